Background: an optimization exercise with open tools, aiming at a short achievable clock period and few clock cycles. Do not read the settings as production practice. In this exercise RTL edits were held to simulation tests only and were not proved equivalent to the original. The runs stand in the order in which they began. Some may have run side by side, so a run need not build on the results above it, and the first need not be the original design. The series may have gaps, and a smaller design here may also do less where the tests do not look.

### constraint.sdc
create_clock -name core_clock -period 5.5 [get_ports {CLK}]
set_input_delay 1.1000 -clock core_clock [delete_from_list [all_inputs] [get_ports {CLK}]]
set_output_delay 1.1000 -clock core_clock [all_outputs]
set_load 0.01 [all_outputs]
### config.mk
export PLATFORM = sky130hd
export DESIGN_NAME = pipeline_cpu
export DESIGN_NICKNAME = pipeline_cpu
export VERILOG_FILES = /design/flow/design.v
export SDC_FILE = /design/flow/constraint.sdc
export NUM_CORES = 4
export LEC_CHECK = 0
export CAP_MARGIN = 20
export CORE_MARGIN = 2
export CORE_UTILIZATION = 40
export SLEW_MARGIN = 20
### run.sh
#!/bin/bash
# synth_recipe.tcl (not shown) runs the flow's synth.tcl, then flattens the netlist and writes it again
# the make line also repeats each setting of config.mk as NAME=value (left out here)
make -C /OpenROAD-flow-scripts/flow DESIGN_CONFIG=/design/flow/config.mk WORK_HOME=/design/flow/orfs CLKGATE_MAP_FILE= SYNTH_SCRIPT=/design/flow/synth_recipe.tcl finish
### design.v
package cpu_types_pkg;
  typedef logic [32-1:0] word_t;
  typedef logic [5-1:0] regbits_t;
  typedef enum logic [5:0] {
    RTYPE = 6'h00,
    J     = 6'h02,
    BEQ   = 6'h04,
    BNE   = 6'h05,
    ADDIU = 6'h09,
    ORI   = 6'h0d,
    LUI   = 6'h0f,
    LW    = 6'h23,
    SW    = 6'h2b,
    HALT  = 6'h3f
  } opcode_t;
  typedef enum logic [5:0] {
    ADDU = 6'h21,
    SUBU = 6'h23,
    AND  = 6'h24,
    OR   = 6'h25,
    SLT  = 6'h2a
  } funct_t;
  typedef enum logic [2:0] {
    ALU_ADD = 3'd0,
    ALU_SUB = 3'd1,
    ALU_AND = 3'd2,
    ALU_OR  = 3'd3,
    ALU_SLT = 3'd4,
    ALU_LUI = 3'd5
  } alu_op_t;
  typedef struct packed {
    logic     reg_wen;
    regbits_t dest;
    alu_op_t  alu_op;
    logic     alu_src_imm;
    logic     ext_sign;
    logic     mem_ren;
    logic     mem_wen;
    logic     beq;
    logic     bne;
    logic     jump;
    logic     halt;
  } ctrl_t;
  typedef struct packed {
    logic  valid;
    word_t instr;
    word_t pc_plus4;
  } fd_t;
  typedef struct packed {
    logic        valid;
    ctrl_t       ctrl;
    word_t       rdat1;
    word_t       rdat2;
    word_t       ext_imm;
    logic [25:0] jidx;
    word_t       pc_plus4;
  } de_t;
  typedef struct packed {
    logic  valid;
    ctrl_t ctrl;
    word_t alu_out;
    logic  zero;
    word_t store_data;
    word_t branch_target;
    word_t jump_target;
  } em_t;
  typedef struct packed {
    logic     valid;
    logic     reg_wen;
    regbits_t dest;
    word_t    wdat;
    logic     halt;
  } mw_t;
endpackage
module fetch_stage #(
  parameter logic [32-1:0] PC_INIT = 32'h0000_0000
) (
  input  logic  CLK,
  input  logic  nRST,
  input  logic  freeze,
  input  logic  stall,
  input  logic  halt,
  input  logic  redirect,
  input  cpu_types_pkg::word_t redirect_pc,
  output logic  imem_ren,
  output cpu_types_pkg::word_t imem_addr,
  input  cpu_types_pkg::word_t imem_load,
  output cpu_types_pkg::fd_t   fd
);
  cpu_types_pkg::word_t pc;
  cpu_types_pkg::word_t pc_plus4;
  logic  run;
  assign pc_plus4 = pc + 32'(4);
  assign imem_ren  = run & ~halt;
  assign imem_addr = pc;
  always_ff @(posedge CLK or negedge nRST) begin
    if (!nRST) begin
      run <= 1'b0;
    end else begin
      run <= 1'b1;
    end
  end
  always_ff @(posedge CLK or negedge nRST) begin
    if (!nRST) begin
      pc <= PC_INIT;
      fd <= '0;
    end else if (!freeze) begin
      if (redirect) begin
        pc       <= redirect_pc;
        fd.valid <= 1'b0;
      end else if (halt || !run) begin
        fd.valid <= 1'b0;
      end else if (!stall) begin
        pc          <= pc_plus4;
        fd.valid    <= 1'b1;
        fd.instr    <= imem_load;
        fd.pc_plus4 <= pc_plus4;
      end
    end
  end
endmodule
module decode_stage (
  input  logic     CLK,
  input  logic     nRST,
  input  logic     freeze,
  input  logic     flush,
  input  cpu_types_pkg::fd_t      fd,
  input  logic     em_busy,
  input  cpu_types_pkg::regbits_t em_dest,
  input  cpu_types_pkg::mw_t      mw,
  output logic     stall,
  output cpu_types_pkg::de_t      de
);
  cpu_types_pkg::opcode_t     op;
  cpu_types_pkg::funct_t      fn;
  cpu_types_pkg::regbits_t    rs;
  cpu_types_pkg::regbits_t    rt;
  cpu_types_pkg::regbits_t    rd;
  logic [15:0] imm;
  cpu_types_pkg::ctrl_t       ctrl;
  logic        uses_rs;
  logic        uses_rt;
  logic        hz_rs;
  logic        hz_rt;
  cpu_types_pkg::word_t       rdat1;
  cpu_types_pkg::word_t       rdat2;
  cpu_types_pkg::word_t       regs [32];
  cpu_types_pkg::de_t         de_n;
  assign op  = cpu_types_pkg::opcode_t'(fd.instr[31:26]);
  assign fn  = cpu_types_pkg::funct_t'(fd.instr[5:0]);
  assign rs  = fd.instr[25:21];
  assign rt  = fd.instr[20:16];
  assign rd  = fd.instr[15:11];
  assign imm = fd.instr[15:0];
  always_comb begin
    ctrl    = '0;
    ctrl.alu_op = cpu_types_pkg::ALU_ADD;
    uses_rs = 1'b0;
    uses_rt = 1'b0;
    case (op)
      cpu_types_pkg::RTYPE: begin
        uses_rs      = 1'b1;
        uses_rt      = 1'b1;
        ctrl.dest    = rd;
        ctrl.reg_wen = 1'b1;
        case (fn)
          cpu_types_pkg::ADDU:    ctrl.alu_op = cpu_types_pkg::ALU_ADD;
          cpu_types_pkg::SUBU:    ctrl.alu_op = cpu_types_pkg::ALU_SUB;
          cpu_types_pkg::AND:     ctrl.alu_op = cpu_types_pkg::ALU_AND;
          cpu_types_pkg::OR:      ctrl.alu_op = cpu_types_pkg::ALU_OR;
          cpu_types_pkg::SLT:     ctrl.alu_op = cpu_types_pkg::ALU_SLT;
          default: ctrl.reg_wen = 1'b0;
        endcase
      end
      cpu_types_pkg::ADDIU, cpu_types_pkg::ORI, cpu_types_pkg::LUI, cpu_types_pkg::LW: begin
        uses_rs          = (op != cpu_types_pkg::LUI);
        ctrl.dest        = rt;
        ctrl.reg_wen     = 1'b1;
        ctrl.alu_src_imm = 1'b1;
        ctrl.ext_sign    = (op != cpu_types_pkg::ORI);
        ctrl.mem_ren     = (op == cpu_types_pkg::LW);
        if (op == cpu_types_pkg::ORI) ctrl.alu_op = cpu_types_pkg::ALU_OR;
        if (op == cpu_types_pkg::LUI) ctrl.alu_op = cpu_types_pkg::ALU_LUI;
      end
      cpu_types_pkg::SW: begin
        uses_rs          = 1'b1;
        uses_rt          = 1'b1;
        ctrl.alu_src_imm = 1'b1;
        ctrl.ext_sign    = 1'b1;
        ctrl.mem_wen     = 1'b1;
      end
      cpu_types_pkg::BEQ, cpu_types_pkg::BNE: begin
        uses_rs       = 1'b1;
        uses_rt       = 1'b1;
        ctrl.alu_op   = cpu_types_pkg::ALU_SUB;
        ctrl.ext_sign = 1'b1;
        ctrl.beq      = (op == cpu_types_pkg::BEQ);
        ctrl.bne      = (op == cpu_types_pkg::BNE);
      end
      cpu_types_pkg::J:       ctrl.jump = 1'b1;
      cpu_types_pkg::HALT:    ctrl.halt = 1'b1;
      default: ;
    endcase
    if (ctrl.dest == '0) ctrl.reg_wen = 1'b0;
  end
  always_ff @(posedge CLK) begin
    if (mw.valid && mw.reg_wen) regs[mw.dest] <= mw.wdat;
  end
  always_comb begin
    if (rs == '0) rdat1 = '0;
    else if (mw.valid && mw.reg_wen && mw.dest == rs) rdat1 = mw.wdat;
    else rdat1 = regs[rs];
    if (rt == '0) rdat2 = '0;
    else if (mw.valid && mw.reg_wen && mw.dest == rt) rdat2 = mw.wdat;
    else rdat2 = regs[rt];
  end
  assign hz_rs = uses_rs && ((de.valid && de.ctrl.reg_wen && de.ctrl.dest == rs) ||
                             (em_busy && em_dest == rs));
  assign hz_rt = uses_rt && ((de.valid && de.ctrl.reg_wen && de.ctrl.dest == rt) ||
                             (em_busy && em_dest == rt));
  assign stall = fd.valid & (hz_rs | hz_rt);
  always_comb begin
    de_n.valid    = fd.valid & ~stall & ~flush;
    de_n.ctrl     = ctrl;
    de_n.rdat1    = rdat1;
    de_n.rdat2    = rdat2;
    de_n.ext_imm  = {{16{ctrl.ext_sign & imm[15]}}, imm};
    de_n.jidx     = fd.instr[25:0];
    de_n.pc_plus4 = fd.pc_plus4;
  end
  always_ff @(posedge CLK or negedge nRST) begin
    if (!nRST) begin
      de <= '0;
    end else if (!freeze) begin
      de <= de_n;
    end
  end
endmodule
module execute_stage (
  input  logic CLK,
  input  logic nRST,
  input  logic freeze,
  input  logic flush,
  input  cpu_types_pkg::de_t  de,
  output cpu_types_pkg::em_t  em
);
  cpu_types_pkg::word_t alu_a;
  cpu_types_pkg::word_t alu_b;
  cpu_types_pkg::word_t alu_out;
  cpu_types_pkg::em_t   em_n;
  assign alu_a = de.rdat1;
  assign alu_b = de.ctrl.alu_src_imm ? de.ext_imm : de.rdat2;
  always_comb begin
    case (de.ctrl.alu_op)
      cpu_types_pkg::ALU_ADD: alu_out = alu_a + alu_b;
      cpu_types_pkg::ALU_SUB: alu_out = alu_a - alu_b;
      cpu_types_pkg::ALU_AND: alu_out = alu_a & alu_b;
      cpu_types_pkg::ALU_OR:  alu_out = alu_a | alu_b;
      cpu_types_pkg::ALU_SLT: alu_out = {{(32-1){1'b0}}, $signed(alu_a) < $signed(alu_b)};
      cpu_types_pkg::ALU_LUI: alu_out = {alu_b[15:0], 16'h0000};
      default: alu_out = '0;
    endcase
  end
  always_comb begin
    em_n.valid         = de.valid & ~flush;
    em_n.ctrl          = de.ctrl;
    em_n.alu_out       = alu_out;
    em_n.zero          = (alu_out == '0);
    em_n.store_data    = de.rdat2;
    em_n.branch_target = de.pc_plus4 + {de.ext_imm[32-3:0], 2'b00};
    em_n.jump_target   = {de.pc_plus4[31:28], de.jidx, 2'b00};
  end
  always_ff @(posedge CLK or negedge nRST) begin
    if (!nRST) begin
      em <= '0;
    end else if (!freeze) begin
      em <= em_n;
    end
  end
endmodule
module memory_stage (
  input  logic  CLK,
  input  logic  nRST,
  input  logic  freeze,
  input  cpu_types_pkg::em_t   em,
  output logic  dmem_ren,
  output logic  dmem_wen,
  output cpu_types_pkg::word_t dmem_addr,
  output cpu_types_pkg::word_t dmem_store,
  input  cpu_types_pkg::word_t dmem_load,
  output logic  redirect,
  output cpu_types_pkg::word_t redirect_pc,
  output cpu_types_pkg::mw_t   mw
);
  logic taken;
  cpu_types_pkg::mw_t  mw_n;
  assign dmem_ren   = em.valid & em.ctrl.mem_ren;
  assign dmem_wen   = em.valid & em.ctrl.mem_wen;
  assign dmem_addr  = em.alu_out;
  assign dmem_store = em.store_data;
  assign taken = em.valid & ((em.ctrl.beq & em.zero) |
                             (em.ctrl.bne & ~em.zero) |
                             em.ctrl.jump);
  assign redirect    = taken | (em.valid & em.ctrl.halt);
  assign redirect_pc = em.ctrl.jump ? em.jump_target : em.branch_target;
  always_comb begin
    mw_n.valid   = em.valid;
    mw_n.reg_wen = em.ctrl.reg_wen;
    mw_n.dest    = em.ctrl.dest;
    mw_n.wdat    = em.ctrl.mem_ren ? dmem_load : em.alu_out;
    mw_n.halt    = em.ctrl.halt;
  end
  always_ff @(posedge CLK or negedge nRST) begin
    if (!nRST) begin
      mw <= '0;
    end else if (!freeze) begin
      mw <= mw_n;
    end
  end
endmodule
module pipeline_cpu #(
  parameter logic [32-1:0] PC_INIT = 32'h0000_0000
) (
  input  logic  CLK,
  input  logic  nRST,
  output logic  imem_ren,
  output logic [32-1:0] imem_addr,
  input  logic [32-1:0] imem_load,
  input  logic  ihit,
  output logic  dmem_ren,
  output logic  dmem_wen,
  output logic [32-1:0] dmem_addr,
  output logic [32-1:0] dmem_store,
  input  logic [32-1:0] dmem_load,
  input  logic  dhit,
  output logic  halt
);
  cpu_types_pkg::fd_t   fd;
  cpu_types_pkg::de_t   de;
  cpu_types_pkg::em_t   em;
  cpu_types_pkg::mw_t   mw;
  logic  stall;
  logic  redirect;
  cpu_types_pkg::word_t redirect_pc;
  logic  freeze;
  logic  fetch_halt;
  logic  core_iren;
  logic  core_dren;
  logic  core_dwen;
  cpu_types_pkg::word_t core_iload;
  cpu_types_pkg::word_t core_dload;
  logic  i_done;
  logic  d_done;
  cpu_types_pkg::word_t i_buf;
  cpu_types_pkg::word_t d_buf;
  assign imem_ren = core_iren & ~i_done;
  assign dmem_ren = core_dren & ~d_done;
  assign dmem_wen = core_dwen & ~d_done;
  assign freeze = (imem_ren & ~ihit) | ((dmem_ren | dmem_wen) & ~dhit);
  assign core_iload = i_done ? i_buf : imem_load;
  assign core_dload = d_done ? d_buf : dmem_load;
  always_ff @(posedge CLK or negedge nRST) begin
    if (!nRST) begin
      i_done <= 1'b0;
      d_done <= 1'b0;
    end else if (!freeze) begin
      i_done <= 1'b0;
      d_done <= 1'b0;
    end else begin
      if (imem_ren && ihit) i_done <= 1'b1;
      if ((dmem_ren || dmem_wen) && dhit) d_done <= 1'b1;
    end
  end
  always_ff @(posedge CLK) begin
    if (freeze && imem_ren && ihit) i_buf <= imem_load;
    if (freeze && dmem_ren && dhit) d_buf <= dmem_load;
  end
  assign fetch_halt = halt | (mw.valid & mw.halt);
  always_ff @(posedge CLK or negedge nRST) begin
    if (!nRST) begin
      halt <= 1'b0;
    end else begin
      halt <= halt | (mw.valid & mw.halt & ~freeze);
    end
  end
  fetch_stage #(.PC_INIT(PC_INIT)) u_fetch (
    .CLK, .nRST, .freeze, .stall, .halt(fetch_halt), .redirect, .redirect_pc,
    .imem_ren(core_iren), .imem_addr, .imem_load(core_iload), .fd
  );
  decode_stage u_decode (
    .CLK, .nRST, .freeze, .flush(redirect), .fd,
    .em_busy(em.valid & em.ctrl.reg_wen), .em_dest(em.ctrl.dest),
    .mw, .stall, .de
  );
  execute_stage u_execute (
    .CLK, .nRST, .freeze, .flush(redirect), .de, .em
  );
  memory_stage u_memory (
    .CLK, .nRST, .freeze, .em, .dmem_ren(core_dren), .dmem_wen(core_dwen),
    .dmem_addr, .dmem_store, .dmem_load(core_dload), .redirect, .redirect_pc, .mw
  );
endmodule
==> results of run 1 <==
[path summary, 6_finish.rpt]
check,end,slack (ns),start,depth (start not counted)
max,u_execute.em[96]$_DFFE_PN0P_,0.58,u_decode.de[161]$_DFFE_PN0P_,15
min in group core_clock,u_decode.de[30]$_DFFE_PN0P_,0.46,u_fetch.fd[30]$_DFFE_PN0P_,2
max in group asynchronous,u_memory.mw[12]$_DFFE_PN0P_,3.95,nRST,2
min,u_execute.em[28]$_DFFE_PN0P_,0.32,nRST,1
max reg2reg,u_execute.em[96]$_DFFE_PN0P_,0.58,u_decode.de[161]$_DFFE_PN0P_,15
min reg2reg,u_decode.de[30]$_DFFE_PN0P_,0.46,u_fetch.fd[30]$_DFFE_PN0P_,2
[worst register-to-register path, stage by stage, from the launching register on]
cell	delay (ns)
dfrtp_1	0.49
buf_4	0.26
mux2i_1	0.54
inv_1	0.16
fa_1	0.43
or2_1	0.27
a221oi_2	0.41
o211a_2	0.34
o211ai_2	0.15
a311oi_1	0.32
a31oi_1	0.12
xnor2_1	0.19
a222oi_1	0.60
and4_1	0.34
nand4_1	0.11
o21ai_1	0.15
[stage by stage]
step	instance area (sq um)	hold WS [ns]	instances	util, %
2_1_floorplan	75230	0.4331	5408	-
3_3_place_gp	79990	0.4473	7799	42.68
3_5_place_dp	80010	0.4503	7800	42.69
4_1_cts	85320	0.3595	8097	45.53
5_1_grt	85390	0.3896	8100	45.56
6_report	85390	0.3229	8101	45.57
[routing by layer]
layer	vias to the layer above	track usage, %	wire length (microns)
met4	8	12.00	12720
met1	25650	33.11	96850
met2	2133	41.20	118300
met3	485	4.143	16950
li1	20970	-	-
met5	-	0	45
[layout by cell type (no fill, tap or decap), drive strengths merged, types with 27 or more instances in the layout]
master / netlist / final
ha: 145 / 145
xor2: 48 / 48
a211oi: 31 / 31
inv: 141 / 143
mux2i: 264 / 264
a21oi: 144 / 144
mux4: 548 / 548
nor2: 240 / 240
xnor2: 54 / 54
o22ai: 69 / 69
nand4: 27 / 27
edfxtp: 1088 / 1088
clkdlybuf4s50: 0 / 166
a221oi: 100 / 100
buf: 176 / 171
o211ai: 47 / 47
nand3: 32 / 32
nand2: 786 / 786
nor3: 53 / 53
clkbuf: 262 / 222
dfrtp: 421 / 421
o21ai: 361 / 361
clkinv: 1 / 62
[cell type report]
| class | instances | area [sq um] | area share [%] |
|---|---|---|---|
| Inverter | 142 | 535.5 | 0.6271 |
| Timing Repair Buffer | 337 | 3293 | 3.857 |
| Sequential cell | 1509 | 43260 | 50.67 |
| Clock inverter | 75 | 850.8 | 0.9964 |
| Antenna cell | 2 | 5.005 | 0.005861 |
| Tap cell | 2495 | 3122 | 3.656 |
| Multi-Input combinational cell | 3319 | 29860 | 34.97 |
| Clock buffer | 222 | 4462 | 5.225 |
[cell usage after synthesis (69+ instances only)]
| cell | instances |
|---|---|
| a21oi_1 | 141 |
| a221oi_1 | 98 |
| buf_1 | 75 |
| buf_4 | 69 |
| clkbuf_1 | 262 |
| dfrtp_1 | 421 |
| edfxtp_1 | 1088 |
| ha_1 | 145 |
| inv_1 | 140 |
| mux2i_1 | 264 |
| mux4_2 | 548 |
| nand2_1 | 786 |
| nor2_1 | 240 |
| o21ai_0 | 359 |
| o22ai_1 | 69 |
[logic make-up after synthesis]
group	count (synthesis)	share of synthesized area (%)
simple gates	1275	7.177
other cells	1	0.004985
xor+xnor	102	1.187
buf+inv	580	3.300
flops	1509	57.43
compound gates	967	8.279
mux	826	20.13
fa+ha+maj	148	2.491
==> impl_metrics.yaml, run 1 <==
timing:
  finalHoldViolCount: 0
  fmax_mhz: 203.3
  final.setup.tns_ns: 0
  layout_worst_path_cycle_share_pct: 89.44
  fin_skew_ns: 0.06254
  fin_ws_ns: 0.5810
  min_period_ns: 4.919
  finalSetupViolations: 0
  slew_viol_final: 0
  relSlewSlack_pct: 19.39
  tightest_slew_ns: 1.196
  rsz0062_at_grt: "false"
synthesis:
  synth_edf_count: 1088
  syn_area_sq_um: 75230
  synthArstFlopShare_pct: 27.90
  synthDominantCellAreaShare_pct: 43.43
  yosysWarnings: 5
  ys_ff_latch: 1509
  synthTopCellsByArea: "edfxtp_1 (43%), mux4_2 (16%), dfrtp_1 (14%)"
  ys.flop_type: "edfxtp_1"
  yosys.area.top_type: "edfxtp_1"
  synthCells: 5408
  synth.avg_cell_area_sq_um: 13.91
  synth.yosys.seq_area_share_pct: 57.43
  yosysUniqueCellTypes: 94
die:
  die_area_sq_um: 191600
  die_h_microns: 437.7
  coreArea_sq_um: 187400
  die_x_microns: 437.7
  io_pins: 168
  initial_core_util_pct: 40.14
  rows: 159
final_layout:
  top_regs: "u_decode.regs: 1024 flops, u_decode.de: 140 flops, u_execute.em: 140 flops"
  fill_cells: 16540
  syn2layout_area_growth_pct: 13.51
  drive_gt1_share_pct: 19.20
  finalNetCount: 5687
  top_register: "u_decode.regs"
  largest_reg_flops: 1024
clocking:
  cts_buffers: 162
  ctsResizeCount: 0
  cts.hold.buffers_added: 0
  h-tree-depth: 4
  cts_tree: "done"
  postCtsSetupBuffers: 0
  clockBufferDepth: 3
  cts-root-buf: "clkbuf_16"
  clkSlewWorstSetupHoldPaths_ns: 0.07
  clock_sinks: 1509
  clock_latency_ns: 0.86
place:
  place_congestion: 0.9601
  portBuffers: 167
  dpl.hpwl_microns: 158900
  dp_slack_ns: 0.5811
grt:
  grt_start_max_net_pins: 162
  globalRouteOverflowTotal: 0
  antenna_found_initial: 11
  grt_pass1_vias: 48590
  grt_use_total_pct: 25.30
  grt_pass1_wl_microns: 351100
setup_path:
  endpoint_kind: "flip-flop"
  cp.arrival_ns: 5.71
  cp_slowest_cell: "a222oi_1"
  cpPeakStageDelay_ns: 0.60
  cp_cell_sequence: "buf_4 -> mux2i_1 -> inv_1 -> fa_1 -> or2_1 -> a221oi_2 -> o211a_2 -> o211ai_2 -> a311oi_1 -> a31oi_1 -> xnor2_1 -> a222oi_1 -> and4_1 -> nand4_1 -> o21ai_1"
  cp_max_fo: 8
  path_buf_inv: 2
  crit_path_start_kind: "flip-flop"
  worstSetupPathType: "reg2reg"
  critPathTopFamily: "compound AO/OA/AOI/OAI gates"
  worstPathRequired_ns: 6.29
routing:
  wl_microns: 244900
  vias_per_cell: 6.079
  ant_nets: 0
  drc_errors: 0
  vias: 49250
  drt-pass1-iter-count: 6
  routedWlPerCell_microns: 30.23
  drtIter0Drc: 5561
job:
  drv_cap: 0
min_path:
  hold_class: "in2async"
status:
  status: "timing/DRC/antenna clean"
Testbench counts, summed over its fixed seeds: cycles 112,695.
Power of run 1 is not shown: the default activity estimate is doubtful for this run.
==> run 2: changes to the inputs <==
==> design.v (replaced) <==
package cpu_types_pkg;
  typedef logic [32-1:0] word_t;
  typedef logic [5-1:0] regbits_t;
  typedef enum logic [5:0] {
    RTYPE = 6'h00,
    J     = 6'h02,
    BEQ   = 6'h04,
    BNE   = 6'h05,
    ADDIU = 6'h09,
    ORI   = 6'h0d,
    LUI   = 6'h0f,
    LW    = 6'h23,
    SW    = 6'h2b,
    HALT  = 6'h3f
  } opcode_t;
  typedef enum logic [5:0] {
    ADDU = 6'h21,
    SUBU = 6'h23,
    AND  = 6'h24,
    OR   = 6'h25,
    SLT  = 6'h2a
  } funct_t;
  typedef enum logic [2:0] {
    ALU_ADD = 3'd0,
    ALU_SUB = 3'd1,
    ALU_AND = 3'd2,
    ALU_OR  = 3'd3,
    ALU_SLT = 3'd4,
    ALU_LUI = 3'd5
  } alu_op_t;
  typedef struct packed {
    logic     reg_wen;
    regbits_t dest;
    alu_op_t  alu_op;
    logic     alu_src_imm;
    logic     ext_sign;
    logic     mem_ren;
    logic     mem_wen;
    logic     beq;
    logic     bne;
    logic     jump;
    logic     halt;
  } ctrl_t;
  typedef struct packed {
    logic  valid;
    word_t instr;
    word_t pc_plus4;
  } fd_t;
  typedef struct packed {
    logic        valid;
    ctrl_t       ctrl;
    word_t       rdat1;
    word_t       rdat2;
    word_t       ext_imm;
    logic [25:0] jidx;
    word_t       pc_plus4;
  } de_t;
  typedef struct packed {
    logic  valid;
    ctrl_t ctrl;
    word_t alu_out;
    logic  zero;
    word_t store_data;
    word_t branch_target;
    word_t jump_target;
  } em_t;
  typedef struct packed {
    logic     valid;
    logic     reg_wen;
    regbits_t dest;
    word_t    wdat;
    logic     halt;
  } mw_t;
endpackage
module pipeline_cpu #(
  parameter logic [32-1:0] PC_INIT = 32'h0000_0000
) (
  input  logic  CLK,
  input  logic  nRST,
  output logic  imem_ren,
  output logic [32-1:0] imem_addr,
  input  logic [32-1:0] imem_load,
  input  logic  ihit,
  output logic  dmem_ren,
  output logic  dmem_wen,
  output logic [32-1:0] dmem_addr,
  output logic [32-1:0] dmem_store,
  input  logic [32-1:0] dmem_load,
  input  logic  dhit,
  output logic  halt
);
  logic [29:0] pc;
  logic        fd_valid;
  logic [31:0] fd_instr;
  logic [29:0] fd_pc4;
  logic        fd_pred;
  logic        de_valid;
  logic        de_wen;
  logic [4:0]  de_dest;
  logic        de_add, de_sub, de_and, de_or, de_slt;
  logic        de_load, de_store, de_beq, de_bne, de_pred, de_halt;
  logic [31:0] de_a, de_b, de_c;
  logic        de_cload;
  logic [29:0] de_alt;
  logic        em_valid;
  logic        em_wen;
  logic [4:0]  em_dest;
  logic        em_load, em_store;
  logic [31:0] em_res;
  logic [31:0] em_sdata;
  logic [31:0] regs [1:31];
  logic        freeze;
  logic        d_stall;
  logic        e_mispredict;
  logic [31:0] e_alu;
  logic [31:0] m_wdata;
  logic [29:0] pc4;
  logic [5:0]  f_op;
  logic        f_j, f_beq, f_bne, f_rseq, f_pred;
  logic [16:0] f_lo;
  logic [13:0] f_hi, f_hi_p1, f_hi_m1, f_hi_sel;
  logic [29:0] f_btgt, f_jtgt;
  assign imem_ren  = ~halt;
  assign imem_addr = {pc, 2'b00};
  assign pc4     = pc + 30'd1;
  assign f_op    = imem_load[31:26];
  assign f_j     = (f_op == 6'h02);
  assign f_beq   = (f_op == 6'h04);
  assign f_bne   = (f_op == 6'h05);
  assign f_rseq  = (imem_load[25:21] == imem_load[20:16]);
  assign f_pred  = (f_beq & f_rseq) | (f_bne & ~f_rseq);
  assign f_lo    = {1'b0, pc4[15:0]} + {1'b0, imem_load[15:0]};
  assign f_hi    = pc4[29:16];
  assign f_hi_p1 = f_hi + 14'd1;
  assign f_hi_m1 = f_hi - 14'd1;
  always_comb begin
    case ({imem_load[15], f_lo[16]})
      2'b01:   f_hi_sel = f_hi_p1;
      2'b10:   f_hi_sel = f_hi_m1;
      default: f_hi_sel = f_hi;
    endcase
  end
  assign f_btgt = {f_hi_sel, f_lo[15:0]};
  assign f_jtgt = {pc4[29:26], imem_load[25:0]};
  always_ff @(posedge CLK or negedge nRST) begin
    if (!nRST) begin
      pc <= PC_INIT[31:2];
    end else if (!freeze) begin
      if (e_mispredict) pc <= de_alt;
      else if (ihit && !d_stall && !halt) begin
        if (f_j) pc <= f_jtgt;
        else if (f_pred) pc <= f_btgt;
        else pc <= pc4;
      end
    end
  end
  always_ff @(posedge CLK or negedge nRST) begin
    if (!nRST) begin
      fd_valid <= 1'b0;
    end else if (!freeze) begin
      if (e_mispredict) fd_valid <= 1'b0;
      else if (!d_stall) fd_valid <= ihit & ~halt;
    end
  end
  always_ff @(posedge CLK) begin
    if (!freeze && !d_stall) begin
      fd_instr <= imem_load;
      fd_pc4   <= pc4;
      fd_pred  <= f_pred;
    end
  end
  logic [5:0]  op, fn;
  logic [4:0]  rs, rt, rd;
  logic [15:0] imm;
  logic        d_r, d_fn_ok;
  logic        d_add, d_sub, d_and, d_or, d_slt;
  logic        d_wen;
  logic [4:0]  d_dest;
  logic        d_use_rs, d_use_rt;
  logic        d_load, d_store, d_beq, d_bne, d_halt, d_lui;
  logic [31:0] d_rs_val, d_rt_val, d_b;
  logic [29:0] d_btgt;
  assign op  = fd_instr[31:26];
  assign fn  = fd_instr[5:0];
  assign rs  = fd_instr[25:21];
  assign rt  = fd_instr[20:16];
  assign rd  = fd_instr[15:11];
  assign imm = fd_instr[15:0];
  always_comb begin
    d_r     = (op == 6'h00);
    d_fn_ok = d_r & (fn == 6'h21 || fn == 6'h23 || fn == 6'h24 || fn == 6'h25 || fn == 6'h2a);
    d_load  = (op == 6'h23);
    d_store = (op == 6'h2b);
    d_beq   = (op == 6'h04);
    d_bne   = (op == 6'h05);
    d_halt  = (op == 6'h3f);
    d_lui   = (op == 6'h0f);
    d_sub   = (d_r & fn == 6'h23) | d_beq | d_bne;
    d_and   = d_r & (fn == 6'h24);
    d_or    = (d_r & fn == 6'h25) | (op == 6'h0d);
    d_slt   = d_r & (fn == 6'h2a);
    d_add   = ~(d_sub | d_and | d_or | d_slt);
    if (d_fn_ok) begin
      d_wen  = 1'b1;
      d_dest = rd;
    end else begin
      d_wen  = (op == 6'h09) | (op == 6'h0d) | d_lui | d_load;
      d_dest = rt;
    end
    if (d_dest == 5'd0) d_wen = 1'b0;
    d_use_rs = d_fn_ok | (op == 6'h09) | (op == 6'h0d) | d_load | d_store | d_beq | d_bne;
    d_use_rt = d_fn_ok | d_beq | d_bne;
  end
  logic e_hit_rs, e_hit_rt, m_hit_rs, m_hit_rt;
  assign e_hit_rs = de_valid & de_wen & (de_dest == rs);
  assign e_hit_rt = de_valid & de_wen & (de_dest == rt);
  assign m_hit_rs = em_valid & em_wen & (em_dest == rs);
  assign m_hit_rt = em_valid & em_wen & (em_dest == rt);
  assign d_rs_val = e_hit_rs ? e_alu : m_hit_rs ? m_wdata : (rs == 5'd0) ? 32'd0 : regs[rs];
  assign d_rt_val = e_hit_rt ? e_alu : m_hit_rt ? m_wdata : (rt == 5'd0) ? 32'd0 : regs[rt];
  always_comb begin
    if (d_r || d_beq || d_bne) d_b = d_rt_val;
    else if (d_lui) d_b = {imm, 16'h0000};
    else if (op == 6'h0d) d_b = {16'h0000, imm};
    else d_b = {{16{imm[15]}}, imm};
  end
  assign d_btgt = fd_pc4 + {{14{imm[15]}}, imm};
  assign d_stall = fd_valid & de_valid & de_load & de_wen &
                   ((d_use_rs & de_dest == rs) | (d_use_rt & de_dest == rt));
  always_ff @(posedge CLK or negedge nRST) begin
    if (!nRST) begin
      de_valid <= 1'b0;
    end else if (!freeze) begin
      de_valid <= fd_valid & ~d_stall & ~e_mispredict;
    end
  end
  always_ff @(posedge CLK) begin
    if (!freeze) begin
      de_wen   <= d_wen;
      de_dest  <= d_dest;
      de_add   <= d_add;
      de_sub   <= d_sub;
      de_and   <= d_and;
      de_or    <= d_or;
      de_slt   <= d_slt;
      de_load  <= d_load;
      de_store <= d_store;
      de_beq   <= d_beq;
      de_bne   <= d_bne;
      de_pred  <= fd_pred;
      de_halt  <= d_halt;
      de_a     <= d_lui ? 32'd0 : d_rs_val;
      de_b     <= d_b;
      de_c     <= d_rt_val;
      de_cload <= de_valid & de_load & de_wen & (de_dest == rt);
      de_alt   <= fd_pred ? fd_pc4 : d_btgt;
    end
  end
  logic [31:0] e_sum, e_diff;
  logic        e_lt, e_eq, e_taken;
  assign e_sum  = de_a + de_b;
  assign e_diff = de_a - de_b;
  assign e_lt   = (de_a[31] ^ de_b[31]) ? de_a[31] : e_diff[31];
  assign e_alu  = ({32{de_add}} & e_sum) | ({32{de_sub}} & e_diff) |
                  ({32{de_and}} & (de_a & de_b)) | ({32{de_or}} & (de_a | de_b)) |
                  {31'd0, de_slt & e_lt};
  assign e_eq         = (de_a == de_b);
  assign e_taken      = de_beq ? e_eq : ~e_eq;
  assign e_mispredict = de_valid & (de_beq | de_bne) & (e_taken ^ de_pred);
  always_ff @(posedge CLK or negedge nRST) begin
    if (!nRST) begin
      em_valid <= 1'b0;
    end else if (!freeze) begin
      em_valid <= de_valid;
    end
  end
  always_ff @(posedge CLK) begin
    if (!freeze) begin
      em_wen   <= de_wen;
      em_dest  <= de_dest;
      em_load  <= de_load;
      em_store <= de_store;
      em_res   <= e_alu;
      em_sdata <= de_cload ? dmem_load : de_c;
    end
  end
  assign dmem_addr  = em_res;
  assign dmem_store = em_sdata;
  assign dmem_ren   = em_valid & em_load & ~halt;
  assign dmem_wen   = em_valid & em_store & ~halt;
  assign freeze     = (dmem_ren | dmem_wen) & ~dhit;
  assign m_wdata    = em_load ? dmem_load : em_res;
  always_ff @(posedge CLK) begin
    if (!freeze && em_valid && em_wen) regs[em_dest] <= m_wdata;
  end
  always_ff @(posedge CLK or negedge nRST) begin
    if (!nRST) begin
      halt <= 1'b0;
    end else begin
      halt <= halt | (de_valid & de_halt & ~freeze);
    end
  end
endmodule
==> run 2 against run 1 <==
Effect of this change: still clean on timing, DRC and antenna; via count fell by 10%; synthesized area fell by 9.7%; global-route usage fell by 0.80 points; register-to-register slack got worse by 0.43 ns; final area fell by 7.8%; flip-flop and latch count fell by 194; fmax fell by 8.0%; count of clock-buffer cells in the layout fell by 45; sequential share of layout area fell by 0.79 points; cell count fell by 13%; largest cell class unchanged.
==> impl_metrics.yaml, run 2 <==
grt:
  grt_pass1_vias: 43420
  grt_use_total_pct: 24.50
  grt_pass1_wl_microns: 308700
  grt_start_max_net_pins: 162
  antenna_found_initial: 3
  globalRouteOverflowTotal: 0
timing:
  fmax_mhz: 187.0
  relSlewSlack_pct: 26.40
  min_period_ns: 5.346
  layout_worst_path_cycle_share_pct: 97.21
  finalSetupViolations: 0
  hold_ws_ns: 0.4304
  slew_viol_final: 0
  tightest_slew_ns: 1.100
  fin_skew_ns: 0.03294
  finalHoldViolCount: 0
  rsz0062_at_grt: "true"
final_layout:
  drive_gt1_share_pct: 24.60
  largest_reg_flops: 992
  fill_cells: 14480
  mostFrequentLayoutCell: "edfxtp_1"
  finalNetCount: 4975
  top_register: "regs"
  num_antenna_cells: 0
  syn2layout_area_growth_pct: 15.93
  final_cell_mix: "edfxtp_1 (1,271), mux4_2 (542), a21oi_1 (255), nor2_1 (242), buf_4 (222)"
die:
  die_area_sq_um: 173100
  die_x_microns: 416.0
  io_pins: 168
  die_h_microns: 416.0
  initial_core_util_pct: 40.16
  rows: 151
  coreArea_sq_um: 169100
clocking:
  h-tree-depth: 4
  cts-root-buf: "clkbuf_16"
  clockBufferDepth: 3
  cts_tree: "done"
  cts.hold.buffers_added: 0
  clock_latency_ns: 0.80
  clock_sinks: 1315
  clkSlewWorstSetupHoldPaths_ns: 0.06
  cts_buffers: 142
synthesis:
  synthArstFlopShare_pct: 2.586
  synthAdderAreaFrac_pct: 2.904
  synthXorXnorAreaFrac_pct: 1.397
  yosysWarnings: 1
  synthDominantCellAreaShare_pct: 56.21
  synthTopCellsByArea: "edfxtp_1 (56%), mux4_2 (18%), ha_1 (2.7%)"
  synth_compound_area_share_pct: 8.681
  synthMuxAreaShare_pct: 21.33
  yosys.area.top_type: "edfxtp_1"
  yosysMostFrequentCell: "edfxtp_1"
  yosys.area_share.simple_pct: 5.077
  syn_area_sq_um: 67900
  ys_ff_latch: 1315
  synth_comb_area_leader: "multiplexers"
  synth_common_cells: "edfxtp_1 (1,271), mux4_2 (542), nor2_1 (278), a21oi_1 (260), clkbuf_1 (224)"
  ys.flop_type: "edfxtp_1"
  synthCells: 4491
  synth.avg_cell_area_sq_um: 15.12
  synth_edf_count: 1271
  synth.yosys.seq_area_share_pct: 57.76
  yosysUniqueCellTypes: 90
routing:
  vias_per_cell: 6.244
  routedWlPerCell_microns: 30.19
  wl_met2_microns: 101500
  wl_microns: 214000
  drtIter0Drc: 5477
  top_layer_used: "met4"
  wl_met3_microns: 17840
  ant_nets: 0
  vias: 44250
  m1WireLength_microns: 85510
  drc_errors: 0
  drt-pass1-iter-count: 6
place:
  dpl.hpwl_microns: 136300
  place_congestion: 0.9405
  portBuffers: 165
setup_path:
  crit_path_start_kind: "flip-flop"
  rrSetupSlack_ns: 0.15
  worst-path-stages: 25
  critPathTopFamily: "compound AO/OA/AOI/OAI gates"
  endpoint_kind: "flip-flop"
  cp_slowest_cell: "a2111oi_4"
  path_buf_inv: 2
  r2r_start: "pc[1]$_DFFE_PN0P_"
  r2r-end: "pc[27]$_DFFE_PN0P_"
  cp.arrival_ns: 6.05
  worstSetupPathType: "reg2reg"
  r2r_cells: 25
  cpPeakStageDelay_ns: 0.39
  worstPathRequired_ns: 6.21
  cp_max_fo: 4
min_path:
  hold_class: "reg2reg"
  hold_path_depth: 0
  hold_start: "de_store$_DFFE_PN_"
  holdPathEnd: "em_store$_DFFE_PN_"
status:
  status: "timing/DRC/antenna clean"
job:
  drv_cap: 0
run 2: cell types whose count changed after synthesis, sizes merged, moves of 28 or more:
cell | previous run | this run
a221oi | 100 | 11
buf | 176 | 80
o21ai | 361 | 154
edfxtp | 1088 | 1271
o211ai | 47 | 19
a21oi | 144 | 260
mux2 | 14 | 59
inv | 141 | 192
nor2 | 240 | 278
mux2i | 264 | 161
nand2 | 786 | 203
clkbuf | 262 | 226
dfrtp | 421 | 34
a211oi | 31 | 133
run 2: routing by layer:
metal | vias to the layer above | global-route usage (%)
li1 | 18660 | -
met1 | 22990 | 33.00
met2 | 2217 | 39.28
met3 | 384 | 4.455
met4 | 0 | 10.09
met5 | - | 0
run 2: worst max path at each step:
stage	from	endpoint	slack (ns)
after floorplan	imem_load[0]	pc[27]$_DFFE_PN0P_	0.0007
final	pc[1]$_DFFE_PN0P_	pc[27]$_DFFE_PN0P_	0.15
after global placement	imem_load[0]	pc[25]$_DFFE_PN0P_	-1.02
after CTS	pc[0]$_DFFE_PN0P_	pc[27]$_DFFE_PN0P_	0.001
after global routing	pc[0]$_DFFE_PN0P_	pc[27]$_DFFE_PN0P_	-0.11
after detailed placement	imem_load[0]	pc[25]$_DFFE_PN0P_	-1.04
run 2: worst reg2reg max path, cell delays in order (launching register included):
cell,delay (ns)
dfrtp_1,0.35
ha_2,0.20
buf_6,0.11
nand3_4,0.08
or2_4,0.25
nor2_4,0.13
xor2_2,0.17
ha_1,0.26
o21a_1,0.22
a21boi_2,0.18
o31ai_4,0.30
o21bai_1,0.12
a21oi_2,0.23
ha_4,0.21
ha_4,0.21
o311a_4,0.13
o311a_4,0.36
a2111oi_4,0.39
a21boi_2,0.22
o22ai_2,0.11
a21o_1,0.24
a211oi_4,0.29
buf_4,0.16
o21a_1,0.11
o31ai_1,0.08
a22oi_1,0.17
run 2: cell type report:
cell class	instances	area, sq um	share of cell area [%]
Tap cell	2218	2775	3.526
Multi-Input combinational cell	2678	27360	34.76
Clock buffer	177	3811	4.842
Sequential cell	1315	39260	49.87
Clock inverter	83	782.0	0.9934
Timing Repair Buffer	423	3998	5.078
Inverter	193	730.7	0.9283
run 2: stage by stage:
stage | utilization, % | TNS (ns) | setup slack, ns | cells | cell area, sq um
global route | 46.55 | -0.2169 | -0.1098 | 7087 | 78720
CTS | 46.40 | 0 | 0.001355 | 7081 | 78450
detailed placement | 43.56 | -7.999 | -1.037 | 6803 | 73660
floorplan | - | 0 | 0.0007230 | 4492 | 67940
global placement | 43.56 | -8.118 | -1.017 | 6803 | 73660
finish | 46.55 | 0 | 0.1535 | 7087 | 78720
run 2: cells by family (layout without fill, tap and decap cells):
family                     after synthesis  count (layout)
xor gates and xnor gates               105             105
AOI/OAI and AO/OA                      899             899
DFF                                   1315            1315
and+or+nand+nor                        756             756
buffers and inverters                  499             876
other                                    1               2
muxes                                  762             762
adders and majority gates              154             154
run 2: repair_timing:
action	4_1_cts	5_1_grt
setup endpoints to repair	5	10
pin swaps	23	40
resized for setup	19	41
setup buffers	18	6
Testbench counts for the RTL of run 2, summed over its fixed seeds: cycles 64,131.
Power of run 2 is not shown: the default activity estimate is doubtful for this run.
==> run 3: changes to the inputs <==
--- a/design.v
+++ b/design.v
@@ -117,30 +117,32 @@
   logic [29:0] pc4;
   logic [5:0]  f_op;
   logic        f_j, f_beq, f_bne, f_rseq, f_pred;
-  logic [16:0] f_lo;
+  logic [17:0] f_lo;
+  logic [15:0] imm_f;
   logic [13:0] f_hi, f_hi_p1, f_hi_m1, f_hi_sel;
   logic [29:0] f_btgt, f_jtgt;
   assign imem_ren  = ~halt;
   assign imem_addr = {pc, 2'b00};
   assign pc4     = pc + 30'd1;
   assign f_op    = imem_load[31:26];
+  assign imm_f   = imem_load[15:0];
   assign f_j     = (f_op == 6'h02);
   assign f_beq   = (f_op == 6'h04);
   assign f_bne   = (f_op == 6'h05);
   assign f_rseq  = (imem_load[25:21] == imem_load[20:16]);
   assign f_pred  = (f_beq & f_rseq) | (f_bne & ~f_rseq);
-  assign f_lo    = {1'b0, pc4[15:0]} + {1'b0, imem_load[15:0]};
-  assign f_hi    = pc4[29:16];
+  assign f_lo    = {pc[15:0], 1'b1} + {imm_f, 1'b1};
+  assign f_hi    = pc[29:16];
   assign f_hi_p1 = f_hi + 14'd1;
   assign f_hi_m1 = f_hi - 14'd1;
   always_comb begin
-    case ({imem_load[15], f_lo[16]})
+    case ({imem_load[15], f_lo[17]})
       2'b01:   f_hi_sel = f_hi_p1;
       2'b10:   f_hi_sel = f_hi_m1;
       default: f_hi_sel = f_hi;
     endcase
   end
-  assign f_btgt = {f_hi_sel, f_lo[15:0]};
+  assign f_btgt = {f_hi_sel, f_lo[16:1]};
   assign f_jtgt = {pc4[29:26], imem_load[25:0]};
   always_ff @(posedge CLK or negedge nRST) begin
     if (!nRST) begin
--- a/config.mk
+++ b/config.mk
@@ -8,4 +8,5 @@
 export CAP_MARGIN = 20
 export CORE_MARGIN = 2
 export CORE_UTILIZATION = 40
+export SETUP_SLACK_MARGIN = 2.5
 export SLEW_MARGIN = 20
==> run 3 against run 2 <==
Effect of this change: still clean; via count up 6.2%; clock skew is 0.017 ns higher; die area increased by 0.90%; critical path type is now in2reg; highest routed layer unchanged.
==> impl_metrics.yaml, run 3 <==
clocking:
  h-tree-depth: 4
  cts_tree: "done"
  clkSlewWorstSetupHoldPaths_ns: 0.07
  cts-root-buf: "clkbuf_16"
  clockBufferDepth: 3
  clock_latency_ns: 0.79
  clock_sinks: 1315
  cts_buffers: 143
synthesis:
  synth_edf_count: 1271
  synthMuxAreaShare_pct: 21.10
  synthCells: 4528
  synth_compound_area_share_pct: 9.036
  synth_comb_area_leader: "multiplexers"
  synth.avg_cell_area_sq_um: 15.13
  ys_ff_latch: 1315
  yosysUniqueCellTypes: 100
  yosys.area.top_type: "edfxtp_1"
  synthArstFlopShare_pct: 2.586
  syn_area_sq_um: 68510
  ys.flop_type: "edfxtp_1"
  yosysMostFrequentCell: "edfxtp_1"
  synthDominantCellAreaShare_pct: 55.71
  yosysWarnings: 1
  yosys.area_share.simple_pct: 5.477
  synth.yosys.seq_area_share_pct: 57.24
  synthXorXnorAreaFrac_pct: 1.466
  synthAdderAreaFrac_pct: 2.969
  synthTopCellsByArea: "edfxtp_1 (56%), mux4_2 (18%), ha_1 (2.8%)"
  synth_common_cells: "edfxtp_1 (1,271), mux4_2 (541), nor2_1 (279), a21oi_1 (242), nand2_1 (218)"
place:
  placed_area_sq_um: 73730
  dp_slack_ns: 0.2023
  dpl.hpwl_microns: 137800
  place_congestion: 0.9500
  portBuffers: 165
grt:
  globalRouteOverflowTotal: 0
  antenna_found_initial: 6
  grt_pass1_vias: 45830
  grt_use_total_pct: 25.98
  grt_start_max_net_pins: 65
  grt_pass1_wl_microns: 327600
min_path:
  hold_class: "reg2reg"
final_layout:
  syn2layout_area_growth_pct: 24.84
  multi_input_area_sq_um: 30890
  fin_util_pct: 50.36
  seq_area_sq_um: 39290
  drive_gt1_share_pct: 36.57
  largest_reg_flops: 992
  design_area_sq_um: 85530
  top_register: "regs"
  mostFrequentLayoutCell: "edfxtp_1"
  final_cell_mix: "edfxtp_1 (1,271), mux4_2 (541), buf_4 (323), nor2_1 (213), nand2_1 (203)"
  finalNetCount: 5276
  fill_cells: 13990
routing:
  ant_nets: 0
  drc_errors: 0
  routedWlPerCell_microns: 31.48
  wl_microns: 232500
  vias_per_cell: 6.365
  drt-pass1-iter-count: 5
  vias: 47000
  drtIter0Drc: 5910
timing:
  min_period_ns: 3.700
  tightest_slew_ns: 1.129
  finalSetupViolations: 0
  rsz0062_at_grt: "true"
  finalHoldViolCount: 0
  slew_viol_final: 0
  final.setup.tns_ns: 0
  fin_ws_ns: 1.800
  relSlewSlack_pct: 24.26
  fmax_mhz: 270.3
  layout_worst_path_cycle_share_pct: 67.28
  fin_skew_ns: 0.05016
die:
  rows: 151
  die_h_microns: 417.9
  initial_core_util_pct: 40.34
  coreArea_sq_um: 169800
  io_pins: 168
  die_x_microns: 417.9
  die_area_sq_um: 174600
setup_path:
  cp.arrival_ns: 4.37
  worstPathRequired_ns: 6.17
  worstSetupPathType: "in2reg"
  endpoint_kind: "flip-flop"
  crit_path_start_kind: "primary input"
  cp_max_fo: 6
status:
  status: "timing/DRC/antenna clean"
job:
  drv_cap: 0
-- run 3: layout make-up --
class / instances / share of cell area, %
clock buffers: 177 / 4.394
inverters: 154 / 0.7109
clock inverters: 82 / 1.096
repair buffers: 672 / 8.487
flip-flops and latches: 1315 / 45.94
multi-input cells: 2763 / 36.12
diodes: 4 / 0.01170
well taps: 2218 / 3.244
-- run 3: worst max-delay path: stages --
cell	delay [ns]
buf_4	0.15
inv_12	0.05
ha_4	0.13
inv_2	0.03
fa_2	0.36
a211oi_4	0.28
o21ai_2	0.13
nand3_2	0.10
o2111ai_4	0.13
nor2_4	0.16
buf_12	0.15
buf_6	0.10
ha_4	0.20
or3_1	0.34
o211ai_1	0.17
o21ai_2	0.10
buf_4	0.14
xor2_1	0.13
mux2i_1	0.16
nand2_1	0.07
o21ai_1	0.09
o21ai_1	0.09
-- run 3: metrics by stage --
stage | std cells | hold slack, ns
final | 7385 | 0.4230
after global routing | 7384 | 0.4416
after CTS | 7280 | 0.4226
after detailed placement | 6755 | 0.4088
after global placement | 6755 | 0.4053
after floorplan | 4529 | 0.4003
-- run 3: cells by family after synthesis --
kind of cell	count (synthesis)
multiplexers	758
flip-flops	1315
AND/OR/NAND/NOR	800
buffers and inverters	456
other	1
AO/OA/AOI/OAI	926
XOR/XNOR	113
adder cells (fa/ha/maj)	159
-- run 3: what timing repair did --
action / 4_1_cts / 5_1_grt
hold buffers: 0 / 0
setup buffers: 246 / 94
cloned: 20 / 7
pin swaps: 182 / 149
endpoints found under the setup margin: 1419 / 171
gates resized for setup: 605 / 240
-- run 3: final timing paths --
| kind | endpoint | depth (start not counted) | start | slack [ns] |
|---|---|---|---|---|
| worst min register to register | em_store$_DFFE_PN_ | 0 | de_store$_DFFE_PN_ | 0.42 |
| min in group asynchronous | pc[16]$_DFFE_PN0P_ | 1 | nRST | 0.48 |
| worst min-delay path | em_store$_DFFE_PN_ | 0 | de_store$_DFFE_PN_ | 0.42 |
| worst max register to register | de_a[31]$_SDFFCE_PP0N_ | 15 | de_b[6]$_DFFE_PN_ | 1.80 |
| max in group asynchronous | pc[1]$_DFFE_PN0P_ | 1 | nRST | 4.33 |
| worst max-delay path | pc[26]$_DFFE_PN0P_ | 22 | imem_load[0] | 1.80 |
-- run 3: layer usage --
layer / up-vias / GRT usage, % / wire length (microns)
met5: - / 0 / 0
met4: 0 / 9.600 / 9519
met3: 455 / 4.694 / 21940
met2: 2650 / 40.09 / 107200
met1: 24490 / 36.83 / 93840
li1: 19410 / - / -
Testbench counts for the RTL of run 3, summed over its fixed seeds: cycles 64,131.
Power of run 3 is not shown: the default activity estimate is doubtful for this run.
==> run 4: changes to the inputs <==
--- a/design.v
+++ b/design.v
@@ -117,9 +117,10 @@
   logic [29:0] pc4;
   logic [5:0]  f_op;
   logic        f_j, f_beq, f_bne, f_rseq, f_pred;
-  logic [17:0] f_lo;
+  logic [9:0]  f_lo;
+  logic        f_short, f_redir;
   logic [15:0] imm_f;
-  logic [13:0] f_hi, f_hi_p1, f_hi_m1, f_hi_sel;
+  logic [21:0] f_hi, f_hi_p1, f_hi_m1, f_hi_sel;
   logic [29:0] f_btgt, f_jtgt;
   assign imem_ren  = ~halt;
   assign imem_addr = {pc, 2'b00};
@@ -131,29 +132,32 @@
   assign f_bne   = (f_op == 6'h05);
   assign f_rseq  = (imem_load[25:21] == imem_load[20:16]);
   assign f_pred  = (f_beq & f_rseq) | (f_bne & ~f_rseq);
-  assign f_lo    = {pc[15:0], 1'b1} + {imm_f, 1'b1};
-  assign f_hi    = pc[29:16];
-  assign f_hi_p1 = f_hi + 14'd1;
-  assign f_hi_m1 = f_hi - 14'd1;
-  always_comb begin
-    case ({imem_load[15], f_lo[17]})
-      2'b01:   f_hi_sel = f_hi_p1;
-      2'b10:   f_hi_sel = f_hi_m1;
-      default: f_hi_sel = f_hi;
-    endcase
-  end
-  assign f_btgt = {f_hi_sel, f_lo[16:1]};
+  assign f_short = (imm_f[15:7] == 9'h000) | (imm_f[15:7] == 9'h1ff);
+  assign f_redir = f_pred & f_short;
+  assign f_lo    = {pc[7:0], 1'b1} + {imm_f[7:0], 1'b1};
+  assign f_hi    = pc[29:8];
+  assign f_hi_p1 = f_hi + 22'd1;
+  assign f_hi_m1 = f_hi - 22'd1;
+  assign f_hi_sel = ({22{~imm_f[7] &  f_lo[9]}} & f_hi_p1) |
+                    ({22{ imm_f[7] & ~f_lo[9]}} & f_hi_m1) |
+                    ({22{~(imm_f[7] ^ f_lo[9])}} & f_hi);
+  assign f_btgt = {f_hi_sel, f_lo[8:1]};
   assign f_jtgt = {pc4[29:26], imem_load[25:0]};
+  logic f_adv, s_mis, s_j, s_b, s_seq, s_hold;
+  logic [29:0] pc_next;
+  assign f_adv  = ihit & ~d_stall & ~halt;
+  assign s_mis  = e_mispredict;
+  assign s_j    = ~e_mispredict & f_adv & f_j;
+  assign s_b    = ~e_mispredict & f_adv & ~f_j & f_redir;
+  assign s_seq  = ~e_mispredict & f_adv & ~f_j & ~f_redir;
+  assign s_hold = ~e_mispredict & ~f_adv;
+  assign pc_next = ({30{s_mis}} & de_alt) | ({30{s_j}} & f_jtgt) | ({30{s_b}} & f_btgt) |
+                   ({30{s_seq}} & pc4) | ({30{s_hold}} & pc);
   always_ff @(posedge CLK or negedge nRST) begin
     if (!nRST) begin
       pc <= PC_INIT[31:2];
     end else if (!freeze) begin
-      if (e_mispredict) pc <= de_alt;
-      else if (ihit && !d_stall && !halt) begin
-        if (f_j) pc <= f_jtgt;
-        else if (f_pred) pc <= f_btgt;
-        else pc <= pc4;
-      end
+      pc <= pc_next;
     end
   end
   always_ff @(posedge CLK or negedge nRST) begin
@@ -168,7 +172,7 @@
     if (!freeze && !d_stall) begin
       fd_instr <= imem_load;
       fd_pc4   <= pc4;
-      fd_pred  <= f_pred;
+      fd_pred  <= f_redir;
     end
   end
   logic [5:0]  op, fn;
@@ -180,7 +184,8 @@
   logic [4:0]  d_dest;
   logic        d_use_rs, d_use_rt;
   logic        d_load, d_store, d_beq, d_bne, d_halt, d_lui;
-  logic [31:0] d_rs_val, d_rt_val, d_b;
+  logic [31:0] d_rs_m, d_rt_m, d_a_oth, d_b_oth;
+  logic        d_b_rt, d_a_fe, d_b_fe;
   logic [29:0] d_btgt;
   assign op  = fd_instr[31:26];
   assign fn  = fd_instr[5:0];
@@ -218,14 +223,18 @@
   assign e_hit_rt = de_valid & de_wen & (de_dest == rt);
   assign m_hit_rs = em_valid & em_wen & (em_dest == rs);
   assign m_hit_rt = em_valid & em_wen & (em_dest == rt);
-  assign d_rs_val = e_hit_rs ? e_alu : m_hit_rs ? m_wdata : (rs == 5'd0) ? 32'd0 : regs[rs];
-  assign d_rt_val = e_hit_rt ? e_alu : m_hit_rt ? m_wdata : (rt == 5'd0) ? 32'd0 : regs[rt];
+  assign d_rs_m   = m_hit_rs ? m_wdata : (rs == 5'd0) ? 32'd0 : regs[rs];
+  assign d_rt_m   = m_hit_rt ? m_wdata : (rt == 5'd0) ? 32'd0 : regs[rt];
+  assign d_b_rt   = d_r | d_beq | d_bne;
+  assign d_a_oth  = d_lui ? 32'd0 : d_rs_m;
+  assign d_a_fe   = e_hit_rs & ~d_lui;
   always_comb begin
-    if (d_r || d_beq || d_bne) d_b = d_rt_val;
-    else if (d_lui) d_b = {imm, 16'h0000};
-    else if (op == 6'h0d) d_b = {16'h0000, imm};
-    else d_b = {{16{imm[15]}}, imm};
+    if (d_b_rt) d_b_oth = d_rt_m;
+    else if (d_lui) d_b_oth = {imm, 16'h0000};
+    else if (op == 6'h0d) d_b_oth = {16'h0000, imm};
+    else d_b_oth = {{16{imm[15]}}, imm};
   end
+  assign d_b_fe   = e_hit_rt & d_b_rt;
   assign d_btgt = fd_pc4 + {{14{imm[15]}}, imm};
   assign d_stall = fd_valid & de_valid & de_load & de_wen &
                    ((d_use_rs & de_dest == rs) | (d_use_rt & de_dest == rt));
@@ -251,9 +260,9 @@
       de_bne   <= d_bne;
       de_pred  <= fd_pred;
       de_halt  <= d_halt;
-      de_a     <= d_lui ? 32'd0 : d_rs_val;
-      de_b     <= d_b;
-      de_c     <= d_rt_val;
+      de_a     <= d_a_fe ? e_alu : d_a_oth;
+      de_b     <= d_b_fe ? e_alu : d_b_oth;
+      de_c     <= e_hit_rt ? e_alu : d_rt_m;
       de_cload <= de_valid & de_load & de_wen & (de_dest == rt);
       de_alt   <= fd_pred ? fd_pc4 : d_btgt;
     end
@@ -293,7 +302,7 @@
   assign freeze     = (dmem_ren | dmem_wen) & ~dhit;
   assign m_wdata    = em_load ? dmem_load : em_res;
   always_ff @(posedge CLK) begin
-    if (!freeze && em_valid && em_wen) regs[em_dest] <= m_wdata;
+    if (em_valid && em_wen) regs[em_dest] <= m_wdata;
   end
   always_ff @(posedge CLK or negedge nRST) begin
     if (!nRST) begin
==> run 4 against run 3 <==
Effect of this change: routed wire length up 0.22%; non-clock buffer count decreased by 68; worst hold slack worse by 0.0027 ns; flip-flop and latch count did not move; critical path depth shrank 5; fmax down 4.7%; largest cell class unchanged.
==> impl_metrics.yaml, run 4 <==
grt:
  grt_pass1_vias: 44930
  globalRouteOverflowTotal: 0
  antenna_found_initial: 8
  grt_start_max_net_pins: 146
  grt_pass1_wl_microns: 328600
  grt_use_total_pct: 26.33
setup_path:
  r2r_start: "de_b[10]$_DFFE_PN_"
  worstSetupPathType: "reg2reg"
  path_buf_inv: 2
  cp_slowest_cell: "edfxtp_1"
  cp_max_fo: 3
  r2r-end: "de_a[31]$_DFFE_PN_"
  endpoint_kind: "flip-flop"
  r2r_cells: 17
  crit_path_start_kind: "flip-flop"
  cp.arrival_ns: 4.39
  cp_cell_sequence: "inv_2 -> ha_4 -> nor4_4 -> buf_4 -> nand2_4 -> o22ai_4 -> o21ai_4 -> a2111oi_4 -> o21ai_2 -> a21oi_1 -> nor2_1 -> o21bai_1 -> fa_1 -> nand2_1 -> o211ai_1 -> a21oi_2 -> a211oi_2"
  critPathTopFamily: "compound AO/OA/AOI/OAI gates"
  worstPathRequired_ns: 6.00
  rrSetupSlack_ns: 1.62
  cpPeakStageDelay_ns: 0.49
die:
  coreArea_sq_um: 169100
  die_h_microns: 416.1
  die_area_sq_um: 173100
  io_pins: 168
  rows: 151
  die_x_microns: 416.1
  initial_core_util_pct: 40.17
routing:
  drtIter0Drc: 6384
  wl_microns: 233000
  vias: 46650
  vias_per_cell: 6.448
  ant_nets: 0
  routedWlPerCell_microns: 32.21
  drt-pass1-iter-count: 6
  drc_errors: 0
synthesis:
  synthDominantCellAreaShare_pct: 56.19
  ys_ff_latch: 1315
  synth_edf_count: 1271
  synth.yosys.seq_area_share_pct: 57.73
  ys.flop_type: "edfxtp_1"
  syn_area_sq_um: 67930
  synthCells: 4468
  synth_common_cells: "edfxtp_1 (1,271), mux4_2 (544), nor2_1 (270), a21oi_1 (245), clkbuf_1 (225)"
  synthTopCellsByArea: "edfxtp_1 (56%), mux4_2 (18%), ha_1 (2.5%)"
  yosysUniqueCellTypes: 89
  yosys.area.top_type: "edfxtp_1"
  yosysWarnings: 1
  synth.avg_cell_area_sq_um: 15.20
  synthArstFlopShare_pct: 2.586
  yosysMostFrequentCell: "edfxtp_1"
clocking:
  cts.hold.buffers_added: 0
  clock_sinks: 1315
  clock_latency_ns: 0.81
  cts_tree: "done"
  cts-root-buf: "clkbuf_16"
  clockBufferDepth: 3
  h-tree-depth: 4
  cts_buffers: 143
  clkSlewWorstSetupHoldPaths_ns: 0.06
place:
  dpl.hpwl_microns: 141800
  placed_area_sq_um: 73180
  portBuffers: 165
  dp.cells: 6683
  place_congestion: 0.9313
final_layout:
  mostFrequentLayoutCell: "edfxtp_1"
  design_area_sq_um: 82970
  finalNetCount: 5111
  fill_cells: 14010
  final_cell_mix: "edfxtp_1 (1,271), mux4_2 (544), buf_4 (310), nor2_1 (207), a21oi_1 (184)"
  top_register: "regs"
  seq_area_sq_um: 39290
  largest_reg_flops: 992
  multi_input_area_sq_um: 29240
  finalNonFillerCells: 7234
  drive_gt1_share_pct: 34.08
  syn2layout_area_growth_pct: 22.14
min_path:
  hold_path_depth: 0
  hold_start: "de_store$_DFFE_PN_"
  holdPathEnd: "em_store$_DFFE_PN_"
  hold_class: "reg2reg"
timing:
  fmax_mhz: 257.5
  min_period_ns: 3.884
  finalSetupViolations: 0
  fin_skew_ns: 0.03765
  final.setup.tns_ns: 0
  slew_viol_final: 0
  tightest_slew_ns: 1.146
  finalHoldViolCount: 0
  relSlewSlack_pct: 23.59
  rsz0062_at_grt: "true"
  layout_worst_path_cycle_share_pct: 70.61
  hold_ws_ns: 0.4203
job:
  drv_cap: 0
status:
  status: "timing/DRC/antenna clean"
## run 4: worst max-delay path by stage
| stage | depth (start not counted) | endpoint | slack, ns | startpoint |
|---|---|---|---|---|
| CTS | 17 | de_b[31]$_DFFE_PN_ | 1.69 | de_b[10]$_DFFE_PN_ |
| finish | 17 | de_a[31]$_DFFE_PN_ | 1.62 | de_b[10]$_DFFE_PN_ |
| global placement | 19 | pc[20]$_DFFE_PN0N_ | 0.65 | imem_load[0] |
| floorplan | 17 | pc[14]$_DFFE_PN0N_ | 1.85 | imem_load[0] |
| global route | 17 | de_b[31]$_DFFE_PN_ | 1.47 | de_b[10]$_DFFE_PN_ |
| detailed placement | 19 | pc[20]$_DFFE_PN0N_ | 0.66 | imem_load[0] |
## run 4: cells by family (layout without fill, tap and decap cells)
kind of cell	Yosys count	count (layout)	synth area share, %
AOI/OAI and AO/OA	905	905	8.856
xor gates and xnor gates	119	119	1.534
adders and majority gates	142	142	2.671
buffers and inverters	510	1052	2.940
DFF	1315	1315	57.73
muxes	763	763	21.39
other	1	4	0.005520
and+or+nand+nor	713	716	4.870
## run 4: layer usage
layer | global-route usage, % | vias to the layer above | wire length, microns | part of all wire, %
li1 | - | 19000 | - | -
met1 | 36.78 | 24340 | 92310 | 40
met2 | 40.16 | 2779 | 106400 | 46
met3 | 5.104 | 520 | 23420 | 10
met4 | 11.55 | 8 | 10830 | 4.6
met5 | 0 | - | 57 | 0.024
## run 4: cell type report
cell class	instances	share of cell area, %
Timing Repair Buffer	604	7.581
Sequential cell	1315	47.36
Multi-Input combinational cell	2647	35.24
Clock inverter	83	1.006
Inverter	189	0.9094
Tap cell	2218	3.345
Timing Repair inverter	1	0.009048
Antenna cell	2	0.006032
Clock buffer	175	4.545
## run 4: per-stage QoR
step	setup WS [ns]	utilization [%]
floorplan	1.849	-
global route	1.470	49.07
finish	1.616	49.07
detailed placement	0.6559	43.28
global placement	0.6493	43.25
CTS	1.687	48.12
## run 4: what timing repair did
item                                    in CTS  in global routing
pin swaps                                  105                112
setup buffers                              183                 90
cloned                                      13                  5
endpoints found under the setup margin     440                251
resized for setup                          379                183
Testbench counts for the RTL of run 4, summed over its fixed seeds: cycles 64,131.
Power of run 4 is not shown: the default activity estimate is doubtful for this run.
==> run 5: changes to the inputs <==
--- a/design.v
+++ b/design.v
@@ -72,6 +72,98 @@
     logic     halt;
   } mw_t;
 endpackage
+module fetch_incr (
+  input  logic [29:0] pc,
+  output logic [29:0] pc4,
+  output logic [21:0] hi_p1,
+  output logic [21:0] hi_m1
+);
+  assign pc4   = pc + 30'd1;
+  assign hi_p1 = pc[29:8] + 22'd1;
+  assign hi_m1 = pc[29:8] - 22'd1;
+endmodule
+module fetch_next (
+  input  logic [29:0] pc,
+  input  logic [29:0] pc4,
+  input  logic [21:0] hi_p1,
+  input  logic [21:0] hi_m1,
+  input  logic [31:0] instr,
+  input  logic        ihit,
+  input  logic        stall,
+  input  logic        halt,
+  input  logic        mispredict,
+  input  logic [29:0] alt,
+  output logic [29:0] pc_next,
+  output logic        redir
+);
+  logic [5:0]  op;
+  logic        is_j, is_beq, is_bne, rseq, pred, short_off, adv;
+  logic [9:0]  lo;
+  logic [21:0] hi_sel;
+  logic [29:0] btgt, jtgt;
+  logic        s_mis, s_j, s_b, s_seq, s_hold;
+  assign op        = instr[31:26];
+  assign is_j      = (op == 6'h02);
+  assign is_beq    = (op == 6'h04);
+  assign is_bne    = (op == 6'h05);
+  assign rseq      = (instr[25:21] == instr[20:16]);
+  assign pred      = (is_beq & rseq) | (is_bne & ~rseq);
+  assign short_off = (instr[15:7] == 9'h000) | (instr[15:7] == 9'h1ff);
+  assign redir     = pred & short_off;
+  assign lo      = {pc[7:0], 1'b1} + {instr[7:0], 1'b1};
+  assign hi_sel  = ({22{~instr[7] &  lo[9]}} & hi_p1) |
+                   ({22{ instr[7] & ~lo[9]}} & hi_m1) |
+                   ({22{~(instr[7] ^ lo[9])}} & pc[29:8]);
+  assign btgt    = {hi_sel, lo[8:1]};
+  assign jtgt    = {pc4[29:26], instr[25:0]};
+  assign adv     = ihit & ~stall & ~halt;
+  assign s_mis   = mispredict;
+  assign s_j     = ~mispredict & adv & is_j;
+  assign s_b     = ~mispredict & adv & ~is_j & redir;
+  assign s_seq   = ~mispredict & adv & ~is_j & ~redir;
+  assign s_hold  = ~mispredict & ~adv;
+  assign pc_next = ({30{s_mis}} & alt) | ({30{s_j}} & jtgt) | ({30{s_b}} & btgt) |
+                   ({30{s_seq}} & pc4) | ({30{s_hold}} & pc);
+endmodule
+module exec_alu (
+  input  logic [31:0] a,
+  input  logic [31:0] b,
+  input  logic        op_add,
+  input  logic        op_sub,
+  input  logic        op_and,
+  input  logic        op_or,
+  input  logic        op_slt,
+  input  logic        valid,
+  input  logic        beq,
+  input  logic        bne,
+  input  logic        pred,
+  input  logic        a_fe,
+  input  logic        b_fe,
+  input  logic        c_fe,
+  input  logic [31:0] a_oth,
+  input  logic [31:0] b_oth,
+  input  logic [31:0] c_oth,
+  output logic [31:0] alu,
+  output logic        mispredict,
+  output logic [31:0] a_nx,
+  output logic [31:0] b_nx,
+  output logic [31:0] c_nx
+);
+  logic [31:0] sum, diff;
+  logic        lt, eq, taken;
+  assign sum  = a + b;
+  assign diff = a - b;
+  assign lt   = (a[31] ^ b[31]) ? a[31] : diff[31];
+  assign alu  = ({32{op_add}} & sum) | ({32{op_sub}} & diff) |
+                ({32{op_and}} & (a & b)) | ({32{op_or}} & (a | b)) |
+                {31'd0, op_slt & lt};
+  assign eq         = (a == b);
+  assign taken      = beq ? eq : ~eq;
+  assign mispredict = valid & (beq | bne) & (taken ^ pred);
+  assign a_nx = a_fe ? alu : a_oth;
+  assign b_nx = b_fe ? alu : b_oth;
+  assign c_nx = c_fe ? alu : c_oth;
+endmodule
 module pipeline_cpu #(
   parameter logic [32-1:0] PC_INIT = 32'h0000_0000
 ) (
@@ -114,45 +206,17 @@
   logic        e_mispredict;
   logic [31:0] e_alu;
   logic [31:0] m_wdata;
-  logic [29:0] pc4;
-  logic [5:0]  f_op;
-  logic        f_j, f_beq, f_bne, f_rseq, f_pred;
-  logic [9:0]  f_lo;
-  logic        f_short, f_redir;
-  logic [15:0] imm_f;
-  logic [21:0] f_hi, f_hi_p1, f_hi_m1, f_hi_sel;
-  logic [29:0] f_btgt, f_jtgt;
+  logic [29:0] pc4, pc_next;
+  logic [21:0] pc_hi_p1, pc_hi_m1;
+  logic        f_redir;
   assign imem_ren  = ~halt;
   assign imem_addr = {pc, 2'b00};
-  assign pc4     = pc + 30'd1;
-  assign f_op    = imem_load[31:26];
-  assign imm_f   = imem_load[15:0];
-  assign f_j     = (f_op == 6'h02);
-  assign f_beq   = (f_op == 6'h04);
-  assign f_bne   = (f_op == 6'h05);
-  assign f_rseq  = (imem_load[25:21] == imem_load[20:16]);
-  assign f_pred  = (f_beq & f_rseq) | (f_bne & ~f_rseq);
-  assign f_short = (imm_f[15:7] == 9'h000) | (imm_f[15:7] == 9'h1ff);
-  assign f_redir = f_pred & f_short;
-  assign f_lo    = {pc[7:0], 1'b1} + {imm_f[7:0], 1'b1};
-  assign f_hi    = pc[29:8];
-  assign f_hi_p1 = f_hi + 22'd1;
-  assign f_hi_m1 = f_hi - 22'd1;
-  assign f_hi_sel = ({22{~imm_f[7] &  f_lo[9]}} & f_hi_p1) |
-                    ({22{ imm_f[7] & ~f_lo[9]}} & f_hi_m1) |
-                    ({22{~(imm_f[7] ^ f_lo[9])}} & f_hi);
-  assign f_btgt = {f_hi_sel, f_lo[8:1]};
-  assign f_jtgt = {pc4[29:26], imem_load[25:0]};
-  logic f_adv, s_mis, s_j, s_b, s_seq, s_hold;
-  logic [29:0] pc_next;
-  assign f_adv  = ihit & ~d_stall & ~halt;
-  assign s_mis  = e_mispredict;
-  assign s_j    = ~e_mispredict & f_adv & f_j;
-  assign s_b    = ~e_mispredict & f_adv & ~f_j & f_redir;
-  assign s_seq  = ~e_mispredict & f_adv & ~f_j & ~f_redir;
-  assign s_hold = ~e_mispredict & ~f_adv;
-  assign pc_next = ({30{s_mis}} & de_alt) | ({30{s_j}} & f_jtgt) | ({30{s_b}} & f_btgt) |
-                   ({30{s_seq}} & pc4) | ({30{s_hold}} & pc);
+  fetch_incr u_incr (.pc, .pc4, .hi_p1(pc_hi_p1), .hi_m1(pc_hi_m1));
+  fetch_next u_next (
+    .pc, .pc4, .hi_p1(pc_hi_p1), .hi_m1(pc_hi_m1), .instr(imem_load), .ihit,
+    .stall(d_stall), .halt, .mispredict(e_mispredict), .alt(de_alt),
+    .pc_next, .redir(f_redir)
+  );
   always_ff @(posedge CLK or negedge nRST) begin
     if (!nRST) begin
       pc <= PC_INIT[31:2];
@@ -260,24 +324,21 @@
       de_bne   <= d_bne;
       de_pred  <= fd_pred;
       de_halt  <= d_halt;
-      de_a     <= d_a_fe ? e_alu : d_a_oth;
-      de_b     <= d_b_fe ? e_alu : d_b_oth;
-      de_c     <= e_hit_rt ? e_alu : d_rt_m;
+      de_a     <= e_a_nx;
+      de_b     <= e_b_nx;
+      de_c     <= e_c_nx;
       de_cload <= de_valid & de_load & de_wen & (de_dest == rt);
       de_alt   <= fd_pred ? fd_pc4 : d_btgt;
     end
   end
-  logic [31:0] e_sum, e_diff;
-  logic        e_lt, e_eq, e_taken;
-  assign e_sum  = de_a + de_b;
-  assign e_diff = de_a - de_b;
-  assign e_lt   = (de_a[31] ^ de_b[31]) ? de_a[31] : e_diff[31];
-  assign e_alu  = ({32{de_add}} & e_sum) | ({32{de_sub}} & e_diff) |
-                  ({32{de_and}} & (de_a & de_b)) | ({32{de_or}} & (de_a | de_b)) |
-                  {31'd0, de_slt & e_lt};
-  assign e_eq         = (de_a == de_b);
-  assign e_taken      = de_beq ? e_eq : ~e_eq;
-  assign e_mispredict = de_valid & (de_beq | de_bne) & (e_taken ^ de_pred);
+  logic [31:0] e_a_nx, e_b_nx, e_c_nx;
+  exec_alu u_alu (
+    .a(de_a), .b(de_b), .op_add(de_add), .op_sub(de_sub), .op_and(de_and), .op_or(de_or),
+    .op_slt(de_slt), .valid(de_valid), .beq(de_beq), .bne(de_bne), .pred(de_pred),
+    .a_fe(d_a_fe), .b_fe(d_b_fe), .c_fe(e_hit_rt), .a_oth(d_a_oth), .b_oth(d_b_oth),
+    .c_oth(d_rt_m), .alu(e_alu), .mispredict(e_mispredict), .a_nx(e_a_nx), .b_nx(e_b_nx),
+    .c_nx(e_c_nx)
+  );
   always_ff @(posedge CLK or negedge nRST) begin
     if (!nRST) begin
       em_valid <= 1'b0;
--- a/config.mk
+++ b/config.mk
@@ -10,3 +10,4 @@
 export CORE_UTILIZATION = 40
 export SETUP_SLACK_MARGIN = 2.5
 export SLEW_MARGIN = 20
+export SYNTH_HIERARCHICAL = 1
==> run 5 against run 4 <==
Effect of this change: cell count grew 6.1%; worst setup slack gained 0.17 ns; global-route usage grew 0.38 points; first-iteration DRC count grew 7.3%; register-to-register slack gained 0.17 ns; non-clock buffer count grew 55; clock skew shrank 0.0049 ns; critical endpoint is now pc[28]$_DFFE_PN0N_.
==> impl_metrics.yaml, run 5 <==
status:
  status: "timing/DRC/antenna clean"
synthesis:
  yosys.area_share.simple_pct: 6.675
  synthCells: 4758
  synth_comb_area_leader: "multiplexers"
  ys_ff_latch: 1315
  synthDominantCellAreaShare_pct: 54.53
  synth_edf_count: 1271
  synthAdderAreaFrac_pct: 2.592
  ys.flop_type: "edfxtp_1"
  syn_area_sq_um: 70000
  synthMuxAreaShare_pct: 21.80
  synthTopCellsByArea: "edfxtp_1 (55%), mux4_2 (18%), ha_1 (2.4%)"
  synthXorXnorAreaFrac_pct: 1.589
  yosysUniqueCellTypes: 105
  yosysMostFrequentCell: "edfxtp_1"
  synthArstFlopShare_pct: 2.586
  yosysWarnings: 7
  synth.avg_cell_area_sq_um: 14.71
  yosys.area.top_type: "edfxtp_1"
  synth.yosys.seq_area_share_pct: 56.03
  synth_common_cells: "edfxtp_1 (1,271), mux4_2 (560), nor2_1 (317), a21oi_1 (316), nand2_1 (224)"
  synth_compound_area_share_pct: 7.863
die:
  initial_core_util_pct: 40.27
  die_h_microns: 422.3
  io_pins: 168
  rows: 153
  die_area_sq_um: 178400
  coreArea_sq_um: 173800
  die_x_microns: 422.3
final_layout:
  final_cell_mix: "edfxtp_1 (1,271), mux4_2 (560), buf_4 (307), a21oi_1 (268), nor2_1 (261)"
  finalNetCount: 5440
  syn2layout_area_growth_pct: 24.32
  drive_gt1_share_pct: 35.24
  mostFrequentLayoutCell: "edfxtp_1"
  top_register: "regs"
  largest_reg_flops: 992
  fin_util_pct: 50.06
  fill_cells: 14480
  finalNonFillerCells: 7673
grt:
  globalRouteOverflowTotal: 0
  antenna_found_initial: 8
  grt_pass1_vias: 46720
  grt_start_max_net_pins: 133
  grt_pass1_wl_microns: 343100
  grt_use_total_pct: 26.71
setup_path:
  crit_path_start_kind: "flip-flop"
  timing.critical_path.mode_cell: "buf_4"
  worstSetupPathType: "reg2reg"
  path_buf_inv: 5
  startpoint: "de_a[8]$_DFFE_PN_"
  endpoint_kind: "flip-flop"
  cp_slowest_cell: "or3_4"
  cpPeakStageDelay_ns: 0.46
  cp_max_fo: 8
  r2r_start: "de_a[8]$_DFFE_PN_"
  critPathTopFamily: "simple AND/OR/NAND/NOR gates"
  cp_cell_sequence: "inv_2 -> ha_4 -> buf_4 -> buf_8 -> buf_4 -> nor4_4 -> nand2_2 -> nor3_4 -> xor2_2 -> nor3b_2 -> o21a_4 -> buf_12 -> or3_4 -> or3_1 -> nand3_1 -> mux2_2"
  cp.arrival_ns: 4.46
  worstPathRequired_ns: 6.25
routing:
  drc_errors: 0
  vias: 48750
  routedWlPerCell_microns: 32.13
  wl_microns: 246600
  vias_per_cell: 6.354
  drtIter0Drc: 6849
  ant_nets: 0
  drt-pass1-iter-count: 9
timing:
  fmax_mhz: 269.1
  fin_skew_ns: 0.03277
  finalHoldViolCount: 0
  tightest_slew_ns: 1.328
  slew_viol_final: 0
  min_period_ns: 3.716
  layout_worst_path_cycle_share_pct: 67.57
  rsz0062_at_grt: "true"
  finalSetupViolations: 0
  relSlewSlack_pct: 11.38
  final.setup.tns_ns: 0
clocking:
  clock_latency_ns: 0.82
  cts_tree: "done"
  clock_sinks: 1315
  cts_buffers: 147
  clockBufferDepth: 3
  cts-root-buf: "clkbuf_16"
  clkSlewWorstSetupHoldPaths_ns: 0.06
  h-tree-depth: 4
min_path:
  hold_start: "de_store$_DFFE_PN_"
  hold_class: "reg2reg"
place:
  dp.cells: 7037
  place_congestion: 0.9109
  dpl.hpwl_microns: 146800
  portBuffers: 165
job:
  drv_cap: 0
[run 5: kinds of logic after synthesis]
kind of cell / Yosys count
AO/OA/AOI/OAI: 847
XOR/XNOR: 127
adder cells (fa/ha/maj): 142
buffers and inverters: 550
flip-flops: 1315
multiplexers: 810
other: 1
AND/OR/NAND/NOR: 966
[run 5: through the flow]
step | area [sq um] | setup slack [ns] | hold slack, ns
2_1_floorplan | 70250 | 0.5357 | 0.4003
3_3_place_gp | 74670 | 0.7763 | 0.4205
3_5_place_dp | 74750 | 0.7295 | 0.4193
4_1_cts | 84800 | 1.731 | 0.4268
5_1_grt | 87020 | 1.618 | 0.4394
6_report | 87020 | 1.784 | 0.4379
[run 5: metal layers]
layer | global-route usage [%] | vias up | share of wire, % | routed length, microns
li1 | - | 19970 | - | -
met1 | 34.53 | 25240 | 37 | 92320
met2 | 42.86 | 2906 | 47 | 116900
met3 | 5.014 | 630 | 8.9 | 21960
met4 | 14.11 | 10 | 6.2 | 15270
met5 | 0 | - | 0.044 | 109
[run 5: final timing paths]
check                                endpoint  slack [ns]  cells past startpoint
max reg2reg                pc[28]$_DFFE_PN0N_        1.78                     16
min in group asynchronous  pc[26]$_DFFE_PN0N_        0.47                      1
min reg2reg                em_store$_DFFE_PN_        0.44                      0
min                        em_store$_DFFE_PN_        0.44                      0
max in group asynchronous   pc[3]$_DFFE_PN0N_        4.30                      1
max                        pc[28]$_DFFE_PN0N_        1.78                     16
[run 5: per-module statistics from Yosys, one instance, submodules excluded]
module | cells | cell area (sq um)
fetch_incr | 207 | 1469
exec_alu | 1047 | 6395
pipeline_cpu | 3169 | 60190
fetch_next | 335 | 1944
[run 5: cell type report]
| cell class | instances | area (sq um) | area share (%) |
|---|---|---|---|
| sequential | 1315 | 39290 | 45.15 |
| multi-input combinational | 2898 | 31520 | 36.22 |
| timing repair buffer | 659 | 7596 | 8.729 |
| clock buffer | 163 | 3739 | 4.296 |
| tap | 2325 | 2909 | 3.343 |
| clock inverter | 102 | 1144 | 1.314 |
| inverter | 207 | 805.8 | 0.9259 |
| timing repair inverter | 2 | 12.51 | 0.01438 |
| antenna | 2 | 5.005 | 0.005751 |
[run 5: worst reg2reg max path: cells and delay by family (launching register included)]
family                   cells  cell delay (ns)
AO/OA/AOI/OAI                1             0.26
XOR/XNOR                     1             0.22
adder cells (fa/ha/maj)      1             0.22
buffers and inverters        5             0.62
flip-flops                   1             0.40
multiplexers                 1             0.14
AND/OR/NAND/NOR              7             1.79
[run 5: timing repair]
item,in CTS,in global routing
pin swaps,111,130
endpoints found under the setup margin,603,382
cloned,30,9
hold buffers,0,0
resized for setup,538,235
setup buffers,211,118
hold endpoints to repair,0,0
Testbench counts for the RTL of run 5, summed over its fixed seeds: cycles 64,131.
Power of run 5 is not shown: the default activity estimate is doubtful for this run.
==> run 6: changes to the inputs <==
--- a/design.v
+++ b/design.v
@@ -125,44 +125,60 @@
   assign pc_next = ({30{s_mis}} & alt) | ({30{s_j}} & jtgt) | ({30{s_b}} & btgt) |
                    ({30{s_seq}} & pc4) | ({30{s_hold}} & pc);
 endmodule
-module exec_alu (
-  input  logic [31:0] a,
-  input  logic [31:0] b,
+module exec_lo (
+  input  logic [15:0] a,
+  input  logic [15:0] b,
   input  logic        op_add,
   input  logic        op_sub,
   input  logic        op_and,
   input  logic        op_or,
-  input  logic        op_slt,
-  input  logic        valid,
-  input  logic        beq,
-  input  logic        bne,
-  input  logic        pred,
   input  logic        a_fe,
   input  logic        b_fe,
-  input  logic        c_fe,
-  input  logic [31:0] a_oth,
-  input  logic [31:0] b_oth,
-  input  logic [31:0] c_oth,
-  output logic [31:0] alu,
-  output logic        mispredict,
-  output logic [31:0] a_nx,
-  output logic [31:0] b_nx,
-  output logic [31:0] c_nx
+  input  logic [15:0] a_oth,
+  input  logic [15:0] b_oth,
+  output logic [15:0] res,
+  output logic        carry,
+  output logic        eq,
+  output logic [15:0] a_nx,
+  output logic [15:0] b_nx
 );
-  logic [31:0] sum, diff;
-  logic        lt, eq, taken;
-  assign sum  = a + b;
-  assign diff = a - b;
-  assign lt   = (a[31] ^ b[31]) ? a[31] : diff[31];
-  assign alu  = ({32{op_add}} & sum) | ({32{op_sub}} & diff) |
-                ({32{op_and}} & (a & b)) | ({32{op_or}} & (a | b)) |
-                {31'd0, op_slt & lt};
-  assign eq         = (a == b);
-  assign taken      = beq ? eq : ~eq;
-  assign mispredict = valid & (beq | bne) & (taken ^ pred);
-  assign a_nx = a_fe ? alu : a_oth;
-  assign b_nx = b_fe ? alu : b_oth;
-  assign c_nx = c_fe ? alu : c_oth;
+  logic [16:0] sum, dif;
+  assign sum   = {1'b0, a} + {1'b0, b};
+  assign dif   = {1'b0, a} + {1'b0, ~b} + 17'd1;
+  assign carry = op_sub ? dif[16] : sum[16];
+  assign res   = ({16{op_add}} & sum[15:0]) | ({16{op_sub}} & dif[15:0]) |
+                 ({16{op_and}} & (a & b)) | ({16{op_or}} & (a | b));
+  assign eq    = (a == b);
+  assign a_nx  = a_fe ? res : a_oth;
+  assign b_nx  = b_fe ? res : b_oth;
+endmodule
+module exec_hi (
+  input  logic [15:0] a,
+  input  logic [15:0] b,
+  input  logic        cin,
+  input  logic        op_add,
+  input  logic        op_sub,
+  input  logic        op_and,
+  input  logic        op_or,
+  input  logic        a_fe,
+  input  logic        b_fe,
+  input  logic [15:0] a_oth,
+  input  logic [15:0] b_oth,
+  output logic [15:0] res,
+  output logic        lt,
+  output logic        eq,
+  output logic [15:0] a_nx,
+  output logic [15:0] b_nx
+);
+  logic [15:0] sum, dif;
+  assign sum  = a + b + {15'd0, cin};
+  assign dif  = a + ~b + {15'd0, cin};
+  assign lt   = (a[15] ^ b[15]) ? a[15] : dif[15];
+  assign res  = ({16{op_add}} & sum) | ({16{op_sub}} & dif) |
+                ({16{op_and}} & (a & b)) | ({16{op_or}} & (a | b));
+  assign eq   = (a == b);
+  assign a_nx = a_fe ? res : a_oth;
+  assign b_nx = b_fe ? res : b_oth;
 endmodule
 module pipeline_cpu #(
   parameter logic [32-1:0] PC_INIT = 32'h0000_0000
@@ -186,14 +202,22 @@
   logic [31:0] fd_instr;
   logic [29:0] fd_pc4;
   logic        fd_pred;
-  logic        de_valid;
-  logic        de_wen;
-  logic [4:0]  de_dest;
-  logic        de_add, de_sub, de_and, de_or, de_slt;
-  logic        de_load, de_store, de_beq, de_bne, de_pred, de_halt;
-  logic [31:0] de_a, de_b, de_c;
-  logic        de_cload;
-  logic [29:0] de_alt;
+  logic        x1_valid;
+  logic        x1_wen;
+  logic [4:0]  x1_dest, x1_rs, x1_rt;
+  logic        x1_add, x1_sub, x1_and, x1_or, x1_subr, x1_slt;
+  logic        x1_load, x1_store, x1_beq, x1_bne, x1_pred, x1_halt;
+  logic        x1_a_zero, x1_b_reg;
+  logic [15:0] x1_a_lo, x1_b_lo, x1_bimm_hi;
+  logic [29:0] x1_alt;
+  logic        x2_valid;
+  logic        x2_wen;
+  logic [4:0]  x2_dest, x2_rt;
+  logic        x2_add, x2_sub, x2_and, x2_or, x2_slt;
+  logic        x2_load, x2_store, x2_beq, x2_bne, x2_pred, x2_halt;
+  logic [15:0] x2_a_hi, x2_b_hi, x2_res_lo;
+  logic        x2_carry, x2_eq_lo;
+  logic [29:0] x2_alt;
   logic        em_valid;
   logic        em_wen;
   logic [4:0]  em_dest;
@@ -203,8 +227,7 @@
   logic [31:0] regs [1:31];
   logic        freeze;
   logic        d_stall;
-  logic        e_mispredict;
-  logic [31:0] e_alu;
+  logic        mispredict;
   logic [31:0] m_wdata;
   logic [29:0] pc4, pc_next;
   logic [21:0] pc_hi_p1, pc_hi_m1;
@@ -214,7 +237,7 @@
   fetch_incr u_incr (.pc, .pc4, .hi_p1(pc_hi_p1), .hi_m1(pc_hi_m1));
   fetch_next u_next (
     .pc, .pc4, .hi_p1(pc_hi_p1), .hi_m1(pc_hi_m1), .instr(imem_load), .ihit,
-    .stall(d_stall), .halt, .mispredict(e_mispredict), .alt(de_alt),
+    .stall(d_stall), .halt, .mispredict, .alt(x2_alt),
     .pc_next, .redir(f_redir)
   );
   always_ff @(posedge CLK or negedge nRST) begin
@@ -228,7 +251,7 @@
     if (!nRST) begin
       fd_valid <= 1'b0;
     end else if (!freeze) begin
-      if (e_mispredict) fd_valid <= 1'b0;
+      if (mispredict) fd_valid <= 1'b0;
       else if (!d_stall) fd_valid <= ihit & ~halt;
     end
   end
@@ -243,13 +266,13 @@
   logic [4:0]  rs, rt, rd;
   logic [15:0] imm;
   logic        d_r, d_fn_ok;
-  logic        d_add, d_sub, d_and, d_or, d_slt;
+  logic        d_add, d_sub, d_and, d_or, d_subr, d_slt;
   logic        d_wen;
   logic [4:0]  d_dest;
   logic        d_use_rs, d_use_rt;
-  logic        d_load, d_store, d_beq, d_bne, d_halt, d_lui;
-  logic [31:0] d_rs_m, d_rt_m, d_a_oth, d_b_oth;
-  logic        d_b_rt, d_a_fe, d_b_fe;
+  logic        d_load, d_store, d_beq, d_bne, d_halt, d_lui, d_ori;
+  logic        d_b_reg;
+  logic [15:0] d_bimm_lo, d_bimm_hi;
   logic [29:0] d_btgt;
   assign op  = fd_instr[31:26];
   assign fn  = fd_instr[5:0];
@@ -266,94 +289,169 @@
     d_bne   = (op == 6'h05);
     d_halt  = (op == 6'h3f);
     d_lui   = (op == 6'h0f);
-    d_sub   = (d_r & fn == 6'h23) | d_beq | d_bne;
-    d_and   = d_r & (fn == 6'h24);
-    d_or    = (d_r & fn == 6'h25) | (op == 6'h0d);
+    d_ori   = (op == 6'h0d);
     d_slt   = d_r & (fn == 6'h2a);
-    d_add   = ~(d_sub | d_and | d_or | d_slt);
+    d_subr  = d_r & (fn == 6'h23);
+    d_sub   = d_subr | d_slt;
+    d_and   = d_r & (fn == 6'h24);
+    d_or    = (d_r & fn == 6'h25) | d_ori;
+    d_add   = ~(d_sub | d_and | d_or);
     if (d_fn_ok) begin
       d_wen  = 1'b1;
       d_dest = rd;
     end else begin
-      d_wen  = (op == 6'h09) | (op == 6'h0d) | d_lui | d_load;
+      d_wen  = (op == 6'h09) | d_ori | d_lui | d_load;
       d_dest = rt;
     end
     if (d_dest == 5'd0) d_wen = 1'b0;
-    d_use_rs = d_fn_ok | (op == 6'h09) | (op == 6'h0d) | d_load | d_store | d_beq | d_bne;
+    d_b_reg  = d_r | d_beq | d_bne;
+    d_use_rs = d_fn_ok | (op == 6'h09) | d_ori | d_load | d_store | d_beq | d_bne;
     d_use_rt = d_fn_ok | d_beq | d_bne;
+    if (d_lui) begin
+      d_bimm_lo = 16'h0000;
+      d_bimm_hi = imm;
+    end else begin
+      d_bimm_lo = imm;
+      d_bimm_hi = d_ori ? 16'h0000 : {16{imm[15]}};
+    end
   end
-  logic e_hit_rs, e_hit_rt, m_hit_rs, m_hit_rt;
-  assign e_hit_rs = de_valid & de_wen & (de_dest == rs);
-  assign e_hit_rt = de_valid & de_wen & (de_dest == rt);
-  assign m_hit_rs = em_valid & em_wen & (em_dest == rs);
-  assign m_hit_rt = em_valid & em_wen & (em_dest == rt);
-  assign d_rs_m   = m_hit_rs ? m_wdata : (rs == 5'd0) ? 32'd0 : regs[rs];
-  assign d_rt_m   = m_hit_rt ? m_wdata : (rt == 5'd0) ? 32'd0 : regs[rt];
-  assign d_b_rt   = d_r | d_beq | d_bne;
-  assign d_a_oth  = d_lui ? 32'd0 : d_rs_m;
-  assign d_a_fe   = e_hit_rs & ~d_lui;
-  always_comb begin
-    if (d_b_rt) d_b_oth = d_rt_m;
-    else if (d_lui) d_b_oth = {imm, 16'h0000};
-    else if (op == 6'h0d) d_b_oth = {16'h0000, imm};
-    else d_b_oth = {{16{imm[15]}}, imm};
-  end
-  assign d_b_fe   = e_hit_rt & d_b_rt;
+  logic        e1_rs, e1_rt, e2_rs, e2_rt, e3_rs, e3_rt;
+  logic [15:0] x2_lo_val, d_rs_lo, d_rt_lo, d_a_oth, d_b_oth;
+  logic        d_a_fe, d_b_fe;
+  logic [15:0] x1_res, x1_a_nx, x1_b_nx;
+  logic        x1_carry, x1_eq;
+  logic        x2_lt;
+  assign e1_rs = x1_valid & x1_wen & (x1_dest == rs);
+  assign e1_rt = x1_valid & x1_wen & (x1_dest == rt);
+  assign e2_rs = x2_valid & x2_wen & (x2_dest == rs);
+  assign e2_rt = x2_valid & x2_wen & (x2_dest == rt);
+  assign e3_rs = em_valid & em_wen & (em_dest == rs);
+  assign e3_rt = em_valid & em_wen & (em_dest == rt);
+  assign x2_lo_val = x2_slt ? {15'd0, x2_lt} : x2_res_lo;
+  assign d_rs_lo = e2_rs ? x2_lo_val : e3_rs ? m_wdata[15:0] :
+                   (rs == 5'd0) ? 16'd0 : regs[rs][15:0];
+  assign d_rt_lo = e2_rt ? x2_lo_val : e3_rt ? m_wdata[15:0] :
+                   (rt == 5'd0) ? 16'd0 : regs[rt][15:0];
+  assign d_a_oth = d_lui ? 16'd0 : d_rs_lo;
+  assign d_a_fe  = e1_rs & ~d_lui;
+  assign d_b_oth = d_b_reg ? d_rt_lo : d_bimm_lo;
+  assign d_b_fe  = e1_rt & d_b_reg;
   assign d_btgt = fd_pc4 + {{14{imm[15]}}, imm};
-  assign d_stall = fd_valid & de_valid & de_load & de_wen &
-                   ((d_use_rs & de_dest == rs) | (d_use_rt & de_dest == rt));
+  assign d_stall = fd_valid &
+                   ((d_use_rs & ((e1_rs & (x1_load | x1_slt)) | (e2_rs & x2_load))) |
+                    (d_use_rt & ((e1_rt & (x1_load | x1_slt)) | (e2_rt & x2_load))));
   always_ff @(posedge CLK or negedge nRST) begin
     if (!nRST) begin
-      de_valid <= 1'b0;
+      x1_valid <= 1'b0;
     end else if (!freeze) begin
-      de_valid <= fd_valid & ~d_stall & ~e_mispredict;
+      x1_valid <= fd_valid & ~d_stall & ~mispredict;
     end
   end
   always_ff @(posedge CLK) begin
     if (!freeze) begin
-      de_wen   <= d_wen;
-      de_dest  <= d_dest;
-      de_add   <= d_add;
-      de_sub   <= d_sub;
-      de_and   <= d_and;
-      de_or    <= d_or;
-      de_slt   <= d_slt;
-      de_load  <= d_load;
-      de_store <= d_store;
-      de_beq   <= d_beq;
-      de_bne   <= d_bne;
-      de_pred  <= fd_pred;
-      de_halt  <= d_halt;
-      de_a     <= e_a_nx;
-      de_b     <= e_b_nx;
-      de_c     <= e_c_nx;
-      de_cload <= de_valid & de_load & de_wen & (de_dest == rt);
-      de_alt   <= fd_pred ? fd_pc4 : d_btgt;
-    end
-  end
-  logic [31:0] e_a_nx, e_b_nx, e_c_nx;
-  exec_alu u_alu (
-    .a(de_a), .b(de_b), .op_add(de_add), .op_sub(de_sub), .op_and(de_and), .op_or(de_or),
-    .op_slt(de_slt), .valid(de_valid), .beq(de_beq), .bne(de_bne), .pred(de_pred),
-    .a_fe(d_a_fe), .b_fe(d_b_fe), .c_fe(e_hit_rt), .a_oth(d_a_oth), .b_oth(d_b_oth),
-    .c_oth(d_rt_m), .alu(e_alu), .mispredict(e_mispredict), .a_nx(e_a_nx), .b_nx(e_b_nx),
-    .c_nx(e_c_nx)
+      x1_wen     <= d_wen;
+      x1_dest    <= d_dest;
+      x1_rs      <= rs;
+      x1_rt      <= rt;
+      x1_add     <= d_add;
+      x1_sub     <= d_sub;
+      x1_and     <= d_and;
+      x1_or      <= d_or;
+      x1_subr    <= d_subr;
+      x1_slt     <= d_slt;
+      x1_load    <= d_load;
+      x1_store   <= d_store;
+      x1_beq     <= d_beq;
+      x1_bne     <= d_bne;
+      x1_pred    <= fd_pred;
+      x1_halt    <= d_halt;
+      x1_a_zero  <= d_lui;
+      x1_b_reg   <= d_b_reg;
+      x1_a_lo    <= x1_a_nx;
+      x1_b_lo    <= x1_b_nx;
+      x1_bimm_hi <= d_bimm_hi;
+      x1_alt     <= fd_pred ? fd_pc4 : d_btgt;
+    end
+  end
+  exec_lo u_lo (
+    .a(x1_a_lo), .b(x1_b_lo), .op_add(x1_add), .op_sub(x1_sub), .op_and(x1_and),
+    .op_or(x1_or), .a_fe(d_a_fe), .b_fe(d_b_fe), .a_oth(d_a_oth), .b_oth(d_b_oth),
+    .res(x1_res), .carry(x1_carry), .eq(x1_eq), .a_nx(x1_a_nx), .b_nx(x1_b_nx)
+  );
+  logic        h2_rs, h2_rt, h3_rs, h3_rt;
+  logic [15:0] x1_rs_hi, x1_rt_hi, x1_a_hoth, x1_b_hoth;
+  logic        x1_a_hfe, x1_b_hfe;
+  logic [15:0] x2_res_hi, x2_a_nx, x2_b_nx;
+  logic        x2_eq_hi;
+  assign h2_rs = x2_valid & x2_wen & (x2_dest == x1_rs);
+  assign h2_rt = x2_valid & x2_wen & (x2_dest == x1_rt);
+  assign h3_rs = em_valid & em_wen & (em_dest == x1_rs);
+  assign h3_rt = em_valid & em_wen & (em_dest == x1_rt);
+  assign x1_rs_hi  = h3_rs ? m_wdata[31:16] : (x1_rs == 5'd0) ? 16'd0 : regs[x1_rs][31:16];
+  assign x1_rt_hi  = h3_rt ? m_wdata[31:16] : (x1_rt == 5'd0) ? 16'd0 : regs[x1_rt][31:16];
+  assign x1_a_hoth = x1_a_zero ? 16'd0 : x1_rs_hi;
+  assign x1_a_hfe  = h2_rs & ~x1_a_zero;
+  assign x1_b_hoth = x1_b_reg ? x1_rt_hi : x1_bimm_hi;
+  assign x1_b_hfe  = h2_rt & x1_b_reg;
+  always_ff @(posedge CLK or negedge nRST) begin
+    if (!nRST) begin
+      x2_valid <= 1'b0;
+    end else if (!freeze) begin
+      x2_valid <= x1_valid & ~mispredict;
+    end
+  end
+  always_ff @(posedge CLK) begin
+    if (!freeze) begin
+      x2_wen    <= x1_wen;
+      x2_dest   <= x1_dest;
+      x2_rt     <= x1_rt;
+      x2_add    <= x1_add;
+      x2_sub    <= x1_subr;
+      x2_and    <= x1_and;
+      x2_or     <= x1_or;
+      x2_slt    <= x1_slt;
+      x2_load   <= x1_load;
+      x2_store  <= x1_store;
+      x2_beq    <= x1_beq;
+      x2_bne    <= x1_bne;
+      x2_pred   <= x1_pred;
+      x2_halt   <= x1_halt;
+      x2_a_hi   <= x2_a_nx;
+      x2_b_hi   <= x2_b_nx;
+      x2_res_lo <= x1_res;
+      x2_carry  <= x1_carry;
+      x2_eq_lo  <= x1_eq;
+      x2_alt    <= x1_alt;
+    end
+  end
+  exec_hi u_hi (
+    .a(x2_a_hi), .b(x2_b_hi), .cin(x2_carry), .op_add(x2_add), .op_sub(x2_sub),
+    .op_and(x2_and), .op_or(x2_or), .a_fe(x1_a_hfe), .b_fe(x1_b_hfe),
+    .a_oth(x1_a_hoth), .b_oth(x1_b_hoth), .res(x2_res_hi), .lt(x2_lt), .eq(x2_eq_hi),
+    .a_nx(x2_a_nx), .b_nx(x2_b_nx)
   );
+  logic x2_taken;
+  assign x2_taken   = x2_beq ? (x2_eq_lo & x2_eq_hi) : ~(x2_eq_lo & x2_eq_hi);
+  assign mispredict = x2_valid & (x2_beq | x2_bne) & (x2_taken ^ x2_pred);
+  logic        s3_rt;
+  logic [31:0] x2_sdata;
+  assign s3_rt    = em_valid & em_wen & (em_dest == x2_rt);
+  assign x2_sdata = s3_rt ? m_wdata : (x2_rt == 5'd0) ? 32'd0 : regs[x2_rt];
   always_ff @(posedge CLK or negedge nRST) begin
     if (!nRST) begin
       em_valid <= 1'b0;
     end else if (!freeze) begin
-      em_valid <= de_valid;
+      em_valid <= x2_valid;
     end
   end
   always_ff @(posedge CLK) begin
     if (!freeze) begin
-      em_wen   <= de_wen;
-      em_dest  <= de_dest;
-      em_load  <= de_load;
-      em_store <= de_store;
-      em_res   <= e_alu;
-      em_sdata <= de_cload ? dmem_load : de_c;
+      em_wen   <= x2_wen;
+      em_dest  <= x2_dest;
+      em_load  <= x2_load;
+      em_store <= x2_store;
+      em_res   <= {x2_res_hi, x2_lo_val};
+      em_sdata <= x2_sdata;
     end
   end
   assign dmem_addr  = em_res;
@@ -369,7 +467,7 @@
     if (!nRST) begin
       halt <= 1'b0;
     end else begin
-      halt <= halt | (de_valid & de_halt & ~freeze);
+      halt <= halt | (x2_valid & x2_halt & ~freeze);
     end
   end
 endmodule
--- a/config.mk
+++ b/config.mk
@@ -8,6 +8,6 @@
 export CAP_MARGIN = 20
 export CORE_MARGIN = 2
 export CORE_UTILIZATION = 40
-export SETUP_SLACK_MARGIN = 2.5
+export SETUP_SLACK_MARGIN = 3.0
 export SLEW_MARGIN = 20
 export SYNTH_HIERARCHICAL = 1
==> run 6 against run 5 <==
Effect of this change: still clean on timing, DRC and antenna; register-to-register slack better by 0.24 ns; first-iteration DRC count up 20%; final area up 18%; cell count up 17%; routed wire length up 23%; worst hold slack worse by 0.26 ns; fmax up 6.8%; critical path depth down 2; worst setup slack better by 0.24 ns; core utilization up 1.8 points; highest routed layer unchanged.
==> impl_metrics.yaml, run 6 <==
status:
  status: "timing/DRC/antenna clean"
final_layout:
  drive_gt1_share_pct: 43.45
  final_cell_mix: "edfxtp_1 (1,337), mux4_2 (816), buf_4 (475), nand2_1 (320), nor2_1 (281)"
  top_register: "regs"
  largest_reg_flops: 992
  mostFrequentLayoutCell: "edfxtp_1"
  syn2layout_area_growth_pct: 28.62
  finalNonFillerCells: 8965
  finalNetCount: 6407
clocking:
  cts_buffers: 157
  cts.hold.buffers_added: 0
  cts-root-buf: "clkbuf_16"
  clock_sinks: 1397
  clkSlewWorstSetupHoldPaths_ns: 0.07
  cts_tree: "done"
  clockBufferDepth: 3
  clock_latency_ns: 0.84
  h-tree-depth: 4
timing:
  fmax_mhz: 287.5
  fin_ws_ns: 2.021
  layout_worst_path_cycle_share_pct: 63.25
  rsz0062_at_grt: "true"
  final.setup.tns_ns: 0
  finalHoldViolCount: 0
  tightest_slew_ns: 1.127
  finalSetupViolations: 0
  fin_skew_ns: 0.04157
  slew_viol_final: 0
  min_period_ns: 3.479
  relSlewSlack_pct: 24.60
synthesis:
  yosysMostFrequentCell: "edfxtp_1"
  synthDominantCellAreaShare_pct: 50.34
  synthCells: 5437
  synth_common_cells: "edfxtp_1 (1,337), mux4_2 (816), a21oi_1 (350), nor2_1 (349), nand2_1 (331)"
  synth.yosys.seq_area_share_pct: 52.07
  synthArstFlopShare_pct: 2.505
  synth.avg_cell_area_sq_um: 14.67
  yosys.area.top_type: "edfxtp_1"
  synth_edf_count: 1337
  syn_area_sq_um: 79750
  ys_ff_latch: 1397
  yosysUniqueCellTypes: 108
  synthTopCellsByArea: "edfxtp_1 (50%), mux4_2 (23%), mux2i_1 (2.7%)"
  yosysWarnings: 7
  ys.flop_type: "edfxtp_1"
place:
  place_congestion: 0.8900
  portBuffers: 165
  dp.cells: 7979
  dpl.hpwl_microns: 168400
  dp_slack_ns: 1.180
setup_path:
  rrSetupSlack_ns: 2.02
  timing.critical_path.mode_cell: "nand2_1"
  cp_max_fo: 5
  cp_cell_sequence: "inv_2 -> ha_4 -> or4_4 -> nor3_4 -> nand2_2 -> xnor2_2 -> and2_4 -> o21a_4 -> buf_12 -> or3_4 -> or3b_4 -> o211ai_1 -> nand2_1 -> nand2_1"
  cp_slowest_cell: "or4_4"
  r2r_start: "x2_a_hi[10]$_DFFE_PN_"
  worstPathRequired_ns: 6.26
  r2r-end: "pc[4]$_DFFE_PN0N_"
  crit_path_start_kind: "flip-flop"
  endpoint_kind: "flip-flop"
  cp-endpoint: "pc[4]$_DFFE_PN0N_"
  worstSetupPathType: "reg2reg"
  startpoint: "x2_a_hi[10]$_DFFE_PN_"
  cp.arrival_ns: 4.24
  r2r_cells: 14
  cpPeakStageDelay_ns: 0.56
routing:
  wl_microns: 304000
  routedWlPerCell_microns: 33.91
  vias_per_cell: 6.604
  drtIter0Drc: 8203
  vias: 59200
  drt-pass1-iter-count: 10
  drc_errors: 0
  ant_nets: 0
die:
  die_area_sq_um: 203000
  die_h_microns: 450.5
  rows: 163
  io_pins: 168
  initial_core_util_pct: 40.31
  die_x_microns: 450.5
  coreArea_sq_um: 197800
min_path:
  hold_class: "in2async"
job:
  drv_cap: 0
grt:
  grt_use_total_pct: 28.56
  globalRouteOverflowTotal: 0
  grt_pass1_vias: 56650
  grt_pass1_wl_microns: 417700
  antenna_found_initial: 12
  grt_start_max_net_pins: 87
==> run 6: cell count changes after synthesis, moves of 55 or more <==
| cell | delta |
|---|---|
| a211oi_1 | +105 |
| nand2_1 | +107 |
| mux2_2 | -56 |
| edfxtp_1 | +66 |
| mux2i_1 | +55 |
| mux4_2 | +256 |
==> run 6: modules after synthesis, one instance, submodules excluded <==
module	cells inside	times used	flops+latches
pipeline_cpu	4076	1	1397
exec_lo	418	1	0
exec_hi	401	1	0
fetch_next	335	1	0
fetch_incr	207	1	0
==> run 6: stage by stage <==
| step | hold slack [ns] | area, sq um | utilization (%) |
|---|---|---|---|
| 5_1_grt | 0.1576 | 102600 | 51.85 |
| 6_report | 0.1779 | 102600 | 51.85 |
| 2_1_floorplan | 0.4003 | 80050 | - |
| 4_1_cts | 0.4083 | 98510 | 49.80 |
| 3_3_place_gp | 0.4011 | 84850 | 42.89 |
| 3_5_place_dp | 0.4045 | 84870 | 42.90 |
==> run 6: worst min-delay path by stage <==
stage	end	slack [ns]	cells past startpoint
6_report	halt$_DFF_PN0_	0.18	1
3_3_place_gp	x2_beq$_DFFE_PN_	0.40	0
3_5_place_dp	x2_alt[20]$_DFFE_PN_	0.40	0
5_1_grt	halt$_DFF_PN0_	0.16	1
4_1_cts	x2_alt[15]$_DFFE_PN_	0.41	0
2_1_floorplan	em_store$_DFFE_PN_	0.40	0
==> run 6: critical path, delay by kind of cell (launching register included) <==
kind,cells,cell delay [ns]
buffers and inverters,2,0.22
AO/OA/AOI/OAI,2,0.41
adder cells (fa/ha/maj),1,0.20
AND/OR/NAND/NOR,8,1.98
XOR/XNOR,1,0.17
flip-flops,1,0.42
==> run 6: layer usage <==
layer  share of wire (%)  vias up  GRT usage [%]
li1                    -    23560              -
met2                  46     4342          44.18
met3                  11      906          6.244
met5               0.018        -              0
met4                 6.7        8          16.31
met1                  36    30380          37.27
==> run 6: what timing repair did <==
action,CTS,global route
cloned,53,33
resized for setup,1184,398
endpoints found under the hold margin,0,0
setup endpoints to repair,1607,706
setup buffers,432,176
pin swaps,210,242
==> run 6: kinds of logic (layout without fill, tap and decap cells) <==
logic type | after synthesis | in the layout | share of synthesized area [%]
simple gates | 1083 | 1085 | 6.348
flops | 1397 | 1397 | 52.07
mux | 1068 | 1068 | 26.31
buf+inv | 622 | 1502 | 3.381
other cells | 1 | 7 | 0.004702
compound gates | 951 | 951 | 7.656
fa+ha+maj | 145 | 145 | 2.360
xor+xnor | 170 | 170 | 1.867
==> run 6: final cells by class <==
| class | instances | area (sq um) |
|---|---|---|
| inverter | 192 | 822.0 |
| timing repair inverter | 13 | 150.1 |
| multi-input combinational | 3421 | 39640 |
| clock buffer | 199 | 4378 |
| clock inverter | 86 | 721.9 |
| antenna | 5 | 12.51 |
| fill | 15990 | 95250 |
| tap | 2640 | 3303 |
| sequential | 1397 | 41640 |
| timing repair buffer | 1012 | 11910 |
Testbench counts for the RTL of run 6, summed over its fixed seeds: cycles 67,525.
Power of run 6 is not shown: the default activity estimate is doubtful for this run.
==> run 7: changes to the inputs <==
==> design.v: back to that of run 5 <==
--- a/config.mk
+++ b/config.mk
@@ -7,7 +7,7 @@
 export LEC_CHECK = 0
 export CAP_MARGIN = 20
 export CORE_MARGIN = 2
-export CORE_UTILIZATION = 40
-export SETUP_SLACK_MARGIN = 3.0
+export CORE_UTILIZATION = 60
+export SETUP_SLACK_MARGIN = 2.5
 export SLEW_MARGIN = 20
 export SYNTH_HIERARCHICAL = 1
==> run 7 against run 6 <==
Effect of this change: flip-flop and latch count fell by 82; worst hold slack better by 0.26 ns; die area is 41% lower; still clean on timing, DRC and antenna; routed wire length down 22%.
==> impl_metrics.yaml, run 7 <==
status:
  status: "timing/DRC/antenna clean"
die:
  die_h_microns: 345.6
  rows: 125
  initial_core_util_pct: 60.40
  io_pins: 168
  coreArea_sq_um: 115900
  die_area_sq_um: 119400
  die_x_microns: 345.6
setup_path:
  cp.arrival_ns: 4.22
  endpoint_kind: "flip-flop"
  crit_path_start_kind: "flip-flop"
  cp_cell_sequence: "buf_6 -> ha_4 -> o21bai_4 -> a2111oi_4 -> or3b_4 -> a311oi_4 -> o31ai_4 -> nand3_2 -> buf_4 -> buf_6 -> buf_6 -> buf_6 -> buf_4 -> buf_4 -> buf_6 -> a221oi_4 -> buf_12 -> a21oi_1"
  critPathTopFamily: "compound AO/OA/AOI/OAI gates"
  cpPeakStageDelay_ns: 0.44
  rrSetupSlack_ns: 1.77
  worstSetupPathType: "reg2reg"
  cp_max_fo: 4
  worst-path-stages: 18
  path_buf_inv: 9
  worstPathRequired_ns: 5.98
  timing.critical_path.mode_cell: "buf_6"
  cp_slowest_cell: "edfxtp_1"
  r2r_cells: 18
final_layout:
  final_cell_mix: "edfxtp_1 (1,271), mux4_2 (560), buf_4 (319), nor2_1 (274), a21oi_1 (260)"
  mostFrequentLayoutCell: "edfxtp_1"
  fill_cells: 7258
  finalNetCount: 5419
  drive_gt1_share_pct: 34.58
  top_register: "regs"
  syn2layout_area_growth_pct: 21.43
  largest_reg_flops: 992
synthesis:
  synth.avg_cell_area_sq_um: 14.71
  synth_common_cells: "edfxtp_1 (1,271), mux4_2 (560), nor2_1 (317), a21oi_1 (316), nand2_1 (224)"
  synth.yosys.seq_area_share_pct: 56.03
  yosysUniqueCellTypes: 105
  synthCells: 4758
  syn_area_sq_um: 70000
  yosys.area.top_type: "edfxtp_1"
  synthArstFlopShare_pct: 2.586
  synth_edf_count: 1271
  yosysWarnings: 7
  synthDominantCellAreaShare_pct: 54.53
  synthTopCellsByArea: "edfxtp_1 (55%), mux4_2 (18%), ha_1 (2.4%)"
  yosysMostFrequentCell: "edfxtp_1"
  ys_ff_latch: 1315
  ys.flop_type: "edfxtp_1"
clocking:
  cts_tree: "done"
  cts.hold.buffers_added: 0
  clockBufferDepth: 3
  clock_sinks: 1315
  cts-root-buf: "clkbuf_16"
  clkSlewWorstSetupHoldPaths_ns: 0.06
  h-tree-depth: 4
  clock_latency_ns: 0.78
  cts_buffers: 140
min_path:
  hold_path_depth: 0
  hold_class: "reg2reg"
routing:
  routedWlPerCell_microns: 34.51
  drt-pass1-iter-count: 9
  wl_microns: 236200
  drtIter0Drc: 7169
  ant_nets: 0
  drc_errors: 0
  vias_per_cell: 7.147
  vias: 48910
timing:
  rsz0062_at_grt: "true"
  fin_skew_ns: 0.03942
  fmax_mhz: 267.8
  final.setup.tns_ns: 0
  relSlewSlack_pct: 25.08
  finalHoldViolCount: 0
  min_period_ns: 3.735
  finalSetupViolations: 0
  layout_worst_path_cycle_share_pct: 67.90
  slew_viol_final: 0
  tightest_slew_ns: 1.124
place:
  dpl.hpwl_microns: 138600
  place_congestion: 0.9921
  portBuffers: 165
grt:
  grt_start_max_net_pins: 117
  grt_use_total_pct: 38.89
  grt_pass1_vias: 46880
  antenna_found_initial: 7
  globalRouteOverflowTotal: 0
  grt_pass1_wl_microns: 332800
job:
  drv_cap: 0
run 7: logic make-up after synthesis:
family | count (synthesis) | share of synthesized area [%]
flops | 1315 | 56.03
simple gates | 966 | 6.675
compound gates | 847 | 7.863
mux | 810 | 21.80
buf+inv | 550 | 3.452
fa+ha+maj | 142 | 2.592
xor+xnor | 127 | 1.589
other cells | 1 | 0.005357
run 7: metrics by stage:
step / cells / instance area [sq um] / worst slack (ns) / util, % / hold slack (ns)
2_1_floorplan: 4759 / 70250 / 0.5357 / - / 0.4003
5_1_grt: 6844 / 85000 / 1.606 / 73.34 / 0.4418
4_1_cts: 6720 / 82780 / 1.708 / 71.43 / 0.4419
3_3_place_gp: 6238 / 73660 / 0.7319 / 63.56 / 0.4031
3_5_place_dp: 6240 / 73710 / 0.7084 / 63.60 / 0.4182
6_report: 6844 / 85000 / 1.765 / 73.34 / 0.4332
run 7: what timing repair did:
| action | in CTS | in global routing |
|---|---|---|
| hold endpoints to repair | 0 | 0 |
| pin swaps | 105 | 132 |
| setup buffers | 202 | 111 |
| cloned | 27 | 11 |
| endpoints found under the setup margin | 512 | 564 |
| resized for setup | 448 | 235 |
run 7: final timing paths:
path / from / end
max: de_a[1]$_DFFE_PN_ / de_b[29]$_DFFE_PN_
min: de_store$_DFFE_PN_ / em_store$_DFFE_PN_
max reg2reg: de_a[1]$_DFFE_PN_ / de_b[29]$_DFFE_PN_
min reg2reg: de_store$_DFFE_PN_ / em_store$_DFFE_PN_
max in group asynchronous: nRST / pc[24]$_DFFE_PN0N_
min in group asynchronous: nRST / pc[2]$_DFFE_PN0N_
run 7: modules after synthesis, one instance, submodules excluded:
module	copies in the design	cell area [sq um]	flip-flops and latches
pipeline_cpu	1	60190	1315
exec_alu	1	6395	0
fetch_next	1	1944	0
fetch_incr	1	1469	0
run 7: layout make-up:
class / count / area [sq um] / area share (%)
inverters: 207 / 800.8 / 0.9421
flip-flops and latches: 1315 / 39290 / 46.23
clock buffers: 168 / 3670 / 4.317
clock inverters: 83 / 913.4 / 1.075
multi-input cells: 2901 / 31300 / 36.83
repair inverters: 1 / 7.507 / 0.008832
diodes: 2 / 5.005 / 0.005888
repair buffers: 643 / 7099 / 8.352
well taps: 1524 / 1907 / 2.243
run 7: worst register-to-register path, delay by kind of cell, from the launching register on:
family          cells  cell delay, ns
compound gates      6            1.35
buf+inv             9            1.15
flops               1            0.44
simple gates        2            0.35
fa+ha+maj           1            0.14
run 7: metal layers:
metal	vias up	global-route usage (%)	part of all wire, %
met5	-	0	0.0064
li1	19940	-	-
met2	3393	60.23	46
met3	679	8.568	12
met1	24900	52.99	36
met4	2	18.76	5.9
Testbench counts for the RTL of run 7, summed over its fixed seeds: cycles 64,131.
Power of run 7 is not shown: the default activity estimate is doubtful for this run.
==> run 8: changes to the inputs <==
==> design.v (replaced) <==
package cpu_types_pkg;
  typedef logic [32-1:0] word_t;
  typedef logic [5-1:0] regbits_t;
  typedef enum logic [5:0] {
    RTYPE = 6'h00,
    J     = 6'h02,
    BEQ   = 6'h04,
    BNE   = 6'h05,
    ADDIU = 6'h09,
    ORI   = 6'h0d,
    LUI   = 6'h0f,
    LW    = 6'h23,
    SW    = 6'h2b,
    HALT  = 6'h3f
  } opcode_t;
  typedef enum logic [5:0] {
    ADDU = 6'h21,
    SUBU = 6'h23,
    AND  = 6'h24,
    OR   = 6'h25,
    SLT  = 6'h2a
  } funct_t;
  typedef enum logic [2:0] {
    ALU_ADD = 3'd0,
    ALU_SUB = 3'd1,
    ALU_AND = 3'd2,
    ALU_OR  = 3'd3,
    ALU_SLT = 3'd4,
    ALU_LUI = 3'd5
  } alu_op_t;
  typedef struct packed {
    logic     reg_wen;
    regbits_t dest;
    alu_op_t  alu_op;
    logic     alu_src_imm;
    logic     ext_sign;
    logic     mem_ren;
    logic     mem_wen;
    logic     beq;
    logic     bne;
    logic     jump;
    logic     halt;
  } ctrl_t;
  typedef struct packed {
    logic  valid;
    word_t instr;
    word_t pc_plus4;
  } fd_t;
  typedef struct packed {
    logic        valid;
    ctrl_t       ctrl;
    word_t       rdat1;
    word_t       rdat2;
    word_t       ext_imm;
    logic [25:0] jidx;
    word_t       pc_plus4;
  } de_t;
  typedef struct packed {
    logic  valid;
    ctrl_t ctrl;
    word_t alu_out;
    logic  zero;
    word_t store_data;
    word_t branch_target;
    word_t jump_target;
  } em_t;
  typedef struct packed {
    logic     valid;
    logic     reg_wen;
    regbits_t dest;
    word_t    wdat;
    logic     halt;
  } mw_t;
endpackage
module fetch_incr (
  input  logic [29:0] pc,
  output logic [29:0] pc4,
  output logic [21:0] hi_p1,
  output logic [21:0] hi_m1
);
  assign pc4   = pc + 30'd1;
  assign hi_p1 = pc[29:8] + 22'd1;
  assign hi_m1 = pc[29:8] - 22'd1;
endmodule
module fetch_next (
  input  logic [29:0] pc,
  input  logic [29:0] pc4,
  input  logic [21:0] hi_p1,
  input  logic [21:0] hi_m1,
  input  logic [31:0] instr,
  input  logic        ihit,
  input  logic        stall,
  input  logic        halt,
  input  logic        mispredict,
  input  logic [29:0] alt,
  output logic [29:0] pc_next,
  output logic        redir
);
  logic [5:0]  op;
  logic        is_j, is_beq, is_bne, rseq, pred, short_off, adv;
  logic [9:0]  lo;
  logic [21:0] hi_sel;
  logic [29:0] btgt, jtgt;
  logic        s_mis, s_j, s_b, s_seq, s_hold;
  assign op        = instr[31:26];
  assign is_j      = (op == 6'h02);
  assign is_beq    = (op == 6'h04);
  assign is_bne    = (op == 6'h05);
  assign rseq      = (instr[25:21] == instr[20:16]);
  assign pred      = (is_beq & rseq) | (is_bne & ~rseq);
  assign short_off = (instr[15:7] == 9'h000) | (instr[15:7] == 9'h1ff);
  assign redir     = pred & short_off;
  assign lo      = {pc[7:0], 1'b1} + {instr[7:0], 1'b1};
  assign hi_sel  = ({22{~instr[7] &  lo[9]}} & hi_p1) |
                   ({22{ instr[7] & ~lo[9]}} & hi_m1) |
                   ({22{~(instr[7] ^ lo[9])}} & pc[29:8]);
  assign btgt    = {hi_sel, lo[8:1]};
  assign jtgt    = {pc4[29:26], instr[25:0]};
  assign adv     = ihit & ~stall & ~halt;
  assign s_mis   = mispredict;
  assign s_j     = ~mispredict & adv & is_j;
  assign s_b     = ~mispredict & adv & ~is_j & redir;
  assign s_seq   = ~mispredict & adv & ~is_j & ~redir;
  assign s_hold  = ~mispredict & ~adv;
  assign pc_next = ({30{s_mis}} & alt) | ({30{s_j}} & jtgt) | ({30{s_b}} & btgt) |
                   ({30{s_seq}} & pc4) | ({30{s_hold}} & pc);
endmodule
module exec_lo (
  input  logic [15:0] a,
  input  logic [15:0] b,
  input  logic        op_add,
  input  logic        op_sub,
  input  logic        op_and,
  input  logic        op_or,
  input  logic        a_fe,
  input  logic        b_fe,
  input  logic [15:0] a_oth,
  input  logic [15:0] b_oth,
  output logic [15:0] res,
  output logic        carry,
  output logic        eq,
  output logic [15:0] a_nx,
  output logic [15:0] b_nx
);
  logic [16:0] sum, dif;
  assign sum   = {1'b0, a} + {1'b0, b};
  assign dif   = {1'b0, a} + {1'b0, ~b} + 17'd1;
  assign carry = op_sub ? dif[16] : sum[16];
  assign res   = ({16{op_add}} & sum[15:0]) | ({16{op_sub}} & dif[15:0]) |
                 ({16{op_and}} & (a & b)) | ({16{op_or}} & (a | b));
  assign eq    = (a == b);
  assign a_nx  = a_fe ? res : a_oth;
  assign b_nx  = b_fe ? res : b_oth;
endmodule
module exec_hi (
  input  logic [15:0] a,
  input  logic [15:0] b,
  input  logic        cin,
  input  logic        op_add,
  input  logic        op_sub,
  input  logic        op_and,
  input  logic        op_or,
  input  logic        a_fe,
  input  logic        b_fe,
  input  logic [15:0] a_oth,
  input  logic [15:0] b_oth,
  output logic [15:0] res,
  output logic        lt,
  output logic        eq,
  output logic [15:0] a_nx,
  output logic [15:0] b_nx
);
  logic [15:0] sum, dif;
  assign sum  = a + b + {15'd0, cin};
  assign dif  = a + ~b + {15'd0, cin};
  assign lt   = (a[15] ^ b[15]) ? a[15] : dif[15];
  assign res  = ({16{op_add}} & sum) | ({16{op_sub}} & dif) |
                ({16{op_and}} & (a & b)) | ({16{op_or}} & (a | b));
  assign eq   = (a == b);
  assign a_nx = a_fe ? res : a_oth;
  assign b_nx = b_fe ? res : b_oth;
endmodule
module pipeline_cpu #(
  parameter logic [32-1:0] PC_INIT = 32'h0000_0000
) (
  input  logic  CLK,
  input  logic  nRST,
  output logic  imem_ren,
  output logic [32-1:0] imem_addr,
  input  logic [32-1:0] imem_load,
  input  logic  ihit,
  output logic  dmem_ren,
  output logic  dmem_wen,
  output logic [32-1:0] dmem_addr,
  output logic [32-1:0] dmem_store,
  input  logic [32-1:0] dmem_load,
  input  logic  dhit,
  output logic  halt
);
  logic [29:0] pc;
  logic        fd_valid;
  logic [31:0] fd_instr;
  logic [29:0] fd_pc, fd_pc4;
  logic        fd_pred;
  logic        x1_valid;
  logic        x1_wen;
  logic [4:0]  x1_dest, x1_rs, x1_rt;
  logic        x1_add, x1_sub, x1_and, x1_or, x1_subr, x1_slt;
  logic        x1_load, x1_store, x1_beq, x1_bne, x1_pred, x1_halt;
  logic        x1_a_zero, x1_b_reg;
  logic [15:0] x1_a_lo, x1_b_lo, x1_bimm_hi;
  logic [29:0] x1_pc, x1_pc4;
  logic [15:0] x1_imm;
  logic        x2_valid;
  logic        x2_wen;
  logic [4:0]  x2_dest, x2_rt;
  logic        x2_add, x2_sub, x2_and, x2_or, x2_slt;
  logic        x2_load, x2_store, x2_beq, x2_bne, x2_pred, x2_halt;
  logic [15:0] x2_a_hi, x2_b_hi, x2_res_lo;
  logic        x2_carry, x2_eq_lo;
  logic [29:0] x2_pc, x2_pc4;
  logic [15:0] x2_alt_lo;
  logic        x2_alt_c, x2_imm_s;
  logic        misp_r;
  logic [29:0] alt_r;
  logic        em_valid;
  logic        em_wen;
  logic [4:0]  em_dest;
  logic        em_load, em_store;
  logic [31:0] em_res;
  logic [31:0] em_sdata;
  logic [29:0] em_pc;
  logic        rp_r;
  logic [29:0] rp_pc;
  logic [31:0] regs [1:31];
  logic        m_miss;
  logic        redir_r;
  logic [29:0] redir_pc;
  logic        d_stall;
  logic        mispredict;
  logic [31:0] m_wdata;
  logic [29:0] pc4, pc_next;
  logic [21:0] pc_hi_p1, pc_hi_m1;
  logic        f_redir;
  assign imem_ren  = ~halt;
  assign imem_addr = {pc, 2'b00};
  fetch_incr u_incr (.pc, .pc4, .hi_p1(pc_hi_p1), .hi_m1(pc_hi_m1));
  fetch_next u_next (
    .pc, .pc4, .hi_p1(pc_hi_p1), .hi_m1(pc_hi_m1), .instr(imem_load), .ihit,
    .stall(d_stall), .halt, .mispredict(redir_r), .alt(redir_pc),
    .pc_next, .redir(f_redir)
  );
  assign redir_r  = rp_r | misp_r;
  assign redir_pc = rp_r ? rp_pc : alt_r;
  always_ff @(posedge CLK or negedge nRST) begin
    if (!nRST) begin
      pc <= PC_INIT[31:2];
    end else begin
      pc <= pc_next;
    end
  end
  always_ff @(posedge CLK or negedge nRST) begin
    if (!nRST) begin
      fd_valid <= 1'b0;
    end else begin
      if (redir_r || m_miss) fd_valid <= 1'b0;
      else if (!d_stall) fd_valid <= ihit & ~halt;
    end
  end
  always_ff @(posedge CLK) begin
    if (!d_stall) begin
      fd_instr <= imem_load;
      fd_pc    <= pc;
      fd_pc4   <= pc4;
      fd_pred  <= f_redir;
    end
  end
  logic [5:0]  op, fn;
  logic [4:0]  rs, rt, rd;
  logic [15:0] imm;
  logic        d_r, d_fn_ok;
  logic        d_add, d_sub, d_and, d_or, d_subr, d_slt;
  logic        d_wen;
  logic [4:0]  d_dest;
  logic        d_use_rs, d_use_rt;
  logic        d_load, d_store, d_beq, d_bne, d_halt, d_lui, d_ori;
  logic        d_b_reg;
  logic [15:0] d_bimm_lo, d_bimm_hi;
  assign op  = fd_instr[31:26];
  assign fn  = fd_instr[5:0];
  assign rs  = fd_instr[25:21];
  assign rt  = fd_instr[20:16];
  assign rd  = fd_instr[15:11];
  assign imm = fd_instr[15:0];
  always_comb begin
    d_r     = (op == 6'h00);
    d_fn_ok = d_r & (fn == 6'h21 || fn == 6'h23 || fn == 6'h24 || fn == 6'h25 || fn == 6'h2a);
    d_load  = (op == 6'h23);
    d_store = (op == 6'h2b);
    d_beq   = (op == 6'h04);
    d_bne   = (op == 6'h05);
    d_halt  = (op == 6'h3f);
    d_lui   = (op == 6'h0f);
    d_ori   = (op == 6'h0d);
    d_slt   = d_r & (fn == 6'h2a);
    d_subr  = d_r & (fn == 6'h23);
    d_sub   = d_subr | d_slt;
    d_and   = d_r & (fn == 6'h24);
    d_or    = (d_r & fn == 6'h25) | d_ori;
    d_add   = ~(d_sub | d_and | d_or);
    if (d_fn_ok) begin
      d_wen  = 1'b1;
      d_dest = rd;
    end else begin
      d_wen  = (op == 6'h09) | d_ori | d_lui | d_load;
      d_dest = rt;
    end
    if (d_dest == 5'd0) d_wen = 1'b0;
    d_b_reg  = d_r | d_beq | d_bne;
    d_use_rs = d_fn_ok | (op == 6'h09) | d_ori | d_load | d_store | d_beq | d_bne;
    d_use_rt = d_fn_ok | d_beq | d_bne;
    if (d_lui) begin
      d_bimm_lo = 16'h0000;
      d_bimm_hi = imm;
    end else begin
      d_bimm_lo = imm;
      d_bimm_hi = d_ori ? 16'h0000 : {16{imm[15]}};
    end
  end
  logic        e1_rs, e1_rt, e2_rs, e2_rt, e3_rs, e3_rt;
  logic [15:0] x2_lo_val, d_rs_lo, d_rt_lo, d_a_oth, d_b_oth;
  logic        d_a_fe, d_b_fe;
  logic [15:0] x1_res, x1_a_nx, x1_b_nx;
  logic        x1_carry, x1_eq;
  logic        x2_lt;
  assign e1_rs = x1_valid & x1_wen & (x1_dest == rs);
  assign e1_rt = x1_valid & x1_wen & (x1_dest == rt);
  assign e2_rs = x2_valid & x2_wen & (x2_dest == rs);
  assign e2_rt = x2_valid & x2_wen & (x2_dest == rt);
  assign e3_rs = em_valid & em_wen & (em_dest == rs);
  assign e3_rt = em_valid & em_wen & (em_dest == rt);
  assign x2_lo_val = x2_slt ? {15'd0, x2_lt} : x2_res_lo;
  assign d_rs_lo = e2_rs ? x2_lo_val : e3_rs ? m_wdata[15:0] :
                   (rs == 5'd0) ? 16'd0 : regs[rs][15:0];
  assign d_rt_lo = e2_rt ? x2_lo_val : e3_rt ? m_wdata[15:0] :
                   (rt == 5'd0) ? 16'd0 : regs[rt][15:0];
  assign d_a_oth = d_lui ? 16'd0 : d_rs_lo;
  assign d_a_fe  = e1_rs & ~d_lui;
  assign d_b_oth = d_b_reg ? d_rt_lo : d_bimm_lo;
  assign d_b_fe  = e1_rt & d_b_reg;
  assign d_stall = fd_valid &
                   ((d_use_rs & ((e1_rs & (x1_load | x1_slt)) | (e2_rs & x2_load))) |
                    (d_use_rt & ((e1_rt & (x1_load | x1_slt)) | (e2_rt & x2_load))));
  always_ff @(posedge CLK or negedge nRST) begin
    if (!nRST) begin
      x1_valid <= 1'b0;
    end else begin
      x1_valid <= fd_valid & ~d_stall & ~redir_r & ~m_miss;
    end
  end
  always_ff @(posedge CLK) begin
    begin
      x1_wen     <= d_wen;
      x1_dest    <= d_dest;
      x1_rs      <= rs;
      x1_rt      <= rt;
      x1_add     <= d_add;
      x1_sub     <= d_sub;
      x1_and     <= d_and;
      x1_or      <= d_or;
      x1_subr    <= d_subr;
      x1_slt     <= d_slt;
      x1_load    <= d_load;
      x1_store   <= d_store;
      x1_beq     <= d_beq;
      x1_bne     <= d_bne;
      x1_pred    <= fd_pred;
      x1_halt    <= d_halt;
      x1_a_zero  <= d_lui;
      x1_b_reg   <= d_b_reg;
      x1_a_lo    <= x1_a_nx;
      x1_b_lo    <= x1_b_nx;
      x1_bimm_hi <= d_bimm_hi;
      x1_pc      <= fd_pc;
      x1_pc4     <= fd_pc4;
      x1_imm     <= imm;
    end
  end
  exec_lo u_lo (
    .a(x1_a_lo), .b(x1_b_lo), .op_add(x1_add), .op_sub(x1_sub), .op_and(x1_and),
    .op_or(x1_or), .a_fe(d_a_fe), .b_fe(d_b_fe), .a_oth(d_a_oth), .b_oth(d_b_oth),
    .res(x1_res), .carry(x1_carry), .eq(x1_eq), .a_nx(x1_a_nx), .b_nx(x1_b_nx)
  );
  logic [16:0] x1_alt_lo;
  assign x1_alt_lo = {1'b0, x1_pc4[15:0]} + {1'b0, x1_imm};
  logic        h2_rs, h2_rt, h3_rs, h3_rt;
  logic [15:0] x1_rs_hi, x1_rt_hi, x1_a_hoth, x1_b_hoth;
  logic        x1_a_hfe, x1_b_hfe;
  logic [15:0] x2_res_hi, x2_a_nx, x2_b_nx;
  logic        x2_eq_hi;
  assign h2_rs = x2_valid & x2_wen & (x2_dest == x1_rs);
  assign h2_rt = x2_valid & x2_wen & (x2_dest == x1_rt);
  assign h3_rs = em_valid & em_wen & (em_dest == x1_rs);
  assign h3_rt = em_valid & em_wen & (em_dest == x1_rt);
  assign x1_rs_hi  = h3_rs ? m_wdata[31:16] : (x1_rs == 5'd0) ? 16'd0 : regs[x1_rs][31:16];
  assign x1_rt_hi  = h3_rt ? m_wdata[31:16] : (x1_rt == 5'd0) ? 16'd0 : regs[x1_rt][31:16];
  assign x1_a_hoth = x1_a_zero ? 16'd0 : x1_rs_hi;
  assign x1_a_hfe  = h2_rs & ~x1_a_zero;
  assign x1_b_hoth = x1_b_reg ? x1_rt_hi : x1_bimm_hi;
  assign x1_b_hfe  = h2_rt & x1_b_reg;
  always_ff @(posedge CLK or negedge nRST) begin
    if (!nRST) begin
      x2_valid <= 1'b0;
    end else begin
      x2_valid <= x1_valid & ~redir_r & ~m_miss;
    end
  end
  always_ff @(posedge CLK) begin
    begin
      x2_wen    <= x1_wen;
      x2_dest   <= x1_dest;
      x2_rt     <= x1_rt;
      x2_add    <= x1_add;
      x2_sub    <= x1_subr;
      x2_and    <= x1_and;
      x2_or     <= x1_or;
      x2_slt    <= x1_slt;
      x2_load   <= x1_load;
      x2_store  <= x1_store;
      x2_beq    <= x1_beq;
      x2_bne    <= x1_bne;
      x2_pred   <= x1_pred;
      x2_halt   <= x1_halt;
      x2_a_hi   <= x2_a_nx;
      x2_b_hi   <= x2_b_nx;
      x2_res_lo <= x1_res;
      x2_carry  <= x1_carry;
      x2_eq_lo  <= x1_eq;
      x2_pc     <= x1_pc;
      x2_pc4    <= x1_pc4;
      x2_alt_lo <= x1_alt_lo[15:0];
      x2_alt_c  <= x1_alt_lo[16];
      x2_imm_s  <= x1_imm[15];
    end
  end
  exec_hi u_hi (
    .a(x2_a_hi), .b(x2_b_hi), .cin(x2_carry), .op_add(x2_add), .op_sub(x2_sub),
    .op_and(x2_and), .op_or(x2_or), .a_fe(x1_a_hfe), .b_fe(x1_b_hfe),
    .a_oth(x1_a_hoth), .b_oth(x1_b_hoth), .res(x2_res_hi), .lt(x2_lt), .eq(x2_eq_hi),
    .a_nx(x2_a_nx), .b_nx(x2_b_nx)
  );
  logic        x2_taken;
  logic [13:0] x2_hi, x2_hi_p1, x2_hi_m1, x2_alt_hi;
  logic [29:0] x2_alt;
  assign x2_taken   = x2_beq ? (x2_eq_lo & x2_eq_hi) : ~(x2_eq_lo & x2_eq_hi);
  assign mispredict = x2_valid & ~redir_r & (x2_beq | x2_bne) & (x2_taken ^ x2_pred);
  assign x2_hi     = x2_pc4[29:16];
  assign x2_hi_p1  = x2_hi + 14'd1;
  assign x2_hi_m1  = x2_hi - 14'd1;
  assign x2_alt_hi = ({14{~x2_imm_s &  x2_alt_c}} & x2_hi_p1) |
                     ({14{ x2_imm_s & ~x2_alt_c}} & x2_hi_m1) |
                     ({14{~(x2_imm_s ^ x2_alt_c)}} & x2_hi);
  assign x2_alt    = x2_pred ? x2_pc4 : {x2_alt_hi, x2_alt_lo};
  always_ff @(posedge CLK or negedge nRST) begin
    if (!nRST) begin
      misp_r <= 1'b0;
    end else begin
      misp_r <= mispredict & ~m_miss;
    end
  end
  always_ff @(posedge CLK) begin
    alt_r <= x2_alt;
  end
  logic        s3_rt;
  logic [31:0] x2_sdata;
  assign s3_rt    = em_valid & em_wen & (em_dest == x2_rt);
  assign x2_sdata = s3_rt ? m_wdata : (x2_rt == 5'd0) ? 32'd0 : regs[x2_rt];
  always_ff @(posedge CLK or negedge nRST) begin
    if (!nRST) begin
      em_valid <= 1'b0;
    end else begin
      em_valid <= x2_valid & ~redir_r & ~m_miss;
    end
  end
  always_ff @(posedge CLK) begin
    begin
      em_wen   <= x2_wen;
      em_dest  <= x2_dest;
      em_load  <= x2_load;
      em_store <= x2_store;
      em_res   <= {x2_res_hi, x2_lo_val};
      em_sdata <= x2_sdata;
      em_pc    <= x2_pc;
    end
  end
  assign dmem_addr  = em_res;
  assign dmem_store = em_sdata;
  assign dmem_ren   = em_valid & em_load & ~halt;
  assign dmem_wen   = em_valid & em_store & ~halt;
  assign m_miss     = (dmem_ren | dmem_wen) & ~dhit;
  assign m_wdata    = em_load ? dmem_load : em_res;
  always_ff @(posedge CLK) begin
    if (em_valid && em_wen && !(em_load && !dhit)) regs[em_dest] <= m_wdata;
  end
  always_ff @(posedge CLK or negedge nRST) begin
    if (!nRST) begin
      rp_r <= 1'b0;
    end else begin
      rp_r <= m_miss;
    end
  end
  always_ff @(posedge CLK) begin
    rp_pc <= em_pc;
  end
  always_ff @(posedge CLK or negedge nRST) begin
    if (!nRST) begin
      halt <= 1'b0;
    end else begin
      halt <= halt | (x2_valid & ~redir_r & x2_halt & ~m_miss);
    end
  end
endmodule
==> flow/run.sh (new file) <==
#!/bin/bash
# Standard layout, except that the port buffers are buf_4 cells instead of the
# smallest buffer the resizer would pick. Every tool's output goes to a log here.
set -e
cp standard.sh standard_sh_copy.log
export BUFFER_PORTS_ARGS="-buffer_cell sky130_fd_sc_hd__buf_4"
bash standard.sh > standard_flow.log 2>&1
==> standard.sh (new file) <==
#!/bin/bash
# synth_recipe.tcl (not shown) runs the flow's synth.tcl, then flattens the netlist and writes it again
# the make line also repeats each setting of config.mk as NAME=value (left out here)
make -C /OpenROAD-flow-scripts/flow DESIGN_CONFIG=/design/flow/config.mk WORK_HOME=/design/flow/orfs CLKGATE_MAP_FILE= SYNTH_SCRIPT=/design/flow/synth_recipe.tcl "${@:-finish}"
--- a/config.mk
+++ b/config.mk
@@ -7,7 +7,7 @@
 export LEC_CHECK = 0
 export CAP_MARGIN = 20
 export CORE_MARGIN = 2
-export CORE_UTILIZATION = 60
-export SETUP_SLACK_MARGIN = 2.5
+export CORE_UTILIZATION = 40
+export SETUP_SLACK_MARGIN = 3.0
 export SLEW_MARGIN = 20
 export SYNTH_HIERARCHICAL = 1
removed: run.sh
==> run 8 against run 7 <==
Effect of this change: register-to-register slack better by 0.50 ns; die area up 73%; via count rose by 25%; sequential share of layout area is 2.8 points lower; synthesized area grew 16%; flip-flop and latch count grew 283; largest cell class unchanged.
==> impl_metrics.yaml, run 8 <==
status:
  status: "timing/DRC/antenna clean"
final_layout:
  seq_area_sq_um: 43270
  design_area_sq_um: 99760
  syn2layout_area_growth_pct: 23.09
  multi_input_area_sq_um: 37820
  drive_gt1_share_pct: 35.11
  mostFrequentLayoutCell: "edfxtp_1"
  top_register: "regs"
  largest_reg_flops: 992
  finalNetCount: 6720
  fill_cells: 17050
  fin_util_pct: 49.46
  final_cell_mix: "edfxtp_1 (1,085), buf_4 (571), mux4_2 (537), mux2i_1 (417), dfxtp_1 (385)"
timing:
  fmax_mhz: 308.7
  layout_worst_path_cycle_share_pct: 58.89
  relSlewSlack_pct: 27.76
  tightest_slew_ns: 1.082
  finalSetupViolations: 0
  fin_skew_ns: 0.04814
  finalHoldViolCount: 0
  final.setup.tns_ns: 0
  rsz0062_at_grt: "true"
  min_period_ns: 3.239
  fin_ws_ns: 2.261
  slew_viol_final: 0
setup_path:
  path_buf_inv: 1
  crit_path_start_kind: "flip-flop"
  worstSetupPathType: "reg2reg"
  cp_cell_sequence: "inv_2 -> fa_2 -> o21bai_4 -> a211o_1 -> o21bai_2 -> a21boi_2 -> nor2_1 -> o21ai_1 -> a221oi_2 -> fa_2 -> mux2_4 -> nand2b_1 -> o221ai_1 -> nor2_1 -> a21oi_1"
  worstPathRequired_ns: 6.16
  cp.arrival_ns: 3.90
  cp_max_fo: 3
  endpoint_kind: "flip-flop"
  r2r_start: "x2_carry$_DFF_P_"
  worst-path-stages: 15
  cp_slowest_cell: "fa_2"
  startpoint: "x2_carry$_DFF_P_"
  cpPeakStageDelay_ns: 0.45
  critPathTopFamily: "compound AO/OA/AOI/OAI gates"
  r2r_cells: 15
synthesis:
  yosysUniqueCellTypes: 114
  synth_common_cells: "edfxtp_1 (1,085), mux4_2 (537), dfxtp_1 (476), mux2i_1 (461), nor2_1 (326)"
  synthTopCellsByArea: "edfxtp_1 (40%), mux4_2 (15%), dfxtp_1 (12%)"
  yosysWarnings: 7
  syn_area_sq_um: 81040
  synthCells: 5986
  yosysMostFrequentCell: "edfxtp_1"
  synth.yosys.seq_area_share_pct: 53.10
  ys.flop_type: "edfxtp_1"
  synth_edf_count: 1085
  synth.avg_cell_area_sq_um: 13.54
  synthArstFlopShare_pct: 2.315
  synthDominantCellAreaShare_pct: 40.20
  ys_ff_latch: 1598
  yosys.area.top_type: "edfxtp_1"
die:
  die_x_microns: 454.1
  die_area_sq_um: 206200
  initial_core_util_pct: 40.18
  rows: 165
  io_pins: 168
  coreArea_sq_um: 201700
  die_h_microns: 454.1
clocking:
  clock_sinks: 1598
  cts-root-buf: "clkbuf_16"
  clock_latency_ns: 0.85
  cts_buffers: 166
  clkSlewWorstSetupHoldPaths_ns: 0.07
  cts_tree: "done"
  cts.hold.buffers_added: 0
  clockBufferDepth: 3
  h-tree-depth: 4
routing:
  routedWlPerCell_microns: 33.20
  drtIter0Drc: 8332
  ant_nets: 0
  drc_errors: 0
  drt-pass1-iter-count: 8
  vias: 61160
  wl_microns: 309900
  vias_per_cell: 6.553
  top_layer_used: "met5"
  wl_met3_microns: 32500
  wl_met2_microns: 138500
  m1WireLength_microns: 116900
place:
  placed_area_sq_um: 85350
  dp_slack_ns: 1.387
  portBuffers: 165
  place_congestion: 0.9131
  dpl.hpwl_microns: 191700
grt:
  grt_pass1_wl_microns: 428500
  grt_use_total_pct: 28.88
  grt_start_max_net_pins: 53
  grt_pass1_vias: 58150
  globalRouteOverflowTotal: 0
  antenna_found_initial: 7
min_path:
  hold_class: "in2async"
job:
  drv_cap: 0
-- run 8: logic make-up after synthesis --
logic type	after synthesis	synth area share, %
fa+ha+maj	136	2.183
mux	1099	22.06
buf+inv	670	3.866
flops	1598	53.10
xor+xnor	163	1.762
simple gates	1130	6.991
other cells	1	0.004627
compound gates	1189	10.03
-- run 8: layout make-up --
type                    count  area share (%)
flip-flops and latches   1598           43.38
repair inverters            9         0.06522
clock inverters            88           1.056
diodes                      5         0.01254
clock buffers             220           4.721
inverters                 201          0.8203
well taps                2672           3.351
multi-input cells        3729           37.92
repair buffers            811           8.680
-- run 8: per-module statistics from Yosys, one instance, submodules excluded --
| module | flops+latches | copies in the design | cells | area (sq um) |
|---|---|---|---|---|
| pipeline_cpu | 1598 | 1 | 4609 | 72410 |
| exec_lo | 0 | 1 | 434 | 2663 |
| exec_hi | 0 | 1 | 401 | 2550 |
| fetch_next | 0 | 1 | 335 | 1944 |
| fetch_incr | 0 | 1 | 207 | 1469 |
-- run 8: per-layer routing --
| metal | track usage, % | vias to the layer above |
|---|---|---|
| li1 | - | 24820 |
| met1 | 38.12 | 31200 |
| met2 | 44.36 | 4220 |
| met3 | 5.812 | 917 |
| met4 | 16.61 | 4 |
| met5 | 0 | - |
-- run 8: what timing repair did --
item	in CTS	in global routing
endpoints found under the hold margin	0	0
pin swaps	124	106
cloned	36	16
setup buffers	320	115
gates resized for setup	582	285
setup endpoints to repair	1732	505
-- run 8: final timing paths --
check	to	slack (ns)
setup / recovery	x1_a_lo[0]$_DFF_P_	2.26
hold / removal	pc[24]$_DFF_PN0_	0.26
setup reg to reg	x1_a_lo[0]$_DFF_P_	2.26
hold reg to reg	em_pc[8]$_DFF_P_	0.32
max in group asynchronous	pc[1]$_DFF_PN0_	4.79
min in group core_clock	em_pc[8]$_DFF_P_	0.32
-- run 8: worst reg2reg max path, delay by kind of cell, from the launching register on --
| kind | cells | cell delay [ns] |
|---|---|---|
| muxes | 1 | 0.33 |
| AOI/OAI and AO/OA | 8 | 1.17 |
| and+or+nand+nor | 3 | 0.35 |
| DFF | 1 | 0.32 |
| buffers and inverters | 1 | 0.04 |
| adders and majority gates | 2 | 0.87 |
-- run 8: metrics by stage --
| stage | std cells | hold slack [ns] |
|---|---|---|
| final | 9333 | 0.2611 |
| after global routing | 9328 | 0.2583 |
| after CTS | 9197 | 0.2273 |
| after detailed placement | 8533 | 0.3121 |
| after global placement | 8532 | 0.3100 |
| after floorplan | 5987 | 0.3096 |
Testbench counts for the RTL of run 8, summed over its fixed seeds: cycles 68,506.
Power of run 8 is not shown: the default activity estimate is doubtful for this run.
==> run 9: changes to the inputs <==
--- a/design.v
+++ b/design.v
@@ -340,17 +340,17 @@
   assign e3_rs = em_valid & em_wen & (em_dest == rs);
   assign e3_rt = em_valid & em_wen & (em_dest == rt);
   assign x2_lo_val = x2_slt ? {15'd0, x2_lt} : x2_res_lo;
-  assign d_rs_lo = e2_rs ? x2_lo_val : e3_rs ? m_wdata[15:0] :
+  assign d_rs_lo = e2_rs ? x2_res_lo : e3_rs ? m_wdata[15:0] :
                    (rs == 5'd0) ? 16'd0 : regs[rs][15:0];
-  assign d_rt_lo = e2_rt ? x2_lo_val : e3_rt ? m_wdata[15:0] :
+  assign d_rt_lo = e2_rt ? x2_res_lo : e3_rt ? m_wdata[15:0] :
                    (rt == 5'd0) ? 16'd0 : regs[rt][15:0];
   assign d_a_oth = d_lui ? 16'd0 : d_rs_lo;
   assign d_a_fe  = e1_rs & ~d_lui;
   assign d_b_oth = d_b_reg ? d_rt_lo : d_bimm_lo;
   assign d_b_fe  = e1_rt & d_b_reg;
   assign d_stall = fd_valid &
-                   ((d_use_rs & ((e1_rs & (x1_load | x1_slt)) | (e2_rs & x2_load))) |
-                    (d_use_rt & ((e1_rt & (x1_load | x1_slt)) | (e2_rt & x2_load))));
+                   ((d_use_rs & ((e1_rs & (x1_load | x1_slt)) | (e2_rs & (x2_load | x2_slt)))) |
+                    (d_use_rt & ((e1_rt & (x1_load | x1_slt)) | (e2_rt & (x2_load | x2_slt)))));
   always_ff @(posedge CLK or negedge nRST) begin
     if (!nRST) begin
       x1_valid <= 1'b0;
==> run 9 against run 8 <==
Effect of this change: critical path type unchanged; still clean on timing, DRC and antenna; first-iteration DRC count grew 3.4%; global-route usage grew 0.40 points; clock skew shrank 0.015 ns; largest cell class unchanged.
==> impl_metrics.yaml, run 9 <==
status:
  status: "timing/DRC/antenna clean"
synthesis:
  synthMuxAreaShare_pct: 22.16
  synthDominantCellAreaShare_pct: 40.35
  synthArstFlopShare_pct: 2.315
  synthTopCellsByArea: "edfxtp_1 (40%), mux4_2 (15%), dfxtp_1 (12%)"
  ys.flop_type: "edfxtp_1"
  synth.avg_cell_area_sq_um: 13.59
  yosysUniqueCellTypes: 106
  syn_area_sq_um: 80740
  synthAdderAreaFrac_pct: 2.191
  synthCells: 5941
  yosysWarnings: 7
  synthXorXnorAreaFrac_pct: 1.746
  yosys.area.top_type: "edfxtp_1"
  synth_common_cells: "edfxtp_1 (1,085), mux4_2 (545), dfxtp_1 (476), mux2i_1 (461), nor2_1 (332)"
  yosysMostFrequentCell: "edfxtp_1"
  yosys.area_share.simple_pct: 6.925
  synth_compound_area_share_pct: 9.989
  synth.yosys.seq_area_share_pct: 53.30
  synth_edf_count: 1085
  ys_ff_latch: 1598
  synth_comb_area_leader: "multiplexers"
timing:
  fmax_mhz: 336.4
  rsz0062_at_grt: "true"
  finalHoldViolCount: 0
  tightest_slew_ns: 1.166
  final.setup.tns_ns: 0
  finalSetupViolations: 0
  layout_worst_path_cycle_share_pct: 54.05
  slew_viol_final: 0
  min_period_ns: 2.973
  fin_skew_ns: 0.03304
  relSlewSlack_pct: 20.01
setup_path:
  startpoint: "x1_rt[3]$_DFF_P_"
  endpoint_kind: "flip-flop"
  crit_path_start_kind: "flip-flop"
  worstPathRequired_ns: 6.21
  r2r_start: "x1_rt[3]$_DFF_P_"
  worstSetupPathType: "reg2reg"
  cp.arrival_ns: 3.68
  cp_max_fo: 21
clocking:
  cts_buffers: 166
  clock_latency_ns: 0.86
  clkSlewWorstSetupHoldPaths_ns: 0.07
  cts-root-buf: "clkbuf_16"
  cts_tree: "done"
  clock_sinks: 1598
  h-tree-depth: 4
  clockBufferDepth: 3
grt:
  antenna_found_initial: 11
  grt_start_max_net_pins: 66
  globalRouteOverflowTotal: 0
  grt_pass1_vias: 58640
  grt_pass1_wl_microns: 434400
  grt_use_total_pct: 29.29
routing:
  ant_nets: 0
  vias: 60810
  wl_microns: 311100
  routedWlPerCell_microns: 33.48
  drtIter0Drc: 8614
  drc_errors: 0
  drt-pass1-iter-count: 7
  vias_per_cell: 6.543
final_layout:
  largest_reg_flops: 992
  fin_util_pct: 50.90
  syn2layout_area_growth_pct: 26.25
  top_register: "regs"
  final_cell_mix: "edfxtp_1 (1,085), buf_4 (555), mux4_2 (545), dfxtp_1 (393), mux2i_1 (358)"
  fill_cells: 16710
  drive_gt1_share_pct: 38.06
  mostFrequentLayoutCell: "edfxtp_1"
  design_area_sq_um: 101900
  finalNonFillerCells: 9293
  finalNetCount: 6697
place:
  dpl.hpwl_microns: 190600
  dp.cells: 8450
  placed_area_sq_um: 85170
  place_congestion: 0.9738
  portBuffers: 165
die:
  coreArea_sq_um: 200300
  die_area_sq_um: 205500
  rows: 164
  die_x_microns: 453.3
  io_pins: 168
  initial_core_util_pct: 40.32
  die_h_microns: 453.3
job:
  drv_cap: 0
min_path:
  hold_class: "in2async"
-- run 9: per-layer routing --
layer / wire, microns / track usage [%]
met4: 23480 / 18.23
met1: 114500 / 37.90
met2: 139800 / 44.88
met5: 38 / 0
met3: 33290 / 6.325
-- run 9: cell families after synthesis --
family                   count (synthesis)
flip-flops                            1598
AO/OA/AOI/OAI                         1138
AND/OR/NAND/NOR                       1129
multiplexers                          1095
buffers and inverters                  683
XOR/XNOR                               161
adder cells (fa/ha/maj)                136
other                                    1
-- run 9: timing repair --
item	in CTS	in global routing
gates cloned	42	16
pin swaps	210	149
hold buffers	0	0
setup buffers	357	115
gates resized for setup	859	333
endpoints found under the setup margin	1659	455
-- run 9: final cells by class --
cell class                 instances  area [sq um]  area share (%)
inverter                         209         847.1          0.8309
multi-input combinational       3667         39500           38.74
timing repair buffer             845          9394           9.215
clock inverter                    78         875.8          0.8592
timing repair inverter             6         45.04         0.04419
tap                             2656          3323           3.260
antenna                            3         7.507        0.007364
sequential                      1598         43260           42.43
clock buffer                     231          4697           4.608
-- run 9: per-stage QoR --
stage	hold slack, ns	worst slack [ns]
6_report	0.2659	2.527
5_1_grt	0.2884	2.434
4_1_cts	0.2519	2.523
3_5_place_dp	0.3121	1.336
3_3_place_gp	0.3098	1.349
2_1_floorplan	0.3096	2.221
-- run 9: path summary, 6_finish.rpt --
kind | endpoint | slack (ns) | depth (start not counted)
max in group asynchronous | pc[20]$_DFF_PN0_ | 4.74 | 1
min in group core_clock | rp_pc[9]$_DFF_P_ | 0.31 | 0
hold / removal | pc[10]$_DFF_PN0_ | 0.27 | 1
setup reg to reg | x2_b_hi[15]$_DFF_P_ | 2.53 | 8
setup / recovery | x2_b_hi[15]$_DFF_P_ | 2.53 | 8
hold reg to reg | rp_pc[9]$_DFF_P_ | 0.31 | 0
-- run 9: modules after synthesis (local to each module, per instance) --
module        cells inside  flops+latches  area, sq um  copies in the design
fetch_incr             207              0         1469                     1
exec_lo                434              0         2663                     1
exec_hi                401              0         2550                     1
fetch_next             335              0         1944                     1
pipeline_cpu          4564           1598        72120                     1
-- run 9: critical path, stage by stage (launching register included) --
cell and delay [ns]:
dfxtp_1 0.32, buf_4 0.40, nand2b_2 0.38, o22ai_1 0.34, nor2_1 0.09, o2111ai_1 0.66
o221ai_1 0.33, nor2_1 0.18, a31oi_1 0.06
Testbench counts for the RTL of run 9, summed over its fixed seeds: cycles 69,773.
Power of run 9 is not shown: the default activity estimate is doubtful for this run.
==> run 10: changes to the inputs <==
--- a/design.v
+++ b/design.v
@@ -101,7 +101,8 @@
   logic [9:0]  lo;
   logic [21:0] hi_sel;
   logic [29:0] btgt, jtgt;
-  logic        s_mis, s_j, s_b, s_seq, s_hold;
+  logic        s_j, s_b, s_seq, s_hold;
+  logic [29:0] pc_own;
   assign op        = instr[31:26];
   assign is_j      = (op == 6'h02);
   assign is_beq    = (op == 6'h04);
@@ -117,13 +118,77 @@
   assign btgt    = {hi_sel, lo[8:1]};
   assign jtgt    = {pc4[29:26], instr[25:0]};
   assign adv     = ihit & ~stall & ~halt;
-  assign s_mis   = mispredict;
-  assign s_j     = ~mispredict & adv & is_j;
-  assign s_b     = ~mispredict & adv & ~is_j & redir;
-  assign s_seq   = ~mispredict & adv & ~is_j & ~redir;
-  assign s_hold  = ~mispredict & ~adv;
-  assign pc_next = ({30{s_mis}} & alt) | ({30{s_j}} & jtgt) | ({30{s_b}} & btgt) |
+  assign s_j     = adv & is_j;
+  assign s_b     = adv & ~is_j & redir;
+  assign s_seq   = adv & ~is_j & ~redir;
+  assign s_hold  = ~adv;
+  assign pc_own  = ({30{s_j}} & jtgt) | ({30{s_b}} & btgt) |
                    ({30{s_seq}} & pc4) | ({30{s_hold}} & pc);
+  assign pc_next = mispredict ? alt : pc_own;
+endmodule
+module decode_ctl (
+  input  logic [31:0] instr,
+  output logic        add,
+  output logic        sub,
+  output logic        and_op,
+  output logic        or_op,
+  output logic        subr,
+  output logic        slt,
+  output logic        load,
+  output logic        store,
+  output logic        beq,
+  output logic        bne,
+  output logic        halt,
+  output logic        lui,
+  output logic        wen,
+  output logic [4:0]  dest,
+  output logic        use_rs,
+  output logic        use_rt,
+  output logic        b_reg,
+  output logic [15:0] bimm_lo,
+  output logic [15:0] bimm_hi
+);
+  logic [5:0]  op, fn;
+  logic [15:0] imm;
+  logic        r, fn_ok, ori;
+  assign op  = instr[31:26];
+  assign fn  = instr[5:0];
+  assign imm = instr[15:0];
+  always_comb begin
+    r      = (op == 6'h00);
+    fn_ok  = r & (fn == 6'h21 || fn == 6'h23 || fn == 6'h24 || fn == 6'h25 || fn == 6'h2a);
+    load   = (op == 6'h23);
+    store  = (op == 6'h2b);
+    beq    = (op == 6'h04);
+    bne    = (op == 6'h05);
+    halt   = (op == 6'h3f);
+    lui    = (op == 6'h0f);
+    ori    = (op == 6'h0d);
+    slt    = r & (fn == 6'h2a);
+    subr   = r & (fn == 6'h23);
+    sub    = subr | slt;
+    and_op = r & (fn == 6'h24);
+    or_op  = (r & fn == 6'h25) | ori;
+    add    = ~(sub | and_op | or_op);
+    if (fn_ok) begin
+      wen  = 1'b1;
+      dest = instr[15:11];
+    end else begin
+      wen  = (op == 6'h09) | ori | lui | load;
+      dest = instr[20:16];
+    end
+    if (dest == 5'd0) wen = 1'b0;
+    b_reg  = r | beq | bne;
+    use_rs = fn_ok | (op == 6'h09) | ori | load | store | beq | bne;
+    use_rt = fn_ok | beq | bne;
+    if (lui) begin
+      bimm_lo = 16'h0000;
+      bimm_hi = imm;
+    end else begin
+      bimm_lo = imm;
+      bimm_hi = ori ? 16'h0000 : {16{imm[15]}};
+    end
+  end
 endmodule
 module exec_lo (
   input  logic [15:0] a,
@@ -234,8 +299,9 @@
   logic [29:0] rp_pc;
   logic [31:0] regs [1:31];
   logic        m_miss;
-  logic        redir_r;
+  logic        redir_r, redir_any;
   logic [29:0] redir_pc;
+  logic        early;
   logic        d_stall;
   logic        mispredict;
   logic [31:0] m_wdata;
@@ -247,11 +313,12 @@
   fetch_incr u_incr (.pc, .pc4, .hi_p1(pc_hi_p1), .hi_m1(pc_hi_m1));
   fetch_next u_next (
     .pc, .pc4, .hi_p1(pc_hi_p1), .hi_m1(pc_hi_m1), .instr(imem_load), .ihit,
-    .stall(d_stall), .halt, .mispredict(redir_r), .alt(redir_pc),
+    .stall(d_stall), .halt, .mispredict(redir_any), .alt(redir_pc),
     .pc_next, .redir(f_redir)
   );
-  assign redir_r  = rp_r | misp_r;
-  assign redir_pc = rp_r ? rp_pc : alt_r;
+  assign redir_r   = rp_r | misp_r;
+  assign redir_any = redir_r | early;
+  assign redir_pc  = rp_r ? rp_pc : misp_r ? alt_r : x1_pc4;
   always_ff @(posedge CLK or negedge nRST) begin
     if (!nRST) begin
       pc <= PC_INIT[31:2];
@@ -263,10 +330,47 @@
     if (!nRST) begin
       fd_valid <= 1'b0;
     end else begin
-      if (redir_r || m_miss) fd_valid <= 1'b0;
+      if (redir_any || m_miss) fd_valid <= 1'b0;
       else if (!d_stall) fd_valid <= ihit & ~halt;
     end
   end
+  logic        f_add, f_sub, f_and, f_or, f_subr, f_slt, f_load, f_store, f_beq, f_bne;
+  logic        f_halt, f_lui, f_wen, f_use_rs, f_use_rt, f_b_reg;
+  logic [4:0]  f_dest;
+  logic [15:0] f_bimm_lo, f_bimm_hi;
+  logic        fd_add, fd_sub, fd_and, fd_or, fd_subr, fd_slt, fd_load, fd_store, fd_beq;
+  logic        fd_bne, fd_halt, fd_lui, fd_wen, fd_use_rs, fd_use_rt, fd_b_reg;
+  logic [4:0]  fd_dest;
+  logic [15:0] fd_bimm_lo, fd_bimm_hi;
+  decode_ctl u_dec (
+    .instr(imem_load), .add(f_add), .sub(f_sub), .and_op(f_and), .or_op(f_or),
+    .subr(f_subr), .slt(f_slt), .load(f_load), .store(f_store), .beq(f_beq), .bne(f_bne),
+    .halt(f_halt), .lui(f_lui), .wen(f_wen), .dest(f_dest), .use_rs(f_use_rs),
+    .use_rt(f_use_rt), .b_reg(f_b_reg), .bimm_lo(f_bimm_lo), .bimm_hi(f_bimm_hi)
+  );
+  always_ff @(posedge CLK) begin
+    if (!d_stall) begin
+      fd_add     <= f_add;
+      fd_sub     <= f_sub;
+      fd_and     <= f_and;
+      fd_or      <= f_or;
+      fd_subr    <= f_subr;
+      fd_slt     <= f_slt;
+      fd_load    <= f_load;
+      fd_store   <= f_store;
+      fd_beq     <= f_beq;
+      fd_bne     <= f_bne;
+      fd_halt    <= f_halt;
+      fd_lui     <= f_lui;
+      fd_wen     <= f_wen;
+      fd_dest    <= f_dest;
+      fd_use_rs  <= f_use_rs;
+      fd_use_rt  <= f_use_rt;
+      fd_b_reg   <= f_b_reg;
+      fd_bimm_lo <= f_bimm_lo;
+      fd_bimm_hi <= f_bimm_hi;
+    end
+  end
   always_ff @(posedge CLK) begin
     if (!d_stall) begin
       fd_instr <= imem_load;
@@ -275,58 +379,37 @@
       fd_pred  <= f_redir;
     end
   end
-  logic [5:0]  op, fn;
-  logic [4:0]  rs, rt, rd;
+  logic [4:0]  rs, rt;
   logic [15:0] imm;
-  logic        d_r, d_fn_ok;
   logic        d_add, d_sub, d_and, d_or, d_subr, d_slt;
   logic        d_wen;
   logic [4:0]  d_dest;
   logic        d_use_rs, d_use_rt;
-  logic        d_load, d_store, d_beq, d_bne, d_halt, d_lui, d_ori;
+  logic        d_load, d_store, d_beq, d_bne, d_halt, d_lui;
   logic        d_b_reg;
   logic [15:0] d_bimm_lo, d_bimm_hi;
-  assign op  = fd_instr[31:26];
-  assign fn  = fd_instr[5:0];
   assign rs  = fd_instr[25:21];
   assign rt  = fd_instr[20:16];
-  assign rd  = fd_instr[15:11];
   assign imm = fd_instr[15:0];
-  always_comb begin
-    d_r     = (op == 6'h00);
-    d_fn_ok = d_r & (fn == 6'h21 || fn == 6'h23 || fn == 6'h24 || fn == 6'h25 || fn == 6'h2a);
-    d_load  = (op == 6'h23);
-    d_store = (op == 6'h2b);
-    d_beq   = (op == 6'h04);
-    d_bne   = (op == 6'h05);
-    d_halt  = (op == 6'h3f);
-    d_lui   = (op == 6'h0f);
-    d_ori   = (op == 6'h0d);
-    d_slt   = d_r & (fn == 6'h2a);
-    d_subr  = d_r & (fn == 6'h23);
-    d_sub   = d_subr | d_slt;
-    d_and   = d_r & (fn == 6'h24);
-    d_or    = (d_r & fn == 6'h25) | d_ori;
-    d_add   = ~(d_sub | d_and | d_or);
-    if (d_fn_ok) begin
-      d_wen  = 1'b1;
-      d_dest = rd;
-    end else begin
-      d_wen  = (op == 6'h09) | d_ori | d_lui | d_load;
-      d_dest = rt;
-    end
-    if (d_dest == 5'd0) d_wen = 1'b0;
-    d_b_reg  = d_r | d_beq | d_bne;
-    d_use_rs = d_fn_ok | (op == 6'h09) | d_ori | d_load | d_store | d_beq | d_bne;
-    d_use_rt = d_fn_ok | d_beq | d_bne;
-    if (d_lui) begin
-      d_bimm_lo = 16'h0000;
-      d_bimm_hi = imm;
-    end else begin
-      d_bimm_lo = imm;
-      d_bimm_hi = d_ori ? 16'h0000 : {16{imm[15]}};
-    end
-  end
+  assign d_add     = fd_add;
+  assign d_sub     = fd_sub;
+  assign d_and     = fd_and;
+  assign d_or      = fd_or;
+  assign d_subr    = fd_subr;
+  assign d_slt     = fd_slt;
+  assign d_load    = fd_load;
+  assign d_store   = fd_store;
+  assign d_beq     = fd_beq;
+  assign d_bne     = fd_bne;
+  assign d_halt    = fd_halt;
+  assign d_lui     = fd_lui;
+  assign d_wen     = fd_wen;
+  assign d_dest    = fd_dest;
+  assign d_use_rs  = fd_use_rs;
+  assign d_use_rt  = fd_use_rt;
+  assign d_b_reg   = fd_b_reg;
+  assign d_bimm_lo = fd_bimm_lo;
+  assign d_bimm_hi = fd_bimm_hi;
   logic        e1_rs, e1_rt, e2_rs, e2_rt, e3_rs, e3_rt;
   logic [15:0] x2_lo_val, d_rs_lo, d_rt_lo, d_a_oth, d_b_oth;
   logic        d_a_fe, d_b_fe;
@@ -355,7 +438,7 @@
     if (!nRST) begin
       x1_valid <= 1'b0;
     end else begin
-      x1_valid <= fd_valid & ~d_stall & ~redir_r & ~m_miss;
+      x1_valid <= fd_valid & ~d_stall & ~redir_any & ~m_miss;
     end
   end
   always_ff @(posedge CLK) begin
@@ -393,6 +476,8 @@
   );
   logic [16:0] x1_alt_lo;
   assign x1_alt_lo = {1'b0, x1_pc4[15:0]} + {1'b0, x1_imm};
+  assign early = x1_valid & ~redir_r & x1_pred &
+                 (x1_rt == 5'd0) & (x1_beq | x1_bne) & ~(x1_beq ? x1_eq : ~x1_eq);
   logic        h2_rs, h2_rt, h3_rs, h3_rt;
   logic [15:0] x1_rs_hi, x1_rt_hi, x1_a_hoth, x1_b_hoth;
   logic        x1_a_hfe, x1_b_hfe;
@@ -429,7 +514,7 @@
       x2_store  <= x1_store;
       x2_beq    <= x1_beq;
       x2_bne    <= x1_bne;
-      x2_pred   <= x1_pred;
+      x2_pred   <= x1_pred & ~early;
       x2_halt   <= x1_halt;
       x2_a_hi   <= x2_a_nx;
       x2_b_hi   <= x2_b_nx;
@@ -495,8 +580,15 @@
   end
   assign dmem_addr  = em_res;
   assign dmem_store = em_sdata;
-  assign dmem_ren   = em_valid & em_load & ~halt;
-  assign dmem_wen   = em_valid & em_store & ~halt;
+  always_ff @(posedge CLK or negedge nRST) begin
+    if (!nRST) begin
+      dmem_ren <= 1'b0;
+      dmem_wen <= 1'b0;
+    end else begin
+      dmem_ren <= x2_valid & ~redir_r & ~m_miss & x2_load & ~halt;
+      dmem_wen <= x2_valid & ~redir_r & ~m_miss & x2_store & ~halt;
+    end
+  end
   assign m_miss     = (dmem_ren | dmem_wen) & ~dhit;
   assign m_wdata    = em_load ? dmem_load : em_res;
   always_ff @(posedge CLK) begin
==> run 10 against run 9 <==
Effect of this change: largest cell class unchanged; critical endpoint is now pc[25]$_DFF_PN0_; via count is 3.4% higher; flip-flop and latch count increased by 48; die area increased by 2.3%; sequential share of layout area increased by 0.58 points.
==> impl_metrics.yaml, run 10 <==
status:
  status: "timing/DRC/antenna clean"
timing:
  tightest_slew_ns: 1.158
  min_period_ns: 3.046
  rsz0062_at_grt: "true"
  fmax_mhz: 328.3
  slew_viol_final: 0
  layout_worst_path_cycle_share_pct: 55.38
  final.setup.tns_ns: 0
  finalSetupViolations: 0
  relSlewSlack_pct: 22.71
  fin_skew_ns: 0.05212
  finalHoldViolCount: 0
routing:
  vias: 62870
  routedWlPerCell_microns: 34.61
  vias_per_cell: 6.671
  drc_errors: 0
  drtIter0Drc: 10000
  ant_nets: 0
  wl_microns: 326200
  drt-pass1-iter-count: 10
setup_path:
  cpPeakStageDelay_ns: 0.48
  worst-path-stages: 16
  cp.arrival_ns: 3.79
  worstPathRequired_ns: 6.24
  path_buf_inv: 5
  cp_max_fo: 6
  cp_cell_sequence: "buf_6 -> xnor2_2 -> nand4_1 -> nor3_4 -> buf_6 -> a22o_4 -> a21oi_4 -> nor2_2 -> nor2_2 -> and2_4 -> buf_12 -> nand2_8 -> buf_16 -> buf_8 -> or3_1 -> a32oi_1"
  endpoint_kind: "flip-flop"
  cp_slowest_cell: "edfxtp_1"
  worstSetupPathType: "reg2reg"
  crit_path_start_kind: "flip-flop"
  r2r_cells: 16
  critPathTopFamily: "simple AND/OR/NAND/NOR gates"
grt:
  met3_usage_pct: 11.74
  use_met1_pct: 37.16
  grt_busiest_layer: "met2"
  grt_use_total_pct: 29.80
  antenna_found_initial: 24
  grt_pass1_wl_microns: 448400
  grt_start_max_net_pins: 62
  grt_pass1_vias: 60150
  globalRouteOverflowTotal: 0
  met2_usage_pct: 44.88
synthesis:
  yosysMostFrequentCell: "edfxtp_1"
  synth_comb_area_leader: "multiplexers"
  yosysUniqueCellTypes: 111
  synth_compound_area_share_pct: 9.731
  synth_edf_count: 1132
  synthDominantCellAreaShare_pct: 41.13
  yosysWarnings: 8
  synth_common_cells: "edfxtp_1 (1,132), mux4_2 (641), dfxtp_1 (475), nor2_1 (351), clkbuf_1 (275)"
  synthTopCellsByArea: "edfxtp_1 (41%), mux4_2 (17%), dfxtp_1 (12%)"
  synthXorXnorAreaFrac_pct: 1.696
  synth.yosys.seq_area_share_pct: 53.82
  ys.flop_type: "edfxtp_1"
  synth.avg_cell_area_sq_um: 13.96
  synthCells: 5921
  synthMuxAreaShare_pct: 21.99
  synthArstFlopShare_pct: 2.369
  yosys.area.top_type: "edfxtp_1"
  syn_area_sq_um: 82640
  synthAdderAreaFrac_pct: 2.141
  ys_ff_latch: 1646
  yosys.area_share.simple_pct: 7.080
final_layout:
  design_area_sq_um: 103900
  drive_gt1_share_pct: 38.37
  top_register: "regs"
  mostFrequentLayoutCell: "edfxtp_1"
  largest_reg_flops: 992
  final_cell_mix: "edfxtp_1 (1,132), mux4_2 (641), buf_4 (588), dfxtp_1 (414), nor2_1 (270)"
  top_regs: "regs: 992 flops, em_res: 32 flops, em_sdata: 32 flops"
  finalNetCount: 6784
  syn2layout_area_growth_pct: 25.70
  fill_cells: 16730
clocking:
  cts_buffers: 176
  clock_sinks: 1646
  cts-root-buf: "clkbuf_16"
  cts_tree: "done"
  clockBufferDepth: 3
  clock_latency_ns: 0.85
  clkSlewWorstSetupHoldPaths_ns: 0.07
  cts.hold.buffers_added: 0
  h-tree-depth: 4
die:
  io_pins: 168
  rows: 166
  die_x_microns: 458.5
  die_area_sq_um: 210200
  coreArea_sq_um: 205000
  initial_core_util_pct: 40.31
  die_h_microns: 458.5
place:
  portBuffers: 165
  place_congestion: 0.9230
  placed_area_sq_um: 87560
  dpl.hpwl_microns: 188800
job:
  drv_cap: 0
min_path:
  hold_class: "in2async"
-- run 10: changes by cell type after synthesis, sizes merged, moves of 23 or more --
| cell | change |
|---|---|
| mux4 | +96 |
| edfxtp | +47 |
| buf | -27 |
| nand2 | -29 |
| nand3 | -39 |
| o22ai | -77 |
| a32oi | +23 |
| o21ai | +86 |
| a211oi | +25 |
| a22oi | +38 |
| mux2i | -198 |
| a2111oi | -42 |
-- run 10: timing repair --
action                                  4_1_cts  5_1_grt
resized for setup                           696      289
endpoints found under the setup margin     1309      886
cloned                                       66       25
setup buffers                               347      130
pin swaps                                   196      196
-- run 10: modules after synthesis, one instance, submodules excluded --
module        flip-flops and latches  area, sq um  times used  cells
pipeline_cpu                    1646        73200           1   4469
exec_lo                            0         2663           1    434
exec_hi                            0         2550           1    401
fetch_next                         0         2012           1    310
fetch_incr                         0         1469           1    207
decode_ctl                         0        743.2           1    100
-- run 10: cell type report --
type	instances	area [sq um]	area share, %
inverters	228	980.9	0.9444
clock inverters	99	1039	0.9998
well taps	2688	3363	3.238
flip-flops and latches	1646	44680	43.01
diodes	8	20.02	0.01927
clock buffers	228	4821	4.641
repair buffers	907	10310	9.927
multi-input cells	3601	38520	37.09
repair inverters	20	135.1	0.1301
-- run 10: cell families (layout without fill, tap and decap cells) --
kind of cell               count (synthesis)  after routing
and+or+nand+nor                         1148           1154
DFF                                     1646           1646
buffers and inverters                    682           1482
other                                      1             10
muxes                                    999            999
adders and majority gates                136            136
xor gates and xnor gates                 160            160
AOI/OAI and AO/OA                       1149           1150
-- run 10: per-stage QoR --
step	cells	utilization [%]	hold slack (ns)	setup WS [ns]
after floorplan	5922	-	0.3096	2.211
after global placement	8516	42.66	0.3099	1.569
after detailed placement	8520	42.71	0.3121	1.566
after CTS	9260	49.20	0.2611	2.492
after global routing	9418	50.66	0.2965	2.341
final	9425	50.67	0.2865	2.454
-- run 10: layer usage --
layer	up-vias	wire length (microns)
met2	5021	142700
met1	31590	114800
met4	22	20520
met3	1235	47980
li1	25010	-
met5	-	263
-- run 10: path summary, 6_finish.rpt --
| check | from | to | slack (ns) |
|---|---|---|---|
| setup / recovery | fd_instr[24]$_DFFE_PN_ | pc[25]$_DFF_PN0_ | 2.45 |
| hold / removal | nRST | pc[6]$_DFF_PN0_ | 0.29 |
| setup reg to reg | fd_instr[24]$_DFFE_PN_ | pc[25]$_DFF_PN0_ | 2.45 |
| hold reg to reg | fd_pc4[4]$_DFFE_PN_ | x1_pc4[4]$_DFF_P_ | 0.30 |
| max in group asynchronous | nRST | pc[2]$_DFF_PN0_ | 4.72 |
| min in group core_clock | fd_pc4[4]$_DFFE_PN_ | x1_pc4[4]$_DFF_P_ | 0.30 |
Testbench counts for the RTL of run 10, summed over its fixed seeds: cycles 68,003.
Power of run 10 is not shown: the default activity estimate is doubtful for this run.
==> run 11: changes to the inputs <==
--- a/design.v
+++ b/design.v
@@ -208,8 +208,8 @@
   output logic [15:0] b_nx
 );
   logic [16:0] sum, dif;
-  assign sum   = {1'b0, a} + {1'b0, b};
-  assign dif   = {1'b0, a} + {1'b0, ~b} + 17'd1;
+  ks_add #(.W(16), .CI(0)) u_sum (.x(a), .y(b), .cin(1'b0), .s(sum[15:0]), .cout(sum[16]));
+  ks_add #(.W(16), .CI(1)) u_dif (.x(a), .y(~b), .cin(1'b1), .s(dif[15:0]), .cout(dif[16]));
   assign carry = op_sub ? dif[16] : sum[16];
   assign res   = ({16{op_add}} & sum[15:0]) | ({16{op_sub}} & dif[15:0]) |
                  ({16{op_and}} & (a & b)) | ({16{op_or}} & (a | b));
@@ -236,8 +236,9 @@
   output logic [15:0] b_nx
 );
   logic [15:0] sum, dif;
-  assign sum  = a + b + {15'd0, cin};
-  assign dif  = a + ~b + {15'd0, cin};
+  logic sum_c, dif_c;
+  ks_add #(.W(16)) u_sum (.x(a), .y(b), .cin, .s(sum), .cout(sum_c));
+  ks_add #(.W(16)) u_dif (.x(a), .y(~b), .cin, .s(dif), .cout(dif_c));
   assign lt   = (a[15] ^ b[15]) ? a[15] : dif[15];
   assign res  = ({16{op_add}} & sum) | ({16{op_sub}} & dif) |
                 ({16{op_and}} & (a & b)) | ({16{op_or}} & (a | b));
@@ -245,6 +246,68 @@
   assign a_nx = a_fe ? res : a_oth;
   assign b_nx = b_fe ? res : b_oth;
 endmodule
+module ks_add #(
+  parameter int W  = 16,
+  parameter int CI = -1
+) (
+  input  logic [W-1:0] x,
+  input  logic [W-1:0] y,
+  input  logic         cin,
+  output logic [W-1:0] s,
+  output logic         cout
+);
+  localparam int N = W + 1;
+  logic         c0;
+  logic [N-1:0] xa, ya, g0, p0, g1, p1, g2, p2, g3, p3, g4, p4, g5, p5, sum;
+  assign c0 = (CI == 0) ? 1'b0 : (CI == 1) ? 1'b1 : cin;
+  assign xa = {x, c0};
+  assign ya = {y, c0};
+  assign g0 = xa & ya;
+  assign p0 = xa ^ ya;
+  genvar i;
+  generate
+    for (i = 0; i < N; i = i + 1) begin : g_ks
+      if (i >= 1) begin : g_l1
+        assign g1[i] = g0[i] | (p0[i] & g0[i-1]);
+        assign p1[i] = p0[i] & p0[i-1];
+      end else begin : g_l1p
+        assign g1[i] = g0[i];
+        assign p1[i] = p0[i];
+      end
+      if (i >= 2) begin : g_l2
+        assign g2[i] = g1[i] | (p1[i] & g1[i-2]);
+        assign p2[i] = p1[i] & p1[i-2];
+      end else begin : g_l2p
+        assign g2[i] = g1[i];
+        assign p2[i] = p1[i];
+      end
+      if (i >= 4) begin : g_l3
+        assign g3[i] = g2[i] | (p2[i] & g2[i-4]);
+        assign p3[i] = p2[i] & p2[i-4];
+      end else begin : g_l3p
+        assign g3[i] = g2[i];
+        assign p3[i] = p2[i];
+      end
+      if (i >= 8) begin : g_l4
+        assign g4[i] = g3[i] | (p3[i] & g3[i-8]);
+        assign p4[i] = p3[i] & p3[i-8];
+      end else begin : g_l4p
+        assign g4[i] = g3[i];
+        assign p4[i] = p3[i];
+      end
+      if (i >= 16) begin : g_l5
+        assign g5[i] = g4[i] | (p4[i] & g4[i-16]);
+        assign p5[i] = p4[i] & p4[i-16];
+      end else begin : g_l5p
+        assign g5[i] = g4[i];
+        assign p5[i] = p4[i];
+      end
+    end
+  endgenerate
+  assign sum  = p0 ^ {g5[N-2:0], 1'b0};
+  assign s    = sum[N-1:1];
+  assign cout = g5[N-1];
+endmodule
 module pipeline_cpu #(
   parameter logic [32-1:0] PC_INIT = 32'h0000_0000
 ) (
==> run 11 against run 10 <==
Effect of this change: still clean on timing, DRC and antenna; sequential share of layout area down 0.26 points; first-iteration DRC count down 3.4%; flip-flop and latch count unchanged; worst setup slack improved by 0.019 ns; critical path depth shrank 2; synthesized area increased by 2.3%; core utilization decreased by 0.81 points; fmax is 0.64% higher; non-clock buffer count down 79; via count increased by 0.99%; final area increased by 0.70%; critical endpoint is now pc[23]$_DFF_PN0_; largest cell class unchanged; highest routed layer unchanged.
==> impl_metrics.yaml, run 11 <==
status:
  status: "timing/DRC/antenna clean"
setup_path:
  rrSetupSlack_ns: 2.47
  r2r_cells: 14
  endpoint_kind: "flip-flop"
  r2r-end: "pc[23]$_DFF_PN0_"
  worstPathRequired_ns: 6.22
  worstSetupPathType: "reg2reg"
  crit_path_start_kind: "flip-flop"
  r2r_start: "pc[0]$_DFF_PN0_"
  cp.arrival_ns: 3.74
  cp_max_fo: 8
routing:
  drc_errors: 0
  drtIter0Drc: 9662
  drt-pass1-iter-count: 7
  ant_nets: 0
  vias: 63500
  routedWlPerCell_microns: 33.83
  wl_microns: 324400
  vias_per_cell: 6.621
grt:
  grt_use_total_pct: 28.64
  grt_start_max_net_pins: 85
  grt_pass1_vias: 59940
  antenna_found_initial: 18
  grt_pass1_wl_microns: 445600
  globalRouteOverflowTotal: 0
timing:
  slew_viol_final: 0
  rsz0062_at_grt: "true"
  fin_skew_ns: 0.03830
  fmax_mhz: 330.4
  min_period_ns: 3.026
  finalSetupViolations: 0
  final.setup.tns_ns: 0
  finalHoldViolCount: 0
  layout_worst_path_cycle_share_pct: 55.03
  tightest_slew_ns: 1.169
  relSlewSlack_pct: 21.93
final_layout:
  largest_reg_flops: 992
  final_cell_mix: "edfxtp_1 (1,132), mux4_2 (643), buf_4 (512), dfxtp_1 (394)"
  multi_input_area_sq_um: 40120
  finalNonFillerCells: 9590
  mostFrequentLayoutCell: "edfxtp_1"
  top_regs: "regs: 992 flops, em_res: 32 flops, em_sdata: 32 flops"
  finalNetCount: 6868
  drive_gt1_share_pct: 36.26
  design_area_sq_um: 104600
  seq_area_sq_um: 44720
  top_register: "regs"
  fill_cells: 17580
  syn2layout_area_growth_pct: 23.73
synthesis:
  synth.avg_cell_area_sq_um: 13.93
  yosysWarnings: 8
  syn_area_sq_um: 84530
  synthCells: 6069
place:
  placed_area_sq_um: 89120
  portBuffers: 165
  dpl.hpwl_microns: 188700
  dp.cells: 8753
  place_congestion: 0.9326
clocking:
  clockBufferDepth: 3
  cts-root-buf: "clkbuf_16"
  cts_buffers: 171
  h-tree-depth: 4
  clkSlewWorstSetupHoldPaths_ns: 0.07
  cts.hold.buffers_added: 0
  clock_sinks: 1646
  cts_tree: "done"
  clock_latency_ns: 0.83
min_path:
  hold_class: "in2async"
die:
  initial_core_util_pct: 40.30
  rows: 168
  die_h_microns: 463.7
  die_area_sq_um: 215000
  io_pins: 168
  die_x_microns: 463.7
  coreArea_sq_um: 209800
job:
  drv_cap: 0
## run 11: metrics by stage
step	setup WS (ns)	utilization, %	hold WS [ns]
after floorplan	1.049	-	0.3096
after global placement	1.031	42.45	0.3096
after detailed placement	1.009	42.48	0.3121
after CTS	2.622	48.32	0.2605
after global routing	2.413	49.85	0.3132
final	2.474	49.86	0.2912
## run 11: final cells by class
| cell class | count | area share [%] |
|---|---|---|
| inverters | 181 | 0.6998 |
| clock inverters | 90 | 0.9905 |
| repair buffers | 828 | 9.182 |
| diodes | 7 | 0.01675 |
| clock buffers | 228 | 4.572 |
| well taps | 2805 | 3.355 |
| repair inverters | 10 | 0.06699 |
| flip-flops and latches | 1646 | 42.76 |
| multi-input cells | 3795 | 38.36 |
## run 11: how the worst max path moves through the flow
stage / cells past startpoint / startpoint / slack [ns] / endpoint
global route: 14 / pc[0]$_DFF_PN0_ / 2.41 / pc[23]$_DFF_PN0_
global placement: 15 / imem_load[0] / 1.03 / pc[16]$_DFF_PN0_
finish: 14 / pc[0]$_DFF_PN0_ / 2.47 / pc[23]$_DFF_PN0_
floorplan: 11 / fd_instr[24]$_DFFE_PN_ / 1.05 / pc[4]$_DFF_PN0_
detailed placement: 14 / imem_load[0] / 1.01 / pc[15]$_DFF_PN0_
CTS: 14 / pc[0]$_DFF_PN0_ / 2.62 / pc[15]$_DFF_PN0_
## run 11: repair_timing
action,CTS,global route
pin swaps,152,154
endpoints found under the setup margin,1810,635
cloned,42,31
resized for setup,612,338
setup buffers,313,126
## run 11: routing by layer
metal / routed length, microns / global-route usage (%) / part of all wire [%]
met1: 122500 / 39.29 / 38
met2: 137100 / 41.13 / 42
met3: 44070 / 8.087 / 14
met4: 20680 / 15.14 / 6.4
met5: 79 / 0 / 0.024
## run 11: worst max-delay path, stage by stage, from the launching register on
cell and delay (ns):
dfrtp_2 0.42, inv_2 0.08, ha_4 0.14, fa_2 0.23
nor2b_4 0.05, o21a_1 0.22, o21ai_2 0.20, a21oi_2 0.09
o21ai_2 0.19, nand2b_1 0.12, ha_4 0.36, buf_12 0.15
a222oi_1 0.08, or3_1 0.32, a32oi_1 0.27
Testbench counts for the RTL of run 11, summed over its fixed seeds: cycles 68,003.
Power of run 11 is not shown: the default activity estimate is doubtful for this run.
==> run 12: changes to the inputs <==
--- a/design.v
+++ b/design.v
@@ -111,7 +111,9 @@
   assign pred      = (is_beq & rseq) | (is_bne & ~rseq);
   assign short_off = (instr[15:7] == 9'h000) | (instr[15:7] == 9'h1ff);
   assign redir     = pred & short_off;
-  assign lo      = {pc[7:0], 1'b1} + {instr[7:0], 1'b1};
+  ks_add #(.W(8), .CI(1)) u_lo (.x(pc[7:0]), .y(instr[7:0]), .cin(1'b1), .s(lo[8:1]),
+                                 .cout(lo[9]));
+  assign lo[0]   = 1'b0;
   assign hi_sel  = ({22{~instr[7] &  lo[9]}} & hi_p1) |
                    ({22{ instr[7] & ~lo[9]}} & hi_m1) |
                    ({22{~(instr[7] ^ lo[9])}} & pc[29:8]);
@@ -479,12 +481,26 @@
   logic [15:0] x1_res, x1_a_nx, x1_b_nx;
   logic        x1_carry, x1_eq;
   logic        x2_lt;
-  assign e1_rs = x1_valid & x1_wen & (x1_dest == rs);
-  assign e1_rt = x1_valid & x1_wen & (x1_dest == rt);
-  assign e2_rs = x2_valid & x2_wen & (x2_dest == rs);
-  assign e2_rt = x2_valid & x2_wen & (x2_dest == rt);
-  assign e3_rs = em_valid & em_wen & (em_dest == rs);
-  assign e3_rt = em_valid & em_wen & (em_dest == rt);
+  logic        m1_rs, m1_rt, m2_rs, m2_rt, m3_rs, m3_rt;
+  logic [4:0]  f_rs, f_rt, n_rs, n_rt;
+  assign f_rs = imem_load[25:21];
+  assign f_rt = imem_load[20:16];
+  assign n_rs = d_stall ? rs : f_rs;
+  assign n_rt = d_stall ? rt : f_rt;
+  always_ff @(posedge CLK) begin
+    m1_rs <= ~d_stall & d_wen & (d_dest == f_rs);
+    m1_rt <= ~d_stall & d_wen & (d_dest == f_rt);
+    m2_rs <= x1_wen & (x1_dest == n_rs);
+    m2_rt <= x1_wen & (x1_dest == n_rt);
+    m3_rs <= x2_wen & (x2_dest == n_rs);
+    m3_rt <= x2_wen & (x2_dest == n_rt);
+  end
+  assign e1_rs = x1_valid & m1_rs;
+  assign e1_rt = x1_valid & m1_rt;
+  assign e2_rs = x2_valid & m2_rs;
+  assign e2_rt = x2_valid & m2_rt;
+  assign e3_rs = em_valid & m3_rs;
+  assign e3_rt = em_valid & m3_rt;
   assign x2_lo_val = x2_slt ? {15'd0, x2_lt} : x2_res_lo;
   assign d_rs_lo = e2_rs ? x2_res_lo : e3_rs ? m_wdata[15:0] :
                    (rs == 5'd0) ? 16'd0 : regs[rs][15:0];
==> run 12 against run 11 <==
Effect of this change: clock skew increased by 0.0019 ns; non-clock buffer count increased by 39; still clean; critical path type unchanged; flip-flop and latch count increased by 6; highest routed layer unchanged; via count decreased by 4.0%.
==> impl_metrics.yaml, run 12 <==
timing:
  fin_skew_ns: 0.04022
  slew_viol_final: 0
  fmax_mhz: 332.5
  final.setup.tns_ns: 0
  hold_ws_ns: 0.2905
  tightest_slew_ns: 1.087
  finalSetupViolations: 0
  min_period_ns: 3.008
  layout_worst_path_cycle_share_pct: 54.68
  rsz0062_at_grt: "true"
  finalHoldViolCount: 0
  relSlewSlack_pct: 27.23
setup_path:
  cp_cell_sequence: "buf_12 -> buf_12 -> buf_16 -> buf_4 -> mux4_2 -> mux4_2 -> mux2_4 -> a221oi_4 -> nor2_1 -> nor2_1 -> a41oi_1"
  crit_path_start_kind: "flip-flop"
  cp.arrival_ns: 3.70
  cp_slowest_cell: "mux4_2"
  worstSetupPathType: "reg2reg"
  worstPathRequired_ns: 6.19
  cp_max_fo: 6
  path_buf_inv: 4
  critPathTopFamily: "multiplexers"
  cpPeakStageDelay_ns: 0.50
  endpoint_kind: "flip-flop"
final_layout:
  fill_cells: 17190
  mostFrequentLayoutCell: "edfxtp_1"
  drive_gt1_share_pct: 40.43
  finalNetCount: 6662
  design_area_sq_um: 106000
  fin_util_pct: 50.58
  final_cell_mix: "edfxtp_1 (1,132), mux4_2 (744), buf_4 (522), dfxtp_1 (396), nand2_1 (296)"
  syn2layout_area_growth_pct: 25.62
  top_register: "regs"
  top_regs: "regs: 992 flops, em_res: 32 flops, em_sdata: 32 flops"
  largest_reg_flops: 992
clocking:
  clock_latency_ns: 0.85
  clockBufferDepth: 3
  clkSlewWorstSetupHoldPaths_ns: 0.06
  cts_buffers: 178
  h-tree-depth: 4
  cts-root-buf: "clkbuf_16"
  cts_tree: "done"
  clock_sinks: 1652
place:
  place_congestion: 0.8768
  dpl.hpwl_microns: 174300
  placed_area_sq_um: 89150
  portBuffers: 165
die:
  die_area_sq_um: 214600
  initial_core_util_pct: 40.26
  die_h_microns: 463.3
  die_x_microns: 463.3
  rows: 168
  io_pins: 168
  coreArea_sq_um: 209600
min_path:
  hold_class: "in2async"
routing:
  routedWlPerCell_microns: 32.75
  drt-pass1-iter-count: 8
  vias: 60940
  drtIter0Drc: 8773
  ant_nets: 0
  vias_per_cell: 6.484
  drc_errors: 0
  wl_microns: 307800
grt:
  antenna_found_initial: 15
  grt_use_total_pct: 27.23
  grt_pass1_wl_microns: 422000
  grt_pass1_vias: 57550
  grt_start_max_net_pins: 103
  globalRouteOverflowTotal: 0
status:
  status: "timing/DRC/antenna clean"
synthesis:
  synthCells: 5802
  syn_area_sq_um: 84380
  yosysWarnings: 8
  synth.avg_cell_area_sq_um: 14.54
job:
  drv_cap: 0
## run 12: worst paths after layout
check | to | slack [ns] | cells after the start
min in group core_clock | em_pc[2]$_DFF_P_ | 0.32 | 0
max | x1_b_lo[10]$_DFF_P_ | 2.49 | 11
min | pc[24]$_DFF_PN0_ | 0.29 | 1
max reg2reg | x1_b_lo[10]$_DFF_P_ | 2.49 | 11
max in group asynchronous | pc[18]$_DFF_PN0_ | 4.70 | 1
min reg2reg | em_pc[2]$_DFF_P_ | 0.32 | 0
## run 12: metal layers
layer	routed length [microns]	share of wire, %	GRT usage, %	vias up
li1	-	-	-	24650
met1	116100	38	36.21	31230
met2	137200	45	40.98	4235
met3	34830	11	6.398	824
met4	19690	6.4	15.37	2
met5	8	0.0026	0.02228	-
## run 12: timing repair
action,in CTS,in global routing
pin swaps,186,239
hold buffers,0,0
endpoints found under the setup margin,1455,459
gates cloned,44,21
setup buffers,322,153
gates resized for setup,685,358
## run 12: worst register-to-register path, cell delays in order, from the launching register on
cell and delay [ns]:
dfxtp_4 0.37, buf_12 0.16, buf_12 0.13, buf_16 0.13
buf_4 0.12, mux4_2 0.49, mux4_2 0.50, mux2_4 0.30
a221oi_4 0.40, nor2_1 0.08, nor2_1 0.12, a41oi_1 0.05
## run 12: cell type report
cell class / count / area [sq um] / share of cell area, %
flip-flops and latches: 1652 / 44850 / 42.31
multi-input cells: 3610 / 40710 / 38.40
repair buffers: 867 / 10360 / 9.773
clock buffers: 235 / 4980 / 4.698
well taps: 2805 / 3510 / 3.311
clock inverters: 97 / 1086 / 1.025
inverters: 115 / 456.7 / 0.4308
diodes: 15 / 37.54 / 0.03541
repair inverters: 3 / 17.52 / 0.01653
## run 12: stage by stage
step / setup slack, ns / cells
detailed placement: 1.580 / 8511
finish: 2.492 / 9399
CTS: 2.553 / 9209
global route: 2.460 / 9390
global placement: 1.580 / 8510
floorplan: 2.456 / 5803
Testbench counts for the RTL of run 12, summed over its fixed seeds: cycles 68,003.
Power of run 12 is not shown: the default activity estimate is doubtful for this run.
==> run 13: changes to the inputs <==
--- a/config.mk
+++ b/config.mk
@@ -7,7 +7,8 @@
 export LEC_CHECK = 0
 export CAP_MARGIN = 20
 export CORE_MARGIN = 2
-export CORE_UTILIZATION = 40
+export CORE_UTILIZATION = 50
+export PLACE_DENSITY = 0.72
 export SETUP_SLACK_MARGIN = 3.0
 export SLEW_MARGIN = 20
 export SYNTH_HIERARCHICAL = 1
==> run 13 against run 12 <==
Effect of this change: still clean on timing, DRC and antenna; die area decreased by 20%; worst hold slack got worse by 0.0059 ns; count of clock-buffer cells in the layout fell by 16; non-clock buffer count increased by 42; flip-flop and latch count unchanged; cell count shrank 6.1%; global-route usage increased by 7.5 points; critical path depth is the same.
==> impl_metrics.yaml, run 13 <==
status:
  status: "timing/DRC/antenna clean"
final_layout:
  drive_gt1_share_pct: 40.70
  mostFrequentLayoutCell: "edfxtp_1"
  largest_reg_flops: 992
  fill_cells: 11380
  top_register: "regs"
  top_regs: "regs: 992 flops, em_res: 32 flops, em_sdata: 32 flops"
  fin_util_pct: 62.89
  final_cell_mix: "edfxtp_1 (1,132), mux4_2 (744), buf_4 (566), dfxtp_1 (395), nand2_1 (295)"
  syn2layout_area_growth_pct: 24.77
  finalNetCount: 6697
clocking:
  cts-root-buf: "clkbuf_16"
  h-tree-depth: 4
  cts_buffers: 170
  cts.hold.buffers_added: 0
  clock_latency_ns: 0.88
  clockBufferDepth: 3
  clock_sinks: 1652
  cts_tree: "done"
  clkSlewWorstSetupHoldPaths_ns: 0.07
setup_path:
  cp.arrival_ns: 3.72
  startpoint: "x1_rs[0]$_DFF_P_"
  cp_max_fo: 5
  rrSetupSlack_ns: 2.50
  cp-endpoint: "x2_a_hi[11]$_DFF_P_"
  worstPathRequired_ns: 6.22
  r2r_cells: 11
  worstSetupPathType: "reg2reg"
  endpoint_kind: "flip-flop"
  r2r_start: "x1_rs[0]$_DFF_P_"
  crit_path_start_kind: "flip-flop"
  r2r-end: "x2_a_hi[11]$_DFF_P_"
routing:
  vias_per_cell: 7.287
  wl_microns: 316600
  ant_nets: 0
  routedWlPerCell_microns: 35.89
  vias: 64280
  drc_errors: 0
  drt-pass1-iter-count: 17
  drtIter0Drc: 11540
timing:
  final.setup.tns_ns: 0
  finalHoldViolCount: 0
  finalSetupViolations: 0
  fin_skew_ns: 0.05568
  relSlewSlack_pct: 5.512
  rsz0062_at_grt: "true"
  layout_worst_path_cycle_share_pct: 54.62
  tightest_slew_ns: 1.417
  fmax_mhz: 332.9
  fin_ws_ns: 2.496
  slew_viol_final: 0
  min_period_ns: 3.004
place:
  portBuffers: 165
  dpl.hpwl_microns: 166700
  place_congestion: 0.9261
  dp_slack_ns: 1.500
die:
  coreArea_sq_um: 167400
  die_h_microns: 414.8
  rows: 150
  io_pins: 168
  initial_core_util_pct: 50.40
  die_x_microns: 414.8
  die_area_sq_um: 172100
grt:
  grt_pass1_wl_microns: 433300
  globalRouteOverflowTotal: 0
  grt_pass1_vias: 61000
  grt_start_max_net_pins: 73
  grt_use_total_pct: 34.71
  antenna_found_initial: 15
job:
  drv_cap: 0
min_path:
  hold_class: "in2async"
synthesis:
  synthCells: 5802
  yosysWarnings: 8
  synth.avg_cell_area_sq_um: 14.54
  syn_area_sq_um: 84380
run 13: changes by cell type in the layout (fill, tap and decap cells not counted), sizes merged:
cell	before	now
clkinv	52	65
bufinv	18	15
nor2b	44	45
bufbuf	7	12
nand2b	71	70
inv	128	127
a31oi	11	12
nand2	309	310
diode	15	10
nor2	338	340
clkinvlp	17	6
clkbuf	258	231
buf	837	885
run 13: critical path, cell delays in order (launching register included):
cell and delay (ns):
dfxtp_4 0.41, buf_6 0.11, buf_6 0.09, buf_8 0.10, buf_12 0.12, buf_4 0.11, mux4_2 0.49, mux4_2 0.48
a22oi_2 0.59, nand2_2 0.13, nor2_4 0.16, a41oi_2 0.05
run 13: timing repair:
action	4_1_cts	5_1_grt
cloned	55	11
gates resized for setup	755	292
endpoints found under the hold margin	0	0
setup buffers	373	153
pin swaps	233	203
endpoints found under the setup margin	1248	439
run 13: cell type report:
cell class | count | area, sq um | area share, %
sequential | 1652 | 44830 | 42.58
multi-input combinational | 3614 | 40660 | 38.62
timing repair buffer | 909 | 10690 | 10.15
clock buffer | 219 | 4758 | 4.519
tap | 2204 | 2758 | 2.619
clock inverter | 98 | 1127 | 1.071
inverter | 115 | 436.7 | 0.4147
antenna | 10 | 25.02 | 0.02377
run 13: per-stage QoR:
stage	hold WS, ns	cell area [sq um]	instances
finish	0.2846	105300	8821
floorplan	0.3096	84800	5803
CTS	0.2552	102300	8647
detailed placement	0.3121	88170	7902
global route	0.3027	105300	8812
global placement	0.3096	88150	7901
run 13: worst min path at each step:
| stage | start | end | depth (start not counted) |
|---|---|---|---|
| 3_5_place_dp | em_pc[21]$_DFF_P_ | rp_pc[21]$_DFF_P_ | 0 |
| 3_3_place_gp | x1_pc[12]$_DFF_P_ | x2_pc[12]$_DFF_P_ | 0 |
| 4_1_cts | nRST | dmem_wen$_DFF_PN0_ | 1 |
| 6_report | nRST | pc[6]$_DFF_PN0_ | 1 |
| 2_1_floorplan | x2_pc[0]$_DFF_P_ | em_pc[0]$_DFF_P_ | 0 |
| 5_1_grt | nRST | pc[8]$_DFF_PN0_ | 1 |
run 13: layer usage:
layer,vias to the layer above,track usage (%),part of all wire (%)
li1,24690,-,-
met1,31730,43.02,33
met2,6170,50.71,43
met3,1672,12.80,15
met4,16,23.73,8.9
met5,-,0.1945,0.071
Power of run 13 is not shown: the default activity estimate is doubtful for this run.
==> run 14: changes to the inputs <==
--- a/design.v
+++ b/design.v
@@ -337,9 +337,10 @@
   logic [4:0]  x1_dest, x1_rs, x1_rt;
   logic        x1_add, x1_sub, x1_and, x1_or, x1_subr, x1_slt;
   logic        x1_load, x1_store, x1_beq, x1_bne, x1_pred, x1_halt;
-  logic        x1_a_zero, x1_b_reg;
+  logic        x1_a_zero, x1_b_reg, x1_cand;
   logic [15:0] x1_a_lo, x1_b_lo, x1_bimm_hi;
   logic [29:0] x1_pc, x1_pc4;
+  logic [15:0] x1_rs_rf, x1_rt_rf;
   logic [15:0] x1_imm;
   logic        x2_valid;
   logic        x2_wen;
@@ -481,19 +482,44 @@
   logic [15:0] x1_res, x1_a_nx, x1_b_nx;
   logic        x1_carry, x1_eq;
   logic        x2_lt;
-  logic        m1_rs, m1_rt, m2_rs, m2_rt, m3_rs, m3_rt;
-  logic [4:0]  f_rs, f_rt, n_rs, n_rt;
+  logic        m1_rs, m1_rt, m2_rs, m2_rt, m3_rs, m3_rt, m4_rs, m4_rt;
+  logic [4:0]  f_rs, f_rt;
   assign f_rs = imem_load[25:21];
   assign f_rt = imem_load[20:16];
-  assign n_rs = d_stall ? rs : f_rs;
-  assign n_rt = d_stall ? rt : f_rt;
   always_ff @(posedge CLK) begin
     m1_rs <= ~d_stall & d_wen & (d_dest == f_rs);
     m1_rt <= ~d_stall & d_wen & (d_dest == f_rt);
-    m2_rs <= x1_wen & (x1_dest == n_rs);
-    m2_rt <= x1_wen & (x1_dest == n_rt);
-    m3_rs <= x2_wen & (x2_dest == n_rs);
-    m3_rt <= x2_wen & (x2_dest == n_rt);
+    m2_rs <= d_stall ? x1_wen & (x1_dest == rs) : x1_wen & (x1_dest == f_rs);
+    m2_rt <= d_stall ? x1_wen & (x1_dest == rt) : x1_wen & (x1_dest == f_rt);
+    m3_rs <= d_stall ? x2_wen & (x2_dest == rs) : x2_wen & (x2_dest == f_rs);
+    m3_rt <= d_stall ? x2_wen & (x2_dest == rt) : x2_wen & (x2_dest == f_rt);
+    m4_rs <= d_stall ? em_wen & (em_dest == rs) : em_wen & (em_dest == f_rs);
+    m4_rt <= d_stall ? em_wen & (em_dest == rt) : em_wen & (em_dest == f_rt);
+  end
+  logic [15:0] fd_rs_lo, fd_rt_lo;
+  logic [15:0] f_rs_rf, f_rt_rf, d_rs_rf, d_rt_rf;
+  assign f_rs_rf = (f_rs == 5'd0) ? 16'd0 : regs[f_rs][15:0];
+  assign f_rt_rf = (f_rt == 5'd0) ? 16'd0 : regs[f_rt][15:0];
+  assign d_rs_rf = (rs == 5'd0) ? 16'd0 : regs[rs][15:0];
+  assign d_rt_rf = (rt == 5'd0) ? 16'd0 : regs[rt][15:0];
+  always_ff @(posedge CLK) begin
+    fd_rs_lo <= d_stall ? d_rs_rf : f_rs_rf;
+    fd_rt_lo <= d_stall ? d_rt_rf : f_rt_rf;
+  end
+  logic        wb_valid;
+  logic [4:0]  wb_dest;
+  logic [15:0] wb_lo, wb_hi;
+  always_ff @(posedge CLK or negedge nRST) begin
+    if (!nRST) begin
+      wb_valid <= 1'b0;
+    end else begin
+      wb_valid <= em_valid & em_wen & ~(em_load & ~dhit);
+    end
+  end
+  always_ff @(posedge CLK) begin
+    wb_dest <= em_dest;
+    wb_lo   <= m_wdata[15:0];
+    wb_hi   <= m_wdata[31:16];
   end
   assign e1_rs = x1_valid & m1_rs;
   assign e1_rt = x1_valid & m1_rt;
@@ -503,9 +529,9 @@
   assign e3_rt = em_valid & m3_rt;
   assign x2_lo_val = x2_slt ? {15'd0, x2_lt} : x2_res_lo;
   assign d_rs_lo = e2_rs ? x2_res_lo : e3_rs ? m_wdata[15:0] :
-                   (rs == 5'd0) ? 16'd0 : regs[rs][15:0];
+                   (wb_valid & m4_rs) ? wb_lo : fd_rs_lo;
   assign d_rt_lo = e2_rt ? x2_res_lo : e3_rt ? m_wdata[15:0] :
-                   (rt == 5'd0) ? 16'd0 : regs[rt][15:0];
+                   (wb_valid & m4_rt) ? wb_lo : fd_rt_lo;
   assign d_a_oth = d_lui ? 16'd0 : d_rs_lo;
   assign d_a_fe  = e1_rs & ~d_lui;
   assign d_b_oth = d_b_reg ? d_rt_lo : d_bimm_lo;
@@ -525,6 +551,8 @@
       x1_wen     <= d_wen;
       x1_dest    <= d_dest;
       x1_rs      <= rs;
+      x1_rs_rf   <= (rs == 5'd0) ? 16'd0 : regs[rs][31:16];
+      x1_rt_rf   <= (rt == 5'd0) ? 16'd0 : regs[rt][31:16];
       x1_rt      <= rt;
       x1_add     <= d_add;
       x1_sub     <= d_sub;
@@ -537,6 +565,7 @@
       x1_beq     <= d_beq;
       x1_bne     <= d_bne;
       x1_pred    <= fd_pred;
+      x1_cand    <= fd_pred & d_bne & (rt == 5'd0);
       x1_halt    <= d_halt;
       x1_a_zero  <= d_lui;
       x1_b_reg   <= d_b_reg;
@@ -555,8 +584,7 @@
   );
   logic [16:0] x1_alt_lo;
   assign x1_alt_lo = {1'b0, x1_pc4[15:0]} + {1'b0, x1_imm};
-  assign early = x1_valid & ~redir_r & x1_pred &
-                 (x1_rt == 5'd0) & (x1_beq | x1_bne) & ~(x1_beq ? x1_eq : ~x1_eq);
+  assign early = x1_valid & ~redir_r & x1_cand & (x1_a_lo == 16'd0);
   logic        h2_rs, h2_rt, h3_rs, h3_rt;
   logic [15:0] x1_rs_hi, x1_rt_hi, x1_a_hoth, x1_b_hoth;
   logic        x1_a_hfe, x1_b_hfe;
@@ -566,8 +594,8 @@
   assign h2_rt = x2_valid & x2_wen & (x2_dest == x1_rt);
   assign h3_rs = em_valid & em_wen & (em_dest == x1_rs);
   assign h3_rt = em_valid & em_wen & (em_dest == x1_rt);
-  assign x1_rs_hi  = h3_rs ? m_wdata[31:16] : (x1_rs == 5'd0) ? 16'd0 : regs[x1_rs][31:16];
-  assign x1_rt_hi  = h3_rt ? m_wdata[31:16] : (x1_rt == 5'd0) ? 16'd0 : regs[x1_rt][31:16];
+  assign x1_rs_hi  = h3_rs ? m_wdata[31:16] : (wb_valid & (wb_dest == x1_rs)) ? wb_hi : x1_rs_rf;
+  assign x1_rt_hi  = h3_rt ? m_wdata[31:16] : (wb_valid & (wb_dest == x1_rt)) ? wb_hi : x1_rt_rf;
   assign x1_a_hoth = x1_a_zero ? 16'd0 : x1_rs_hi;
   assign x1_a_hfe  = h2_rs & ~x1_a_zero;
   assign x1_b_hoth = x1_b_reg ? x1_rt_hi : x1_bimm_hi;
--- a/config.mk
+++ b/config.mk
@@ -7,8 +7,7 @@
 export LEC_CHECK = 0
 export CAP_MARGIN = 20
 export CORE_MARGIN = 2
-export CORE_UTILIZATION = 50
-export PLACE_DENSITY = 0.72
+export CORE_UTILIZATION = 40
 export SETUP_SLACK_MARGIN = 3.0
 export SLEW_MARGIN = 20
 export SYNTH_HIERARCHICAL = 1
==> run 14 against run 13 <==
Effect of this change: clock skew about the same; cell count is 18% higher; highest routed layer unchanged; routed wire length is 14% higher; worst hold slack lost 0.066 ns; register-to-register slack improved by 0.29 ns; worst setup slack improved by 0.29 ns; still clean on timing, DRC and antenna; critical endpoint is now pc[24]$_DFF_PN0_; die area increased by 43%.
==> impl_metrics.yaml, run 14 <==
setup_path:
  r2r-end: "pc[24]$_DFF_PN0_"
  worstPathRequired_ns: 6.32
  cp-endpoint: "pc[24]$_DFF_PN0_"
  cp_max_fo: 6
  r2r_start: "pc[5]$_DFF_PN0_"
  endpoint_kind: "flip-flop"
  r2r_cells: 11
  cp.arrival_ns: 3.54
  rrSetupSlack_ns: 2.78
  startpoint: "pc[5]$_DFF_PN0_"
  worstSetupPathType: "reg2reg"
  crit_path_start_kind: "flip-flop"
place:
  place_congestion: 0.9268
  dpl.hpwl_microns: 206200
  dp_slack_ns: 1.481
  portBuffers: 165
  placed_area_sq_um: 101100
clocking:
  h-tree-depth: 4
  clkSlewWorstSetupHoldPaths_ns: 0.07
  cts_buffers: 194
  clock_latency_ns: 0.89
  cts_tree: "done"
  clockBufferDepth: 3
  clock_sinks: 1757
  cts-root-buf: "clkbuf_16"
routing:
  vias: 70260
  vias_per_cell: 6.750
  drtIter0Drc: 10990
  drt-pass1-iter-count: 8
  drc_errors: 0
  routedWlPerCell_microns: 34.60
  ant_nets: 0
  wl_microns: 360100
grt:
  antenna_found_initial: 28
  grt_use_total_pct: 28.29
  globalRouteOverflowTotal: 0
  use_met1_pct: 38.14
  grt_start_max_net_pins: 123
  met2_usage_pct: 41.59
  met3_usage_pct: 9.360
  grt_pass1_wl_microns: 499800
  grt_busiest_layer: "met2"
  grt_pass1_vias: 66810
final_layout:
  top_register: "regs"
  mostFrequentLayoutCell: "edfxtp_1"
  fin_util_pct: 47.66
  design_area_sq_um: 114500
  largest_reg_flops: 992
  final_cell_mix: "edfxtp_1 (1,132), mux4_2 (1,027), dfxtp_1 (511), nor2_1 (414), buf_4 (367)"
  drive_gt1_share_pct: 34.65
  syn2layout_area_growth_pct: 18.67
  fill_cells: 20250
  finalNetCount: 7281
  top_regs: "regs: 992 flops, em_res: 32 flops, em_sdata: 32 flops"
timing:
  min_period_ns: 2.718
  finalHoldViolCount: 0
  fin_ws_ns: 2.782
  layout_worst_path_cycle_share_pct: 49.41
  fmax_mhz: 368.0
  finalSetupViolations: 0
  final.setup.tns_ns: 0
  tightest_slew_ns: 1.130
  fin_skew_ns: 0.05543
  slew_viol_final: 0
  relSlewSlack_pct: 24.68
  rsz0062_at_grt: "true"
die:
  die_h_microns: 495.2
  initial_core_util_pct: 40.17
  die_x_microns: 495.2
  io_pins: 168
  coreArea_sq_um: 240300
  rows: 180
  die_area_sq_um: 245300
min_path:
  hold_class: "in2async"
synthesis:
  synthCells: 6782
  yosysWarnings: 8
  syn_area_sq_um: 96520
  synth.avg_cell_area_sq_um: 14.23
status:
  status: "timing/DRC/antenna clean"
job:
  drv_cap: 0
==> run 14: worst min-delay path by stage <==
| stage | startpoint | endpoint | slack (ns) |
|---|---|---|---|
| 4_1_cts | nRST | pc[21]$_DFF_PN0_ | 0.20 |
| 6_report | nRST | pc[28]$_DFF_PN0_ | 0.22 |
| 2_1_floorplan | x2_pc[0]$_DFF_P_ | em_pc[0]$_DFF_P_ | 0.31 |
| 5_1_grt | nRST | pc[20]$_DFF_PN0_ | 0.23 |
| 3_5_place_dp | x2_pc[12]$_DFF_P_ | em_pc[12]$_DFF_P_ | 0.31 |
| 3_3_place_gp | x2_pc[12]$_DFF_P_ | em_pc[12]$_DFF_P_ | 0.31 |
==> run 14: final cells by class <==
type / instances / area, sq um / share of cell area (%)
Multi-Input combinational cell: 4335 / 48480 / 42.33
Clock buffer: 253 / 5398 / 4.712
Tap cell: 3185 / 3985 / 3.479
Inverter: 135 / 541.8 / 0.4730
Antenna cell: 7 / 17.52 / 0.01529
Timing Repair inverter: 1 / 8.758 / 0.007647
Clock inverter: 114 / 1508 / 1.316
Sequential cell: 1757 / 46930 / 40.97
Timing Repair Buffer: 622 / 7669 / 6.695
==> run 14: critical path, cell delays in order (launching register included) <==
cell and delay, ns:
dfrtp_2 0.44, buf_4 0.17, ha_4 0.23, a21o_1 0.18
a211oi_2 0.24, a21oi_2 0.11, buf_4 0.15, ha_4 0.36
buf_4 0.14, a222oi_1 0.05, or4_4 0.49, o211ai_2 0.07
==> run 14: through the flow <==
| step | hold WS [ns] | instances |
|---|---|---|
| 2_1_floorplan | 0.3096 | 6783 |
| 3_3_place_gp | 0.3099 | 9729 |
| 3_5_place_dp | 0.3121 | 9731 |
| 4_1_cts | 0.1970 | 10300 |
| 5_1_grt | 0.2342 | 10400 |
| 6_report | 0.2188 | 10410 |
==> run 14: timing repair <==
| action | 4_1_cts | 5_1_grt |
|---|---|---|
| endpoints found under the setup margin | 1392 | 464 |
| setup buffers | 172 | 74 |
| hold buffers | 0 | 0 |
| gates resized for setup | 418 | 204 |
| gates cloned | 34 | 23 |
| pin swaps | 71 | 86 |
==> run 14: metal layers <==
layer / vias up / part of all wire (%)
li1: 27900 / -
met1: 35910 / 38
met2: 5388 / 44
met3: 1038 / 14
met4: 24 / 5.0
met5: - / 0.039
Testbench counts for the RTL of run 14, summed over its fixed seeds: cycles 68,003.
Power of run 14 is not shown: the default activity estimate is doubtful for this run.
==> run 15: changes to the inputs <==
--- a/design.v
+++ b/design.v
@@ -78,9 +78,9 @@
   output logic [21:0] hi_p1,
   output logic [21:0] hi_m1
 );
-  assign pc4   = pc + 30'd1;
-  assign hi_p1 = pc[29:8] + 22'd1;
-  assign hi_m1 = pc[29:8] - 22'd1;
+  ks_inc #(.W(30))         u_pc4 (.x(pc), .s(pc4));
+  ks_inc #(.W(22))         u_p1  (.x(pc[29:8]), .s(hi_p1));
+  ks_inc #(.W(22), .DEC(1)) u_m1  (.x(pc[29:8]), .s(hi_m1));
 endmodule
 module fetch_next (
   input  logic [29:0] pc,
@@ -310,6 +310,27 @@
   assign s    = sum[N-1:1];
   assign cout = g5[N-1];
 endmodule
+module ks_inc #(
+  parameter int W   = 30,
+  parameter int DEC = 0
+) (
+  input  logic [W-1:0] x,
+  output logic [W-1:0] s
+);
+  logic [W-1:0] p0, p1, p2, p3, p4, p5;
+  assign p0 = DEC ? ~x : x;
+  genvar i;
+  generate
+    for (i = 0; i < W; i = i + 1) begin : g_pre
+      assign p1[i] = (i >= 1)  ? p0[i] & p0[(i >= 1)  ? i - 1  : 0] : p0[i];
+      assign p2[i] = (i >= 2)  ? p1[i] & p1[(i >= 2)  ? i - 2  : 0] : p1[i];
+      assign p3[i] = (i >= 4)  ? p2[i] & p2[(i >= 4)  ? i - 4  : 0] : p2[i];
+      assign p4[i] = (i >= 8)  ? p3[i] & p3[(i >= 8)  ? i - 8  : 0] : p3[i];
+      assign p5[i] = (i >= 16) ? p4[i] & p4[(i >= 16) ? i - 16 : 0] : p4[i];
+    end
+  endgenerate
+  assign s = x ^ {p5[W-2:0], 1'b1};
+endmodule
 module pipeline_cpu #(
   parameter logic [32-1:0] PC_INIT = 32'h0000_0000
 ) (
@@ -365,6 +386,7 @@
   logic [29:0] rp_pc;
   logic [31:0] regs [1:31];
   logic        m_miss;
+  logic        halt_i;
   logic        redir_r, redir_any;
   logic [29:0] redir_pc;
   logic        early;
@@ -374,12 +396,14 @@
   logic [29:0] pc4, pc_next;
   logic [21:0] pc_hi_p1, pc_hi_m1;
   logic        f_redir;
-  assign imem_ren  = ~halt;
-  assign imem_addr = {pc, 2'b00};
+  logic [29:0] pc_o;
+  logic        nren;
+  assign imem_ren  = ~nren;
+  assign imem_addr = {pc_o, 2'b00};
   fetch_incr u_incr (.pc, .pc4, .hi_p1(pc_hi_p1), .hi_m1(pc_hi_m1));
   fetch_next u_next (
     .pc, .pc4, .hi_p1(pc_hi_p1), .hi_m1(pc_hi_m1), .instr(imem_load), .ihit,
-    .stall(d_stall), .halt, .mispredict(redir_any), .alt(redir_pc),
+    .stall(d_stall), .halt(halt_i), .mispredict(redir_any), .alt(redir_pc),
     .pc_next, .redir(f_redir)
   );
   assign redir_r   = rp_r | misp_r;
@@ -394,10 +418,17 @@
   end
   always_ff @(posedge CLK or negedge nRST) begin
     if (!nRST) begin
+      pc_o <= PC_INIT[31:2];
+    end else if (!halt_i) begin
+      pc_o <= pc_next;
+    end
+  end
+  always_ff @(posedge CLK or negedge nRST) begin
+    if (!nRST) begin
       fd_valid <= 1'b0;
     end else begin
       if (redir_any || m_miss) fd_valid <= 1'b0;
-      else if (!d_stall) fd_valid <= ihit & ~halt;
+      else if (!d_stall) fd_valid <= ihit & ~halt_i;
     end
   end
   logic        f_add, f_sub, f_and, f_or, f_subr, f_slt, f_load, f_store, f_beq, f_bne;
@@ -692,8 +723,8 @@
       dmem_ren <= 1'b0;
       dmem_wen <= 1'b0;
     end else begin
-      dmem_ren <= x2_valid & ~redir_r & ~m_miss & x2_load & ~halt;
-      dmem_wen <= x2_valid & ~redir_r & ~m_miss & x2_store & ~halt;
+      dmem_ren <= x2_valid & ~redir_r & ~m_miss & x2_load & ~halt_i;
+      dmem_wen <= x2_valid & ~redir_r & ~m_miss & x2_store & ~halt_i;
     end
   end
   assign m_miss     = (dmem_ren | dmem_wen) & ~dhit;
@@ -711,11 +742,17 @@
   always_ff @(posedge CLK) begin
     rp_pc <= em_pc;
   end
+  logic halt_set;
+  assign halt_set = x2_valid & ~redir_r & x2_halt & ~m_miss;
   always_ff @(posedge CLK or negedge nRST) begin
     if (!nRST) begin
-      halt <= 1'b0;
-    end else begin
-      halt <= halt | (x2_valid & ~redir_r & x2_halt & ~m_miss);
+      halt   <= 1'b0;
+      halt_i <= 1'b0;
+      nren   <= 1'b0;
+    end else begin
+      halt   <= halt | halt_set;
+      halt_i <= halt_i | halt_set;
+      nren   <= nren | halt_set;
     end
   end
 endmodule
==> run 15 against run 14 <==
Effect of this change: sequential share of layout area is 0.078 points higher; count of clock-buffer cells in the layout is 18 higher; synthesized cell count is 1.9% higher; die area is 1.3% higher; global-route usage is 0.10 points lower; via count is 1.5% higher; flip-flop and latch count is 32 higher; critical endpoint is now pc_o[17]$_DFFE_PN0N_; largest cell class unchanged.
==> impl_metrics.yaml, run 15 <==
place:
  dpl.hpwl_microns: 214400
  placed_area_sq_um: 102700
  place_congestion: 0.9193
  dp_slack_ns: 1.312
  portBuffers: 165
routing:
  vias: 71280
  ant_nets: 0
  vias_per_cell: 6.710
  drc_errors: 0
  routedWlPerCell_microns: 34.79
  drt-pass1-iter-count: 8
  drtIter0Drc: 11860
  wl_microns: 369600
clocking:
  clock_sinks: 1789
  cts.hold.buffers_added: 0
  cts_buffers: 192
  clock_latency_ns: 0.89
  cts_tree: "done"
  clockBufferDepth: 3
  cts-root-buf: "clkbuf_16"
  h-tree-depth: 4
  clkSlewWorstSetupHoldPaths_ns: 0.06
final_layout:
  syn2layout_area_growth_pct: 18.97
  mostFrequentLayoutCell: "edfxtp_1"
  design_area_sq_um: 116300
  fin_util_pct: 47.85
  top_regs: "regs: 992 flops, em_res: 32 flops, em_sdata: 32 flops"
  fill_cells: 20640
  finalNetCount: 7485
  final_cell_mix: "edfxtp_1 (1,132), mux4_2 (992), dfxtp_1 (510), nor2_1 (420), buf_4 (392)"
  multi_input_area_sq_um: 48940
  seq_area_sq_um: 47740
  top_register: "regs"
  drive_gt1_share_pct: 34.18
  largest_reg_flops: 992
timing:
  fin_ws_ns: 2.636
  min_period_ns: 2.864
  final.setup.tns_ns: 0
  fmax_mhz: 349.2
  finalHoldViolCount: 0
  finalSetupViolations: 0
  relSlewSlack_pct: 24.73
  slew_viol_final: 0
  layout_worst_path_cycle_share_pct: 52.07
  rsz0062_at_grt: "true"
  fin_skew_ns: 0.06135
  tightest_slew_ns: 1.128
synthesis:
  syn_area_sq_um: 97740
  synth.avg_cell_area_sq_um: 14.14
  synthCells: 6910
  yosysWarnings: 8
setup_path:
  cp-endpoint: "pc_o[17]$_DFFE_PN0N_"
  startpoint: "imem_load[0]"
  r2r_cells: 13
  critPathTopFamily: "compound AO/OA/AOI/OAI gates"
  cp_cell_sequence: "buf_6 -> inv_8 -> ha_4 -> o21a_1 -> nor2_2 -> o21ai_2 -> nand4_1 -> a21oi_4 -> inv_2 -> ha_4 -> buf_6 -> a222oi_1 -> nand3b_1 -> o211ai_1 -> mux2_4"
  worstSetupPathType: "in2reg"
  cp_slowest_cell: "a222oi_1"
  endpoint_kind: "flip-flop"
  r2r-end: "pc_o[17]$_DFFE_PN0N_"
  crit_path_start_kind: "primary input"
  cpPeakStageDelay_ns: 0.33
  r2r_start: "pc[1]$_DFF_PN0_"
  cp_max_fo: 13
  path_buf_inv: 4
  worst-path-stages: 15
  cp.arrival_ns: 3.61
  worstPathRequired_ns: 6.24
  rrSetupSlack_ns: 2.65
die:
  coreArea_sq_um: 243000
  die_area_sq_um: 248300
  rows: 181
  io_pins: 168
  die_x_microns: 498.3
  die_h_microns: 498.3
  initial_core_util_pct: 40.22
min_path:
  hold_class: "in2async"
grt:
  antenna_found_initial: 20
  grt_use_total_pct: 28.19
  globalRouteOverflowTotal: 0
  grt_pass1_wl_microns: 507500
  grt_start_max_net_pins: 89
  grt_pass1_vias: 68290
job:
  drv_cap: 0
status:
  status: "timing/DRC/antenna clean"
==> run 15: worst min-delay path by stage <==
| stage | depth (start not counted) | end |
|---|---|---|
| 6_report | 1 | pc_o[7]$_DFFE_PN0N_ |
| 5_1_grt | 0 | x2_pc[22]$_DFF_P_ |
| 4_1_cts | 0 | em_pc[7]$_DFF_P_ |
| 3_5_place_dp | 0 | em_pc[3]$_DFF_P_ |
| 3_3_place_gp | 0 | em_pc[1]$_DFF_P_ |
| 2_1_floorplan | 0 | em_pc[0]$_DFF_P_ |
==> run 15: final cells by class <==
| class | instances | share of cell area [%] |
|---|---|---|
| multi-input cells | 4444 | 42.09 |
| repair inverters | 1 | 0.007532 |
| inverters | 137 | 0.4767 |
| well taps | 3202 | 3.445 |
| diodes | 5 | 0.01076 |
| repair buffers | 685 | 7.297 |
| clock inverters | 90 | 0.9469 |
| clock buffers | 271 | 4.677 |
| flip-flops and latches | 1789 | 41.05 |
==> run 15: worst reg2reg max path: stages (launching register included) <==
cell      delay [ns]
dfrtp_2         0.43
ha_4            0.27
o21a_1          0.13
nor2_2          0.05
o21ai_2         0.13
nand4_1         0.15
a21oi_4         0.25
inv_2           0.07
ha_4            0.22
buf_6           0.15
a222oi_1        0.34
nand3b_1        0.15
o211ai_1        0.12
mux2_4          0.29
==> run 15: timing repair <==
action                      CTS  global route
hold endpoints to repair      0             0
setup endpoints to repair  1284           428
gates cloned                 20            37
pin swaps                    86            81
resized for setup           443           219
setup buffers               205            85
==> run 15: through the flow <==
stage / hold slack, ns / instances
finish: 0.3071 / 10620
global route: 0.3168 / 10620
CTS: 0.3071 / 10500
detailed placement: 0.3121 / 9911
global placement: 0.3100 / 9911
floorplan: 0.3096 / 6911
==> run 15: per-layer routing <==
| metal | vias to the layer above | global-route usage (%) | wire, microns |
|---|---|---|---|
| li1 | 28540 | - | - |
| met1 | 36290 | 37.35 | 135000 |
| met2 | 5412 | 42.49 | 163600 |
| met3 | 1022 | 8.333 | 50030 |
| met4 | 16 | 13.32 | 20790 |
| met5 | - | 0 | 189 |
Testbench counts for the RTL of run 15, summed over its fixed seeds: cycles 68,003.
Power of run 15 is not shown: the default activity estimate is doubtful for this run.
==> run 16: changes to the inputs <==
--- a/design.v
+++ b/design.v
@@ -396,10 +396,9 @@
   logic [29:0] pc4, pc_next;
   logic [21:0] pc_hi_p1, pc_hi_m1;
   logic        f_redir;
-  logic [29:0] pc_o;
   logic        nren;
   assign imem_ren  = ~nren;
-  assign imem_addr = {pc_o, 2'b00};
+  assign imem_addr = {pc, 2'b00};
   fetch_incr u_incr (.pc, .pc4, .hi_p1(pc_hi_p1), .hi_m1(pc_hi_m1));
   fetch_next u_next (
     .pc, .pc4, .hi_p1(pc_hi_p1), .hi_m1(pc_hi_m1), .instr(imem_load), .ihit,
@@ -417,13 +416,6 @@
     end
   end
   always_ff @(posedge CLK or negedge nRST) begin
-    if (!nRST) begin
-      pc_o <= PC_INIT[31:2];
-    end else if (!halt_i) begin
-      pc_o <= pc_next;
-    end
-  end
-  always_ff @(posedge CLK or negedge nRST) begin
     if (!nRST) begin
       fd_valid <= 1'b0;
     end else begin
==> run 16 against run 15 <==
Effect of this change: still clean on timing, DRC and antenna; count of clock-buffer cells in the layout is 19 lower; die area down 1.3%; via count decreased by 1.0%; core utilization grew 0.32 points; fmax rose by 4.5%; worst setup slack improved by 0.12 ns; synthesized area down 1.3%; critical path depth fell by 3; clock skew is 0.032 ns higher; global-route usage up 0.21 points; critical endpoint is now pc[19]$_DFF_PN0_; largest cell class unchanged.
==> impl_metrics.yaml, run 16 <==
grt:
  met2_usage_pct: 42.08
  grt_use_total_pct: 28.39
  met3_usage_pct: 9.415
  grt_start_max_net_pins: 94
  grt_pass1_wl_microns: 499400
  use_met1_pct: 37.55
  globalRouteOverflowTotal: 0
  grt_busiest_layer: "met2"
  grt_pass1_vias: 67320
  antenna_found_initial: 22
die:
  die_x_microns: 495.0
  die_area_sq_um: 245100
  die_h_microns: 495.0
  coreArea_sq_um: 240100
  rows: 180
  initial_core_util_pct: 40.17
  io_pins: 168
routing:
  wl_microns: 365800
  drt-pass1-iter-count: 7
  drc_errors: 0
  vias: 70560
  drtIter0Drc: 10620
  routedWlPerCell_microns: 34.68
  ant_nets: 0
  vias_per_cell: 6.690
status:
  status: "timing/DRC/antenna clean"
timing:
  final.setup.tns_ns: 0
  slew_viol_final: 0
  min_period_ns: 2.740
  rsz0062_at_grt: "true"
  fin_skew_ns: 0.09329
  layout_worst_path_cycle_share_pct: 49.81
  finalHoldViolCount: 0
  fmax_mhz: 365.0
  finalSetupViolations: 0
  relSlewSlack_pct: 29.75
  tightest_slew_ns: 1.054
final_layout:
  top_register: "regs"
  top_regs: "regs: 992 flops, em_res: 32 flops, em_sdata: 32 flops"
  largest_reg_flops: 992
  drive_gt1_share_pct: 34.91
  finalNetCount: 7420
  final_cell_mix: "edfxtp_1 (1,132), mux4_2 (1,003), dfxtp_1 (511), nor2_1 (429), buf_4 (428)"
  syn2layout_area_growth_pct: 19.91
  mostFrequentLayoutCell: "edfxtp_1"
clocking:
  clock_latency_ns: 0.91
  clockBufferDepth: 3
  cts_tree: "done"
  cts.hold.buffers_added: 0
  cts_buffers: 193
  clkSlewWorstSetupHoldPaths_ns: 0.07
  h-tree-depth: 4
  cts-root-buf: "clkbuf_16"
  clock_sinks: 1759
setup_path:
  cp_max_fo: 5
  cp.arrival_ns: 3.50
  worstPathRequired_ns: 6.26
  worstSetupPathType: "reg2reg"
  crit_path_start_kind: "flip-flop"
  endpoint_kind: "flip-flop"
synthesis:
  syn_area_sq_um: 96450
  yosysWarnings: 8
  synthCells: 6814
  synth.avg_cell_area_sq_um: 14.15
place:
  place_congestion: 0.9195
  portBuffers: 165
  dpl.hpwl_microns: 203800
min_path:
  hold_class: "in2async"
job:
  drv_cap: 0
==> run 16: timing repair <==
action | 4_1_cts | 5_1_grt
pin swaps | 77 | 94
resized for setup | 428 | 243
setup endpoints to repair | 1226 | 638
setup buffers | 196 | 131
gates cloned | 35 | 30
==> run 16: critical path, cell delays in order (launching register included) <==
cell      delay [ns]
dfrtp_2         0.46
ha_1            0.37
nand2_1         0.11
o21ai_2         0.18
nand4_1         0.15
a21oi_2         0.24
inv_2           0.07
ha_4            0.20
buf_12          0.13
buf_16          0.13
a222oi_1        0.29
nand3b_1        0.15
o211ai_1        0.10
==> run 16: layer usage <==
metal | vias up | wire length, microns
li1 | 28260 | -
met1 | 35900 | 134200
met2 | 5324 | 158300
met3 | 1065 | 52340
met4 | 12 | 20890
met5 | - | 67
==> run 16: metrics by stage <==
step / hold WS, ns / cells / util (%) / worst slack, ns / instance area (sq um)
after floorplan: 0.3096 / 6815 / - / 2.547 / 97270
after global placement: 0.3097 / 9782 / 42.17 / 1.560 / 101200
after detailed placement: 0.3121 / 9783 / 42.18 / 1.523 / 101300
after CTS: 0.2042 / 10380 / 46.92 / 2.770 / 112700
after global routing: 0.2260 / 10540 / 48.17 / 2.681 / 115600
final: 0.2216 / 10550 / 48.17 / 2.760 / 115700
==> run 16: path summary, 6_finish.rpt <==
check                             startpoint  slack [ns]  cells past startpoint                    to
max                          pc[2]$_DFF_PN0_        2.76                     12      pc[19]$_DFF_PN0_
min reg2reg                fd_load$_DFFE_PP_        0.30                      0       x1_load$_DFF_P_
max in group asynchronous               nRST        4.69                      1  fd_valid$_DFFE_PN0P_
max reg2reg                  pc[2]$_DFF_PN0_        2.76                     12      pc[19]$_DFF_PN0_
min in group core_clock    fd_load$_DFFE_PP_        0.30                      0       x1_load$_DFF_P_
min                                     nRST        0.22                      1      pc[26]$_DFF_PN0_
==> run 16: area by class of cell <==
| type | instances | area [sq um] |
|---|---|---|
| repair buffers | 710 | 8583 |
| clock inverters | 111 | 1393 |
| repair inverters | 1 | 8.758 |
| fillers | 20260 | 124400 |
| multi-input cells | 4374 | 48750 |
| clock buffers | 252 | 5345 |
| diodes | 9 | 22.52 |
| flip-flops and latches | 1759 | 46970 |
| well taps | 3185 | 3985 |
| inverters | 146 | 596.8 |
Testbench counts for the RTL of run 16, summed over its fixed seeds: cycles 68,003.
Power of run 16 is not shown: the default activity estimate is doubtful for this run.
==> run 17: changes to the inputs <==
--- a/design.v
+++ b/design.v
@@ -82,7 +82,9 @@
   ks_inc #(.W(22))         u_p1  (.x(pc[29:8]), .s(hi_p1));
   ks_inc #(.W(22), .DEC(1)) u_m1  (.x(pc[29:8]), .s(hi_m1));
 endmodule
-module fetch_next (
+module fetch_next #(
+  parameter int PART = 0
+) (
   input  logic [29:0] pc,
   input  logic [29:0] pc4,
   input  logic [21:0] hi_p1,
@@ -102,7 +104,7 @@
   logic [21:0] hi_sel;
   logic [29:0] btgt, jtgt;
   logic        s_j, s_b, s_seq, s_hold;
-  logic [29:0] pc_own;
+  logic [29:0] pc_own, pc_all;
   assign op        = instr[31:26];
   assign is_j      = (op == 6'h02);
   assign is_beq    = (op == 6'h04);
@@ -126,7 +128,8 @@
   assign s_hold  = ~adv;
   assign pc_own  = ({30{s_j}} & jtgt) | ({30{s_b}} & btgt) |
                    ({30{s_seq}} & pc4) | ({30{s_hold}} & pc);
-  assign pc_next = mispredict ? alt : pc_own;
+  assign pc_all  = mispredict ? alt : pc_own;
+  assign pc_next = PART ? {pc_all[29:8], 8'd0} : {22'd0, pc_all[7:0]};
 endmodule
 module decode_ctl (
   input  logic [31:0] instr,
@@ -400,11 +403,19 @@
   assign imem_ren  = ~nren;
   assign imem_addr = {pc, 2'b00};
   fetch_incr u_incr (.pc, .pc4, .hi_p1(pc_hi_p1), .hi_m1(pc_hi_m1));
-  fetch_next u_next (
+  logic [29:0] pc_next_lo, pc_next_hi;
+  logic        f_redir_hi;
+  fetch_next #(.PART(0)) u_next_lo (
+    .pc, .pc4, .hi_p1(pc_hi_p1), .hi_m1(pc_hi_m1), .instr(imem_load), .ihit,
+    .stall(d_stall), .halt(halt_i), .mispredict(redir_any), .alt(redir_pc),
+    .pc_next(pc_next_lo), .redir(f_redir)
+  );
+  fetch_next #(.PART(1)) u_next_hi (
     .pc, .pc4, .hi_p1(pc_hi_p1), .hi_m1(pc_hi_m1), .instr(imem_load), .ihit,
     .stall(d_stall), .halt(halt_i), .mispredict(redir_any), .alt(redir_pc),
-    .pc_next, .redir(f_redir)
+    .pc_next(pc_next_hi), .redir(f_redir_hi)
   );
+  assign pc_next = {pc_next_hi[29:8], pc_next_lo[7:0]};
   assign redir_r   = rp_r | misp_r;
   assign redir_any = redir_r | early;
   assign redir_pc  = rp_r ? rp_pc : misp_r ? alt_r : x1_pc4;
==> run 17 against run 16 <==
Effect of this change: global-route usage up 0.093 points; cell count down 0.46%; register-to-register slack better by 0.08 ns; fmax up 2.4%; synthesized cell count up 0.51%; non-clock buffer count down 79; sequential share of layout area up 0.21 points; critical path depth up 4; worst setup slack better by 0.063 ns; via count up 0.47%; first-iteration DRC count up 1.6%; flip-flop and latch count unchanged.
==> impl_metrics.yaml, run 17 <==
status:
  status: "timing/DRC/antenna clean"
timing:
  slew_viol_final: 0
  min_period_ns: 2.676
  fin_skew_ns: 0.07167
  rsz0062_at_grt: "true"
  finalHoldViolCount: 0
  tightest_slew_ns: 1.101
  layout_worst_path_cycle_share_pct: 48.66
  final.setup.tns_ns: 0
  relSlewSlack_pct: 25.77
  finalSetupViolations: 0
  fin_ws_ns: 2.824
  hold_ws_ns: 0.3027
  fmax_mhz: 373.6
grt:
  grt_start_max_net_pins: 83
  globalRouteOverflowTotal: 0
  antenna_found_initial: 22
  grt_use_total_pct: 28.49
  grt_pass1_wl_microns: 505200
  grt_pass1_vias: 67700
synthesis:
  synthCells: 6849
  synth.avg_cell_area_sq_um: 14.18
  syn_area_sq_um: 97140
  yosysWarnings: 8
clocking:
  clock_sinks: 1759
  cts-root-buf: "clkbuf_16"
  cts.hold.buffers_added: 0
  h-tree-depth: 4
  clkSlewWorstSetupHoldPaths_ns: 0.06
  clockBufferDepth: 3
  cts_buffers: 190
  clock_latency_ns: 0.88
  cts_tree: "done"
setup_path:
  startpoint: "imem_load[0]"
  cp_slowest_cell: "a222oi_1"
  cp_cell_sequence: "buf_6 -> inv_8 -> ha_4 -> o21a_1 -> nor2_2 -> o21ai_2 -> nand4_1 -> a21oi_4 -> buf_6 -> inv_4 -> ha_4 -> buf_16 -> a222oi_1 -> nor3b_1 -> nand3_1 -> o211ai_1"
  critPathTopFamily: "compound AO/OA/AOI/OAI gates"
  cpPeakStageDelay_ns: 0.34
  cp_max_fo: 15
  rrSetupSlack_ns: 2.84
  crit_path_start_kind: "primary input"
  cp.arrival_ns: 3.41
  worstSetupPathType: "in2reg"
  path_buf_inv: 5
  r2r_start: "pc[15]$_DFF_PN0_"
  worstPathRequired_ns: 6.23
  endpoint_kind: "flip-flop"
final_layout:
  fin_util_pct: 47.79
  top_register: "regs"
  finalNetCount: 7386
  final_cell_mix: "edfxtp_1 (1,132), mux4_2 (1,000), dfxtp_1 (507), nor2_1 (432), buf_4 (352)"
  drive_gt1_share_pct: 34.06
  syn2layout_area_growth_pct: 18.57
  largest_reg_flops: 992
  mostFrequentLayoutCell: "edfxtp_1"
  top_regs: "regs: 992 flops, em_res: 32 flops, em_sdata: 32 flops"
routing:
  drtIter0Drc: 10790
  routedWlPerCell_microns: 34.94
  ant_nets: 0
  vias_per_cell: 6.753
  wl_microns: 366800
  vias: 70900
  drt-pass1-iter-count: 10
  drc_errors: 0
die:
  die_x_microns: 496.8
  rows: 180
  initial_core_util_pct: 40.31
  io_pins: 168
  die_h_microns: 496.8
  die_area_sq_um: 246800
  coreArea_sq_um: 241000
place:
  dp_slack_ns: 1.639
  dpl.hpwl_microns: 212300
  portBuffers: 165
  place_congestion: 0.9046
job:
  drv_cap: 0
min_path:
  hold_class: "in2async"
[run 17: stage by stage]
step	instance area, sq um	cells
floorplan	97960	6850
finish	115200	10500
global placement	102000	9819
detailed placement	102000	9820
CTS	113100	10400
global route	115200	10490
[run 17: final timing paths]
| kind | endpoint | depth (start not counted) |
|---|---|---|
| max | pc[12]$_DFF_PN0_ | 16 |
| min | nren$_DFF_PN0_ | 1 |
| max reg2reg | pc[29]$_DFF_PN0_ | 9 |
| min reg2reg | rp_pc[16]$_DFF_P_ | 0 |
| max in group asynchronous | pc[15]$_DFF_PN0_ | 1 |
| min in group core_clock | rp_pc[16]$_DFF_P_ | 0 |
[run 17: final cells by class]
type	count	area [sq um]
Fill cell	20440	125800
Antenna cell	6	15.01
Sequential cell	1759	47020
Clock buffer	234	5175
Clock inverter	123	1483
Multi-Input combinational cell	4406	48790
Tap cell	3185	3985
Inverter	153	628.1
Timing Repair Buffer	631	8070
Timing Repair inverter	1	11.26
[run 17: worst reg2reg max path, delay by kind of cell (launching register included)]
kind	cells	cell delay, ns
xor+xnor	1	0.10
compound gates	3	0.54
simple gates	4	1.24
buf+inv	1	0.16
flops	1	0.49
[run 17: what timing repair did]
action                                  4_1_cts  5_1_grt
cloned                                       31       31
setup buffers                               194       59
endpoints found under the hold margin         0        0
resized for setup                           404      158
endpoints found under the setup margin     1283      433
pin swaps                                    79       47
[run 17: layer usage]
metal | track usage, % | up-vias | wire [microns]
met5 | 0 | - | 101
li1 | - | 28290 | -
met3 | 8.857 | 1093 | 50890
met1 | 37.86 | 36100 | 134300
met2 | 42.62 | 5397 | 160600
met4 | 13.13 | 14 | 20990
Testbench counts for the RTL of run 17, summed over its fixed seeds: cycles 68,003.
Power of run 17 is not shown: the default activity estimate is doubtful for this run.
==> run 18: changes to the inputs <==
--- a/design.v
+++ b/design.v
@@ -75,20 +75,20 @@
 module fetch_incr (
   input  logic [29:0] pc,
   output logic [29:0] pc4,
-  output logic [21:0] hi_p1,
-  output logic [21:0] hi_m1
+  output logic [23:0] hi_p1,
+  output logic [23:0] hi_m1
 );
   ks_inc #(.W(30))         u_pc4 (.x(pc), .s(pc4));
-  ks_inc #(.W(22))         u_p1  (.x(pc[29:8]), .s(hi_p1));
-  ks_inc #(.W(22), .DEC(1)) u_m1  (.x(pc[29:8]), .s(hi_m1));
+  ks_inc #(.W(24))         u_p1  (.x(pc[29:6]), .s(hi_p1));
+  ks_inc #(.W(24), .DEC(1)) u_m1  (.x(pc[29:6]), .s(hi_m1));
 endmodule
 module fetch_next #(
   parameter int PART = 0
 ) (
   input  logic [29:0] pc,
   input  logic [29:0] pc4,
-  input  logic [21:0] hi_p1,
-  input  logic [21:0] hi_m1,
+  input  logic [23:0] hi_p1,
+  input  logic [23:0] hi_m1,
   input  logic [31:0] instr,
   input  logic        ihit,
   input  logic        stall,
@@ -100,8 +100,8 @@
 );
   logic [5:0]  op;
   logic        is_j, is_beq, is_bne, rseq, pred, short_off, adv;
-  logic [9:0]  lo;
-  logic [21:0] hi_sel;
+  logic [7:0]  lo;
+  logic [23:0] hi_sel;
   logic [29:0] btgt, jtgt;
   logic        s_j, s_b, s_seq, s_hold;
   logic [29:0] pc_own, pc_all;
@@ -111,15 +111,15 @@
   assign is_bne    = (op == 6'h05);
   assign rseq      = (instr[25:21] == instr[20:16]);
   assign pred      = (is_beq & rseq) | (is_bne & ~rseq);
-  assign short_off = (instr[15:7] == 9'h000) | (instr[15:7] == 9'h1ff);
+  assign short_off = (instr[15:5] == 11'h000) | (instr[15:5] == 11'h7ff);
   assign redir     = pred & short_off;
-  ks_add #(.W(8), .CI(1)) u_lo (.x(pc[7:0]), .y(instr[7:0]), .cin(1'b1), .s(lo[8:1]),
-                                 .cout(lo[9]));
+  ks_add #(.W(6), .CI(1)) u_lo (.x(pc[5:0]), .y(instr[5:0]), .cin(1'b1), .s(lo[6:1]),
+                                 .cout(lo[7]));
   assign lo[0]   = 1'b0;
-  assign hi_sel  = ({22{~instr[7] &  lo[9]}} & hi_p1) |
-                   ({22{ instr[7] & ~lo[9]}} & hi_m1) |
-                   ({22{~(instr[7] ^ lo[9])}} & pc[29:8]);
-  assign btgt    = {hi_sel, lo[8:1]};
+  assign hi_sel  = ({24{~instr[5] &  lo[7]}} & hi_p1) |
+                   ({24{ instr[5] & ~lo[7]}} & hi_m1) |
+                   ({24{~(instr[5] ^ lo[7])}} & pc[29:6]);
+  assign btgt    = {hi_sel, lo[6:1]};
   assign jtgt    = {pc4[29:26], instr[25:0]};
   assign adv     = ihit & ~stall & ~halt;
   assign s_j     = adv & is_j;
@@ -397,7 +397,7 @@
   logic        mispredict;
   logic [31:0] m_wdata;
   logic [29:0] pc4, pc_next;
-  logic [21:0] pc_hi_p1, pc_hi_m1;
+  logic [23:0] pc_hi_p1, pc_hi_m1;
   logic        f_redir;
   logic        nren;
   assign imem_ren  = ~nren;
==> run 18 against run 17 <==
Effect of this change: worst setup slack got worse by 0.21 ns; flip-flop and latch count unchanged; count of clock-buffer cells in the layout increased by 5; sequential share of layout area decreased by 0.32 points; still clean on timing, DRC and antenna.
==> impl_metrics.yaml, run 18 <==
routing:
  ant_nets: 0
  drtIter0Drc: 11100
  vias: 71970
  routedWlPerCell_microns: 34.73
  vias_per_cell: 6.753
  drc_errors: 0
  wl_microns: 370200
  drt-pass1-iter-count: 10
place:
  place_congestion: 0.9120
  dpl.hpwl_microns: 221700
  portBuffers: 165
setup_path:
  worstSetupPathType: "reg2reg"
  cp.arrival_ns: 3.58
  cp-endpoint: "x1_rt_rf[1]$_SDFF_PP0_"
  endpoint_kind: "flip-flop"
  worstPathRequired_ns: 6.19
  cp_max_fo: 5
  rrSetupSlack_ns: 2.61
  r2r_cells: 10
  crit_path_start_kind: "flip-flop"
  r2r-end: "x1_rt_rf[1]$_SDFF_PP0_"
min_path:
  hold_class: "in2async"
timing:
  rsz0062_at_grt: "true"
  layout_worst_path_cycle_share_pct: 52.56
  finalSetupViolations: 0
  fin_skew_ns: 0.07456
  min_period_ns: 2.891
  fmax_mhz: 346.0
  relSlewSlack_pct: 29.93
  slew_viol_final: 0
  tightest_slew_ns: 1.051
  final.setup.tns_ns: 0
  finalHoldViolCount: 0
grt:
  antenna_found_initial: 21
  grt_start_max_net_pins: 81
  grt_pass1_vias: 68950
  globalRouteOverflowTotal: 0
  grt_pass1_wl_microns: 508800
  grt_use_total_pct: 28.73
final_layout:
  top_register: "regs"
  largest_reg_flops: 992
  fin_util_pct: 48.22
  final_cell_mix: "edfxtp_1 (1,132), mux4_2 (1,003), dfxtp_1 (508), buf_4 (459), nor2_1 (434)"
  top_regs: "regs: 992 flops, em_res: 32 flops, em_sdata: 32 flops"
  mostFrequentLayoutCell: "edfxtp_1"
  finalNetCount: 7536
  syn2layout_area_growth_pct: 19.83
  drive_gt1_share_pct: 34.88
clocking:
  clock_sinks: 1759
  cts-root-buf: "clkbuf_16"
  cts_tree: "done"
  clockBufferDepth: 3
  h-tree-depth: 4
  cts_buffers: 188
  clock_latency_ns: 0.89
  clkSlewWorstSetupHoldPaths_ns: 0.06
die:
  initial_core_util_pct: 40.24
  die_area_sq_um: 246100
  io_pins: 168
  coreArea_sq_um: 240800
  die_x_microns: 496.1
  die_h_microns: 496.1
  rows: 180
status:
  status: "timing/DRC/antenna clean"
synthesis:
  yosysWarnings: 8
  syn_area_sq_um: 96870
  synth.avg_cell_area_sq_um: 14.12
  synthCells: 6859
job:
  drv_cap: 0
-- run 18: changes by cell type in the layout (fill, tap and decap cells not counted), sizes merged, moves of 22 or more --
cell / delta
nor2b: -40
a32o: +34
a22o: -24
nand2: +22
a211oi: -43
mux2i: +27
buf: +144
-- run 18: timing repair --
item | 4_1_cts | 5_1_grt
setup buffers | 254 | 123
gates resized for setup | 435 | 226
setup endpoints to repair | 1257 | 491
pin swaps | 56 | 85
gates cloned | 25 | 30
hold buffers | 0 | 0
-- run 18: worst min-delay path by stage --
stage,start,endpoint
floorplan,x2_pc[0]$_DFF_P_,em_pc[0]$_DFF_P_
global placement,em_pc[24]$_DFF_P_,rp_pc[24]$_DFF_P_
detailed placement,x2_pc[26]$_DFF_P_,em_pc[26]$_DFF_P_
CTS,nRST,halt$_DFF_PN0_
global route,x1_pc[3]$_DFF_P_,x2_pc[3]$_DFF_P_
finish,nRST,halt$_DFF_PN0_
-- run 18: layout make-up --
class | count | area, sq um
timing repair inverter | 1 | 8.758
fill | 20200 | 124700
timing repair buffer | 769 | 9125
multi-input combinational | 4424 | 48820
sequential | 1759 | 47020
clock buffer | 239 | 5102
antenna | 12 | 30.03
inverter | 151 | 596.8
clock inverter | 117 | 1401
tap | 3185 | 3985
-- run 18: per-layer routing --
metal	vias up	GRT usage (%)	part of all wire, %
met3	1145	9.980	14
met1	36550	37.45	37
met2	5614	42.45	44
met4	22	14.45	5.9
li1	28630	-	-
met5	-	0.4440	0.071
-- run 18: through the flow --
step	hold slack (ns)	instances	cell area (sq um)	setup WS, ns
finish	0.2716	10660	116100	2.609
detailed placement	0.3121	9857	101800	1.641
global placement	0.3095	9855	101800	1.657
floorplan	0.3096	6860	97630	2.620
global route	0.2892	10650	116100	2.594
CTS	0.2449	10490	113300	2.675
-- run 18: worst max-delay path: stages, from the launching register on --
cell     delay (ns)
dfxtp_4        0.46
buf_6          0.15
buf_8          0.10
buf_12         0.11
buf_16         0.14
buf_12         0.11
buf_12         0.10
mux4_2         0.53
mux4_2         0.54
mux2i_4        0.38
nor2_1         0.08
Testbench counts for the RTL of run 18, summed over its fixed seeds: cycles 68,003.
Power of run 18 is not shown: the default activity estimate is doubtful for this run.

[port drivers added, routing unchanged]
No port has a modelled driver above. Below, the same layouts with a new extraction and two added sets of constraints.
Step 1: set_driving_cell puts a clkbuf_16 on CLK and a buf_2 on each other input, an assumption about the parent block.
Step 2 moves the port delays by t, midway between the first and last clock arrival at a register: inputs arrive t later, outputs are due t later. That takes back most of the time a late clock gives input paths.
Three values: ideal ports, drivers, drivers and shift; two values: the first two.
run | t, ns | setup slack, ns | clock arrival spread, ns
run 1 | 0.912 | 0.581 / 0.581 / 0.581 | 0.067 / 0.067
run 2 | 0.871 | 0.154 / 0.154 / -0.650 | 0.036 / 0.036
run 3 | 0.867 | 1.800 / 1.801 / 1.005 | 0.065 / 0.065
run 4 | 0.887 | 1.616 / 1.616 / 1.017 | 0.041 / 0.041
run 5 | 0.888 | 1.784 / 1.784 / 1.258 | 0.038 / 0.038
run 6 | 0.901 | 2.021 / 2.021 / 1.195 | 0.058 / 0.058
run 7 | 0.834 | 1.765 / 1.765 / 1.205 | 0.041 / 0.040
run 8 | 0.913 | 2.261 / 2.261 / 1.907 | 0.051 / 0.051
run 9 | 0.924 | 2.527 / 2.527 / 1.752 | 0.036 / 0.037
run 10 | 0.908 | 2.454 / 2.454 / 1.721 | 0.056 / 0.056
run 11 | 0.892 | 2.474 / 2.474 / 1.647 | 0.039 / 0.038
run 12 | 0.917 | 2.492 / 2.492 / 1.923 | 0.046 / 0.046
run 13 | 0.942 | 2.496 / 2.496 / 1.845 | 0.061 / 0.060
run 14 | 0.976 | 2.782 / 2.735 / 1.872 | 0.073 / 0.073
run 15 | 0.956 | 2.636 / 2.645 / 1.689 | 0.079 / 0.078
run 16 | 0.986 | 2.760 / 2.656 / 1.755 | 0.103 / 0.103
run 17 | 0.940 | 2.824 / 2.781 / 1.894 | 0.078 / 0.078
run 18 | 0.945 | 2.609 / 2.609 / 1.867 | 0.076 / 0.075
Met with ideal ports but missed after step 2: setup timing in run 2. The setup slack of run 16, which loses most, moves by -0.104 ns with the drivers and by -1.005 ns with both steps.
